From an optimization exercise on the open Yosys and OpenROAD flow, aimed at small area and few clock cycles; shortcuts taken in it are not production practice.
Where RTL was checked, it was by simulation tests only, not by an equivalence proof against the original.
The runs stand in the order in which they began. Some may have run side by side, so a run need not build on the results above it, and the first need not be the original design.
The series may have gaps, and a smaller design here may also do less where the tests do not look.
No functional check of the RTL was part of runs 3 to 7.
Power is estimated from default activity; no workload was simulated.

==> design/flow/design.v <==
package lps_pkg;
    localparam int LedCount   = 9;
    localparam int PatternTop = 12;
    localparam logic [2:0] SP_100 = 3'd0;
    localparam logic [2:0] SP_1   = 3'd1;
    localparam logic [2:0] SP_2   = 3'd2;
    localparam logic [2:0] SP_3   = 3'd3;
    localparam logic [2:0] SP_20  = 3'd4;
    localparam logic [2:0] SP_0   = 3'd5;
    function automatic logic [31:0] xorshift(input logic [31:0] x);
        logic [31:0] y;
        y = x ^ (x << 13);
        y = y ^ (y >> 17);
        y = y ^ (y << 5);
        xorshift = y;
    endfunction
    function automatic logic [23:0] palette(input logic [3:0] idx);
        logic [23:0] c;
        case (idx)
            4'd0:    c = {8'd255, 8'd0,   8'd0};
            4'd1:    c = {8'd255, 8'd127, 8'd0};
            4'd2:    c = {8'd255, 8'd130, 8'd0};
            4'd3:    c = {8'd0,   8'd255, 8'd0};
            4'd4:    c = {8'd0,   8'd0,   8'd255};
            4'd5:    c = {8'd75,  8'd0,   8'd130};
            4'd6:    c = {8'd148, 8'd0,   8'd211};
            4'd7:    c = {8'd255, 8'd255, 8'd255};
            4'd8:    c = {8'd255, 8'd20,  8'd147};
            default: c = 24'd0;
        endcase
        palette = c;
    endfunction
    function automatic logic [3:0] mod10(input logic [31:0] x);
        logic [6:0] s;
        logic [4:0] t;
        logic [2:0] m5;
        s = 7'(x[3:0]) + 7'(x[7:4]) + 7'(x[11:8]) + 7'(x[15:12])
          + 7'(x[19:16]) + 7'(x[23:20]) + 7'(x[27:24]) + 7'(x[31:28]);
        t = 5'(s[3:0]) + 5'(s[6:4]);
        case (t)
            5'd0, 5'd5, 5'd10, 5'd15, 5'd20: m5 = 3'd0;
            5'd1, 5'd6, 5'd11, 5'd16, 5'd21: m5 = 3'd1;
            5'd2, 5'd7, 5'd12, 5'd17, 5'd22: m5 = 3'd2;
            5'd3, 5'd8, 5'd13, 5'd18:        m5 = 3'd3;
            default:                          m5 = 3'd4;
        endcase
        mod10 = (m5[0] == x[0]) ? {1'b0, m5} : {1'b0, m5} + 4'd5;
    endfunction
    function automatic logic [3:0] mod13(input logic [31:0] x);
        logic [8:0] p, n, t;
        p = 9'(x[5:0]) + 9'(x[17:12]) + 9'(x[29:24]);
        n = 9'(x[11:6]) + 9'(x[23:18]) + 9'(x[31:30]);
        t = p + 9'd130 - n;
        for (int k = 4; k >= 0; k--) begin
            if (t >= (9'd13 << k)) t = t - (9'd13 << k);
        end
        mod13 = t[3:0];
    endfunction
    function automatic logic [3:0] mod9(input logic [7:0] c);
        logic [4:0] t;
        t = 5'(c[2:0]) + 5'(c[7:6]) + 5'd9 - 5'(c[5:3]);
        if (t >= 5'd18)     t = t - 5'd18;
        else if (t >= 5'd9) t = t - 5'd9;
        mod9 = t[3:0];
    endfunction
    function automatic logic [3:0] next_pattern(input logic [3:0] p0, input logic [3:0] um);
        logic [4:0] p;
        p = {1'b0, p0} + 5'd1;
        for (int k = 0; k < 4; k++) begin
            if (p >= 5'd9 && p <= 5'd12 && !um[2'(p - 5'd9)]) p = p + 5'd1;
        end
        if (p > 5'(PatternTop)) p = '0;
        next_pattern = p[3:0];
    endfunction
endpackage
module lps_ctrl
(
    input  logic       i_clk,
    input  logic       i_rst_n,
    input  logic       i_start,
    input  logic [7:0] i_g,
    input  logic [6:0] i_lvl,
    output logic [7:0] o_q,
    output logic       o_valid
);
    logic [7:0] r_q;
    logic [6:0] r_r;
    logic [2:0] r_n;
    logic [8:0] w_t, w_t2;
    logic [2:0] w_k;
    assign o_q     = r_q;
    assign o_valid = (r_n == 3'd7);
    always_comb begin
        w_t = {1'b0, r_r, 1'b0} + (i_lvl[3'd6 - r_n] ? {1'b0, i_g} : 9'd0);
        if (w_t >= 9'd400)      begin w_k = 3'd4; w_t2 = w_t - 9'd400; end
        else if (w_t >= 9'd300) begin w_k = 3'd3; w_t2 = w_t - 9'd300; end
        else if (w_t >= 9'd200) begin w_k = 3'd2; w_t2 = w_t - 9'd200; end
        else if (w_t >= 9'd100) begin w_k = 3'd1; w_t2 = w_t - 9'd100; end
        else                    begin w_k = 3'd0; w_t2 = w_t; end
    end
    always_ff @(posedge i_clk) begin
        if (!i_rst_n || i_start) begin
            r_q <= '0;
            r_r <= '0;
            r_n <= '0;
        end else if (r_n != 3'd7) begin
            r_q <= {r_q[6:0], 1'b0} + {5'd0, w_k};
            r_r <= w_t2[6:0];
            r_n <= r_n + 3'd1;
        end
    end
endmodule
module lps_dp
(
    input  logic [3:0]  i_pat,
    input  logic [7:0]  i_arg,      
    input  logic [3:0]  i_arg2,     
    input  logic [3:0]  i_pix,
    input  logic [23:0] i_base,
    input  logic [23:0] i_rnd,      
    output logic [23:0] o_rgb
);
    logic [7:0]  w_w, w_u, w_k;
    logic [23:0] w_wheel;
    logic [4:0]  w_pi;
    logic        w_on;
    always_comb begin
        w_w = (i_arg == 8'd255) ? 8'd0 : i_arg;
        if (w_w < 8'd85)       w_u = w_w;
        else if (w_w < 8'd170) w_u = w_w - 8'd85;
        else                   w_u = w_w - 8'd170;
        w_k = w_u + {w_u[6:0], 1'b0};
        if (w_w < 8'd85)       w_wheel = {w_k, 8'd255 - w_k, 8'd0};
        else if (w_w < 8'd170) w_wheel = {8'd255 - w_k, 8'd0, w_k};
        else                   w_wheel = {8'd0, w_k, 8'd255 - w_k};
    end
    always_comb begin
        w_pi = {1'b0, i_pix} + {1'b0, i_arg[3:0]};
        if (w_pi >= 5'd9) w_pi = w_pi - 5'd9;
        w_on = 1'b0;
        case (i_pat)
            4'd1, 4'd2: w_on = (i_arg == {4'd0, i_pix});
            4'd3:       w_on = (i_arg == 8'd0);
            4'd4, 4'd8: w_on = 1'b1;
            4'd5:       w_on = (i_arg[3:0] == i_pix) || (i_arg2 == i_pix);
            4'd6:       w_on = (i_arg < 8'd4) && (i_arg[3:0] == i_pix || i_arg[3:0] == 4'd8 - i_pix);
            4'd7:       w_on = ((i_arg != 8'd0) == !i_pix[0]);
            default:    w_on = 1'b0;
        endcase
        case (i_pat)
            4'd9:    o_rgb = lps_pkg::palette(w_pi[3:0]);
            4'd10:   o_rgb = i_rnd;
            4'd11:   o_rgb = w_wheel;
            4'd12:   o_rgb = lps_pkg::palette(i_arg[3:0]);
            default: o_rgb = w_on ? i_base : 24'd0;
        endcase
    end
endmodule
module led_pattern_sequencer
(
    input  logic        i_clk,
    input  logic        i_rst_n,
    input  logic        i_cfg_we,
    input  logic [2:0]  i_cfg_idx,
    input  logic [31:0] i_cfg_data,
    input  logic        i_in_valid,
    output logic        o_in_stall,
    input  logic [1:0]  i_kind,
    input  logic [31:0] i_now_ms,
    input  logic [3:0]  i_pattern_id,
    output logic        o_out_valid,
    input  logic        i_out_stall,
    output logic [3:0]  o_pixel_index,
    output logic [7:0]  o_red,
    output logic [7:0]  o_green,
    output logic [7:0]  o_blue,
    output logic [7:0]  o_brightness,
    output logic [3:0]  o_pattern_shown,
    output logic        o_last
);
    logic [7:0]  r_base_r, r_base_g, r_base_b, r_gbri;
    logic [15:0] r_frame_int;
    logic [31:0] r_rot_int;
    logic [3:0]  r_unlock;
    logic [31:0] r_rng;
    logic [3:0]  r_pattern;
    logic [7:0]  r_c;
    logic [2:0]  r_speed;
    logic [31:0] r_last_frame, r_last_rot;
    logic        r_ca, r_hold, r_rel;
    logic [3:0]  r_rel_cnt;
    logic [7:0]  r_strip;
    logic        r_ov;
    logic [3:0]  r_pix;
    logic [3:0]  r_opat;
    logic [7:0]  r_oarg;
    logic [3:0]  r_oarg2;
    logic [7:0]  r_obri;
    logic [31:0] w_x1, w_x2, w_x3;
    logic [3:0]  w_m10a, w_m10b;
    logic [22:0] w_t1, w_t2, w_t3, w_period;
    logic [31:0] w_dfr, w_drot;
    logic        w_due, w_rot_time, w_rot;
    logic        w_take, w_out_free, w_p10_busy, w_ok, w_acc;
    logic        w_tick, w_frame, w_cfg;
    logic [7:0]  w_bq;
    logic        w_bvalid, w_bstart;
    logic [6:0]  w_lvl;
    logic [7:0]  n_c, n_arg;
    logic        n_ca;
    logic [2:0]  n_speed;
    logic [23:0] w_rgb;
    assign w_x1   = lps_pkg::xorshift(r_rng);
    assign w_x2   = lps_pkg::xorshift(w_x1);
    assign w_x3   = lps_pkg::xorshift(w_x2);
    assign w_m10a = lps_pkg::mod10(w_x1);
    assign w_m10b = lps_pkg::mod10(w_x2);
    always_comb begin
        w_t1 = '0;
        w_t2 = '0;
        w_t3 = '0;
        case (r_speed)
            lps_pkg::SP_1:   w_t1 = {7'd0, r_frame_int};
            lps_pkg::SP_2:   w_t2 = {6'd0, r_frame_int, 1'b0};
            lps_pkg::SP_3:   begin w_t1 = {7'd0, r_frame_int}; w_t2 = {6'd0, r_frame_int, 1'b0}; end
            lps_pkg::SP_20:  begin w_t1 = {5'd0, r_frame_int, 2'd0}; w_t2 = {3'd0, r_frame_int, 4'd0}; end
            lps_pkg::SP_100: begin
                w_t1 = {5'd0, r_frame_int, 2'd0};
                w_t2 = {2'd0, r_frame_int, 5'd0};
                w_t3 = {1'd0, r_frame_int, 6'd0};
            end
            default: ;
        endcase
        w_period = w_t1 + w_t2 + w_t3;
    end
    assign w_dfr      = i_now_ms - r_last_frame;
    assign w_drot     = i_now_ms - r_last_rot;
    assign w_due      = (w_dfr[31:23] != 9'd0) || (w_dfr[22:0] >= w_period);
    assign w_rot_time = (w_drot >= r_rot_int);
    assign w_take     = r_ov && !i_out_stall;
    assign w_out_free = !r_ov || (w_take && r_pix == 4'd8);
    assign w_p10_busy = r_ov && (r_opat == 4'd10);
    assign w_tick = (i_kind == 2'd0);
    always_comb begin
        w_ok = 1'b1;
        if (i_kind == 2'd2) w_ok = !w_p10_busy;
        else if (w_tick && w_due) begin
            w_ok = w_out_free;
            if (r_pattern == 4'd8 && !w_bvalid) w_ok = 1'b0;
            if ((r_pattern == 4'd5 || r_pattern == 4'd12) && w_p10_busy) w_ok = 1'b0;
        end
    end
    assign w_acc      = i_in_valid && w_ok;
    assign o_in_stall = i_in_valid && !w_ok;
    assign w_frame    = w_acc && w_tick && w_due;
    assign w_cfg      = i_cfg_we;
    always_comb begin
        n_c     = r_c;
        n_ca    = r_ca;
        n_speed = lps_pkg::SP_100;
        n_arg   = r_c;
        case (r_pattern)
            4'd1: begin
                n_speed = lps_pkg::SP_1;
                n_ca    = (r_c >= 8'd9);
                n_c     = (r_c >= 8'd9) ? 8'd0 : r_c + 8'd1;
            end
            4'd2: begin
                n_speed = lps_pkg::SP_1;
                n_ca    = (r_c == 8'd0);
                n_c     = (r_c == 8'd0) ? 8'd10 : r_c - 8'd1;
            end
            4'd3: begin
                n_speed = lps_pkg::SP_3;
                n_c     = (r_c != 8'd0) ? 8'd0 : 8'd1;
            end
            4'd4: n_speed = lps_pkg::SP_20;
            4'd5: begin
                n_speed = lps_pkg::SP_1;
                n_arg   = {4'd0, w_m10a};
            end
            4'd6: begin
                n_speed = lps_pkg::SP_2;
                if (r_c >= 8'd4) begin
                    n_c  = 8'd0;
                    n_ca = 1'b1;
                end else begin
                    n_c = r_c + 8'd1;
                end
            end
            4'd7: begin
                n_speed = lps_pkg::SP_2;
                n_c     = (r_c != 8'd0) ? 8'd0 : 8'd1;
            end
            4'd8: begin
                n_speed = lps_pkg::SP_0;
                n_ca    = (r_c >= 8'd199);
                n_c     = (r_c >= 8'd199) ? 8'd0 : r_c + 8'd1;
            end
            4'd9: begin
                n_speed = lps_pkg::SP_2;
                n_c     = (r_c >= 8'd9) ? 8'd0 : r_c + 8'd1;
                n_arg   = {4'd0, lps_pkg::mod9(r_c)};
            end
            4'd10: n_speed = lps_pkg::SP_1;
            4'd11: begin
                n_speed = lps_pkg::SP_1;
                n_ca    = (r_c == 8'd255);
                n_c     = r_c + 8'd1;
            end
            4'd12: begin
                n_speed = lps_pkg::SP_2;
                n_c     = {4'd0, w_m10a};
                n_arg   = {4'd0, w_m10a};
            end
            default: ;
        endcase
    end
    assign w_rot = w_acc && w_tick && w_rot_time && (w_due ? n_ca : r_ca);
    assign w_lvl    = (r_c > 8'd200) ? 7'd0 : (r_c > 8'd100) ? 7'(8'd200 - r_c) : r_c[6:0];
    assign w_bstart = w_frame || w_rot || (w_cfg && i_cfg_idx == 3'd3);
    lps_ctrl u_bri (
        .i_clk   (i_clk),
        .i_rst_n (i_rst_n),
        .i_start (w_bstart),
        .i_g     (r_gbri),
        .i_lvl   (w_lvl),
        .o_q     (w_bq),
        .o_valid (w_bvalid)
    );
    always_ff @(posedge i_clk) begin
        if (!i_rst_n) begin
            r_base_r     <= 8'd255;
            r_base_g     <= 8'd255;
            r_base_b     <= 8'd255;
            r_gbri       <= 8'd30;
            r_frame_int  <= 16'd100;
            r_rot_int    <= 32'd10000;
            r_unlock     <= '0;
            r_rng        <= 32'd1;
            r_pattern    <= 4'd1;
            r_c          <= '0;
            r_speed      <= lps_pkg::SP_1;
            r_last_frame <= '0;
            r_last_rot   <= '0;
            r_ca         <= 1'b1;
            r_hold       <= 1'b0;
            r_rel        <= 1'b0;
            r_rel_cnt    <= '0;
            r_strip      <= 8'd30;
            r_ov         <= 1'b0;
        end else begin
            if (w_cfg) begin
                case (i_cfg_idx)
                    3'd0: r_base_r    <= i_cfg_data[7:0];
                    3'd1: r_base_g    <= i_cfg_data[7:0];
                    3'd2: r_base_b    <= i_cfg_data[7:0];
                    3'd3: r_gbri      <= i_cfg_data[7:0];
                    3'd4: r_frame_int <= i_cfg_data[15:0];
                    3'd5: r_rot_int   <= i_cfg_data;
                    3'd6: r_unlock    <= i_cfg_data[3:0];
                    default: r_rng    <= i_cfg_data;
                endcase
            end
            if (w_take) begin
                if (r_pix == 4'd8) r_ov <= 1'b0;
                if (r_opat == 4'd10) r_rng <= w_x3;
            end
            if (w_acc && !w_tick) begin
                r_rel  <= 1'b1;
                r_hold <= (i_kind == 2'd1);
                if (i_kind == 2'd1)
                    r_pattern <= (i_pattern_id > 4'd12) ? 4'd12 : i_pattern_id;
                else if (i_kind == 2'd2) begin
                    r_pattern <= lps_pkg::mod13(w_x1);
                    r_rng     <= w_x1;
                end
            end
            if (w_frame) begin
                r_last_frame <= i_now_ms;
                r_c          <= n_c;
                r_ca         <= n_ca;
                r_speed      <= n_speed;
                if (r_pattern == 4'd8)  r_strip <= w_bq;
                if (r_pattern == 4'd5)  r_rng   <= w_x2;
                if (r_pattern == 4'd12) r_rng   <= w_x1;
                r_ov <= 1'b1;
            end
            if (w_rot) begin
                r_last_rot <= i_now_ms;
                r_strip    <= r_gbri;
                if (!r_hold) begin
                    r_pattern <= lps_pkg::next_pattern(r_pattern, r_unlock);
                    r_c       <= '0;
                end else if (r_rel) begin
                    if (r_rel_cnt >= 4'd10) begin
                        r_rel     <= 1'b0;
                        r_hold    <= 1'b0;
                        r_rel_cnt <= '0;
                    end else begin
                        r_rel_cnt <= r_rel_cnt + 4'd1;
                    end
                end
            end
        end
    end
    always_ff @(posedge i_clk) begin
        if (w_frame) begin
            r_pix   <= '0;
            r_opat  <= r_pattern;
            r_oarg  <= n_arg;
            r_oarg2 <= w_m10b;
            r_obri  <= (r_pattern == 4'd8) ? w_bq : r_strip;
        end else if (w_take) begin
            r_pix <= r_pix + 4'd1;
        end
    end
    lps_dp u_pix (
        .i_pat  (r_opat),
        .i_arg  (r_oarg),
        .i_arg2 (r_oarg2),
        .i_pix  (r_pix),
        .i_base ({r_base_r, r_base_g, r_base_b}),
        .i_rnd  ({w_x1[7:0], w_x2[7:0], w_x3[7:0]}),
        .o_rgb  (w_rgb)
    );
    assign o_out_valid     = r_ov;
    assign o_pixel_index   = r_pix;
    assign o_last          = (r_pix == 4'd8);
    assign o_red           = w_rgb[23:16];
    assign o_green         = w_rgb[15:8];
    assign o_blue          = w_rgb[7:0];
    assign o_brightness    = r_obri;
    assign o_pattern_shown = r_opat;
endmodule
==> design/flow/run.sh <==
#!/bin/bash
# synth_recipe.tcl (not shown) runs the flow's synth.tcl, then flattens the netlist and writes it again
# the make line also repeats each setting of config.mk as NAME=value (left out here)
make -C /OpenROAD-flow-scripts/flow DESIGN_CONFIG=/design/flow/config.mk WORK_HOME=/design/flow/orfs CLKGATE_MAP_FILE= SYNTH_SCRIPT=/design/flow/synth_recipe.tcl finish
==> design/flow/config.mk <==
export PLATFORM = sky130hd
export DESIGN_NAME = led_pattern_sequencer
export DESIGN_NICKNAME = led_pattern_sequencer
export VERILOG_FILES = /design/flow/design.v
export SDC_FILE = /design/flow/constraint.sdc
export NUM_CORES = 4
export LEC_CHECK = 0
export CAP_MARGIN = 20
export CORE_MARGIN = 2
export CORE_UTILIZATION = 40
export SLEW_MARGIN = 20
==> design/flow/constraint.sdc <==
create_clock -name core_clock -period 10.0 [get_ports {i_clk}]
set_input_delay 2.0000 -clock core_clock [delete_from_list [all_inputs] [get_ports {i_clk}]]
set_output_delay 2.0000 -clock core_clock [all_outputs]
set_load 0.01 [all_outputs]
==> run notes, run 1 <==
- Status: finished clean
- Drt wl/cell: around 18 um
- WL final: ~88,000 um
- Area after DPL: approximately 31,000 um^2
- First-pass GRT wire length: ~140,000 um
- Routability Congestion: between 0.9 and 1
- Slew @ Worst Pin: between 1000 and 1500 ps
- Clk latency of the worst-skew pair: 560 ps
- CP max FO: 3
- Cells after Synth: roughly 3,700
- Minimum clock period: between 9000 and 10,000 ps
- Top cells by area, synth: dfxtp_1, ha_1, xnor2_1
- Core ar.: ~70,000 um^2
- Clock Skew: 27.2 ps
- Cts hold-fix bufs: 0
- YS warnings: 3
- H-Tree Depth: 2
- Die width: ~270 um
- Post-synth EDFFs: 24
- Max-slew headroom: about a third
- Reg2Reg Depth: 25
- Vias: 26,481
- Final nets: ~4,300
- Post-route cell area: about 32,000 um^2
- Num CTS Buffers: 34
- Overall Global Routing Usage: a little under a quarter
- TNS Setup: 0 ps
- Share of layout cells above drive strength 1: around 6.5%
- FF-to-FF setup slack: about 850 ps
- Synth Cell Area: about 28,000 um^2
- Multi-input gate area: roughly 21,000 um^2
- Top cells by count, synth: nand2_1, inv_1, nor2_1
- Final setup vio count: 0
- Num ports: 121
- CTS tree: done
- Initial core utilization: between 40 and 50%
- Crit Path Class: in -> out
- Hold crit path type: reg -> reg
- Slowest cell delay on critical path: approximately 480 ps
- CP endpoint kind: output port
- Post-synthesis sequential area ratio: 19.7%
- Area grow syn2layout: 13.4%
- CTS root buf: clkbuf_16
- Port bufs: 120
- Min-delay src: r_rel
- Worst-case clock buffer depth: 3
- Hold WS: between 400 and 500 ps
- DRC viols: 0
- Count leader, synth: nand2_1
- Via-to-Cell Ratio: 5.55
- Count of state elements after synthesis: approximately 270
- Area occupied by registers: between 5000 and 6000 um^2
- Reg-to-Reg End: r_oarg2[1]
- Post-synth top area share: between 15 and 20%
- Overflow after GRT: 0
- Mean post-synth cell area: ~7.6 um^2
- Final Hold Fails: 0
- Unique masters post-synth: 97
- Detail Route Antenna Nets: 0
- Slowest-stage cell, CP: a2111o_1
- RSZ-0062 raised after global routing: no
- Hold endpoint: r_rel
- Critical Path RT: approximately 8000 ps
- 1st-pass router iterations: 7
- Crit share post-route: between 90% and 100%
- Die area: between 70,000 and 80,000 um^2
- Synth area leader: dfxtp_1
- Most frequent CP cell: a21o_1
- Initial DRC count: 2,213
- Worst-path clk slew: ~60 ps
- Initial antenna violation count: 1
- Final Core Density: about 46%
- # fillers: 7,124
- Die Y: between 200 and 300 um
- Min-Delay Path Depth: 2
- Hpwl dp: approximately 68,000 um
- Net count after synthesis: between 4,000 and 5,000
- Fmax: approximately 0.11 GHz
- Post-synth ARST share: 0%
- Rows: between 90 and 100
- Reg2reg start: r_rng[10]
- Vias in the first global route: between 20,000 and 25,000
- Top FF cell, synth: dfxtp_1
- Final Max Tran Viols: 0
- Type of origin of the critical path: input port
- Pin count of the biggest net entering global routing: 84
- Clk sinks: around 270
- Max Cap Violations: 0
- Critical path arrival: between 7000 and 8000 ps
per-layer routing:
layer	share of wire, %	GRT usage (%)	wire length, um	vias up
met5	0	0	0	-
li1	-	-	-	13043
met4	2.4	6.35	2140	0
met3	5.7	2.77	4970	119
met2	45	37.3	39500	802
met1	47	33.1	41300	12517
worst max-delay path: cells and delay by family:
| kind | cells | cell delay, ps |
|---|---|---|
| compound gates | 13 | 2570 |
| buf+inv | 5 | 850 |
| simple gates | 6 | 1080 |
| xor+xnor | 1 | 140 |
| fa+ha+maj | 3 | 820 |
state kept, by name (all words and copies together) (netlist names), 16 cells and up, named ones only:
| signal | cells |
|---|---|
| r_frame_int | 16 |
| r_last_frame | 32 |
| r_last_rot | 32 |
| r_rng | 32 |
| r_rot_int | 32 |
repair_timing:
item	4_1_cts	5_1_grt
pin swaps	0	12
setup endpoints to repair	1	1
gates resized for setup	6	25
setup buffers	0	1
kinds of logic after synthesis:
kind of cell | share of synthesized area, %
AO/OA/AOI/OAI | 22.0
XOR/XNOR | 10.6
adder cells (fa/ha/maj) | 18.8
buffers and inverters | 7.17
flip-flops | 19.7
multiplexers | 3.56
AND/OR/NAND/NOR | 18.2
cell type report:
type,count,share of cell area [%]
Timing Repair Buffer,221,6.27
Clock buffer,46,2.97
Inverter,371,4.33
Clock inverter,16,0.513
Multi-Input combinational cell,2909,64.8
Antenna cell,1,0.00777
Sequential cell,268,17.4
Tap cell,940,3.65
placed cells by master (no fill, tap or decap), drive strengths merged, types with 60 or more instances in the layout:
master	Yosys	layout
xor2	95	95
mux2i	83	83
fa	88	88
nor2	366	366
a21o	60	60
a21oi	322	322
nand3	93	93
xnor2	244	244
ha	283	283
clkdlybuf4s50	0	118
nand2	378	378
inv	370	373
dfxtp	244	244
o21ai	179	179
buf	16	102
stage by stage:
step,instances,worst slack (ps)
floorplan,3717,1450
global placement,4708,-194
detailed placement,4708,-181
CTS,4770,27.3
global route,4771,84.5
finish,4772,515
worst max path at each step:
stage           startpoint         end  slack [ps]  cells past startpoint
2_1_floorplan  i_now_ms[0]  o_in_stall        1450                     27
3_3_place_gp   i_now_ms[0]  o_in_stall        -190                     30
5_1_grt        i_now_ms[0]      r_hold          80                     36
4_1_cts        i_now_ms[0]  o_in_stall          30                     30
3_5_place_dp   i_now_ms[0]  o_in_stall        -180                     30
6_report       i_now_ms[0]  o_in_stall         520                     28
Testbench counts, summed over its fixed seeds: cycles 33,652.
Power of run 1 is not shown: default switching activity piles up to over one toggle a cycle in this logic, so the estimate is an artifact.
==> run 2, diff against run 1 <==
--- a/design/flow/design.v
+++ b/design/flow/design.v
@@ -1,4 +1,2 @@
 package lps_pkg;
-    localparam int LedCount   = 9;
-    localparam int PatternTop = 12;
     localparam logic [2:0] SP_100 = 3'd0;
@@ -9,2 +7,14 @@
     localparam logic [2:0] SP_0   = 3'd5;
+    function automatic logic [6:0] speed_value(input logic [2:0] code);
+        logic [6:0] s;
+        case (code)
+            SP_100:  s = 7'd100;
+            SP_1:    s = 7'd1;
+            SP_2:    s = 7'd2;
+            SP_3:    s = 7'd3;
+            SP_20:   s = 7'd20;
+            default: s = 7'd0;
+        endcase
+        speed_value = s;
+    endfunction
     function automatic logic [31:0] xorshift(input logic [31:0] x);
@@ -32,44 +42,95 @@
     endfunction
-    function automatic logic [3:0] mod10(input logic [31:0] x);
-        logic [6:0] s;
-        logic [4:0] t;
-        logic [2:0] m5;
-        s = 7'(x[3:0]) + 7'(x[7:4]) + 7'(x[11:8]) + 7'(x[15:12])
-          + 7'(x[19:16]) + 7'(x[23:20]) + 7'(x[27:24]) + 7'(x[31:28]);
-        t = 5'(s[3:0]) + 5'(s[6:4]);
-        case (t)
-            5'd0, 5'd5, 5'd10, 5'd15, 5'd20: m5 = 3'd0;
-            5'd1, 5'd6, 5'd11, 5'd16, 5'd21: m5 = 3'd1;
-            5'd2, 5'd7, 5'd12, 5'd17, 5'd22: m5 = 3'd2;
-            5'd3, 5'd8, 5'd13, 5'd18:        m5 = 3'd3;
-            default:                          m5 = 3'd4;
+    function automatic logic [3:0] next_pattern(input logic [3:0] p, input logic [3:0] um);
+        logic [3:0] n;
+        case (p)
+            4'd8:    n = um[0] ? 4'd9 : um[1] ? 4'd10 : um[2] ? 4'd11 : um[3] ? 4'd12 : 4'd0;
+            4'd9:    n = um[1] ? 4'd10 : um[2] ? 4'd11 : um[3] ? 4'd12 : 4'd0;
+            4'd10:   n = um[2] ? 4'd11 : um[3] ? 4'd12 : 4'd0;
+            4'd11:   n = um[3] ? 4'd12 : 4'd0;
+            4'd0:    n = 4'd1;
+            4'd1:    n = 4'd2;
+            4'd2:    n = 4'd3;
+            4'd3:    n = 4'd4;
+            4'd4:    n = 4'd5;
+            4'd5:    n = 4'd6;
+            4'd6:    n = 4'd7;
+            4'd7:    n = 4'd8;
+            default: n = 4'd0;
         endcase
-        mod10 = (m5[0] == x[0]) ? {1'b0, m5} : {1'b0, m5} + 4'd5;
+        next_pattern = n;
+    endfunction
+    function automatic logic [24:0] radd(input logic [23:0] a, input logic [23:0] b, input logic cin);
+        logic [24:0] s;
+        logic        c;
+        c = cin;
+        for (int i = 0; i < 24; i++) begin
+            s[i] = a[i] ^ b[i] ^ c;
+            c    = (a[i] & b[i]) | (a[i] & c) | (b[i] & c);
+        end
+        s[24] = c;
+        radd = s;
     endfunction
-    function automatic logic [3:0] mod13(input logic [31:0] x);
-        logic [8:0] p, n, t;
-        p = 9'(x[5:0]) + 9'(x[17:12]) + 9'(x[29:24]);
-        n = 9'(x[11:6]) + 9'(x[23:18]) + 9'(x[31:30]);
-        t = p + 9'd130 - n;
-        for (int k = 4; k >= 0; k--) begin
-            if (t >= (9'd13 << k)) t = t - (9'd13 << k);
+    function automatic logic [31:0] bk_sub(input logic [31:0] a, input logic [31:0] b);
+        logic [31:0] g, p, gg, pp, d;
+        g  = a & ~b;
+        p  = a ^ ~b;
+        gg = g;
+        pp = p;
+        gg[0] = g[0] | p[0];
+        for (int l = 1; l < 32; l = l * 2) begin
+            for (int i = 2 * l - 1; i < 32; i += 2 * l) begin
+                gg[i] = gg[i] | (pp[i] & gg[i - l]);
+                pp[i] = pp[i] & pp[i - l];
+            end
         end
-        mod13 = t[3:0];
+        for (int l = 8; l >= 1; l = l / 2) begin
+            for (int i = 3 * l - 1; i < 32; i += 2 * l) begin
+                gg[i] = gg[i] | (pp[i] & gg[i - l]);
+                pp[i] = pp[i] & pp[i - l];
+            end
+        end
+        d[0] = ~p[0];
+        for (int i = 1; i < 32; i++) d[i] = p[i] ^ gg[i - 1];
+        bk_sub = d;
+    endfunction
+    function automatic logic [2:0] step5(input logic [2:0] r, input logic [3:0] n);
+        logic [24:0] s, t;
+        logic [4:0]  k;
+        s = radd({21'd0, r}, {20'd0, n}, 1'b0);
+        if (s[4:0] >= 5'd15)      k = 5'd17;    
+        else if (s[4:0] >= 5'd10) k = 5'd22;    
+        else if (s[4:0] >= 5'd5)  k = 5'd27;    
+        else                      k = 5'd0;
+        t = radd({19'd0, s[4:0]}, {19'd0, k}, 1'b0);
+        step5 = t[2:0];
+    endfunction
+    function automatic logic [3:0] step13(input logic [3:0] r, input logic [3:0] n);
+        logic [24:0] s1, s, t;
+        logic [5:0]  k;
+        s1 = radd({20'd0, r}, {19'd0, r, 1'b0}, 1'b0);
+        s  = radd({18'd0, s1[5:0]}, {20'd0, n}, 1'b0);
+        if (s[5:0] >= 6'd39)      k = 6'd25;    
+        else if (s[5:0] >= 6'd26) k = 6'd38;    
+        else if (s[5:0] >= 6'd13) k = 6'd51;    
+        else                      k = 6'd0;
+        t = radd({18'd0, s[5:0]}, {18'd0, k}, 1'b0);
+        step13 = t[3:0];
+    endfunction
+    function automatic logic [3:0] addmod9(input logic [3:0] a, input logic [3:0] b);
+        logic [24:0] s, t;
+        s = radd({20'd0, a}, {20'd0, b}, 1'b0);
+        t = radd({20'd0, s[3:0]}, 24'd7, 1'b0);    
+        addmod9 = (s[4:0] >= 5'd9) ? t[3:0] : s[3:0];
     endfunction
     function automatic logic [3:0] mod9(input logic [7:0] c);
-        logic [4:0] t;
-        t = 5'(c[2:0]) + 5'(c[7:6]) + 5'd9 - 5'(c[5:3]);
-        if (t >= 5'd18)     t = t - 5'd18;
-        else if (t >= 5'd9) t = t - 5'd9;
+        logic [24:0] s1, s2, t;
+        logic [4:0]  k;
+        s1 = radd({21'd0, c[2:0]}, {22'd0, c[7:6]}, 1'b0);         
+        s2 = radd({20'd0, s1[3:0]}, {21'd0, ~c[5:3]}, 1'b1);       
+        if (s2[4:0] >= 5'd17)     k = 5'd15;    
+        else if (s2[4:0] >= 5'd8) k = 5'd24;    
+        else                      k = 5'd1;     
+        t = radd({19'd0, s2[4:0]}, {19'd0, k}, 1'b0);
         mod9 = t[3:0];
     endfunction
-    function automatic logic [3:0] next_pattern(input logic [3:0] p0, input logic [3:0] um);
-        logic [4:0] p;
-        p = {1'b0, p0} + 5'd1;
-        for (int k = 0; k < 4; k++) begin
-            if (p >= 5'd9 && p <= 5'd12 && !um[2'(p - 5'd9)]) p = p + 5'd1;
-        end
-        if (p > 5'(PatternTop)) p = '0;
-        next_pattern = p[3:0];
-    endfunction
 endpackage
@@ -85,7 +146,8 @@
 );
-    logic [7:0] r_q;
-    logic [6:0] r_r;
-    logic [2:0] r_n;
-    logic [8:0] w_t, w_t2;
-    logic [2:0] w_k;
+    logic [7:0]  r_q;
+    logic [6:0]  r_r;
+    logic [2:0]  r_n;
+    logic [24:0] w_t, w_t2, w_q;
+    logic [2:0]  w_k;
+    logic [6:0]  w_neg;
     assign o_q     = r_q;
@@ -93,8 +155,10 @@
     always_comb begin
-        w_t = {1'b0, r_r, 1'b0} + (i_lvl[3'd6 - r_n] ? {1'b0, i_g} : 9'd0);
-        if (w_t >= 9'd400)      begin w_k = 3'd4; w_t2 = w_t - 9'd400; end
-        else if (w_t >= 9'd300) begin w_k = 3'd3; w_t2 = w_t - 9'd300; end
-        else if (w_t >= 9'd200) begin w_k = 3'd2; w_t2 = w_t - 9'd200; end
-        else if (w_t >= 9'd100) begin w_k = 3'd1; w_t2 = w_t - 9'd100; end
-        else                    begin w_k = 3'd0; w_t2 = w_t; end
+        w_t = lps_pkg::radd({15'd0, r_r, 1'b0}, {16'd0, i_lvl[3'd6 - r_n] ? i_g : 8'd0}, 1'b0);
+        if (w_t[8:0] >= 9'd400)      begin w_k = 3'd4; w_neg = 7'd112; end   
+        else if (w_t[8:0] >= 9'd300) begin w_k = 3'd3; w_neg = 7'd84;  end   
+        else if (w_t[8:0] >= 9'd200) begin w_k = 3'd2; w_neg = 7'd56;  end   
+        else if (w_t[8:0] >= 9'd100) begin w_k = 3'd1; w_neg = 7'd28;  end   
+        else                         begin w_k = 3'd0; w_neg = 7'd0;   end
+        w_t2 = lps_pkg::radd({17'd0, w_t[6:0]}, {17'd0, w_neg}, 1'b0);
+        w_q  = lps_pkg::radd({16'd0, r_q[6:0], 1'b0}, {21'd0, w_k}, 1'b0);
     end
@@ -106,3 +170,3 @@
         end else if (r_n != 3'd7) begin
-            r_q <= {r_q[6:0], 1'b0} + {5'd0, w_k};
+            r_q <= w_q[7:0];
             r_r <= w_t2[6:0];
@@ -112,2 +176,38 @@
 endmodule
+module lps_rnd
+(
+    input  logic        i_clk,
+    input  logic        i_rst_n,
+    input  logic        i_start,
+    input  logic [31:0] i_x1,
+    input  logic [31:0] i_x2,
+    output logic [3:0]  o_m13,
+    output logic [3:0]  o_m10a,
+    output logic [3:0]  o_m10b,
+    output logic        o_valid
+);
+    logic [3:0] r_r13;
+    logic [2:0] r_r5a, r_r5b;
+    logic [3:0] r_n;
+    logic [3:0] w_n1, w_n2;
+    assign w_n1 = i_x1[4 * (3'd7 - r_n[2:0]) +: 4];
+    assign w_n2 = i_x2[4 * (3'd7 - r_n[2:0]) +: 4];
+    assign o_valid = r_n[3];
+    assign o_m13   = r_r13;
+    assign o_m10a  = (r_r5a[0] == i_x1[0]) ? {1'b0, r_r5a} : {1'b0, r_r5a} + 4'd5;
+    assign o_m10b  = (r_r5b[0] == i_x2[0]) ? {1'b0, r_r5b} : {1'b0, r_r5b} + 4'd5;
+    always_ff @(posedge i_clk) begin
+        if (!i_rst_n || i_start) begin
+            r_r13 <= '0;
+            r_r5a <= '0;
+            r_r5b <= '0;
+            r_n   <= '0;
+        end else if (!r_n[3]) begin
+            r_r13 <= lps_pkg::step13(r_r13, w_n1);
+            r_r5a <= lps_pkg::step5(r_r5a, w_n1);
+            r_r5b <= lps_pkg::step5(r_r5b, w_n2);
+            r_n   <= r_n + 4'd1;
+        end
+    end
+endmodule
 module lps_dp
@@ -122,20 +222,20 @@
 );
-    logic [7:0]  w_w, w_u, w_k;
+    logic [7:0]  w_w, w_k;
+    logic [24:0] w_sum;
+    logic        w_b1, w_b2;
     logic [23:0] w_wheel;
-    logic [4:0]  w_pi;
     logic        w_on;
+    logic [3:0]  w_pal;
     always_comb begin
-        w_w = (i_arg == 8'd255) ? 8'd0 : i_arg;
-        if (w_w < 8'd85)       w_u = w_w;
-        else if (w_w < 8'd170) w_u = w_w - 8'd85;
-        else                   w_u = w_w - 8'd170;
-        w_k = w_u + {w_u[6:0], 1'b0};
-        if (w_w < 8'd85)       w_wheel = {w_k, 8'd255 - w_k, 8'd0};
-        else if (w_w < 8'd170) w_wheel = {8'd255 - w_k, 8'd0, w_k};
-        else                   w_wheel = {8'd0, w_k, 8'd255 - w_k};
+        w_w   = (i_arg == 8'd255) ? 8'd0 : i_arg;
+        w_b1  = (w_w >= 8'd85);
+        w_b2  = (w_w >= 8'd170);
+        w_sum = lps_pkg::radd({16'd0, w_w}, {16'd0, w_w[6:0], w_b1}, w_b2);
+        w_k   = w_sum[7:0];
+        if (!w_b1)      w_wheel = {w_k, ~w_k, 8'd0};
+        else if (!w_b2) w_wheel = {~w_k, 8'd0, w_k};
+        else            w_wheel = {8'd0, w_k, ~w_k};
     end
+    assign w_pal = i_pat[0] ? lps_pkg::addmod9(i_pix, i_arg[3:0]) : i_arg[3:0];
     always_comb begin
-        w_pi = {1'b0, i_pix} + {1'b0, i_arg[3:0]};
-        if (w_pi >= 5'd9) w_pi = w_pi - 5'd9;
-        w_on = 1'b0;
         case (i_pat)
@@ -145,3 +245,3 @@
             4'd5:       w_on = (i_arg[3:0] == i_pix) || (i_arg2 == i_pix);
-            4'd6:       w_on = (i_arg < 8'd4) && (i_arg[3:0] == i_pix || i_arg[3:0] == 4'd8 - i_pix);
+            4'd6:       w_on = (i_arg[7:2] == 6'd0) && (i_arg[3:0] == i_pix || i_arg[3:0] == 4'd8 - i_pix);
             4'd7:       w_on = ((i_arg != 8'd0) == !i_pix[0]);
@@ -150,6 +250,5 @@
         case (i_pat)
-            4'd9:    o_rgb = lps_pkg::palette(w_pi[3:0]);
+            4'd9, 4'd12: o_rgb = lps_pkg::palette(w_pal);
             4'd10:   o_rgb = i_rnd;
             4'd11:   o_rgb = w_wheel;
-            4'd12:   o_rgb = lps_pkg::palette(i_arg[3:0]);
             default: o_rgb = w_on ? i_base : 24'd0;
@@ -192,2 +291,5 @@
     logic [7:0]  r_strip;
+    logic [22:0] r_period;
+    logic [2:0]  r_pcnt;
+    logic        r_pbusy;
     logic        r_ov;
@@ -199,5 +301,7 @@
     logic [31:0] w_x1, w_x2, w_x3;
-    logic [3:0]  w_m10a, w_m10b;
-    logic [22:0] w_t1, w_t2, w_t3, w_period;
-    logic [31:0] w_dfr, w_drot;
+    logic [3:0]  w_m13, w_m10a, w_m10b;
+    logic        w_mvalid, w_rng_chg;
+    logic [31:0] w_diff;
+    logic        w_need_rc, w_sel, w_cmp;
+    logic        r_phase, r_rotf;
     logic        w_due, w_rot_time, w_rot;
@@ -207,3 +311,5 @@
     logic        w_bvalid, w_bstart;
-    logic [6:0]  w_lvl;
+    logic [6:0]  w_lvl, w_sv;
+    logic [24:0] w_pnext;
+    logic        w_pstart;
     logic [7:0]  n_c, n_arg;
@@ -212,29 +318,11 @@
     logic [23:0] w_rgb;
-    assign w_x1   = lps_pkg::xorshift(r_rng);
-    assign w_x2   = lps_pkg::xorshift(w_x1);
-    assign w_x3   = lps_pkg::xorshift(w_x2);
-    assign w_m10a = lps_pkg::mod10(w_x1);
-    assign w_m10b = lps_pkg::mod10(w_x2);
-    always_comb begin
-        w_t1 = '0;
-        w_t2 = '0;
-        w_t3 = '0;
-        case (r_speed)
-            lps_pkg::SP_1:   w_t1 = {7'd0, r_frame_int};
-            lps_pkg::SP_2:   w_t2 = {6'd0, r_frame_int, 1'b0};
-            lps_pkg::SP_3:   begin w_t1 = {7'd0, r_frame_int}; w_t2 = {6'd0, r_frame_int, 1'b0}; end
-            lps_pkg::SP_20:  begin w_t1 = {5'd0, r_frame_int, 2'd0}; w_t2 = {3'd0, r_frame_int, 4'd0}; end
-            lps_pkg::SP_100: begin
-                w_t1 = {5'd0, r_frame_int, 2'd0};
-                w_t2 = {2'd0, r_frame_int, 5'd0};
-                w_t3 = {1'd0, r_frame_int, 6'd0};
-            end
-            default: ;
-        endcase
-        w_period = w_t1 + w_t2 + w_t3;
-    end
-    assign w_dfr      = i_now_ms - r_last_frame;
-    assign w_drot     = i_now_ms - r_last_rot;
-    assign w_due      = (w_dfr[31:23] != 9'd0) || (w_dfr[22:0] >= w_period);
-    assign w_rot_time = (w_drot >= r_rot_int);
+    assign w_x1 = lps_pkg::xorshift(r_rng);
+    assign w_x2 = lps_pkg::xorshift(w_x1);
+    assign w_x3 = lps_pkg::xorshift(w_x2);
+    assign w_need_rc  = w_tick && (n_ca || r_ca);
+    assign w_sel      = !r_phase && w_need_rc;
+    assign w_diff     = lps_pkg::bk_sub(i_now_ms, w_sel ? r_last_rot : r_last_frame);
+    assign w_cmp      = (w_diff >= (w_sel ? r_rot_int : {9'd0, r_period}));
+    assign w_due      = w_cmp;
+    assign w_rot_time = r_phase && r_rotf;
     assign w_take     = r_ov && !i_out_stall;
@@ -245,7 +333,10 @@
         w_ok = 1'b1;
-        if (i_kind == 2'd2) w_ok = !w_p10_busy;
-        else if (w_tick && w_due) begin
-            w_ok = w_out_free;
-            if (r_pattern == 4'd8 && !w_bvalid) w_ok = 1'b0;
-            if ((r_pattern == 4'd5 || r_pattern == 4'd12) && w_p10_busy) w_ok = 1'b0;
+        if (i_kind == 2'd2) w_ok = w_mvalid && !w_p10_busy;
+        else if (w_tick) begin
+            if (w_sel || r_pbusy) w_ok = 1'b0;
+            else if (w_due) begin
+                w_ok = w_out_free;
+                if (r_pattern == 4'd8 && !w_bvalid) w_ok = 1'b0;
+                if ((r_pattern == 4'd5 || r_pattern == 4'd12) && (w_p10_busy || !w_mvalid)) w_ok = 1'b0;
+            end
         end
@@ -330,2 +421,43 @@
     );
+    assign w_rng_chg = (w_cfg && i_cfg_idx == 3'd7)
+                    || (w_take && r_opat == 4'd10)
+                    || (w_acc && i_kind == 2'd2)
+                    || (w_frame && (r_pattern == 4'd5 || r_pattern == 4'd12));
+    lps_rnd u_rnd (
+        .i_clk   (i_clk),
+        .i_rst_n (i_rst_n),
+        .i_start (w_rng_chg),
+        .i_x1    (w_x1),
+        .i_x2    (w_x2),
+        .o_m13   (w_m13),
+        .o_m10a  (w_m10a),
+        .o_m10b  (w_m10b),
+        .o_valid (w_mvalid)
+    );
+    always_ff @(posedge i_clk) begin
+        if (!i_rst_n || !i_in_valid || w_acc) begin
+            r_phase <= 1'b0;
+        end else if (w_sel) begin
+            r_phase <= 1'b1;
+            r_rotf  <= w_cmp;
+        end
+    end
+    assign w_sv     = lps_pkg::speed_value(r_speed);
+    assign w_pnext  = lps_pkg::radd({r_period[21:0], 1'b0}, {8'd0, w_sv[3'd6 - r_pcnt] ? r_frame_int : 16'd0}, 1'b0);
+    assign w_pstart = (w_frame && n_speed != r_speed) || (w_cfg && i_cfg_idx == 3'd4);
+    always_ff @(posedge i_clk) begin
+        if (!i_rst_n) begin
+            r_period <= 23'd100;
+            r_pcnt   <= '0;
+            r_pbusy  <= 1'b0;
+        end else if (w_pstart) begin
+            r_period <= '0;
+            r_pcnt   <= '0;
+            r_pbusy  <= 1'b1;
+        end else if (r_pbusy) begin
+            r_period <= w_pnext[22:0];
+            r_pcnt   <= r_pcnt + 3'd1;
+            if (r_pcnt == 3'd6) r_pbusy <= 1'b0;
+        end
+    end
     always_ff @(posedge i_clk) begin
@@ -374,3 +506,3 @@
                 else if (i_kind == 2'd2) begin
-                    r_pattern <= lps_pkg::mod13(w_x1);
+                    r_pattern <= w_m13;
                     r_rng     <= w_x1;
==> run 2 against run 1 <==
Compared with the run above:
- routed wire length is 16% lower
- final cell count fell by 24%
- die area is 20% lower
- critical path depth unchanged
- clock skew fell by 11 ps
- flip-flop and latch count up 32
==> run notes, run 2 <==
- Mean post-synth cell area: 8.44 um^2 (+10%)
- Largest family of logic cells by synthesized area: compound AO/OA/AOI/OAI gates
- Reg2reg start: r_pcnt[0]
- Commonest non-fill, non-tap cells in the layout: nand2_1, dfxtp_1, nor2_1
- Area fraction in and, or, nand and nor cells after synthesis: 15.8% (-2.4 points)
- Hpwl dp: 55,000 um (-19%)
- Commonest non-fill, non-tap cell in the layout: nand2_1
- Clk latency of the worst-skew pair: 580 ps (+20 ps)
- DRC viols: 0 (unchanged)
- Num ports: 121 (unchanged)
- IR drop worst, VDD: 146 uV
- Synth Cell Area: 22,800 um^2 (-20%)
- Hold endpoint: r_frame_int[3]
- Rows: 87 (-10%)
- Top FF cell, synth: dfxtp_1
- RSZ-0062 raised after global routing: yes
- CP max FO: 2 (-1)
- CP endpoint kind: output port
- Min-delay src: r_frame_int[3]
- Post-route worst setup slack: 164 ps (-351 ps)
- Pre-CTS setup slack: -1090 ps (-909 ps)
- Max-slew headroom: 20.6% (-12 points)
- Area after DPL: 25,300 um^2 (-18%)
- Hold crit path type: reg -> reg
- PwrDens: between 200 and 250 nW/um^2
- Minimum clock period: 9840 ps (+351 ps)
- H-Tree Depth: 2 (unchanged)
- Clock Skew: 16.6 ps (-10.6 ps)
- Count leader, synth: nand2_1
- Vias: 20,462 (-23%)
- Vias in the first global route: 19,979 (-19%)
- Port bufs: 120 (unchanged)
- Slowest-stage cell, CP: a2111o_1
- Worst-case clock buffer depth: 3 (unchanged)
- WP buf/inv: 5 (unchanged)
- Worst setup path startpoint: i_kind[0]
- Clk sinks: 300 (+12%)
- Slowest cell delay on critical path: 450 ps (-30 ps)
- Final Hold Fails: 0 (unchanged)
- Pin count of the biggest net entering global routing: 79 (-6.0%)
- Overflow after GRT: 0 (unchanged)
- Multi-input gate area: 15,600 um^2 (-25%)
- FF-to-FF setup slack: 1360 ps (+510 ps)
- Routability Congestion: 0.934 (-2.4%)
- 1st-pass router iterations: 6 (-1)
- Placed instance count: 3,538 (-25%)
- Lkg Pwr: ~11 nW
- Post-synth EDFFs: 25 (+4.2%)
- Net count after synthesis: 2,994 (-28%)
- Max Cap Violations: 0 (unchanged)
- Cts hold-fix bufs: 0 (unchanged)
- First-pass GRT wire length: 115,000 um (-17%)
- Adder-cell share of the synthesized area: 14.0% (-4.7 points)
- Area grow syn2layout: 18.0%
- Top cells by area, synth: dfxtp_1, ha_1, mux2i_1
- Post-synth ARST share: 0% (unchanged)
- Initial antenna violation count: 4 (+3)
- Cells after Synth: 2,698 (-27%)
- Crit Path Class: in -> out
- Type of origin of the critical path: input port
- Most frequent CP cell: a21o_1
- Crit share post-route: 98.4% (+3.5 points)
- Initial DRC count: 1,610 (-27%)
- # fillers: 5,462 (-23%)
- Status: finished clean
- Reg2Reg Depth: 36 (+44%)
- Final Core Density: 47.7% (+1.8 points)
- Via-to-Cell Ratio: 5.64 (+1.7%)
- Overall Global Routing Usage: 24.7% (+1.3 points)
- Reg-to-Reg End: r_period[22]
- Post-synthesis mux area share: 9.87% (+6.3 points)
- Xor and xnor area share after synthesis: 11.9% (+1.3 points)
- WL final: 74,200 um (-16%)
- Drt wl/cell: 20.5 um (+11%)
- Share of layout cells above drive strength 1: 10.8% (+4.3 points)
- Post-route cell area: 26,900 um^2 (-17%)
- Die area: 58,900 um^2 (-20%)
- Detail Route Antenna Nets: 0 (unchanged)
- Slew @ Worst Pin: 1190 ps (+179 ps)
- Count of state elements after synthesis: 300 (+12%)
- Synth area leader: dfxtp_1
- Die width: 243 um (-10%)
- CP Depth: 28 (unchanged)
- Final nets: 3,132 (-26%)
- Final Max Tran Viols: 0 (unchanged)
- YS warnings: 4 (+1)
- Post-synth top area share: 24.2% (+7.0 points)
- Core ar.: 56,400 um^2 (-20%)
- Initial core utilization: 40.4% (-0.10 points)
- Die Y: 243 um (-10%)
- Unique masters post-synth: 88 (-9.3%)
- Fmax: 0.102 GHz (-3.6%)
- Top cells by count, synth: nand2_1, dfxtp_1, nor2_1
- Post-synthesis sequential area ratio: 27.5% (+7.7 points)
- CTS tree: done
- Final setup vio count: 0 (unchanged)
- Num CTS Buffers: 39 (+15%)
- CTS root buf: clkbuf_16
- Critical Path RT: 8000 ps (about the same)
- TNS Setup: 0 ps (unchanged)
- Worst-path clk slew: 60 ps (about the same)
- Critical path arrival: 7840 ps (+360 ps)
- Top delay family on crit path: compound AO/OA/AOI/OAI gates
- Layout Cells excl Fill: 3,627 (-24%)
- Min-Delay Path Depth: 2 (unchanged)
- Compound-Gate Fraction of Synth Area: 16.1% (-5.9 points)
- Area occupied by registers: 6260 um^2 (+12%)
-- run 2: worst min-delay path: stages, from the launching register on --
cell and delay (ps):
dfxtp_1 310, nand2_1 50, a21oi_1 50
-- run 2: area by class of cell --
class	count	area share (%)
diodes	4	0.0372
clock inverters	23	1.02
multi-input cells	2127	58.0
flip-flops and latches	300	23.3
clock buffers	49	3.96
repair buffers	262	8.68
inverters	106	1.49
well taps	756	3.52
-- run 2: logic make-up after synthesis --
kind of cell	count (synthesis)
simple gates	827
compound gates	588
flops	300
xor+xnor	284
buf+inv	271
fa+ha+maj	218
mux	210
-- run 2: worst max path at each step --
stage / endpoint
after global routing: o_in_stall
after detailed placement: o_in_stall
after CTS: o_in_stall
after floorplan: o_in_stall
final: o_in_stall
after global placement: o_in_stall
-- run 2: timing repair --
action / in CTS / in global routing
cloned: 1 / 0
setup buffers: 3 / 9
setup endpoints to repair: 1 / 1
pin swaps: 17 / 16
gates resized for setup: 24 / 17
-- run 2: stage by stage --
step                      hold WS, ps  total power [mW]
after floorplan                   406              3.48
after global placement            439              4.27
after detailed placement          446              4.31
after CTS                         455              5.84
after global routing              473              6.19
final                             453              5.87
-- run 2: metal layers --
metal / up-vias / GRT usage (%) / share of wire (%)
li1: 9627 / - / -
met5: - / 0 / 0
met3: 120 / 3.60 / 7.6
met1: 9938 / 33.5 / 44
met4: 0 / 9.13 / 3.0
met2: 777 / 39.8 / 46
-- run 2: power breakdown --
part	internal, mW	total [mW]	switching (mW)
sequential	1.28	1.38	0.0993
combinational	1.22	3.00	1.78
clock	0.890	1.49	0.596
Testbench counts for the RTL of run 2, summed over its fixed seeds: cycles 34,973.
==> run 3, diff against run 2 <==
--- a/design/flow/design.v
+++ b/design/flow/design.v
@@ -299,3 +299,2 @@
     logic [3:0]  r_oarg2;
-    logic [7:0]  r_obri;
     logic [31:0] w_x1, w_x2, w_x3;
@@ -314,2 +313,4 @@
     logic        w_pstart;
+    logic [2:0]  w_pcode;
+    logic        r_bflag;
     logic [7:0]  n_c, n_arg;
@@ -447,2 +448,3 @@
     assign w_pstart = (w_frame && n_speed != r_speed) || (w_cfg && i_cfg_idx == 3'd4);
+    assign w_pcode  = w_frame ? n_speed : r_speed;
     always_ff @(posedge i_clk) begin
@@ -454,4 +456,9 @@
             r_period <= '0;
-            r_pcnt   <= '0;
-            r_pbusy  <= 1'b1;
+            case (w_pcode)
+                lps_pkg::SP_100: r_pcnt <= 3'd0;
+                lps_pkg::SP_20:  r_pcnt <= 3'd2;
+                lps_pkg::SP_1:   r_pcnt <= 3'd6;
+                default:         r_pcnt <= 3'd5;
+            endcase
+            r_pbusy  <= (w_pcode != lps_pkg::SP_0);
         end else if (r_pbusy) begin
@@ -482,2 +489,3 @@
             r_strip      <= 8'd30;
+            r_bflag      <= 1'b0;
             r_ov         <= 1'b0;
@@ -500,2 +508,6 @@
             end
+            if (!r_ov && r_bflag) begin
+                r_strip <= r_gbri;
+                r_bflag <= 1'b0;
+            end
             if (w_acc && !w_tick) begin
@@ -515,3 +527,4 @@
                 r_speed      <= n_speed;
-                if (r_pattern == 4'd8)  r_strip <= w_bq;
+                r_strip <= (r_pattern == 4'd8) ? w_bq : r_bflag ? r_gbri : r_strip;
+                r_bflag <= 1'b0;
                 if (r_pattern == 4'd5)  r_rng   <= w_x2;
@@ -522,3 +535,3 @@
                 r_last_rot <= i_now_ms;
-                r_strip    <= r_gbri;
+                r_bflag    <= 1'b1;
                 if (!r_hold) begin
@@ -544,3 +557,2 @@
             r_oarg2 <= w_m10b;
-            r_obri  <= (r_pattern == 4'd8) ? w_bq : r_strip;
         end else if (w_take) begin
@@ -564,3 +576,3 @@
     assign o_blue          = w_rgb[7:0];
-    assign o_brightness    = r_obri;
+    assign o_brightness    = r_strip;
     assign o_pattern_shown = r_opat;
--- a/design/flow/config.mk
+++ b/design/flow/config.mk
@@ -10,2 +10,4 @@
 export CORE_UTILIZATION = 40
+export CTS_BUF_LIST = sky130_fd_sc_hd__clkbuf_4 sky130_fd_sc_hd__clkbuf_8
+export GPL_TIMING_DRIVEN = 0
 export SLEW_MARGIN = 20
==> run 3 against run 2 <==
Compared with the run above:
- via count up 2.6%
- largest cell class unchanged
- die area about the same
- area after synthesis about the same
- maximum frequency down 0.23%
- highest routed layer is now met5
- critical path type unchanged
- routed wire length up 14%
- count of clock-buffer cells in the layout up 29
- setup slack worse by 22 ps
- first-iteration DRC count up 11%
==> run notes, run 3 <==
- Status: finished clean
- Max-slew headroom: 24.9% (+4.3 points)
- TNS Setup: 0 ps (unchanged)
- Pin count of the biggest net entering global routing: 26 (-67%)
- Top cells by area, synth: dfxtp_1, ha_1, nand2_1
- Area occupied by registers: 6040 um^2 (-3.5%)
- Area after DPL: 24,800 um^2 (-1.7%)
- Overflow after GRT: 0 (unchanged)
- Clk sinks: 293 (-2.3%)
- CP endpoint kind: output port
- Slew @ Worst Pin: 1120 ps (-68.8 ps)
- Share of layout cells above drive strength 1: 8.01% (-2.8 points)
- Vias: 21,002 (+2.6%)
- Detail Route Antenna Nets: 0 (unchanged)
- Crit share post-route: 98.6% (+0.22 points)
- Worst-case clock buffer depth: 3 (unchanged)
- Overall Global Routing Usage: 28.2% (+3.5 points)
- Net count after synthesis: 3,035 (+1.4%)
- Critical path arrival: 7860 ps (+20 ps)
- Die Y: 243 um (about the same)
- Routability Congestion: 0.977 (+4.6%)
- First-pass GRT wire length: 128,000 um (+11%)
- Clk latency of the worst-skew pair: 690 ps (+110 ps)
- Count of state elements after synthesis: 293 (-2.3%)
- Rows: 87 (unchanged)
- Hold crit path type: reg -> reg
- WL final: 84,300 um (+14%)
- Initial core utilization: 40.4% (+0.051 points)
- Lkg Pwr: 10.7 nW (-2.7%)
- Area grow syn2layout: 15.6%
- Post-synth top area share: 24.3% (+0.10 points)
- PwrDens: 182 nW/um^2 (-17%)
- DRC viols: 0 (unchanged)
- Minimum clock period: 9860 ps (+22.4 ps)
- # fillers: 5,536 (+1.4%)
- Worst-path clk slew: 60 ps (about the same)
- Top cells by count, synth: nand2_1, dfxtp_1, a21oi_1
- CTS tree: done
- Die width: 243 um (about the same)
- Vias in the first global route: 20,966 (+4.9%)
- Synth Cell Area: 22,800 um^2 (about the same)
- Final Hold Fails: 0 (unchanged)
- Post-synth ARST share: 0% (unchanged)
- Top FF cell, synth: dfxtp_1
- Final Max Tran Viols: 0 (unchanged)
- Clock Skew: 63.0 ps (+46.4 ps)
- Post-synthesis sequential area ratio: 26.5% (-0.95 points)
- Critical Path RT: 8000 ps (about the same)
- Max Cap Violations: 0 (unchanged)
- Multi-input gate area: 15,700 um^2 (+1.0%)
- Cells after Synth: 2,740 (+1.6%)
- Drt wl/cell: 22.7 um (+11%)
- Core ar.: 56,300 um^2 (-0.19%)
- 1st-pass router iterations: 6 (unchanged)
- Final Core Density: 46.7% (-0.92 points)
- Num CTS Buffers: 55 (+41%)
- YS warnings: 4 (unchanged)
- Crit Path Class: in -> out
- Via-to-Cell Ratio: 5.65 (+0.21%)
- IR drop worst, VDD: 94.4 uV (-35%)
- Count leader, synth: nand2_1
- Post-route cell area: 26,300 um^2 (-2.1%)
- Hpwl dp: 65,400 um (+19%)
- Fmax: 0.101 GHz (-0.23%)
- Mean post-synth cell area: 8.31 um^2 (-1.6%)
- Commonest non-fill, non-tap cells in the layout: nand2_1, dfxtp_1, a21oi_1
- Final setup vio count: 0 (unchanged)
- Initial DRC count: 1,780 (+11%)
- CTS root buf: clkbuf_8
- Die area: 58,800 um^2 (about the same)
- Num ports: 121 (unchanged)
- Post-synth EDFFs: 17 (-32%)
- Type of origin of the critical path: input port
- Final nets: 3,206 (+2.4%)
- Commonest non-fill, non-tap cell in the layout: nand2_1
- H-Tree Depth: 2 (unchanged)
- FF-to-FF setup slack: 650 ps (-710 ps)
- Synth area leader: dfxtp_1
- Initial antenna violation count: 4 (unchanged)
- CP max FO: 10 (+8)
- Port bufs: 112 (-6.7%)
- Unique masters post-synth: 93 (+5.7%)
- RSZ-0062 raised after global routing: yes
- Cts hold-fix bufs: 0 (unchanged)
run 3: cell count changes in the layout (fill, tap and decap cells not counted), moves of 39 or more:
| cell | before | now |
|---|---|---|
| clkbuf_1 | 6 | 111 |
| clkbuf_8 | 3 | 67 |
| mux2i_1 | 181 | 141 |
| clkbuf_16 | 40 | 1 |
| nand2_1 | 381 | 466 |
| buf_4 | 137 | 6 |
run 3: where the power goes:
group	internal [mW]	switching, mW	leakage (nW)
sequential	1.24	0.0719	2.39
clock	0.809	0.588	0.688
combinational	0.838	1.23	7.60
run 3: final cells by class:
cell class,count,area share [%]
diodes,1,0.00951
repair buffers,117,4.39
well taps,756,3.60
plain buffers,161,2.61
clock inverters,26,1.14
inverters,112,1.61
multi-input cells,2171,59.9
flip-flops and latches,293,23.0
clock buffers,78,3.82
run 3: metrics by stage:
step	cells	power [mW]	hold WS [ps]	worst slack, ps
finish	3715	4.78	455	142
global route	3715	5.05	466	-81.2
CTS	3711	4.78	455	41.5
detailed placement	3608	3.36	447	-1320
global placement	3608	3.31	440	-1300
floorplan	2740	2.77	406	595
run 3: logic make-up after synthesis:
kind of cell | share of synthesized area [%]
simple gates | 17.0
mux | 7.73
compound gates | 17.2
fa+ha+maj | 14.0
buf+inv | 4.80
flops | 26.5
xor+xnor | 12.7
run 3: layer usage:
layer	GRT usage [%]	vias to the layer above	part of all wire [%]
li1	-	9834	-
met1	34.9	10184	41
met2	48.4	775	48
met4	11.2	6	4.2
met3	4.95	203	6.4
met5	0	-	0.045
run 3: final timing paths:
| kind | start | to | depth (start not counted) |
|---|---|---|---|
| setup reg to reg | r_pcnt[0] | r_period[22] | 36 |
| setup / recovery | i_kind[1] | o_in_stall | 24 |
| hold / removal | r_last_rot[8] | r_last_rot[8] | 2 |
| hold reg to reg | r_last_rot[8] | r_last_rot[8] | 2 |
run 3: timing repair:
item,CTS,global route
resized for setup,29,7
endpoints found under the setup margin,1,2
setup buffers,0,4
pin swaps,6,2
run 3: critical path, cell delays in order:
cell and delay, ps:
clkbuf_4 170, or3_4 410, a31o_4 280, clkbuf_16 190
mux2i_1 150, fa_2 390, a21o_1 200, a21o_1 230
a21oi_4 180, o31ai_4 120, a21o_1 190, a21o_1 210
a21o_1 180, a21o_1 180, fa_1 460, ha_1 320
a211o_1 290, a211o_1 280, a211oi_4 320, o311a_1 260
nand2_2 100, a2111oi_4 310, nor2_2 110, dlygate4sd2_1 290
==> run 4, diff against run 3 <==
--- a/design/flow/config.mk
+++ b/design/flow/config.mk
@@ -11,3 +11,2 @@
 export CTS_BUF_LIST = sky130_fd_sc_hd__clkbuf_4 sky130_fd_sc_hd__clkbuf_8
-export GPL_TIMING_DRIVEN = 0
 export SLEW_MARGIN = 20
==> run 4 against run 3 <==
Compared with the run above:
- maximum frequency increased by 0.43%
- still clean
- combinational power shrank 2%
- global-route usage is 2.5 points lower
- largest cell class unchanged
- clock power down 7%
- register-to-register slack improved by 470 ps
- non-clock buffer count decreased by 66
- critical path type unchanged
- final cell count shrank 1.9%
==> run notes, run 4 <==
- Initial antenna violation count: 3 (-1)
- YS warnings: 4 (unchanged)
- Commonest non-fill, non-tap cells in the layout: nand2_1, dfxtp_1, a21oi_1
- Layout Cells excl Fill: 3,645 (-1.9%)
- # fillers: 5,526 (-0.18%)
- Multi-input gate area: 15,800 um^2 (+0.12%)
- Top cells by area, synth: dfxtp_1, ha_1, nand2_1
- Unique masters post-synth: 93 (unchanged)
- Worst-path clk slew: 50 ps (about the same)
- Synth area leader: dfxtp_1
- Num CTS Buffers: 56 (+1.8%)
- IR drop worst, VDD: 141 uV (+50%)
- Hold endpoint: r_last_frame[16]
- Initial core utilization: 40.4% (unchanged)
- Crit share post-route: 98.2% (-0.43 points)
- Overflow after GRT: 0 (unchanged)
- Core ar.: 56,300 um^2 (unchanged)
- Minimum clock period: 9820 ps (-42.7 ps)
- Post-synth top area share: 24.3% (unchanged)
- Fmax: 0.102 GHz (+0.43%)
- Post-synthesis sequential area ratio: 26.5% (unchanged)
- Min-delay src: r_last_frame[16]
- CP endpoint kind: output port
- CP max FO: 8 (-2)
- Initial DRC count: 1,757 (-1.3%)
- Area occupied by registers: 6040 um^2 (about the same)
- Routability Congestion: 0.952 (-2.5%)
- Cells after Synth: 2,740 (unchanged)
- Count leader, synth: nand2_1
- Final Max Tran Viols: 0 (unchanged)
- Max Cap Violations: 0 (unchanged)
- Vias: 20,439 (-2.7%)
- Num ports: 121 (unchanged)
- FF-to-FF setup slack: 1120 ps (+470 ps)
- Die area: 58,800 um^2 (unchanged)
- H-Tree Depth: 2 (unchanged)
- Rows: 87 (unchanged)
- Vias in the first global route: 20,137 (-4.0%)
- Max-slew headroom: 29.3% (+4.4 points)
- Post-synth ARST share: 0% (unchanged)
- Share of layout cells above drive strength 1: 9.98% (+2.0 points)
- Type of origin of the critical path: input port
- Net count after synthesis: 3,035 (unchanged)
- Post-route worst setup slack: 185 ps (+42.7 ps)
- Hpwl dp: 57,600 um (-12%)
- Post-synth EDFFs: 17 (unchanged)
- Status: finished clean
- Hold WS: 453 ps (-2.52 ps)
- Reg2Reg Depth: 35 (-2.8%)
- Count of state elements after synthesis: 293 (unchanged)
- Final nets: 3,141 (-2.0%)
- CTS tree: done
- Clk latency of the worst-skew pair: 710 ps (+20 ps)
- Area after DPL: 25,000 um^2 (+0.55%)
- Pre-CTS setup slack: -506 ps (+813 ps)
- Area grow syn2layout: 15.6% (about the same)
- WL final: 77,300 um (-8.3%)
- Clock Skew: 65.8 ps (+2.77 ps)
- Clk sinks: 293 (unchanged)
- Die Y: 243 um (unchanged)
- Reg-to-Reg End: r_period[22]
- CTS root buf: clkbuf_8
- Slew @ Worst Pin: 1050 ps (-70.0 ps)
- Drt wl/cell: 21.2 um (-6.6%)
- Top FF cell, synth: dfxtp_1
- Worst-case clock buffer depth: 3 (unchanged)
- Min-Delay Path Depth: 2 (unchanged)
- Commonest non-fill, non-tap cell in the layout: nand2_1
- Reg2reg start: r_pcnt[0]
- Lkg Pwr: 10.8 nW (+0.92%)
- Hold crit path type: reg -> reg
- Design Power: 4.65 mW (-2.6%)
- Post-route cell area: 26,300 um^2 (about the same)
- Crit Path Class: in -> out
- PwrDens: 177 nW/um^2 (-2.6%)
- First-pass GRT wire length: 119,000 um (-6.8%)
- Via-to-Cell Ratio: 5.61 (-0.81%)
- Port bufs: 120 (+7.1%)
- 1st-pass router iterations: 5 (-1)
- Critical Path RT: 8000 ps (about the same)
- Die width: 243 um (unchanged)
- Final setup vio count: 0 (unchanged)
- Detail Route Antenna Nets: 0 (unchanged)
- Critical path arrival: 7820 ps (-40 ps)
- Mean post-synth cell area: 8.31 um^2 (unchanged)
- Cts hold-fix bufs: 0 (unchanged)
- Overall Global Routing Usage: 25.7% (-2.5 points)
- Placed instance count: 3,542 (-1.8%)
- DRC viols: 0 (unchanged)
- Synth Cell Area: 22,800 um^2 (unchanged)
- Top cells by count, synth: nand2_1, dfxtp_1, a21oi_1
- Final Hold Fails: 0 (unchanged)
- Pin count of the biggest net entering global routing: 76 (+190%)
[run 4: critical path, cell delays in order]
cell and delay [ps]:
clkdlybuf4s50_1 420, or3_4 440, a31o_4 280, buf_12 160
mux2i_2 140, ha_1 310, a2111o_1 400, a21oi_2 200
o31ai_4 120, a21o_1 190, a21o_1 190, a21o_1 190
a21o_1 190, fa_1 440, ha_1 300, a211o_1 280
a211o_1 280, a211oi_2 140, buf_4 150, o311a_4 210
nand2_2 80, a2111oi_4 450, nor2_4 90, clkbuf_2 140
[run 4: cell families after synthesis]
logic type | share of synthesized area (%)
simple gates | 17.0
compound gates | 17.2
flops | 26.5
xor+xnor | 12.7
buf+inv | 4.80
fa+ha+maj | 14.0
mux | 7.73
[run 4: cell type report]
cell class | count | area share [%]
multi-input combinational | 2171 | 59.9
clock buffer | 83 | 4.03
clock inverter | 15 | 0.576
antenna | 3 | 0.0285
inverter | 112 | 1.62
sequential | 293 | 22.9
tap | 756 | 3.60
timing repair buffer | 212 | 7.25
[run 4: what timing repair did]
action / 4_1_cts / 5_1_grt
setup endpoints to repair: 1 / 1
setup buffers: 0 / 2
pin swaps: 1 / 9
resized for setup: 11 / 12
[run 4: worst max-delay path by stage]
stage / from / end / slack (ps) / depth (start not counted)
2_1_floorplan: i_kind[1] / o_in_stall / 600 / 24
3_3_place_gp: i_kind[1] / o_in_stall / -510 / 29
3_5_place_dp: i_kind[1] / o_in_stall / -510 / 29
4_1_cts: i_kind[1] / o_in_stall / 40 / 27
5_1_grt: i_kind[0] / o_in_stall / -20 / 30
6_report: i_kind[0] / o_in_stall / 180 / 24
[run 4: through the flow]
step | utilization [%] | setup TNS (ps)
after floorplan | - | 0
after global placement | 44.4 | -513
after detailed placement | 44.4 | -506
after CTS | 46.6 | 0
after global routing | 46.7 | -20.3
final | 46.7 | 0
[run 4: report_power, final]
part           internal [mW]  switching [mW]  leakage [nW]
Sequential              1.24          0.0824          2.39
Clock                  0.732           0.570         0.646
Combinational          0.847            1.18          7.74
Total                   2.82            1.83          10.8
[run 4: routing by layer]
| layer | track usage, % | routed length [um] | up-vias |
|---|---|---|---|
| li1 | - | - | 9717 |
| met1 | 32.8 | 33100 | 9931 |
| met2 | 43.3 | 36800 | 625 |
| met3 | 4.53 | 4590 | 162 |
| met4 | 9.60 | 2820 | 4 |
| met5 | 0 | 23 | - |
==> run 5, diff against run 4 <==
--- a/design/flow/design.v
+++ b/design/flow/design.v
@@ -216,3 +216,2 @@
     input  logic [7:0]  i_arg,      
-    input  logic [3:0]  i_arg2,     
     input  logic [3:0]  i_pix,
@@ -227,3 +226,3 @@
     logic        w_on;
-    logic [3:0]  w_pal;
+    logic [3:0]  w_pal, w_mirror;
     always_comb begin
@@ -238,2 +237,15 @@
     end
+    always_comb begin
+        case (i_pix)
+            4'd0:    w_mirror = 4'd8;
+            4'd1:    w_mirror = 4'd7;
+            4'd2:    w_mirror = 4'd6;
+            4'd3:    w_mirror = 4'd5;
+            4'd4:    w_mirror = 4'd4;
+            4'd5:    w_mirror = 4'd3;
+            4'd6:    w_mirror = 4'd2;
+            4'd7:    w_mirror = 4'd1;
+            default: w_mirror = 4'd0;
+        endcase
+    end
     assign w_pal = i_pat[0] ? lps_pkg::addmod9(i_pix, i_arg[3:0]) : i_arg[3:0];
@@ -244,4 +256,4 @@
             4'd4, 4'd8: w_on = 1'b1;
-            4'd5:       w_on = (i_arg[3:0] == i_pix) || (i_arg2 == i_pix);
-            4'd6:       w_on = (i_arg[7:2] == 6'd0) && (i_arg[3:0] == i_pix || i_arg[3:0] == 4'd8 - i_pix);
+            4'd5:       w_on = (i_arg[3:0] == i_pix) || (i_arg[7:4] == i_pix);
+            4'd6:       w_on = (i_arg[7:2] == 6'd0) && (i_arg[3:0] == i_pix || i_arg[3:0] == w_mirror);
             4'd7:       w_on = ((i_arg != 8'd0) == !i_pix[0]);
@@ -298,3 +310,2 @@
     logic [7:0]  r_oarg;
-    logic [3:0]  r_oarg2;
     logic [31:0] w_x1, w_x2, w_x3;
@@ -371,3 +382,3 @@
                 n_speed = lps_pkg::SP_1;
-                n_arg   = {4'd0, w_m10a};
+                n_arg   = {w_m10b, w_m10a};
             end
@@ -556,3 +567,2 @@
             r_oarg  <= n_arg;
-            r_oarg2 <= w_m10b;
         end else if (w_take) begin
@@ -564,3 +574,2 @@
         .i_arg  (r_oarg),
-        .i_arg2 (r_oarg2),
         .i_pix  (r_pix),
--- a/design/flow/config.mk
+++ b/design/flow/config.mk
@@ -9,4 +9,7 @@
 export CORE_MARGIN = 2
-export CORE_UTILIZATION = 40
-export CTS_BUF_LIST = sky130_fd_sc_hd__clkbuf_4 sky130_fd_sc_hd__clkbuf_8
+export CORE_UTILIZATION = 55
+export CTS_BUF_LIST = sky130_fd_sc_hd__clkbuf_16
+export CTS_CLUSTER_DIAMETER = 80
+export CTS_CLUSTER_SIZE = 20
+export GPL_TIMING_DRIVEN = 0
 export SLEW_MARGIN = 20
==> run 5 against run 4 <==
Compared with the run above:
- maximum frequency up 0.67%
- area after synthesis up 1.4%
- global-route usage is 12 points higher
- sequential power hardly changed
- critical path type unchanged
- highest routed layer unchanged
==> run notes, run 5 <==
- Final Max Tran Viols: 0 (unchanged)
- PwrDens: 200 nW/um^2 (+13%)
- Internal power: 2.89 mW (+2.3%)
- M1 GR Usage: 47.2% (+14 points)
- Rows: 75 (-14%)
- YS warnings: 4 (unchanged)
- Design Power: 5.21 mW (+12%)
- Cells after Synth: 2,786 (+1.7%)
- Hpwl dp: 64,200 um (+12%)
- CTS root buf: clkbuf_16
- Num ports: 121 (unchanged)
- Num CTS Buffers: 24 (-57%)
- Net count after synthesis: 3,084 (+1.6%)
- Net Switching: 2.32 mW (+27%)
- Die Y: 209 um (-14%)
- Placed instance count: 3,440 (-2.9%)
- Max Cap Violations: 0 (unchanged)
- Top cells by area, synth: dfxtp_1, ha_1, nand2_1
- IR drop worst, VDD: 185 uV (+31%)
- Vias: 22,108 (+8.2%)
- Crit Path Class: in -> out
- Synth area leader: dfxtp_1
- Top FF cell, synth: dfxtp_1
- Count leader, synth: nand2_1
- CP endpoint kind: output port
- Lkg Pwr: 10.3 nW (-4.6%)
- Share of layout cells above drive strength 1: 6.03% (-4.0 points)
- RSZ-0062 raised after global routing: no
- Post-synth EDFFs: 13 (-4)
- Met3 GRT Util: 7.62% (+3.1 points)
- Commonest non-fill, non-tap cell in the layout: nand2_1
- Die width: 209 um (-14%)
- Mean post-synth cell area: 8.28 um^2 (-0.32%)
- Final setup vio count: 0 (unchanged)
- Area grow syn2layout: 13.0%
- Commonest non-fill, non-tap cells in the layout: nand2_1, dfxtp_1, a21oi_1
- Sequential power share: 25.6% (-2.9 points)
- Post-synth ARST share: 0% (unchanged)
- Initial DRC count: 2,039 (+16%)
- Crit share post-route: 97.5% (-0.65 points)
- Count of state elements after synthesis: 293 (unchanged)
- Status: finished clean
- Unique masters post-synth: 90 (-3.2%)
- Max-slew headroom: 20.4% (-9.0 points)
- Core ar.: 41,700 um^2 (-26%)
- Clock Skew: 31.4 ps (-34.4 ps)
- Die area: 43,600 um^2 (-26%)
- Share of total power in combinational logic: 53.7% (+10 points)
- Initial antenna violation count: 3 (unchanged)
- Post-synth top area share: 24.3% (about the same)
- Layout Cells excl Fill: 3,495 (-4.1%)
- Most frequent CP cell: a21o_1
- CP max FO: 7 (-1)
- Top cells by count, synth: nand2_1, dfxtp_1, a21oi_1
- Routability Congestion: 1.02 (+7.0%)
- Via-to-Cell Ratio: 6.33 (+13%)
- DRC viols: 0 (unchanged)
- Worst-case clock buffer depth: 3 (unchanged)
- Post-synthesis sequential area ratio: 26.0% (-0.53 points)
- Slew @ Worst Pin: 1190 ps (+142 ps)
- Pin count of the biggest net entering global routing: 22 (-71%)
- Clock share of power: 20.7% (-7.3 points)
- Detail Route Antenna Nets: 0 (unchanged)
- Fmax: 0.103 GHz (+0.67%)
- Slowest cell delay on critical path: 500 ps (+50 ps)
- Critical Path RT: 8000 ps (about the same)
- GR peak layer: met2
- H-Tree Depth: 1 (-1)
- Synth Cell Area: 23,100 um^2 (+1.4%)
- Minimum clock period: 9750 ps (-65.2 ps)
- 1st-pass router iterations: 6 (+1)
- Slowest-stage cell, CP: fa_1
- CTS tree: done
- Pre-CTS setup slack: -3110 ps (-2600 ps)
- # fillers: 3,679 (-33%)
- Port bufs: 115 (-4.2%)
- Drt wl/cell: 24.0 um (+13%)
- First-pass GRT wire length: 127,000 um (+6.7%)
- WL final: 83,900 um (+8.5%)
- Critical path arrival: 7750 ps (-70 ps)
- Hold crit path type: reg -> reg
- Clk sinks: 293 (unchanged)
- Final nets: 3,235 (+3.0%)
- Post-route worst setup slack: 250 ps (+65.2 ps)
- Switching share of power: 44.5% (+5.2 points)
- Vias in the first global route: 21,349 (+6.0%)
- Worst-path clk slew: 80 ps (+30 ps)
- Final Hold Fails: 0 (unchanged)
- Clk latency of the worst-skew pair: 600 ps (-110 ps)
- Initial core utilization: 55.4% (+15 points)
- Type of origin of the critical path: input port
- Overflow after GRT: 0 (unchanged)
- Overall Global Routing Usage: 37.7% (+12 points)
- Met2 usage: 62.1% (+19 points)
run 5: changes by cell type after synthesis, sizes merged, moves of 12 or more:
cell     before  now
a21oi       242  263
a221oi       17    5
nand2       467  422
nand3        73  107
nor2        200  187
o2111ai       2   16
o21ai        93  143
xnor2       186  156
xor2         85   99
run 5: per-layer routing:
layer / up-vias / part of all wire, %
li1: 10030 / -
met1: 10584 / 39
met2: 1231 / 46
met3: 261 / 9.9
met4: 2 / 5.5
met5: - / 0.016
run 5: metrics by stage:
| stage | TNS (ps) | util (%) | hold slack (ps) | cell area [um^2] |
|---|---|---|---|---|
| 2_1_floorplan | 0 | - | 406 | 23100 |
| 3_3_place_gp | -77490 | 59.7 | 416 | 24900 |
| 3_5_place_dp | -106750 | 59.8 | 436 | 24900 |
| 4_1_cts | 0 | 62.2 | 456 | 25900 |
| 5_1_grt | 0 | 62.5 | 472 | 26000 |
| 6_report | 0 | 62.5 | 455 | 26100 |
run 5: cell type report:
class / instances / area, um^2 / area share, %
inverter: 114 / 430 / 1.65
buffer: 172 / 716 / 2.75
sequential: 293 / 6000 / 23.0
clock inverter: 17 / 241 / 0.927
antenna: 3 / 7.51 / 0.0288
clock buffer: 25 / 626 / 2.40
timing repair buffer: 127 / 1230 / 4.73
multi-input combinational: 2205 / 16100 / 61.9
tap: 539 / 674 / 2.59
run 5: kinds of logic after synthesis:
family	Yosys count	synth area share, %
AOI/OAI and AO/OA	670	17.9
xor gates and xnor gates	279	12.9
muxes	165	7.85
DFF	293	26.0
and+or+nand+nor	871	16.5
adders and majority gates	220	14.0
buffers and inverters	288	4.87
run 5: power by group through the flow:
stage | combinational (mW) | sequential, mW | clock, mW
final | 2.80 | 1.33 | 1.08
after detailed placement | 2.67 | 1.35 | 0
after CTS | 2.71 | 1.33 | 1.08
after global placement | 2.62 | 1.35 | 0
after floorplan | 1.94 | 1.33 | 0
after global routing | 3.00 | 1.34 | 1.13
run 5: critical path: cells and delay by family:
family | cells | cell delay, ps
AO/OA/AOI/OAI | 15 | 3050
buffers and inverters | 5 | 700
adder cells (fa/ha/maj) | 4 | 1330
AND/OR/NAND/NOR | 4 | 640
run 5: timing repair:
item	CTS	global route
setup endpoints to repair	82	1
pin swaps	5	8
endpoints found under the hold margin	0	0
setup buffers	10	3
resized for setup	36	26
hold buffers	0	0
run 5: worst paths after layout:
kind | slack, ps | cells past startpoint | to | start
max | 250 | 28 | o_in_stall | i_kind[1]
min | 460 | 2 | r_frame_int[11] | r_frame_int[11]
max reg2reg | 690 | 35 | r_period[22] | r_pcnt[0]
min reg2reg | 460 | 2 | r_frame_int[11] | r_frame_int[11]
==> run 6, diff against run 5 <==
==> design/flow/flow/run.sh (new file) <==
#!/bin/bash
# Own layout flow: the standard flow (standard.sh) with two changes:
#  - synthesis maps the logic with an area-oriented ABC script (flow/abc_speed.script),
#    everything else in synthesis unchanged (same registers, same names);
#  - port buffers use sky130_fd_sc_hd__buf_1 instead of the default buffer cell.
# Every tool writes its full log under orfs/logs/ (ORFS); make's output goes to make_flow.log.
set -euo pipefail
here="$PWD"
rm -rf "$here/scripts_own"
cp -r "$FLOW_HOME/scripts" "$here/scripts_own"
cp "$here/flow/abc_speed.script" "$here/scripts_own/abc_speed.script"
export BUFFER_PORTS_ARGS="-buffer_cell sky130_fd_sc_hd__buf_1"
bash standard.sh "SCRIPTS_DIR=$here/scripts_own" "BUFFER_PORTS_ARGS=$BUFFER_PORTS_ARGS" finish > "$here/make_flow.log" 2>&1
==> design/flow/flow/abc_speed.script (new file) <==
&get -n
&st
&dch
&nf
&st
&syn2
&if -g -K 6
&synch2
&nf
&st
&dch -f
&nf -a
&put
buffer -c
topo
stime -c
upsize -c
dnsize -c
==> design/flow/standard.sh (new file) <==
#!/bin/bash
# synth_recipe.tcl (not shown) runs the flow's synth.tcl, then flattens the netlist and writes it again
# the make line also repeats each setting of config.mk as NAME=value (left out here)
make -C /OpenROAD-flow-scripts/flow DESIGN_CONFIG=/design/flow/config.mk WORK_HOME=/design/flow/orfs CLKGATE_MAP_FILE= SYNTH_SCRIPT=/design/flow/synth_recipe.tcl "${@:-finish}"
removed: design/flow/run.sh
==> run 6 against run 5 <==
Compared with the run above:
- the layout now fails its checks (negative setup slack)
- flip-flop and latch count stayed put
- routed wire length down 6.5%
- clock skew is 1.6 ps higher
- count of clock-buffer cells in the layout shrank 1
- register-to-register slack lost 310 ps
- area after synthesis fell by 4.9%
- largest power group unchanged
==> run notes, run 6 <==
- Die width: 204 um (-2.4%)
- Die Y: 204 um (-2.4%)
- Minimum clock period: 10,380 ps (+629 ps)
- Post-synth ARST share: 0% (unchanged)
- Detail Route Antenna Nets: 0 (unchanged)
- Top FF cell, synth: dfxtp_1
- Num ports: 121 (unchanged)
- Fmax: 0.0963 GHz (-6.1%)
- Top cells by count, synth: nor2_1, o21ai_0, dfxtp_1
- Reg2Reg Depth: 42 (+20%)
- Critical path arrival: 8380 ps (+630 ps)
- Placed instance count: 3,405 (-1.0%)
- Setup crit end: o_in_stall
- Final Hold Fails: 0 (unchanged)
- Vias: 21,144 (-4.4%)
- Slowest cell delay on critical path: 420 ps (-80 ps)
- Multi-input gate area: 15,100 um^2 (-6.5%)
- Via-to-Cell Ratio: 6.07 (-4.0%)
- 1st-pass router iterations: 8 (+2)
- Min-Delay Path Depth: 2 (unchanged)
- Drt wl/cell: 22.5 um (-6.2%)
- WL final: 78,400 um (-6.5%)
- Cells after Synth: 2,764 (-0.79%)
- CTS root buf: clkbuf_16
- Final setup vio count: 1 (+1)
- Area after DPL: 23,100 um^2 (-7.2%)
- Max-slew headroom: 22.0% (+1.6 points)
- Met2 usage: 59.9% (-2.2 points)
- Final Max Tran Viols: 0 (unchanged)
- Critical Path RT: 8000 ps (about the same)
- Initial core utilization: 55.5% (+0.11 points)
- Vias in the first global route: 20,225 (-5.3%)
- Overall Global Routing Usage: 37.1% (-0.58 points)
- Top delay family on crit path: compound AO/OA/AOI/OAI gates
- Met3 GRT Util: 4.73% (-2.9 points)
- Worst-case clock buffer depth: 3 (unchanged)
- Initial DRC count: 2,001 (-1.9%)
- Crit Path Class: in -> out
- Unique masters post-synth: 78 (-13%)
- Post-synthesis sequential area ratio: 27.3% (+1.3 points)
- Top cells by area, synth: dfxtp_1, nor2_1, ha_1
- Commonest non-fill, non-tap cell in the layout: nor2_1
- PwrDens: 235 nW/um^2 (+18%)
- IR drop worst, VDD: 326 uV (+76%)
- Worst setup path startpoint: i_kind[1]
- Overflow after GRT: 0 (unchanged)
- Most frequent CP cell: a21o_1
- Rows: 73 (-2.7%)
- Type of origin of the critical path: input port
- # fillers: 3,662 (-0.46%)
- CTS tree: done
- Clk sinks: 293 (unchanged)
- Post-route worst setup slack: -379 ps (-629 ps)
- Clock Skew: 33.0 ps (+1.60 ps)
- Post-route cell area: 24,400 um^2 (-6.3%)
- Net count after synthesis: 3,062 (-0.71%)
- WP buf/inv: 5 (unchanged)
- Slew @ Worst Pin: 1160 ps (-32.0 ps)
- Mean post-synth cell area: 7.94 um^2 (-4.1%)
- First-pass GRT wire length: 118,000 um (-6.6%)
- DRC viols: 0 (unchanged)
- Initial antenna violation count: 1 (-2)
- Crit share post-route: 104% (+6.3 points)
- RSZ-0062 raised after global routing: yes
- Pin count of the biggest net entering global routing: 22 (unchanged)
- Slowest-stage cell, CP: o41a_1
- Hpwl dp: 60,800 um (-5.4%)
- YS warnings: 4 (unchanged)
- Status: failed layout checks
- CP Depth: 33 (+18%)
- Count of state elements after synthesis: 293 (unchanged)
- Area grow syn2layout: 11.2%
- CP endpoint kind: output port
- Clk latency of the worst-skew pair: 570 ps (-30 ps)
- Reg-to-Reg End: r_rng[18]
- Routability Congestion: 0.994 (-2.5%)
- M1 GR Usage: 48.2% (+1.0 points)
- Lkg Pwr: 9.54 nW (-7.2%)
- GR peak layer: met2
- Port bufs: 116 (+0.87%)
- CP max FO: 3 (-4)
- Num CTS Buffers: 23 (-4.2%)
- Hold crit path type: reg -> reg
- H-Tree Depth: 1 (unchanged)
- Layout Check Fails: negative setup slack
- Synth area leader: dfxtp_1
- Synth Cell Area: 21,900 um^2 (-4.9%)
- Max Cap Violations: 0 (unchanged)
- FF-to-FF setup slack: 380 ps (-310 ps)
- Core ar.: 39,500 um^2 (-5.1%)
- Count leader, synth: nor2_1
- Commonest non-fill, non-tap cells in the layout: nor2_1, o21ai_0, dfxtp_1
- Post-synth EDFFs: 13 (unchanged)
- Final nets: 3,241 (+0.19%)
- Layout Cells excl Fill: 3,481 (-0.40%)
- Reg2reg start: r_c[6]
- Worst-path clk slew: 80 ps (about the same)
- Post-synth top area share: 25.6% (+1.2 points)
- Share of layout cells above drive strength 1: 7.14% (+1.1 points)
- Area occupied by registers: 6010 um^2 (+0.12%)
- Die area: 41,500 um^2 (-4.8%)
## run 6: cell count changes in the layout (fill, tap and decap cells not counted), moves of 25 or more
cell / previous run / this run
clkbuf_1: 125 / 100
buf_4: 13 / 43
nand3_1: 107 / 34
clkdlybuf4s50_1: 112 / 0
mux2i_1: 142 / 92
a21oi_1: 258 / 190
nand2_1: 421 / 168
nor2_1: 187 / 544
o21ai_0: 135 / 300
buf_1: 19 / 122
o22ai_1: 27 / 71
## run 6: cell families (layout without fill, tap and decap cells)
family                   Yosys count  count (layout)  share of synthesized area, %
other                              0               1                             0
XOR/XNOR                         259             259                          11.8
adder cells (fa/ha/maj)          220             220                          14.7
AND/OR/NAND/NOR                  896             896                          17.1
multiplexers                      94              94                          4.35
buffers and inverters            253             444                          4.85
flip-flops                       293             293                          27.3
AO/OA/AOI/OAI                    749             749                          19.9
## run 6: repair_timing
action,4_1_cts,5_1_grt
resized for setup,52,21
cloned,0,0
setup buffers,32,9
hold buffers,0,0
pin swaps,35,27
endpoints found under the setup margin,160,4
## run 6: metrics by stage
stage                     util [%]  hold slack [ps]  worst slack [ps]  TNS (ps)  total power, mW
final                         61.7              480              -379      -379             5.73
after CTS                     61.4              484              -230      -230             5.65
after global routing          61.7              508              -664      -664             6.09
after detailed placement      58.4              466             -1310    -78310             4.67
after floorplan                  -              429              16.6         0             3.83
after global placement        58.4              456             -1230    -60760             4.61
## run 6: final cells by class
class	count	share of cell area [%]
Timing Repair Buffer	157	3.05
Inverter	104	1.60
Sequential cell	293	24.6
Clock inverter	13	0.569
Buffer	146	3.20
Clock buffer	24	2.46
Tap cell	525	2.69
Multi-Input combinational cell	2218	61.8
Antenna cell	1	0.0103
## run 6: worst reg2reg max path: cells and delay by family (launching register included)
family / cells / cell delay, ps
adder cells (fa/ha/maj): 3 / 1020
AO/OA/AOI/OAI: 22 / 4300
flip-flops: 1 / 400
AND/OR/NAND/NOR: 7 / 1140
buffers and inverters: 7 / 2120
XOR/XNOR: 2 / 290
multiplexers: 1 / 240
## run 6: metal layers
metal  vias up  wire [um]
met5         -          6
met4         2       4990
li1       9870          -
met2       976      35300
met3       234       6170
met1     10062      31900
## run 6: worst min-delay path by stage
stage                           startpoint          endpoint  slack [ps]
after floorplan               r_pattern[2]         r_opat[2]         430
after global placement     r_frame_int[13]   r_frame_int[13]         460
after detailed placement   r_frame_int[11]   r_frame_int[11]         470
after CTS                  r_frame_int[11]   r_frame_int[11]         480
after global routing      r_last_frame[19]  r_last_frame[19]         510
final                      r_frame_int[11]   r_frame_int[11]         480
## run 6: where the power goes
| part | total, mW | internal (mW) | switching [mW] |
|---|---|---|---|
| Sequential | 1.36 | 1.26 | 0.0965 |
| Combinational | 3.42 | 1.32 | 2.11 |
| Clock | 0.955 | 0.456 | 0.499 |
==> run 7, diff against run 6 <==
--- a/design/flow/design.v
+++ b/design/flow/design.v
@@ -72,2 +72,31 @@
     endfunction
+    function automatic logic gp_tree(input logic [31:0] g, input logic [31:0] p);
+        logic [31:0] gg, pp;
+        gg = g;
+        pp = p;
+        for (int w = 16; w >= 1; w = w / 2) begin
+            for (int i = 0; i < w; i++) begin
+                gg[i] = gg[2 * i + 1] | (pp[2 * i + 1] & gg[2 * i]);
+                pp[i] = pp[2 * i + 1] & pp[2 * i];
+            end
+        end
+        gp_tree = gg[0];
+    endfunction
+    function automatic logic time_ge(input logic [31:0] t, input logic [31:0] s, input logic [31:0] x);
+        logic [31:0] ns, nx, sm, cy, g, p;
+        logic        co, brw;
+        ns = ~s;
+        nx = ~x;
+        sm = t ^ ns ^ nx;
+        cy = (t & ns) | (t & nx) | (ns & nx);
+        g[0] = 1'b1;                  
+        p[0] = 1'b0;
+        for (int i = 1; i < 32; i++) begin
+            g[i] = sm[i] & cy[i - 1];
+            p[i] = sm[i] | cy[i - 1];
+        end
+        co  = gp_tree(g, p);
+        brw = gp_tree(~t & s, ~(t ^ s));
+        time_ge = brw ? (co | cy[31]) : (co & cy[31]);
+    endfunction
     function automatic logic [31:0] bk_sub(input logic [31:0] a, input logic [31:0] b);
@@ -313,4 +342,3 @@
     logic        w_mvalid, w_rng_chg;
-    logic [31:0] w_diff;
-    logic        w_need_rc, w_sel, w_cmp;
+    logic        w_selm, w_sel, w_cmp;
     logic        r_phase, r_rotf;
@@ -333,6 +361,6 @@
     assign w_x3 = lps_pkg::xorshift(w_x2);
-    assign w_need_rc  = w_tick && (n_ca || r_ca);
-    assign w_sel      = !r_phase && w_need_rc;
-    assign w_diff     = lps_pkg::bk_sub(i_now_ms, w_sel ? r_last_rot : r_last_frame);
-    assign w_cmp      = (w_diff >= (w_sel ? r_rot_int : {9'd0, r_period}));
+    assign w_selm     = !r_phase && (n_ca || r_ca);
+    assign w_sel      = w_tick && w_selm;
+    assign w_cmp      = lps_pkg::time_ge(i_now_ms, w_selm ? r_last_rot : r_last_frame,
+                                         w_selm ? r_rot_int : {9'd0, r_period});
     assign w_due      = w_cmp;
==> design/flow/flow/abc_speed.script (replaced) <==
&get -n
&st
&syn2
&dch -f
&nf -a
&st
&syn2
&dch -f
&nf -a
&st
&syn2
&dch -f
&nf -a
&put
==> run 7 against run 6 <==
Compared with the run above:
- now clean on timing, DRC and antenna
- area after synthesis is 3.8% lower
- die area shrank 3.7%
- sequential power barely moved
- final cell count down 6.0%
- maximum frequency up 11%
==> run notes, run 7 <==
- Status: finished clean
- Die width: 200 um (-1.9%)
- CTS tree: done
- Final Hold Fails: 0 (unchanged)
- Net count after synthesis: 2,878 (-6.0%)
- Top delay family on crit path: simple AND/OR/NAND/NOR gates
- Lkg Pwr: 8.78 nW (-8.0%)
- Vias: 19,873 (-6.0%)
- IR drop worst, VDD: 298 uV (-8.4%)
- Die Y: 200 um (-1.9%)
- # fillers: 3,443 (-6.0%)
- Slowest cell delay on critical path: 740 ps (+320 ps)
- FF-to-FF setup slack: 1080 ps (+700 ps)
- Worst-path clk slew: 90 ps (about the same)
- Clk latency of the worst-skew pair: 560 ps (about the same)
- Post-synth top area share: 26.6% (+1.0 points)
- Area fraction in and, or, nand and nor cells after synthesis: 18.1% (+0.98 points)
- Type of origin of the critical path: register
- Slew @ Worst Pin: 1230 ps (+65.1 ps)
- Post-synth EDFFs: 13 (unchanged)
- Post-synthesis mux area share: 4.59% (+0.24 points)
- Fmax: 0.107 GHz (+11%)
- Cts hold-fix bufs: 0 (unchanged)
- Xor and xnor area share after synthesis: 9.54% (-2.3 points)
- Adder-cell share of the synthesized area: 15.7% (+1.0 points)
- Die area: 40,000 um^2 (-3.7%)
- Drt wl/cell: 20.6 um (-8.3%)
- Routability Congestion: 0.975 (-1.9%)
- Largest family of logic cells by synthesized area: compound AO/OA/AOI/OAI gates
- Hpwl dp: 50,400 um (-17%)
- Core ar.: 37,800 um^2 (-4.5%)
- DRC viols: 0 (unchanged)
- Commonest non-fill, non-tap cells in the layout: nor2_1, nand2_1, dfxtp_1
- Initial core utilization: 55.9% (+0.44 points)
- Vias in the first global route: 18,433 (-8.9%)
- WL final: 67,500 um (-14%)
- Max-slew headroom: 18.0% (-4.0 points)
- Synth area leader: dfxtp_1
- Top cells by count, synth: nor2_1, nand2_1, dfxtp_1
- RSZ-0062 raised after global routing: no
- Reg2reg start: r_pcnt[0]
- CP max FO: 27 (+24)
- Critical Path RT: 8000 ps (about the same)
- Area grow syn2layout: 10.3%
- Overflow after GRT: 0 (unchanged)
- Compound-Gate Fraction of Synth Area: 21.0% (+1.1 points)
- Setup crit end: o_in_stall
- Num ports: 121 (unchanged)
- Initial DRC count: 1,676 (-16%)
- H-Tree Depth: 1 (unchanged)
- Cells after Synth: 2,581 (-6.6%)
- Rows: 71 (-2.7%)
- PwrDens: 243 nW/um^2 (+3.4%)
- Clock Skew: 25.9 ps (-7.05 ps)
- Post-synth ARST share: 0% (unchanged)
- 1st-pass router iterations: 5 (-3)
- Worst-case clock buffer depth: 3 (unchanged)
- Top cells by area, synth: dfxtp_1, ha_1, fa_1
- WP buf/inv: 4 (-1)
- Count leader, synth: nor2_1
- Synth Cell Area: 21,100 um^2 (-3.8%)
- CP Depth: 18 (-45%)
- Detail Route Antenna Nets: 0 (unchanged)
- YS warnings: 4 (unchanged)
- Share of layout cells above drive strength 1: 2.65% (-4.5 points)
- CP endpoint kind: output port
- Num CTS Buffers: 22 (-4.3%)
- Cts repair resizes: 0 (-100%)
- Hold crit path type: reg -> reg
- Postcts setup bufs: 0 (-100%)
- TNS Setup: 0 ps (+379 ps)
- Final Max Tran Viols: 0 (unchanged)
- Critical path arrival: 7380 ps (-1000 ps)
- CTS root buf: clkbuf_16
- Initial antenna violation count: 3 (+2)
- Crit Path Class: reg -> out
- Top FF cell, synth: dfxtp_1
- Reg-to-Reg End: r_period[22]
- Crit share post-route: 93.8% (-9.9 points)
- Final nets: 3,042 (-6.1%)
- Pre-CTS setup slack: 1080 ps (+2390 ps)
- Minimum clock period: 9380 ps (-995 ps)
- Post-synthesis sequential area ratio: 28.4% (+1.1 points)
- Reg2Reg Depth: 34 (-19%)
- Via-to-Cell Ratio: 6.08 (about the same)
- Unique masters post-synth: 66 (-15%)
- Pin count of the biggest net entering global routing: 83 (+280%)
- Worst setup path startpoint: r_c[4]
- Overall Global Routing Usage: 33.6% (-3.6 points)
- Port bufs: 120 (+3.4%)
- First-pass GRT wire length: 105,000 um (-11%)
- Count of state elements after synthesis: 293 (unchanged)
- CP Cell Sequence: or4_1 -> or4_1 -> a211o_1 -> o31a_2 -> buf_12 -> buf_16 -> buf_12 -> mux2_1 -> fa_1 -> a22o_1 -> a221oi_1 -> a41oi_1 -> o311ai_0 -> or2_0 -> nand3_1 -> nor2_1 -> o21a_1 -> buf_1
- Post-route worst setup slack: 615 ps (+995 ps)
- Max Cap Violations: 0 (unchanged)
- Final setup vio count: 0 (-1)
- Mean post-synth cell area: 8.18 um^2 (+3.0%)
- Hold WS: 450 ps (-30.2 ps)
- Slowest-stage cell, CP: or4_1
- Clk sinks: 293 (unchanged)
- Commonest non-fill, non-tap cell in the layout: nor2_1
[run 7: cell types whose count changed after synthesis, sizes merged, moves of 22 or more]
cell,change
a211oi,+41
a21oi,+49
buf,-29
clkbuf,-120
clkinv,+151
inv,-104
mux2,+37
mux2i,-38
nand2,+138
nor2,-204
nor3,+22
o21ai,-144
o22ai,-50
[run 7: layout make-up]
class | instances | area [um^2] | share of cell area [%]
Timing Repair Buffer | 140 | 751 | 3.22
Tap cell | 511 | 639 | 2.75
Clock inverter | 14 | 120 | 0.516
Clock buffer | 23 | 576 | 2.47
Multi-Input combinational cell | 2137 | 14600 | 62.8
Sequential cell | 293 | 6000 | 25.8
Inverter | 151 | 577 | 2.48
Antenna cell | 2 | 5.00 | 0.0215
[run 7: cells by family after synthesis]
kind of cell    after synthesis
mux                          92
buf+inv                     151
fa+ha+maj                   219
compound gates              709
xor+xnor                    230
flops                       293
simple gates                887
[run 7: worst min path at each step]
| stage | start | end | slack (ps) | cells after the start |
|---|---|---|---|---|
| after floorplan | r_rel_cnt[3] | r_rel_cnt[3] | 420 | 2 |
| after global placement | r_rel_cnt[3] | r_rel_cnt[3] | 430 | 2 |
| after detailed placement | r_strip[6] | r_strip[6] | 440 | 2 |
| after CTS | r_strip[6] | r_strip[6] | 450 | 2 |
| after global routing | r_last_rot[2] | r_last_rot[2] | 470 | 2 |
| final | r_strip[6] | r_strip[6] | 450 | 2 |
[run 7: where the power goes]
part | internal (mW) | leakage (nW) | switching, mW
logic | 1.29 | 6.04 | 2.10
registers | 1.25 | 2.38 | 0.102
clock network | 0.434 | 0.356 | 0.484
[run 7: worst min-delay path: stages, from the launching register on]
cell and delay, ps:
dfxtp_1 320, clkinv_1 40, a211oi_1 50
[run 7: metal layers]
metal	share of wire (%)	vias to the layer above	global-route usage (%)
li1	-	9492	-
met1	45	9490	47.0
met2	45	773	54.6
met3	7.0	116	4.12
met4	2.8	2	9.68
met5	0.024	-	0
[run 7: through the flow]
step	area, um^2	utilization [%]	power [mW]	std cells
2_1_floorplan	21100	-	3.85	2581
3_3_place_gp	22200	58.8	4.62	3212
3_5_place_dp	22600	59.8	4.68	3231
4_1_cts	23300	61.6	5.60	3268
5_1_grt	23300	61.7	6.05	3271
6_report	23300	61.7	5.66	3271
==> run 8, diff against run 7 <==
--- a/design/flow/design.v
+++ b/design/flow/design.v
@@ -255,3 +255,3 @@
     logic        w_on;
-    logic [3:0]  w_pal, w_mirror;
+    logic [3:0]  w_pal;
     always_comb begin
@@ -266,15 +266,2 @@
     end
-    always_comb begin
-        case (i_pix)
-            4'd0:    w_mirror = 4'd8;
-            4'd1:    w_mirror = 4'd7;
-            4'd2:    w_mirror = 4'd6;
-            4'd3:    w_mirror = 4'd5;
-            4'd4:    w_mirror = 4'd4;
-            4'd5:    w_mirror = 4'd3;
-            4'd6:    w_mirror = 4'd2;
-            4'd7:    w_mirror = 4'd1;
-            default: w_mirror = 4'd0;
-        endcase
-    end
     assign w_pal = i_pat[0] ? lps_pkg::addmod9(i_pix, i_arg[3:0]) : i_arg[3:0];
@@ -286,3 +273,3 @@
             4'd5:       w_on = (i_arg[3:0] == i_pix) || (i_arg[7:4] == i_pix);
-            4'd6:       w_on = (i_arg[7:2] == 6'd0) && (i_arg[3:0] == i_pix || i_arg[3:0] == w_mirror);
+            4'd6:       w_on = (i_arg[7:2] == 6'd0) && (i_arg[3:0] == i_pix || i_arg[3:0] == 4'd8 - i_pix);
             4'd7:       w_on = ((i_arg != 8'd0) == !i_pix[0]);
@@ -342,4 +329,4 @@
     logic        w_mvalid, w_rng_chg;
-    logic        w_selm, w_sel, w_cmp;
-    logic        r_phase, r_rotf;
+    logic        w_mca, w_sel, w_cmp;
+    logic        r_phase, r_duef;
     logic        w_due, w_rot_time, w_rot;
@@ -361,8 +348,8 @@
     assign w_x3 = lps_pkg::xorshift(w_x2);
-    assign w_selm     = !r_phase && (n_ca || r_ca);
-    assign w_sel      = w_tick && w_selm;
-    assign w_cmp      = lps_pkg::time_ge(i_now_ms, w_selm ? r_last_rot : r_last_frame,
-                                         w_selm ? r_rot_int : {9'd0, r_period});
-    assign w_due      = w_cmp;
-    assign w_rot_time = r_phase && r_rotf;
+    assign w_cmp      = lps_pkg::time_ge(i_now_ms, r_phase ? r_last_rot : r_last_frame,
+                                         r_phase ? r_rot_int : {9'd0, r_period});
+    assign w_due      = r_phase ? r_duef : w_cmp;
+    assign w_mca      = w_due ? n_ca : r_ca;
+    assign w_sel      = w_tick && !r_phase && !r_pbusy && w_mca;
+    assign w_rot_time = r_phase && w_cmp;
     assign w_take     = r_ov && !i_out_stall;
@@ -449,3 +436,3 @@
     end
-    assign w_rot = w_acc && w_tick && w_rot_time && (w_due ? n_ca : r_ca);
+    assign w_rot = w_acc && w_tick && w_rot_time && w_mca;
     assign w_lvl    = (r_c > 8'd200) ? 7'd0 : (r_c > 8'd100) ? 7'(8'd200 - r_c) : r_c[6:0];
@@ -481,3 +468,3 @@
             r_phase <= 1'b1;
-            r_rotf  <= w_cmp;
+            r_duef  <= w_cmp;
         end
==> design/flow/flow/abc_speed.script (replaced) <==
&get -n
&st
&syn2
&dch -f
&nf -a
&st
&syn2
&dch -f
&nf -a
&st
&syn2
&dch -f
&nf -a
&put
buffer -c
topo
stime -c
upsize -c
dnsize -c
==> run 8 against run 7 <==
Compared with the run above:
- still clean
- clock power rose by 6.3%
- hold slack improved by 2.8 ps
- global-route usage increased by 2.6 points
- area after synthesis rose by 3.4%
- critical endpoint is now r_period[22]
- largest cell class unchanged
==> run notes, run 8 <==
- Pin count of the biggest net entering global routing: 22 (-73%)
- Slowest-stage cell, CP: dfxtp_1
- WL final: 75,300 um (+12%)
- RSZ-0062 raised after global routing: no
- Num CTS Buffers: 23 (+4.5%)
- Max Cap Violations: 0 (unchanged)
- CTS tree: done
- Design Power: 4.71 mW (-17%)
- CTS root buf: clkbuf_16
- Post-synth ARST share: 0% (unchanged)
- Vias in the first global route: 19,994 (+8.5%)
- Rows: 72 (+1.4%)
- Drt wl/cell: 22.0 um (+6.7%)
- Synth area leader: dfxtp_1
- Net count after synthesis: 3,052 (+6.0%)
- Share of layout cells above drive strength 1: 3.62% (+0.97 points)
- Fmax: 0.114 GHz (+7.1%)
- Cts hold-fix bufs: 0 (unchanged)
- Critical path arrival: 9240 ps (+1860 ps)
- YS warnings: 4 (unchanged)
- Slowest cell delay on critical path: 460 ps (-280 ps)
- Count leader, synth: nor2_1
- Die width: 203 um (+1.6%)
- Post-synth EDFFs: 13 (unchanged)
- Die area: 41,300 um^2 (+3.3%)
- Final Max Tran Viols: 0 (unchanged)
- Num ports: 121 (unchanged)
- Synth Cell Area: 21,800 um^2 (+3.4%)
- Minimum clock period: 8760 ps (-621 ps)
- Postcts setup bufs: 0 (unchanged)
- Initial DRC count: 1,867 (+11%)
- Post-synth top area share: 25.3% (-1.2 points)
- Count of state elements after synthesis: 289 (-1.4%)
- Clock Skew: 21.2 ps (-4.75 ps)
- 1st-pass router iterations: 8 (+3)
- Hold crit path type: reg -> reg
- Hpwl dp: 59,200 um (+17%)
- Status: finished clean
- Initial core utilization: 56.1% (+0.15 points)
- Reg2reg start: r_pcnt[0]
- Core ar.: 38,900 um^2 (+3.1%)
- Top cells by area, synth: dfxtp_1, ha_1, fa_1
- Clk latency of the worst-skew pair: 570 ps (about the same)
- Overflow after GRT: 0 (unchanged)
- CP max FO: 10 (-63%)
- Post-route worst setup slack: 1240 ps (+621 ps)
- Via-to-Cell Ratio: 6.00 (-1.2%)
- Top cells by count, synth: nor2_1, nand2_1, dfxtp_1
- Die Y: 203 um (+1.6%)
- Worst setup path startpoint: r_pcnt[0]
- Mean post-synth cell area: 7.95 um^2 (-2.8%)
- Type of origin of the critical path: register
- Cts repair resizes: 0 (unchanged)
- Worst-case clock buffer depth: 3 (unchanged)
- Initial antenna violation count: 4 (+1)
- Port bufs: 117 (-2.5%)
- Cells after Synth: 2,745 (+6.4%)
- Commonest non-fill, non-tap cell in the layout: nor2_1
- Crit Path Class: reg -> reg
- Max-slew headroom: 27.5% (+9.6 points)
- First-pass GRT wire length: 116,000 um (+11%)
- PwrDens: 198 nW/um^2 (-18%)
- Critical Path RT: 10,480 ps (+2480 ps)
- IR drop worst, VDD: 285 uV (-4.3%)
- Final Hold Fails: 0 (unchanged)
- H-Tree Depth: 1 (unchanged)
- DRC viols: 0 (unchanged)
- Post-synthesis sequential area ratio: 27.1% (-1.3 points)
- Worst-path clk slew: 90 ps (about the same)
- Final nets: 3,196 (+5.1%)
- Crit share post-route: 87.6% (-6.2 points)
- Area grow syn2layout: 8.67%
- Most frequent CP cell: fa_1
- CP endpoint kind: register
- Unique masters post-synth: 78 (+18%)
- Slew @ Worst Pin: 1080 ps (-149 ps)
- Vias: 20,528 (+3.3%)
- Clk sinks: 289 (-1.4%)
- Routability Congestion: 1.04 (+6.9%)
- Detail Route Antenna Nets: 0 (unchanged)
- Top FF cell, synth: dfxtp_1
- Lkg Pwr: 9.50 nW (+8.2%)
- Pre-CTS setup slack: 1300 ps (+211 ps)
- TNS Setup: 0 ps (unchanged)
- Commonest non-fill, non-tap cells in the layout: nor2_1, nand2_1, dfxtp_1
- Final setup vio count: 0 (unchanged)
- Min-delay src: r_last_rot[0]
- Overall Global Routing Usage: 36.2% (+2.6 points)
run 8: cell types whose count changed after synthesis, sizes merged, moves of 13 or more:
cell,previous run,this run
inv,0,204
clkinv,151,0
clkbuf,0,108
mux2,38,7
o21ai,165,195
buf,0,26
o221ai,4,24
xnor2,142,162
a2111oi,20,3
a21oi,243,260
a211oi,67,53
mux2i,54,68
nand2,310,297
run 8: routing by layer:
layer,wire length (um),vias to the layer above,global-route usage [%]
li1,-,9630,-
met1,31300,9801,47.8
met2,34400,904,58.8
met3,6210,189,6.25
met4,3350,4,14.7
met5,21,-,0
run 8: through the flow:
step                      hold WS (ps)  cells  instance area (um^2)  utilization, %
after floorplan                    406   2745                 21800               -
after global placement             434   3380                 22900            58.9
after detailed placement           435   3382                 22900            58.9
after CTS                          456   3419                 23700            60.9
after global routing               462   3421                 23700            60.9
final                              453   3421                 23700            60.9
run 8: worst max-delay path: cells and delay by family (launching register included):
kind / cells / cell delay (ps)
simple gates: 2 / 320
fa+ha+maj: 22 / 6420
flops: 1 / 460
xor+xnor: 2 / 380
buf+inv: 5 / 530
compound gates: 4 / 580
run 8: final cells by class:
cell class,count,area (um^2)
Sequential cell,289,5920
Multi-Input combinational cell,2118,14600
Tap cell,518,648
Inverter,204,766
Fill cell,3617,15200
Buffer,134,534
Clock inverter,14,186
Timing Repair Buffer,119,455
Clock buffer,23,576
Antenna cell,2,5.00
run 8: cell families (layout without fill, tap and decap cells):
family / count (synthesis) / after routing / synth area share, %
buf+inv: 338 / 494 / 5.96
other cells: 0 / 2 / 0
simple gates: 835 / 835 / 16.3
mux: 75 / 75 / 3.48
xor+xnor: 241 / 241 / 10.6
fa+ha+maj: 231 / 231 / 15.9
flops: 289 / 289 / 27.1
compound gates: 736 / 736 / 20.7
run 8: path summary, 6_finish.rpt:
path | depth (start not counted) | to | slack [ps]
hold / removal | 2 | r_last_rot[0] | 450
setup / recovery | 35 | r_period[22] | 1240
setup reg to reg | 35 | r_period[22] | 1240
hold reg to reg | 2 | r_last_rot[0] | 450
run 8: power by group:
| group | internal (mW) | leakage (nW) | switching, mW |
|---|---|---|---|
| combinational | 0.920 | 6.75 | 1.51 |
| sequential | 1.23 | 2.36 | 0.0737 |
| clock | 0.469 | 0.377 | 0.507 |
Testbench counts for the RTL of run 8, summed over its fixed seeds: cycles 34,724.
==> run 9, diff against run 8 <==
==> design/flow/run.sh (new file) <==
#!/bin/bash
# synth_recipe.tcl (not shown) runs the flow's synth.tcl, then flattens the netlist and writes it again
# the make line also repeats each setting of config.mk as NAME=value (left out here)
make -C /OpenROAD-flow-scripts/flow DESIGN_CONFIG=/design/flow/config.mk WORK_HOME=/design/flow/orfs CLKGATE_MAP_FILE= SYNTH_SCRIPT=/design/flow/synth_recipe.tcl finish
removed: design/flow/flow/run.sh
removed: design/flow/flow/abc_speed.script
removed: design/flow/standard.sh
==> run 9 against run 8 <==
Compared with the run above:
- still clean on timing, DRC and antenna
- first-iteration DRC count up 12%
- clock power increased by 12%
- maximum frequency shrank 6.6%
- utilization increased by 1.2 points
- die area increased by 6.2%
- combinational power shrank 5%
- largest cell class unchanged
==> run notes, run 9 <==
- Synth Cell Area: 23,200 um^2 (+6.4%)
- Top delay family on crit path: compound AO/OA/AOI/OAI gates
- Max Cap Violations: 0 (unchanged)
- Hold WS: 458 ps (+5.29 ps)
- IR drop worst, VDD: 181 uV (-37%)
- Post-synthesis sequential area ratio: 25.5% (-1.6 points)
- Area fraction in and, or, nand and nor cells after synthesis: 17.3% (+1.0 points)
- Commonest non-fill, non-tap cells in the layout: nand2_1, dfxtp_1, nor2_1
- YS warnings: 4 (unchanged)
- Post-synthesis mux area share: 8.81% (+5.3 points)
- Post-route cell area: 26,000 um^2 (+9.5%)
- Largest family of logic cells by synthesized area: simple AND/OR/NAND/NOR gates
- Post-synth top area share: 23.8% (-1.5 points)
- Overflow after GRT: 0 (unchanged)
- Worst-path clk slew: 90 ps (about the same)
- Most frequent CP cell: o21ai_0
- # fillers: 3,723 (+2.9%)
- Adder-cell share of the synthesized area: 14.9% (-1.0 points)
- CTS root buf: clkbuf_16
- Final nets: 3,267 (+2.2%)
- Post-synth ARST share: 0% (unchanged)
- Vias in the first global route: 20,776 (+3.9%)
- Cts hold-fix bufs: 0 (unchanged)
- Design Power: 4.71 mW (about the same)
- Rows: 75 (+4.2%)
- Max-slew headroom: 19.8% (-7.7 points)
- Slowest cell delay on critical path: 640 ps (+180 ps)
- Initial core utilization: 55.6% (-0.49 points)
- Internal power: 2.67 mW (+2.2%)
- WL final: 81,000 um (+7.5%)
- Routability Congestion: 1.01 (-3.4%)
- Final Core Density: 62.2% (+1.2 points)
- Area after DPL: 25,000 um^2 (+9.2%)
- Crit Path Class: reg -> out
- Num CTS Buffers: 26 (+13%)
- Sequential power share: 27.6% (about the same)
- TNS Setup: 0 ps (unchanged)
- Fmax: 0.107 GHz (-6.6%)
- Net count after synthesis: 3,124 (+2.4%)
- Hold crit path type: reg -> reg
- Overall Global Routing Usage: 36.4% (+0.18 points)
- Status: finished clean
- Critical path arrival: 7380 ps (-1860 ps)
- Initial DRC count: 2,082 (+12%)
- Die area: 43,900 um^2 (+6.2%)
- Synth area leader: dfxtp_1
- Core ar.: 41,800 um^2 (+7.3%)
- First-pass GRT wire length: 123,000 um (+5.8%)
- Clk latency of the worst-skew pair: 580 ps (about the same)
- 1st-pass router iterations: 6 (-2)
- Switching share of power: 43.2% (-1.2 points)
- DRC viols: 0 (unchanged)
- Unique masters post-synth: 96 (+23%)
- Type of origin of the critical path: register
- Slew @ Worst Pin: 1200 ps (+124 ps)
- Cts repair resizes: 0 (unchanged)
- Final Hold Fails: 0 (unchanged)
- Top cells by area, synth: dfxtp_1, ha_1, mux2i_1
- Area grow syn2layout: 11.8%
- Worst-case clock buffer depth: 3 (unchanged)
- CP endpoint kind: output port
- RSZ-0062 raised after global routing: no
- CP max FO: 11 (+1)
- Initial antenna violation count: 0 (-4)
- WP buf/inv: 5 (unchanged)
- Pin count of the biggest net entering global routing: 22 (unchanged)
- Critical Path RT: 8000 ps (-2480 ps)
- Commonest non-fill, non-tap cell in the layout: nand2_1
- Die Y: 209 um (+3.1%)
- Detail Route Antenna Nets: 0 (unchanged)
- Count of state elements after synthesis: 289 (unchanged)
- Final Max Tran Viols: 0 (unchanged)
- Postcts setup bufs: 0 (unchanged)
- Port bufs: 114 (-2.6%)
- Top FF cell, synth: dfxtp_1
- Minimum clock period: 9380 ps (+617 ps)
- CTS tree: done
- Vias: 21,439 (+4.4%)
- Cells after Synth: 2,817 (+2.6%)
- Clk sinks: 289 (unchanged)
- Hpwl dp: 62,300 um (+5.3%)
- Share of total power in combinational logic: 49.2% (-2.4 points)
- Clock Skew: 18.3 ps (-2.86 ps)
- Xor and xnor area share after synthesis: 11.6% (+1.0 points)
- Clock share of power: 23.2% (+2.5 points)
- Lkg Pwr: 10.6 nW (+12%)
- Crit share post-route: 93.8% (+6.2 points)
- H-Tree Depth: 1 (unchanged)
- Slowest-stage cell, CP: edfxtp_1
- Post-synth EDFFs: 13 (unchanged)
- Net Switching: 2.03 mW (-2.8%)
- Top cells by count, synth: nand2_1, dfxtp_1, nor2_1
- Via-to-Cell Ratio: 6.10 (+1.6%)
- Mean post-synth cell area: 8.24 um^2 (+3.6%)
- Compound-Gate Fraction of Synth Area: 16.2% (-4.5 points)
- PwrDens: 181 nW/um^2 (-8.7%)
- Num ports: 121 (unchanged)
- Count leader, synth: nand2_1
- Die width: 209 um (+3.1%)
- Share of layout cells above drive strength 1: 5.54% (+1.9 points)
- Drt wl/cell: 23.0 um (+4.6%)
- Final setup vio count: 0 (unchanged)
## run 9: worst paths after layout
| check | startpoint | to | slack, ps | depth (start not counted) |
|---|---|---|---|---|
| hold / removal | r_frame_int[10] | r_frame_int[10] | 460 | 2 |
| hold reg to reg | r_frame_int[10] | r_frame_int[10] | 460 | 2 |
| setup / recovery | r_oarg[1] | o_blue[7] | 620 | 26 |
| setup reg to reg | r_pcnt[0] | r_period[22] | 920 | 35 |
## run 9: power by group through the flow
stage / sequential, mW / combinational, mW / clock (mW)
6_report: 1.30 / 2.31 / 1.09
3_5_place_dp: 1.32 / 2.25 / 0
5_1_grt: 1.30 / 2.52 / 1.13
4_1_cts: 1.30 / 2.27 / 1.10
2_1_floorplan: 1.30 / 1.65 / 0
3_3_place_gp: 1.32 / 2.20 / 0
## run 9: per-stage QoR
step,setup WS (ps),cells
global placement,999,3470
finish,620,3516
detailed placement,918,3470
global route,48.9,3515
floorplan,1810,2817
CTS,625,3514
## run 9: worst reg2reg max path, delay by kind of cell (launching register included)
kind            cells  cell delay, ps
fa+ha+maj          22            6380
compound gates      5            1030
buf+inv             5             560
xor+xnor            2             430
flops               1             370
simple gates        1             220
## run 9: cell families after synthesis
logic type / Yosys count
XOR/XNOR: 262
AO/OA/AOI/OAI: 594
adder cells (fa/ha/maj): 230
multiplexers: 190
AND/OR/NAND/NOR: 916
flip-flops: 289
buffers and inverters: 336
## run 9: layout make-up
cell class / count / area (um^2) / share of cell area (%)
multi-input combinational: 2192 / 16000 / 61.6
inverter: 172 / 646 / 2.49
buffer: 164 / 687 / 2.65
clock buffer: 27 / 676 / 2.60
sequential: 289 / 5920 / 22.8
clock inverter: 17 / 225 / 0.868
antenna: 1 / 2.50 / 0.00964
tap: 539 / 674 / 2.60
timing repair buffer: 115 / 1150 / 4.43
## run 9: routing by layer
layer	vias up	GRT usage [%]	share of wire (%)
li1	9890	-	-
met1	10315	47.4	41
met2	1012	59.6	46
met3	222	5.28	8.6
met4	0	17.3	5.1
met5	-	0	0
==> run 10, diff against run 9 <==
==> design/flow/flow/run.sh (new file) <==
#!/bin/bash
# Own layout flow: the standard flow (standard.sh) with two changes:
#  - synthesis maps the logic with an area-oriented ABC script (flow/abc_speed.script),
#    everything else in synthesis unchanged (same registers, same names);
#  - port buffers use sky130_fd_sc_hd__buf_1 instead of the default buffer cell.
# Every tool writes its full log under orfs/logs/ (ORFS); make's output goes to make_flow.log.
set -euo pipefail
here="$PWD"
rm -rf "$here/scripts_own"
cp -r "$FLOW_HOME/scripts" "$here/scripts_own"
cp "$here/flow/abc_speed.script" "$here/scripts_own/abc_speed.script"
export BUFFER_PORTS_ARGS="-buffer_cell sky130_fd_sc_hd__buf_1"
bash standard.sh "SCRIPTS_DIR=$here/scripts_own" "BUFFER_PORTS_ARGS=$BUFFER_PORTS_ARGS" finish > "$here/make_flow.log" 2>&1
==> design/flow/flow/abc_speed.script (new file) <==
&get -n
&st
&syn2
&dch -f
&nf -a
&st
&syn2
&dch -f
&nf -a
&st
&syn2
&dch -f
&nf -a
&put
==> design/flow/standard.sh (new file) <==
#!/bin/bash
# synth_recipe.tcl (not shown) runs the flow's synth.tcl, then flattens the netlist and writes it again
# the make line also repeats each setting of config.mk as NAME=value (left out here)
make -C /OpenROAD-flow-scripts/flow DESIGN_CONFIG=/design/flow/config.mk WORK_HOME=/design/flow/orfs CLKGATE_MAP_FILE= SYNTH_SCRIPT=/design/flow/synth_recipe.tcl "${@:-finish}"
removed: design/flow/run.sh
==> run 10 against run 9 <==
Compared with the run above:
- count of clock-buffer cells in the layout decreased by 5
- global-route usage decreased by 2.9 points
- hold slack got worse by 17 ps
- critical path depth increased by 1
- combinational power about the same
- maximum frequency decreased by 0.80%
- clock power decreased by 14%
- final cell count decreased by 6.0%
- clock skew increased by 12 ps
- final area decreased by 10%
- sequential share of layout area increased by 2.6 points
- utilization decreased by 0.29 points
- still clean
==> run notes, run 10 <==
- Status: finished clean
- Via-to-Cell Ratio: 5.96 (-2.3%)
- Most frequent CP cell: o21ai_0
- Clock share of power: 20.5% (-2.7 points)
- Layout Cells excl Fill: 3,305 (-6.0%)
- Minimum clock period: 9460 ps (+76.2 ps)
- Commonest non-fill, non-tap cell in the layout: nor2_1
- Hold endpoint: r_last_rot[17]
- Net Switching: 1.99 mW (-2.3%)
- Top FF cell, synth: dfxtp_1
- Share of total power in combinational logic: 50.4% (+1.2 points)
- Internal power: 2.57 mW (-3.9%)
- H-Tree Depth: 1 (unchanged)
- Crit Path Class: reg -> out
- Initial antenna violation count: 3 (+3)
- Final setup vio count: 0 (unchanged)
- CTS root buf: clkbuf_16
- Unique masters post-synth: 61 (-36%)
- Count of state elements after synthesis: 289 (unchanged)
- Post-synth ARST share: 0% (unchanged)
- Top cells by count, synth: nor2_1, nand2_1, dfxtp_1
- Synth Cell Area: 21,000 um^2 (-9.3%)
- Post-synthesis sequential area ratio: 28.1% (+2.6 points)
- CP endpoint kind: output port
- Min-Delay Path Depth: 2 (unchanged)
- Min-delay src: r_last_rot[17]
- Critical Path RT: 8000 ps (about the same)
- Pin count of the biggest net entering global routing: 92 (+320%)
- Post-synth top area share: 26.3% (+2.5 points)
- Clk sinks: 289 (unchanged)
- WP buf/inv: 6 (+1)
- Type of origin of the critical path: register
- IR drop worst, VDD: 252 uV (+39%)
- Post-synth EDFFs: 13 (unchanged)
- Post-route worst setup slack: 543 ps (-76.2 ps)
- Final Hold Fails: 0 (unchanged)
- Design Power: 4.55 mW (-3.2%)
- CP max FO: 18 (+7)
- 1st-pass router iterations: 5 (-1)
- Final Max Tran Viols: 0 (unchanged)
- Die Y: 200 um (-4.7%)
- Xor and xnor area share after synthesis: 10.0% (-1.6 points)
- Reg-to-Reg End: r_period[22]
- Slew @ Worst Pin: 1130 ps (-76.6 ps)
- Area after DPL: 22,600 um^2 (-9.9%)
- Reg2reg start: r_pcnt[0]
- Reg2Reg Depth: 34 (-2.9%)
- Die width: 200 um (-4.7%)
- Worst-path clk slew: 80 ps (about the same)
- Overall Global Routing Usage: 33.5% (-2.9 points)
- First-pass GRT wire length: 104,000 um (-15%)
- DRC viols: 0 (unchanged)
- Top cells by area, synth: dfxtp_1, ha_1, fa_1
- Largest family of logic cells by synthesized area: compound AO/OA/AOI/OAI gates
- Adder-cell share of the synthesized area: 16.5% (+1.6 points)
- RSZ-0062 raised after global routing: no
- Critical path arrival: 7460 ps (+80 ps)
- Post-synthesis mux area share: 3.61% (-5.2 points)
- CTS tree: done
- Initial DRC count: 1,578 (-24%)
- Vias in the first global route: 18,704 (-10%)
- Placed instance count: 3,266 (-5.9%)
- Worst-case clock buffer depth: 3 (unchanged)
- # fillers: 3,535 (-5.0%)
- Pre-CTS setup slack: 984 ps (+66.5 ps)
- Hold crit path type: reg -> reg
- Area occupied by registers: 5920 um^2 (+0.11%)
- Num CTS Buffers: 22 (-15%)
- Postcts setup bufs: 0 (unchanged)
- Initial core utilization: 55.9% (+0.29 points)
- Slowest cell delay on critical path: 590 ps (-50 ps)
- Post-route cell area: 23,300 um^2 (-10%)
- Final nets: 3,087 (-5.5%)
- Detail Route Antenna Nets: 0 (unchanged)
- Port bufs: 120 (+5.3%)
- Cts repair resizes: 0 (unchanged)
- Net count after synthesis: 2,918 (-6.6%)
- Max-slew headroom: 24.4% (+4.6 points)
- Drt wl/cell: 20.0 um (-13%)
- Overflow after GRT: 0 (unchanged)
- Synth area leader: dfxtp_1
- Sequential power share: 29.1% (+1.5 points)
- Switching share of power: 43.6% (+0.42 points)
- Clock Skew: 30.3 ps (+12.0 ps)
- FF-to-FF setup slack: 1430 ps (+510 ps)
- Share of layout cells above drive strength 1: 2.94% (-2.6 points)
- Vias: 19,698 (-8.1%)
- Num ports: 121 (unchanged)
- Max Cap Violations: 0 (unchanged)
- Cells after Synth: 2,611 (-7.3%)
- Compound-Gate Fraction of Synth Area: 21.4% (+5.2 points)
- Hpwl dp: 50,400 um (-19%)
- Slowest-stage cell, CP: edfxtp_1
- Area fraction in and, or, nand and nor cells after synthesis: 16.7% (-0.53 points)
- Count leader, synth: nor2_1
- Cts hold-fix bufs: 0 (unchanged)
- Rows: 71 (-5.3%)
- Crit share post-route: 94.6% (+0.76 points)
- Lkg Pwr: 8.73 nW (-18%)
- Clk latency of the worst-skew pair: 570 ps (about the same)
- Commonest non-fill, non-tap cells in the layout: nor2_1, nand2_1, dfxtp_1
- Final Core Density: 61.9% (-0.29 points)
- Routability Congestion: 0.976 (-3.1%)
- Top delay family on crit path: compound AO/OA/AOI/OAI gates
- Fmax: 0.106 GHz (-0.80%)
- Mean post-synth cell area: 8.06 um^2 (-2.2%)
- Area grow syn2layout: 10.8%
- PwrDens: 195 nW/um^2 (+7.8%)
- WL final: 66,100 um (-18%)
- YS warnings: 4 (unchanged)
- Die area: 39,800 um^2 (-9.2%)
- Core ar.: 37,700 um^2 (-9.8%)
- Multi-input gate area: 14,500 um^2 (-9.5%)
run 10: per-layer routing:
| layer | wire length, um | GRT usage [%] |
|---|---|---|
| met2 | 30100 | 54.4 |
| met4 | 2260 | 11.6 |
| met1 | 29200 | 45.6 |
| met5 | 0 | 0 |
| met3 | 4570 | 4.64 |
run 10: worst max path at each step:
stage / slack, ps / end / cells after the start / start
finish: 540 / o_green[7] / 27 / r_oarg[3]
global route: 140 / o_green[7] / 27 / r_oarg[3]
CTS: 610 / o_green[7] / 27 / r_oarg[1]
detailed placement: 980 / r_period[0] / 18 / i_now_ms[20]
global placement: -4760 / u_rnd.r_r5b[0] / 17 / r_phase
floorplan: 580 / u_rnd.r_n[0] / 17 / r_phase
run 10: cells by family after synthesis:
family | after synthesis
muxes | 75
DFF | 289
xor gates and xnor gates | 241
adders and majority gates | 231
buffers and inverters | 204
and+or+nand+nor | 835
AOI/OAI and AO/OA | 736
run 10: power by group through the flow:
stage | clock, mW | sequential (mW) | combinational (mW)
2_1_floorplan | 0 | 1.32 | 1.71
3_3_place_gp | 0 | 1.35 | 2.20
3_5_place_dp | 0 | 1.35 | 2.25
4_1_cts | 0.949 | 1.32 | 2.27
5_1_grt | 0.990 | 1.33 | 2.54
6_report | 0.932 | 1.32 | 2.30
run 10: cell type report:
class                      instances  share of cell area (%)
inverter                         204                    3.33
tap                              511                    2.74
clock inverter                    13                   0.698
multi-input combinational       2118                    62.0
clock buffer                      22                    2.36
antenna                            3                  0.0322
sequential                       289                    25.4
timing repair buffer             145                    3.39
run 10: per-stage QoR:
stage | hold WS [ps] | TNS, ps
global placement | 428 | -423460
floorplan | 418 | 0
CTS | 443 | 0
finish | 440 | 0
detailed placement | 431 | 0
global route | 456 | 0
run 10: tightest hold or removal path, stage by stage (launching register included):
cell and delay, ps:
dfxtp_1 310, clkinv_1 40, a21oi_1 50
==> run 11, diff against run 10 <==
==> design/flow/flow/abc_speed.script (replaced) <==
&get -n
&st
&syn2
&dch -f
&nf -a
&st
&syn2
&dch -f
&nf -a
&put
==> run 11 against run 10 <==
Compared with the run above:
- sequential share of layout area fell by 0.071 points
- clock skew fell by 7.3 ps
- count of clock-buffer cells in the layout grew 1
- area after synthesis hardly changed
- routed wire length is 2.7% lower
- synthesized cell count is 1.3% lower
- final area rose by 0.26%
- final cell count is 1.1% lower
- sequential power is essentially flat
- setup slack better by 78 ps
- global-route usage down 1.2 points
- critical path type unchanged
- largest cell class unchanged
- largest power group unchanged
==> run notes, run 11 <==
- Rows: 71 (unchanged)
- Critical path arrival: 7380 ps (-80 ps)
- Cts hold-fix bufs: 0 (unchanged)
- Die area: 39,900 um^2 (about the same)
- Unique masters post-synth: 57 (-6.6%)
- Clock Skew: 23.1 ps (-7.25 ps)
- Area after DPL: 22,500 um^2 (about the same)
- DRC viols: 0 (unchanged)
- Initial DRC count: 1,375 (-13%)
- Top cells by count, synth: nor2_1, nand2_1, dfxtp_1
- Final Hold Fails: 0 (unchanged)
- Hpwl dp: 48,200 um (-4.3%)
- Top delay family on crit path: compound AO/OA/AOI/OAI gates
- Num ports: 121 (unchanged)
- CP max FO: 11 (-7)
- Fmax: 0.107 GHz (+0.83%)
- Synth Cell Area: 21,100 um^2 (about the same)
- First-pass GRT wire length: 101,000 um (-2.7%)
- Vias in the first global route: 18,652 (-0.28%)
- Initial core utilization: 55.9% (about the same)
- WL final: 64,300 um (-2.7%)
- Critical Path RT: 8000 ps (about the same)
- Post-synth EDFFs: 13 (unchanged)
- Synth area leader: dfxtp_1
- Clk sinks: 289 (unchanged)
- Cells after Synth: 2,577 (-1.3%)
- Lkg Pwr: 8.61 nW (-1.5%)
- Area grow syn2layout: 11.0%
- Crit Path Class: reg -> out
- Placed instance count: 3,224 (-1.3%)
- Multi-input gate area: 14,600 um^2 (+1.0%)
- Initial antenna violation count: 0 (-3)
- Clk latency of the worst-skew pair: 570 ps (about the same)
- Most frequent CP cell: o21ai_0
- Final setup vio count: 0 (unchanged)
- Drt wl/cell: 19.7 um (-1.6%)
- Top FF cell, synth: dfxtp_1
- Pin count of the biggest net entering global routing: 75 (-18%)
- Net count after synthesis: 2,884 (-1.2%)
- Pre-CTS setup slack: 875 ps (-109 ps)
- Status: finished clean
- WP buf/inv: 5 (-1)
- Slew @ Worst Pin: 1130 ps (+3.42 ps)
- Hold crit path type: reg -> reg
- YS warnings: 4 (unchanged)
- Post-synthesis sequential area ratio: 28.1% (about the same)
- Max-slew headroom: 24.5% (+0.084 points)
- Count leader, synth: nor2_1
- Die width: 200 um (about the same)
- Via-to-Cell Ratio: 5.93 (-0.56%)
- Final nets: 3,050 (-1.2%)
- Worst-case clock buffer depth: 3 (unchanged)
- Count of state elements after synthesis: 289 (unchanged)
- CTS root buf: clkbuf_16
- Post-synth ARST share: 0% (unchanged)
- Slowest-stage cell, CP: edfxtp_1
- Minimum clock period: 9380 ps (-77.5 ps)
- Core ar.: 37,700 um^2 (unchanged)
- Hold WS: 468 ps (+27.5 ps)
- IR drop worst, VDD: 237 uV (-5.7%)
- Layout Cells excl Fill: 3,267 (-1.1%)
- Antenna diode count: 0 (-3)
- Slowest cell delay on critical path: 630 ps (+40 ps)
- Overflow after GRT: 0 (unchanged)
- Vias: 19,363 (-1.7%)
- Design Power: 6.81 mW (+49%)
- Commonest non-fill, non-tap cell in the layout: nor2_1
- Max Cap Violations: 0 (unchanged)
- Post-route cell area: 23,400 um^2 (+0.26%)
- RSZ-0062 raised after global routing: no
- Area occupied by registers: 5920 um^2 (about the same)
- Type of origin of the critical path: register
- Routability Congestion: 0.953 (-2.3%)
- Post-synth top area share: 26.2% (about the same)
- Detail Route Antenna Nets: 0 (unchanged)
- CTS tree: done
- Die Y: 200 um (about the same)
- # fillers: 3,509 (-0.74%)
- Crit share post-route: 93.8% (-0.78 points)
- Mean post-synth cell area: 8.17 um^2 (+1.4%)
- Final Max Tran Viols: 0 (unchanged)
- Overall Global Routing Usage: 32.2% (-1.2 points)
- Share of layout cells above drive strength 1: 2.72% (-0.22 points)
- FF-to-FF setup slack: 1340 ps (-90 ps)
- 1st-pass router iterations: 6 (+1)
- Top cells by area, synth: dfxtp_1, ha_1, fa_1
- Num CTS Buffers: 23 (+4.5%)
- Post-route worst setup slack: 621 ps (+77.5 ps)
- Commonest non-fill, non-tap cells in the layout: nor2_1, nand2_1, dfxtp_1
- Port bufs: 120 (unchanged)
- CP endpoint kind: output port
- Worst-path clk slew: 90 ps (about the same)
- PwrDens: 291 nW/um^2 (+49%)
- H-Tree Depth: 1 (unchanged)
[run 11: cell types whose count changed after synthesis, sizes merged, moves of 7 or more]
cell    before  now
nand2      297  287
a221oi      17   29
o221ai      24   15
a211oi      53   89
a21o        26    9
nor2b       20   27
mux2         7   21
o22ai       19   26
o21ai      195  161
clkinv     204  168
nand3       46   57
nor3        31   64
a21oi      260  210
[run 11: kinds of logic (layout without fill, tap and decap cells)]
| group | after synthesis | in the layout | synth area share [%] |
|---|---|---|---|
| compound gates | 660 | 660 | 19.5 |
| xor+xnor | 241 | 241 | 10.0 |
| fa+ha+maj | 229 | 229 | 16.4 |
| buf+inv | 168 | 347 | 3.00 |
| flops | 289 | 289 | 28.1 |
| mux | 95 | 95 | 4.64 |
| simple gates | 895 | 895 | 18.4 |
[run 11: cell type report]
cell class                      instances  share of cell area (%)
Clock buffer                           23                    2.46
Clock inverter                         15                   0.830
Inverter                              168                    2.74
Multi-Input combinational cell       2120                    62.5
Sequential cell                       289                    25.3
Tap cell                              511                    2.74
Timing Repair Buffer                  141                    3.40
[run 11: tightest hold or removal path, cell delays in order, from the launching register on]
cell,delay (ps)
dfxtp_1,300
clkinv_1,60
a211oi_1,60
[run 11: where the power goes]
| part | leakage (nW) | internal (mW) | switching, mW |
|---|---|---|---|
| clock network | 0.382 | 0.492 | 0.497 |
| logic | 5.86 | 1.74 | 2.74 |
| registers | 2.36 | 1.24 | 0.0957 |
| total | 8.61 | 3.47 | 3.34 |
[run 11: what timing repair did]
item	4_1_cts	5_1_grt
setup buffers	0	4
setup endpoints to repair	0	4
gates resized for setup	0	1
endpoints found under the hold margin	0	0
[run 11: worst paths after layout]
| kind | from | end | cells past startpoint |
|---|---|---|---|
| worst max-delay path | r_oarg[1] | o_green[7] | 27 |
| worst min-delay path | u_bri.r_r[2] | u_bri.r_r[2] | 2 |
| worst max register to register | r_pcnt[0] | r_period[22] | 33 |
| worst min register to register | u_bri.r_r[2] | u_bri.r_r[2] | 2 |
[run 11: per-layer routing]
metal / global-route usage [%] / share of wire (%) / routed length, um
met5: 0 / 0 / 0
met4: 14.2 / 5.0 / 3200
met3: 3.73 / 5.3 / 3440
met2: 54.5 / 47 / 29900
met1: 41.4 / 43 / 27800
[run 11: through the flow]
step	setup TNS, ps	utilization (%)
final	0	62.0
after global routing	0	62.0
after global placement	-375950	58.8
after floorplan	0	-
after detailed placement	0	59.8
after CTS	0	61.9
==> run 12, diff against run 11 <==
==> design/flow/flow/abc_speed.script (replaced) <==
&get -n
&st
&syn2
&dch -f
&nf -a
&st
&syn2
&dch -f
&nf -a
&st
&syn2
&dch -f
&nf -a
&put
--- a/design/flow/config.mk
+++ b/design/flow/config.mk
@@ -9,6 +9,6 @@
 export CORE_MARGIN = 2
-export CORE_UTILIZATION = 55
-export CTS_BUF_LIST = sky130_fd_sc_hd__clkbuf_16
-export CTS_CLUSTER_DIAMETER = 80
-export CTS_CLUSTER_SIZE = 20
+export CORE_UTILIZATION = 60
+export CTS_BUF_LIST = sky130_fd_sc_hd__clkbuf_8
+export CTS_CLUSTER_DIAMETER = 50
+export CTS_CLUSTER_SIZE = 12
 export GPL_TIMING_DRIVEN = 0
==> run 12 against run 11 <==
Compared with the run above:
- still clean
- final area rose by 0.11%
- clock power rose by 7%
- count of clock-buffer cells in the layout rose by 23
- global-route usage rose by 4.2 points
- routed wire length rose by 3.5%
- utilization rose by 5.7 points
- critical endpoint unchanged
- largest cell class unchanged
==> run notes, run 12 <==
- Status: finished clean
- Type of origin of the critical path: register
- Critical Path RT: 8000 ps (about the same)
- Net count after synthesis: 2,918 (+1.2%)
- Final Hold Fails: 0 (unchanged)
- TNS Setup: 0 ps (unchanged)
- CTS tree: done
- Commonest non-fill, non-tap cells in the layout: nor2_1, nand2_1, dfxtp_1
- Unique masters post-synth: 61 (+7.0%)
- Rows: 68 (-4.2%)
- Initial core utilization: 60.9% (+5.0 points)
- Detail Route Antenna Nets: 0 (unchanged)
- Via-to-Cell Ratio: 6.09 (+2.7%)
- Final Max Tran Viols: 0 (unchanged)
- Top FF cell, synth: dfxtp_1
- Slew @ Worst Pin: 1110 ps (-19.4 ps)
- Routability Congestion: 0.951 (-0.23%)
- Clk latency of the worst-skew pair: 630 ps (+60 ps)
- Layout Cells excl Fill: 3,285 (+0.55%)
- Final nets: 3,104 (+1.8%)
- Count leader, synth: nor2_1
- Fmax: 0.110 GHz (+3.3%)
- Commonest non-fill, non-tap cell in the layout: nor2_1
- Lkg Pwr: 8.85 nW (+2.9%)
- Max Cap Violations: 0 (unchanged)
- Min-Delay Path Depth: 2 (unchanged)
- Synth Cell Area: 21,000 um^2 (about the same)
- Initial antenna violation count: 4 (+4)
- Hold crit path type: reg -> reg
- CTS root buf: clkbuf_8
- Area grow syn2layout: 11.2%
- Multi-input gate area: 14,500 um^2 (-1.0%)
- Vias in the first global route: 19,167 (+2.8%)
- Die area: 36,600 um^2 (-8.2%)
- Postcts setup bufs: 0 (unchanged)
- Overall Global Routing Usage: 36.4% (+4.2 points)
- Crit Path Class: reg -> out
- Drt wl/cell: 20.3 um (+3.0%)
- Final setup vio count: 0 (unchanged)
- Num CTS Buffers: 40 (+74%)
- Core ar.: 34,500 um^2 (-8.3%)
- Reg-to-Reg End: r_period[22]
- YS warnings: 4 (unchanged)
- Cells after Synth: 2,611 (+1.3%)
- Share of layout cells above drive strength 1: 3.93% (+1.2 points)
- Worst-path clk slew: 80 ps (about the same)
- Post-synth top area share: 26.3% (about the same)
- Top cells by count, synth: nor2_1, nand2_1, dfxtp_1
- RSZ-0062 raised after global routing: no
- Compound-Gate Fraction of Synth Area: 21.4% (+1.9 points)
- 1st-pass router iterations: 7 (+1)
- Vias: 20,004 (+3.3%)
- Worst-case clock buffer depth: 3 (unchanged)
- Xor and xnor area share after synthesis: 10.0% (about the same)
- Post-synth ARST share: 0% (unchanged)
- Placed instance count: 3,210 (-0.43%)
- Critical path arrival: 7080 ps (-300 ps)
- CP endpoint kind: output port
- DRC viols: 0 (unchanged)
- First-pass GRT wire length: 105,000 um (+3.5%)
- Die Y: 191 um (-4.2%)
- Mean post-synth cell area: 8.06 um^2 (-1.4%)
- Post-synthesis mux area share: 3.61% (-1.0 points)
- Area occupied by registers: 5920 um^2 (about the same)
- Largest family of logic cells by synthesized area: compound AO/OA/AOI/OAI gates
- WL final: 66,600 um (+3.5%)
- Adder-cell share of the synthesized area: 16.5% (+0.10 points)
- Clk sinks: 289 (unchanged)
- Top cells by area, synth: dfxtp_1, ha_1, fa_1
- Cts repair resizes: 0 (unchanged)
- Count of state elements after synthesis: 289 (unchanged)
- Die width: 191 um (-4.2%)
- Area fraction in and, or, nand and nor cells after synthesis: 16.7% (-1.7 points)
- Pin count of the biggest net entering global routing: 92 (+23%)
- Cts hold-fix bufs: 0 (unchanged)
- # fillers: 2,957 (-16%)
- H-Tree Depth: 2 (+1)
- Post-synthesis sequential area ratio: 28.1% (about the same)
- Crit share post-route: 90.8% (-3.0 points)
- Port bufs: 120 (unchanged)
- FF-to-FF setup slack: 1410 ps (+70 ps)
- CP max FO: 12 (+1)
- Reg2Reg Depth: 34 (+3.0%)
- PwrDens: 201 nW/um^2 (-31%)
- Minimum clock period: 9080 ps (-299 ps)
- Hold endpoint: r_last_rot[12]
- Clock Skew: 25.5 ps (+2.44 ps)
- Reg2reg start: r_pcnt[0]
- Initial DRC count: 1,941 (+41%)
- Synth area leader: dfxtp_1
- Num ports: 121 (unchanged)
- Hpwl dp: 49,800 um (+3.3%)
- Min-delay src: r_last_rot[12]
- Max-slew headroom: 25.5% (+0.99 points)
- Overflow after GRT: 0 (unchanged)
- IR drop worst, VDD: 185 uV (-22%)
- Post-synth EDFFs: 13 (unchanged)
run 12: critical path, cell delays in order (launching register included):
cell and delay, ps:
edfxtp_1 610, ha_1 220, nand4_1 390, nand2_1 260, clkinv_1 160, o31a_1 300, o21ai_0 140, nand2_1 100
a22oi_2 200, clkinv_1 190, fa_1 490, o21ai_0 170, a21boi_0 140, fa_1 490, o21ai_0 150, a21boi_0 140
fa_1 510, or2_0 250, o21ai_0 160, a21oi_1 70, xnor2_1 380, clkinv_1 130, ha_1 220, clkinv_1 40
o21ai_0 80, a221o_1 320, buf_1 130
run 12: layout make-up:
class | count | share of cell area (%)
multi-input combinational | 2118 | 61.8
tap | 455 | 2.43
clock inverter | 26 | 1.08
sequential | 289 | 25.3
clock buffer | 46 | 2.71
inverter | 204 | 3.32
antenna | 3 | 0.0321
timing repair buffer | 144 | 3.33
run 12: cells by family (layout without fill, tap and decap cells):
family                     after synthesis  count (layout)
other                                    0               3
muxes                                   75              75
buffers and inverters                  204             420
adders and majority gates              231             231
AOI/OAI and AO/OA                      736             736
and+or+nand+nor                        835             835
DFF                                    289             289
xor gates and xnor gates               241             241
run 12: worst max-delay path by stage:
| stage | startpoint | endpoint | slack [ps] | cells past startpoint |
|---|---|---|---|---|
| floorplan | r_phase | u_rnd.r_n[0] | 580 | 17 |
| global placement | r_phase | u_rnd.r_r13[3] | -4190 | 17 |
| detailed placement | i_now_ms[20] | r_period[22] | 1080 | 18 |
| CTS | r_oarg[3] | o_green[7] | 880 | 26 |
| global route | r_oarg[3] | o_green[7] | 280 | 26 |
| finish | r_oarg[3] | o_green[7] | 920 | 26 |
run 12: layer usage:
layer	up-vias	track usage (%)	wire length, um
li1	9492	-	-
met1	9459	47.7	27800
met2	882	59.1	30500
met3	169	6.90	5520
met4	2	14.7	2760
met5	-	0	13
run 12: stage by stage:
stage                     cell area, um^2  hold WS [ps]  util (%)  setup WS (ps)  total power [mW]
after floorplan                     21000           418         -            581              3.03
after global placement              22100           428      63.9          -4190              3.52
after detailed placement            22500           431      65.1           1080              3.61
after CTS                           23400           443      67.7            878              4.67
after global routing                23400           462      67.7            279              4.98
final                               23400           441      67.7            920              4.69
run 12: where the power goes:
| part | switching [mW] | leakage (nW) | internal [mW] |
|---|---|---|---|
| clock network | 0.539 | 0.480 | 0.521 |
| registers | 0.0933 | 2.37 | 1.23 |
| logic | 1.41 | 6.01 | 0.901 |
| total | 2.04 | 8.85 | 2.65 |
==> run 13, diff against run 12 <==
==> design/flow/flow/abc_speed.script (replaced) <==
&get -n
&fraig -x
&st
&syn2
&dch -f
&nf -a
&st
&syn2
&dch -f
&nf -a
&st
&syn2
&dch -f
&nf -a
&put
--- a/design/flow/config.mk
+++ b/design/flow/config.mk
@@ -9,6 +9,6 @@
 export CORE_MARGIN = 2
-export CORE_UTILIZATION = 60
-export CTS_BUF_LIST = sky130_fd_sc_hd__clkbuf_8
-export CTS_CLUSTER_DIAMETER = 50
-export CTS_CLUSTER_SIZE = 12
+export CORE_UTILIZATION = 55
+export CTS_BUF_LIST = sky130_fd_sc_hd__clkbuf_16
+export CTS_CLUSTER_DIAMETER = 80
+export CTS_CLUSTER_SIZE = 20
 export GPL_TIMING_DRIVEN = 0
==> run 13 against run 12 <==
Compared with the run above:
- still clean on timing, DRC and antenna
- critical path depth fell by 2
- die area is 7.9% higher
- area after synthesis shrank 0.98%
- final area down 0.45%
- register-to-register slack about the same
- utilization is 5.6 points lower
- non-clock buffer count is 2 lower
- sequential power is essentially flat
- clock power barely moved
- flip-flop and latch count stayed put
- final cell count down 1.7%
- synthesized cell count shrank 3.2%
- critical endpoint is now o_blue[6]
- largest power group unchanged
==> run notes, run 13 <==
- Status: finished clean
- Top cells by area, synth: dfxtp_1, ha_1, fa_1
- Post-synthesis sequential area ratio: 28.4% (+0.28 points)
- Clk latency of the worst-skew pair: 580 ps (-50 ps)
- Area occupied by registers: 5920 um^2 (unchanged)
- Clock Skew: 21.7 ps (-3.77 ps)
- Switching share of power: 50.7% (+7.1 points)
- Internal power: 3.45 mW (+30%)
- CTS root buf: clkbuf_16
- Vias in the first global route: 18,183 (-5.1%)
- Critical Path RT: 8000 ps (about the same)
- Share of total power in combinational logic: 65.5% (+16 points)
- Cells after Synth: 2,527 (-3.2%)
- Max-slew headroom: 29.7% (+4.2 points)
- Fmax: 0.108 GHz (-1.8%)
- YS warnings: 4 (unchanged)
- Commonest non-fill, non-tap cells in the layout: nor2_1, nand2_1, dfxtp_1
- Minimum clock period: 9240 ps (+162 ps)
- Overall Global Routing Usage: 33.5% (-2.9 points)
- Final Max Tran Viols: 0 (unchanged)
- Final setup vio count: 0 (unchanged)
- Final Hold Fails: 0 (unchanged)
- Routability Congestion: 0.987 (+3.8%)
- Pin count of the biggest net entering global routing: 86 (-6.5%)
- Die width: 199 um (+3.9%)
- Final Core Density: 62.1% (-5.6 points)
- Overflow after GRT: 0 (unchanged)
- DRC viols: 0 (unchanged)
- Drt wl/cell: 20.5 um (+1.0%)
- Share of layout cells above drive strength 1: 3.39% (-0.54 points)
- Synth Cell Area: 20,800 um^2 (-0.98%)
- Initial DRC count: 1,425 (-27%)
- Post-synth EDFFs: 13 (unchanged)
- Via-to-Cell Ratio: 5.98 (-1.9%)
- Worst-path clk slew: 80 ps (about the same)
- PwrDens: 300 nW/um^2 (+50%)
- Die area: 39,500 um^2 (+7.9%)
- Hpwl dp: 50,400 um (+1.2%)
- Crit Path Class: reg -> out
- Multi-input gate area: 14,400 um^2 (-0.49%)
- IR drop worst, VDD: 310 uV (+67%)
- RSZ-0062 raised after global routing: no
- Post-synth ARST share: 0% (unchanged)
- Core ar.: 37,500 um^2 (+8.5%)
- CP endpoint kind: output port
- Design Power: 6.99 mW (+49%)
- H-Tree Depth: 1 (-1)
- 1st-pass router iterations: 6 (-1)
- Commonest non-fill, non-tap cell in the layout: nor2_1
- Top cells by count, synth: nor2_1, nand2_1, dfxtp_1
- Unique masters post-synth: 66 (+8.2%)
- Initial core utilization: 55.6% (-5.3 points)
- Critical path arrival: 7240 ps (+160 ps)
- Slew @ Worst Pin: 1050 ps (-62.4 ps)
- Net count after synthesis: 2,834 (-2.9%)
- Rows: 71 (+4.4%)
- Worst-case clock buffer depth: 3 (unchanged)
- Synth area leader: dfxtp_1
- Detail Route Antenna Nets: 0 (unchanged)
- # fillers: 3,473 (+17%)
- CTS tree: done
- Mean post-synth cell area: 8.25 um^2 (+2.3%)
- Clock share of power: 15.4% (-7.2 points)
- Type of origin of the critical path: register
- Max Cap Violations: 0 (unchanged)
- Area after DPL: 22,400 um^2 (-0.56%)
- Num ports: 121 (unchanged)
- Initial antenna violation count: 2 (-2)
- Post-route cell area: 23,300 um^2 (-0.45%)
- WL final: 66,100 um (-0.73%)
- Net Switching: 3.54 mW (+73%)
- Lkg Pwr: 8.59 nW (-3.0%)
- Area grow syn2layout: 11.8%
- CP max FO: 12 (unchanged)
- Count leader, synth: nor2_1
- Num CTS Buffers: 26 (-35%)
- Count of state elements after synthesis: 289 (unchanged)
- Final nets: 3,004 (-3.2%)
- Top FF cell, synth: dfxtp_1
- Vias: 19,294 (-3.5%)
- Post-synth top area share: 26.5% (+0.26 points)
- First-pass GRT wire length: 103,000 um (-1.9%)
- Port bufs: 120 (unchanged)
- Sequential power share: 19.1% (-9.1 points)
- Die Y: 199 um (+3.9%)
- Hold crit path type: reg -> reg
- Clk sinks: 289 (unchanged)
- Crit share post-route: 92.4% (+1.6 points)
-- run 13: changes by cell type in the layout (fill, tap and decap cells not counted), moves of 20 or more --
cell	change
clkinv_1	-33
a21oi_1	-49
a21o_1	-20
clkbuf_16	+26
a211oi_1	+45
clkbuf_8	-46
-- run 13: timing repair --
action | in CTS | in global routing
hold buffers | 0 | 0
endpoints found under the hold margin | 0 | 0
gates resized for setup | 0 | 2
setup buffers | 0 | 0
setup endpoints to repair | 0 | 6
-- run 13: worst max-delay path, cell delays in order, from the launching register on --
cell and delay, ps:
edfxtp_1 580, ha_1 220, nand4_1 390, nand2_1 270, clkinv_1 160, o31a_1 320
o21ai_0 170, nand2_1 100, a22oi_2 280, inv_2 180, fa_1 490, o21ai_0 170
a21boi_0 140, fa_1 480, o21ai_0 150, a21boi_0 160, fa_1 520, or2_0 240
a31oi_1 220, xnor2_1 220, clkinv_1 120, ha_1 320, a222oi_1 440, o31ai_1 150
buf_1 150
-- run 13: logic make-up (layout without fill, tap and decap cells) --
family                     count (synthesis)  in the layout  synth area share [%]
buffers and inverters                    171            359                  3.08
AOI/OAI and AO/OA                        669            669                  20.0
adders and majority gates                230            230                  16.6
xor gates and xnor gates                 237            237                  9.96
other                                      0              3                     0
DFF                                      289            289                  28.4
and+or+nand+nor                          829            829                  17.0
muxes                                    102            102                  5.01
-- run 13: final cells by class --
type / count / area share [%]
multi-input combinational: 2067 / 61.8
sequential: 289 / 25.4
timing repair buffer: 142 / 3.37
inverter: 171 / 2.80
clock buffer: 26 / 2.79
tap: 511 / 2.75
clock inverter: 20 / 1.06
antenna: 3 / 0.0322
-- run 13: through the flow --
stage               TNS [ps]  hold slack, ps  setup WS (ps)  std cells
CTS                        0             469            363       3226
finish                     0             466            758       3229
global placement     -317730             443          -4610       3158
global route               0             491            158       3226
detailed placement         0             450            990       3180
floorplan                  0             432           1010       2527
-- run 13: path summary, 6_finish.rpt --
path	startpoint	endpoint	slack, ps	cells past startpoint
min	u_bri.r_r[1]	u_bri.r_r[1]	470	2
max	r_oarg[1]	o_blue[6]	760	24
max reg2reg	r_pcnt[0]	r_period[22]	1410	34
min reg2reg	u_bri.r_r[1]	u_bri.r_r[1]	470	2
-- run 13: routing by layer --
metal,share of wire (%),up-vias,global-route usage [%]
met1,42,9196,43.5
li1,-,9245,-
met5,0,-,0
met2,46,692,55.6
met4,5.0,0,14.7
met3,6.8,161,4.70
-- run 13: power by group through the flow --
stage | combinational (mW) | sequential [mW] | clock (mW)
CTS | 4.49 | 1.33 | 1.09
detailed placement | 4.47 | 1.36 | 0
global placement | 4.38 | 1.36 | 0
finish | 4.58 | 1.33 | 1.08
global route | 4.90 | 1.34 | 1.14
floorplan | 3.22 | 1.33 | 0
==> run 14, diff against run 13 <==
--- a/design/flow/config.mk
+++ b/design/flow/config.mk
@@ -9,3 +9,3 @@
 export CORE_MARGIN = 2
-export CORE_UTILIZATION = 55
+export CORE_UTILIZATION = 70
 export CTS_BUF_LIST = sky130_fd_sc_hd__clkbuf_16
==> run 14 against run 13 <==
Compared with the run above:
- die area is 21% lower
- routed wire length is 2.0% higher
- setup slack worse by 160 ps
- combinational power is 2% lower
- hold slack better by 7.3 ps
- count of clock-buffer cells in the layout is 5 lower
- flip-flop and latch count stayed put
- final area is 1.8% lower
- register-to-register slack worse by 240 ps
- largest cell class unchanged
==> run notes, run 14 <==
- Status: finished clean
- Area fraction in and, or, nand and nor cells after synthesis: 17.0% (unchanged)
- Compound-Gate Fraction of Synth Area: 20.0% (unchanged)
- Type of origin of the critical path: register
- Reg2reg start: r_pcnt[0]
- Clock Skew: 39.5 ps (+17.8 ps)
- FF-to-FF setup slack: 1170 ps (-240 ps)
- Hold crit path type: reg -> reg
- Core ar.: 29,500 um^2 (-21%)
- Crit Path Class: reg -> out
- Post-synth ARST share: 0% (unchanged)
- Commonest non-fill, non-tap cells in the layout: nor2_1, nand2_1, dfxtp_1
- Clk latency of the worst-skew pair: 540 ps (-40 ps)
- First-pass GRT wire length: 105,000 um (+1.9%)
- Initial DRC count: 2,081 (+46%)
- Rows: 63 (-11%)
- Post-synthesis sequential area ratio: 28.4% (unchanged)
- Die Y: 177 um (-11%)
- Pin count of the biggest net entering global routing: 95 (+10%)
- Num CTS Buffers: 20 (-23%)
- Initial antenna violation count: 2 (unchanged)
- Top cells by count, synth: nor2_1, nand2_1, dfxtp_1
- Port bufs: 120 (unchanged)
- # fillers: 2,070 (-40%)
- Worst setup path startpoint: r_oarg[1]
- Mean post-synth cell area: 8.25 um^2 (unchanged)
- Via-to-Cell Ratio: 6.56 (+9.8%)
- Net count after synthesis: 2,834 (unchanged)
- Cts hold-fix bufs: 0 (unchanged)
- Die area: 31,200 um^2 (-21%)
- CP max FO: 12 (unchanged)
- YS warnings: 4 (unchanged)
- WL final: 67,400 um (+2.0%)
- Final Max Tran Viols: 0 (unchanged)
- Slew @ Worst Pin: 1150 ps (+107 ps)
- Cells after Synth: 2,527 (unchanged)
- Synth Cell Area: 20,800 um^2 (unchanged)
- Top cells by area, synth: dfxtp_1, ha_1, fa_1
- Min-delay src: r_base_r[4]
- Clk sinks: 289 (unchanged)
- CP endpoint kind: output port
- IR drop worst, VDD: 414 uV (+34%)
- Post-synth top area share: 26.5% (unchanged)
- Detail Route Antenna Nets: 0 (unchanged)
- Count leader, synth: nor2_1
- Crit share post-route: 94.0% (+1.6 points)
- Hpwl dp: 49,400 um (-2.0%)
- Overflow after GRT: 0 (unchanged)
- Area grow syn2layout: 9.69%
- Worst-case clock buffer depth: 3 (unchanged)
- Fmax: 0.106 GHz (-1.7%)
- Final Hold Fails: 0 (unchanged)
- Max-slew headroom: 23.1% (-6.6 points)
- Xor and xnor area share after synthesis: 9.96% (unchanged)
- PwrDens: 292 nW/um^2 (-2.9%)
- Num ports: 121 (unchanged)
- Final nets: 3,000 (-0.13%)
- Share of layout cells above drive strength 1: 2.67% (-0.72 points)
- Multi-input gate area: 14,400 um^2 (about the same)
- Final setup vio count: 0 (unchanged)
- TNS Setup: 0 ps (unchanged)
- Overall Global Routing Usage: 42.4% (+8.9 points)
- Top FF cell, synth: dfxtp_1
- Vias in the first global route: 19,679 (+8.2%)
- Commonest non-fill, non-tap cell in the layout: nor2_1
- Final Core Density: 77.5% (+15 points)
- RSZ-0062 raised after global routing: no
- Post-synthesis mux area share: 5.01% (unchanged)
- Vias: 20,301 (+5.2%)
- Adder-cell share of the synthesized area: 16.6% (unchanged)
- H-Tree Depth: 1 (unchanged)
- 1st-pass router iterations: 9 (+3)
- Critical Path RT: 8000 ps (about the same)
- Post-synth EDFFs: 13 (unchanged)
- Drt wl/cell: 21.8 um (+6.5%)
- CTS root buf: clkbuf_16
- Worst-path clk slew: 90 ps (about the same)
- Max Cap Violations: 0 (unchanged)
- CTS tree: done
- Largest family of logic cells by synthesized area: compound AO/OA/AOI/OAI gates
- Minimum clock period: 9400 ps (+160 ps)
- Area occupied by registers: 5920 um^2 (unchanged)
- Initial core utilization: 70.7% (+15 points)
- Lkg Pwr: 8.47 nW (-1.4%)
- Synth area leader: dfxtp_1
- Unique masters post-synth: 66 (unchanged)
- Die width: 177 um (-11%)
- Critical path arrival: 7400 ps (+160 ps)
- Count of state elements after synthesis: 289 (unchanged)
- DRC viols: 0 (unchanged)
- Routability Congestion: 1.02 (+3.3%)
## run 14: cell counts after synthesis
Identical to the previous run, type by type.
## run 14: layer usage
layer,vias up,share of wire (%),track usage (%)
li1,9227,-,-
met1,9585,37,51.5
met2,1188,47,71.0
met3,301,9.2,7.15
met4,0,6.7,24.5
met5,-,0,0
## run 14: repair_timing
action,4_1_cts,5_1_grt
setup endpoints to repair,0,9
resized for setup,0,2
setup buffers,0,3
## run 14: final cells by class
class                      instances  share of cell area, %
inverter                         171                   2.87
clock inverter                     9                  0.301
clock buffer                      21                   2.30
antenna                            2                 0.0219
sequential                       289                   25.9
multi-input combinational       2067                   62.9
timing repair buffer             144                   3.57
tap                              390                   2.14
## run 14: power breakdown
group          switching (mW)  internal, mW
registers              0.0953          1.24
logic                    2.82          1.68
clock network           0.446         0.389
total                    3.36          3.31
## run 14: worst max-delay path: stages, from the launching register on
cell        delay (ps)
edfxtp_1           620
ha_1               240
nand4_1            400
nand2_1            290
clkinv_1           170
o31a_1             310
o21ai_0            180
nand2_1            110
a22oi_2            150
buf_4              190
clkinvlp_4         210
fa_1               530
o21ai_0            190
a21boi_0           140
fa_1               490
o21ai_0            150
a21boi_0           140
fa_1               510
or2_0              240
o21ai_0            160
a21oi_1             70
xnor2_1            460
clkinv_1           150
ha_1               220
nand2_1             50
a21oi_1             60
a211o_1            300
buf_1              130
## run 14: cell families (layout without fill, tap and decap cells)
kind of cell / after synthesis / count (layout)
buffers and inverters: 171 / 345
XOR/XNOR: 237 / 237
multiplexers: 102 / 102
AND/OR/NAND/NOR: 829 / 829
flip-flops: 289 / 289
adder cells (fa/ha/maj): 230 / 230
AO/OA/AOI/OAI: 669 / 669
other: 0 / 2
## run 14: path summary, 6_finish.rpt
path                       end  depth (start not counted)
setup reg to reg  r_period[22]                         34
hold / removal     r_base_r[4]                          2
setup / recovery    o_green[7]                         27
hold reg to reg    r_base_r[4]                          2
## run 14: per-stage QoR
step / instance area, um^2 / power (mW) / setup slack [ps] / hold slack [ps] / instances
3_5_place_dp: 22200 / 5.70 / 573 / 451 / 3058
3_3_place_gp: 21800 / 5.59 / -4060 / 442 / 3037
4_1_cts: 22800 / 6.56 / 4.65 / 473 / 3088
6_report: 22900 / 6.67 / 598 / 473 / 3093
5_1_grt: 22800 / 7.04 / 30.8 / 494 / 3091
2_1_floorplan: 20800 / 4.55 / 1010 / 432 / 2527

[static timing again, ports no longer ideal]
In the flow no input, the clock included, has a driving cell. The finished layouts below were timed again as built, in two steps.
Step 1 assumes that a clkbuf_16 drives the clock port and a buf_2 every other input.
Step 2, shift: input delay + t, output delay - t, t = (earliest + latest rising clock arrival at the registers) / 2. This alone moves slack from input paths to output paths.
Three values: ideal ports, drivers, drivers and shift; two values: the first two.
| run | t, ns | setup slack, ns | hold slack, ns | worst setup path at the end |
|---|---|---|---|---|
| run 1 | 0.610 | 0.515 / 0.486 / 0.263 | 0.447 / 0.447 / 0.447 | input to register |
| run 2 | 0.635 | 0.164 / 0.104 / 0.143 | 0.453 / 0.453 / 0.453 | input to output |
| run 3 | 0.714 | 0.142 / 0.100 / 0.100 | 0.455 / 0.455 / 0.455 | input to output |
| run 4 | 0.730 | 0.185 / 0.160 / 0.160 | 0.453 / 0.453 / 0.453 | input to output |
| run 5 | 0.648 | 0.250 / 0.228 / 0.228 | 0.455 / 0.455 / 0.455 | input to output |
| run 6 | 0.613 | -0.379 / -0.423 / -0.423 | 0.480 / 0.480 / 0.480 | input to output |
| run 7 | 0.607 | 0.615 / 0.556 / 1.076 | 0.450 / 0.450 / 0.450 | register to register |
| run 8 | 0.615 | 1.237 / 1.237 / 1.237 | 0.453 / 0.453 / 0.453 | register to register |
| run 9 | 0.635 | 0.620 / 0.559 / 0.923 | 0.458 / 0.458 / 0.458 | register to register |
| run 10 | 0.611 | 0.543 / 0.487 / 0.938 | 0.440 / 0.440 / 0.440 | input to register |
| run 11 | 0.609 | 0.621 / 0.567 / 0.825 | 0.468 / 0.468 / 0.468 | input to register |
| run 12 | 0.676 | 0.920 / 0.865 / 0.940 | 0.441 / 0.441 / 0.441 | input to register |
| run 13 | 0.628 | 0.758 / 0.701 / 0.917 | 0.466 / 0.466 / 0.466 | input to register |
| run 14 | 0.579 | 0.598 / 0.540 / 0.828 | 0.473 / 0.473 / 0.473 | input to register |
For run 1, which loses most, drivers alone change the setup slack by -0.029 ns; drivers and shift together by -0.252 ns.
